From an optimization exercise on the open Yosys and OpenROAD flow, aimed at small area, a short achievable clock period and few clock cycles per item; shortcuts taken in it are not production practice.
Where RTL was checked, it was by simulation tests only, not by an equivalence proof against the original.
The runs stand in the order in which they began. Some may have run side by side, so a run need not build on the results above it, and the first need not be the original design.
The series may have gaps, and a smaller design here may also do less where the tests do not look.
The RTL of runs 6, 7 and 9 was laid out without a check of its function.
Power figures rest on the tool's default switching activity, not on a simulated workload.

<file path="design/flow/design.v">
`default_nettype none
package srrw_pkg;
    localparam int FRAME_W = 24;
    localparam int TIMER_W = 16;
    localparam int BYTES_W = 16;
    localparam int OSLOT_W = 5;
    typedef logic [1:0] t_code;
    localparam t_code OP_START  = 2'd0;
    localparam t_code OP_TICK   = 2'd1;
    localparam t_code OP_ARRIVE = 2'd2;
    localparam t_code KIND_REQ     = 2'd0;
    localparam t_code KIND_DLV     = 2'd1;
    localparam t_code KIND_DLV_REQ = 2'd2;
    localparam logic [1:0] REG_LAST_FRAME = 2'd0;
    localparam logic [1:0] REG_TIMEOUT    = 2'd1;
    localparam logic [1:0] REG_TAIL_BYTES = 2'd2;
    typedef enum logic [8:0] {
        ST_IDLE  = 9'b000000001,
        ST_NORM  = 9'b000000010,
        ST_START = 9'b000000100,
        ST_TRD   = 9'b000001000,
        ST_TUPD  = 9'b000010000,
        ST_TEND  = 9'b000100000,
        ST_TREQ  = 9'b001000000,
        ST_ARR   = 9'b010000000,
        ST_DLV   = 9'b100000000
    } t_state;
endpackage
`default_nettype wire
`default_nettype none
module srrw_ram #(
    parameter int WIDTH = 8,
    parameter int DEPTH = 4
) (
    input  wire logic                                       i_clk,
    input  wire logic                                       i_wr_en,
    input  wire logic [((DEPTH > 1) ? $clog2(DEPTH) : 1)-1:0] i_wr_addr,
    input  wire logic [WIDTH-1:0]                           i_wr_data,
    input  wire logic                                       i_rd_en,
    input  wire logic [((DEPTH > 1) ? $clog2(DEPTH) : 1)-1:0] i_rd_addr,
    output logic      [WIDTH-1:0]                           o_rd_data
);
    logic [WIDTH-1:0] r_mem [DEPTH];
    always_ff @(posedge i_clk) begin
        if (i_wr_en) begin
            r_mem[i_wr_addr] <= i_wr_data;
        end
        if (i_rd_en) begin
            o_rd_data <= r_mem[i_rd_addr];
        end
    end
endmodule
`default_nettype wire
`default_nettype none
module selective_repeat_receive_window #(
    parameter int WINDOW_SLOTS = 32,
    parameter int FRAME_BYTES  = 1000
) (
    input  wire logic                          i_clk,
    input  wire logic                          i_rst_n,
    input  wire logic                          start,
    output logic                               busy,
    input  wire logic [1:0]                    i_opcode,
    input  wire logic [srrw_pkg::FRAME_W-1:0]  i_frame_number,
    output logic                               o_valid,
    output logic [1:0]                         o_kind,
    output logic [srrw_pkg::FRAME_W-1:0]       o_request_frame,
    output logic [srrw_pkg::FRAME_W-1:0]       o_deliver_frame,
    output logic [srrw_pkg::OSLOT_W-1:0]       o_deliver_slot,
    output logic [srrw_pkg::BYTES_W-1:0]       o_deliver_bytes,
    output logic                               o_complete,
    output logic                               o_last,
    input  wire logic                          psel,
    input  wire logic                          penable,
    input  wire logic                          pwrite,
    input  wire logic [3:0]                    paddr,
    input  wire logic [31:0]                   pwdata,
    output logic [31:0]                        prdata,
    output logic                               pready
);
    localparam int SW = (WINDOW_SLOTS > 1) ? $clog2(WINDOW_SLOTS) : 1;
    localparam int WW = $clog2(WINDOW_SLOTS + 1);
    localparam int AW = SW;
    localparam int RW = srrw_pkg::FRAME_W + srrw_pkg::TIMER_W;
    logic [srrw_pkg::FRAME_W-1:0] r_lfi;
    logic [srrw_pkg::TIMER_W-1:0] r_timeout;
    logic [srrw_pkg::BYTES_W-1:0] r_tail;
    srrw_pkg::t_state r_state, n_state;
    logic [1:0]         r_op;
    logic [srrw_pkg::FRAME_W-1:0] r_fr;
    logic [srrw_pkg::FRAME_W-1:0] r_base_frame;
    logic [SW-1:0]      r_base_slot;
    logic               r_rcv [WINDOW_SLOTS];
    logic [SW-1:0]      r_idx;
    logic [SW-1:0]      r_slot;
    logic [WW-1:0]      r_cnt;
    logic               r_found;
    logic [SW-1:0]      r_best;
    logic [srrw_pkg::TIMER_W-1:0] r_best_t;
    logic [WW-1:0]      w_size;
    logic [WW-1:0]      w_m1;
    logic               idx_end;
    logic [srrw_pkg::FRAME_W-1:0] diff;
    logic               in_win;
    logic [SW:0]        s_sum;
    logic [SW-1:0]      s_arr;
    logic [SW:0]        s_inc;
    logic [SW-1:0]      s_next;
    logic [srrw_pkg::FRAME_W:0]   refill_frame;
    logic               refill;
    logic               done;
    logic [srrw_pkg::BYTES_W-1:0] bytes;
    logic               dlv_last;
    logic [srrw_pkg::TIMER_W-1:0] t_rd;
    logic [srrw_pkg::FRAME_W-1:0] f_rd;
    logic [srrw_pkg::TIMER_W-1:0] t_dec;
    logic               cfg_wr;
    logic           ram_we, ram_re;
    logic [AW-1:0]  ram_wa, ram_ra;
    logic [RW-1:0]  ram_wd, ram_rd;
    srrw_ram #(.WIDTH(RW), .DEPTH(WINDOW_SLOTS)) u_slot_ram (
        .i_clk     (i_clk),
        .i_wr_en   (ram_we),
        .i_wr_addr (ram_wa),
        .i_wr_data (ram_wd),
        .i_rd_en   (ram_re),
        .i_rd_addr (ram_ra),
        .o_rd_data (ram_rd)
    );
    assign pready = 1'b1;
    assign cfg_wr = psel && penable && pwrite;
    assign busy   = (r_state != srrw_pkg::ST_IDLE);
    always_comb begin
        case (paddr[3:2])
            srrw_pkg::REG_LAST_FRAME: prdata = 32'(r_lfi);
            srrw_pkg::REG_TIMEOUT:    prdata = 32'(r_timeout);
            srrw_pkg::REG_TAIL_BYTES: prdata = 32'(r_tail);
            default:        prdata = 32'd0;
        endcase
    end
    always_ff @(posedge i_clk) begin
        if (!i_rst_n) begin
            r_lfi     <= '0;
            r_timeout <= srrw_pkg::TIMER_W'(10);
            r_tail    <= '0;
        end else if (cfg_wr) begin
            case (paddr[3:2])
                srrw_pkg::REG_LAST_FRAME: r_lfi     <= pwdata[srrw_pkg::FRAME_W-1:0];
                srrw_pkg::REG_TIMEOUT:    r_timeout <= pwdata[srrw_pkg::TIMER_W-1:0];
                srrw_pkg::REG_TAIL_BYTES: r_tail    <= pwdata[srrw_pkg::BYTES_W-1:0];
                default: ;
            endcase
        end
    end
    assign w_size  = (r_lfi < srrw_pkg::FRAME_W'(WINDOW_SLOTS)) ? WW'(r_lfi) + WW'(1) : WW'(WINDOW_SLOTS);
    assign w_m1    = w_size - WW'(1);
    assign idx_end = (WW'(r_idx) == w_m1);
    assign diff   = r_fr - r_base_frame;
    assign in_win = (r_fr >= r_base_frame) && (diff < srrw_pkg::FRAME_W'(w_size));
    assign s_sum  = (SW+1)'(r_base_slot) + (SW+1)'(diff);
    assign s_arr  = (s_sum >= (SW+1)'(w_size)) ? SW'(s_sum - (SW+1)'(w_size)) : SW'(s_sum);
    assign s_inc  = (SW+1)'(r_slot) + (SW+1)'(1);
    assign s_next = (s_inc == (SW+1)'(w_size)) ? '0 : SW'(s_inc);
    assign refill_frame = (srrw_pkg::FRAME_W+1)'(r_base_frame) + (srrw_pkg::FRAME_W+1)'(w_size);
    assign refill       = (refill_frame <= (srrw_pkg::FRAME_W+1)'(r_lfi));
    assign done         = (r_base_frame == r_lfi);
    assign bytes        = (done && r_tail != '0 && r_tail < srrw_pkg::BYTES_W'(FRAME_BYTES))
                          ? r_tail : srrw_pkg::BYTES_W'(FRAME_BYTES);
    assign dlv_last     = done || (r_cnt == w_m1) || !r_rcv[s_next];
    assign f_rd  = ram_rd[RW-1:srrw_pkg::TIMER_W];
    assign t_rd  = ram_rd[srrw_pkg::TIMER_W-1:0];
    assign t_dec = (t_rd != '0) ? t_rd - srrw_pkg::TIMER_W'(1) : t_rd;
    always_comb begin
        ram_we = 1'b0;
        ram_wa = AW'(r_idx);
        ram_wd = {srrw_pkg::FRAME_W'(r_idx), r_timeout};
        ram_re = 1'b0;
        ram_ra = AW'(r_idx);
        case (r_state)
            srrw_pkg::ST_START: ram_we = (WW'(r_idx) < w_size);
            srrw_pkg::ST_TRD:   ram_re = !r_rcv[r_idx];
            srrw_pkg::ST_TUPD: begin
                ram_we = 1'b1;
                ram_wd = {f_rd, t_dec};
            end
            srrw_pkg::ST_TEND: begin
                ram_re = 1'b1;
                ram_ra = AW'(r_best);
            end
            srrw_pkg::ST_TREQ: begin
                ram_we = 1'b1;
                ram_wa = AW'(r_best);
                ram_wd = {f_rd, r_timeout};
            end
            srrw_pkg::ST_DLV: begin
                ram_we = refill;
                ram_wa = AW'(r_slot);
                ram_wd = {refill_frame[srrw_pkg::FRAME_W-1:0], r_timeout};
            end
            default: ;
        endcase
    end
    always_comb begin
        n_state = r_state;
        case (r_state)
            srrw_pkg::ST_IDLE: begin
                if (start) begin
                    n_state = srrw_pkg::ST_NORM;
                end
            end
            srrw_pkg::ST_NORM: begin
                if (WW'(r_base_slot) < w_size) begin
                    case (r_op)
                        srrw_pkg::OP_START:  n_state = srrw_pkg::ST_START;
                        srrw_pkg::OP_TICK:   n_state = srrw_pkg::ST_TRD;
                        srrw_pkg::OP_ARRIVE: n_state = srrw_pkg::ST_ARR;
                        default:   n_state = srrw_pkg::ST_IDLE;
                    endcase
                end
            end
            srrw_pkg::ST_START: begin
                if (r_idx == SW'(WINDOW_SLOTS - 1)) n_state = srrw_pkg::ST_IDLE;
            end
            srrw_pkg::ST_TRD: begin
                if (!r_rcv[r_idx]) n_state = srrw_pkg::ST_TUPD;
                else if (idx_end)  n_state = srrw_pkg::ST_TEND;
            end
            srrw_pkg::ST_TUPD: n_state = idx_end ? srrw_pkg::ST_TEND : srrw_pkg::ST_TRD;
            srrw_pkg::ST_TEND: n_state = (r_found && r_best_t == '0) ? srrw_pkg::ST_TREQ : srrw_pkg::ST_IDLE;
            srrw_pkg::ST_TREQ: n_state = srrw_pkg::ST_IDLE;
            srrw_pkg::ST_ARR: begin
                if (in_win && !r_rcv[s_arr] && r_fr == r_base_frame && r_base_frame <= r_lfi)
                    n_state = srrw_pkg::ST_DLV;
                else
                    n_state = srrw_pkg::ST_IDLE;
            end
            srrw_pkg::ST_DLV: begin
                if (dlv_last) n_state = srrw_pkg::ST_IDLE;
            end
            default: n_state = srrw_pkg::ST_IDLE;
        endcase
    end
    always_ff @(posedge i_clk) begin
        if (!i_rst_n) begin
            r_state      <= srrw_pkg::ST_IDLE;
            r_base_frame <= '0;
            r_base_slot  <= '0;
            o_valid      <= 1'b0;
            for (int k = 0; k < WINDOW_SLOTS; k++) r_rcv[k] <= 1'b1;
        end else begin
            r_state <= n_state;
            o_valid <= 1'b0;
            case (r_state)
                srrw_pkg::ST_IDLE: begin
                    r_op  <= i_opcode;
                    r_fr  <= i_frame_number;
                    r_idx <= '0;
                end
                srrw_pkg::ST_NORM: begin
                    if (WW'(r_base_slot) >= w_size)
                        r_base_slot <= r_base_slot - SW'(w_size);
                    r_found <= 1'b0;
                    r_cnt   <= '0;
                end
                srrw_pkg::ST_START: begin
                    r_base_frame <= '0;
                    r_base_slot  <= '0;
                    r_idx        <= r_idx + SW'(1);
                    if (WW'(r_idx) < w_size) begin
                        r_rcv[r_idx]    <= 1'b0;
                        o_valid         <= 1'b1;
                        o_kind          <= srrw_pkg::KIND_REQ;
                        o_request_frame <= srrw_pkg::FRAME_W'(r_idx);
                        o_deliver_frame <= '0;
                        o_deliver_slot  <= '0;
                        o_deliver_bytes <= '0;
                        o_complete      <= 1'b0;
                        o_last          <= idx_end;
                    end else begin
                        r_rcv[r_idx] <= 1'b1;
                    end
                end
                srrw_pkg::ST_TRD: begin
                    if (r_rcv[r_idx] && !idx_end) r_idx <= r_idx + SW'(1);
                end
                srrw_pkg::ST_TUPD: begin
                    if (!r_found || t_dec < r_best_t) begin
                        r_found  <= 1'b1;
                        r_best   <= r_idx;
                        r_best_t <= t_dec;
                    end
                    if (!idx_end) r_idx <= r_idx + SW'(1);
                end
                srrw_pkg::ST_TREQ: begin
                    o_valid         <= 1'b1;
                    o_kind          <= srrw_pkg::KIND_REQ;
                    o_request_frame <= f_rd;
                    o_deliver_frame <= '0;
                    o_deliver_slot  <= '0;
                    o_deliver_bytes <= '0;
                    o_complete      <= 1'b0;
                    o_last          <= 1'b1;
                end
                srrw_pkg::ST_ARR: begin
                    r_slot <= s_arr;
                    if (in_win) r_rcv[s_arr] <= 1'b1;
                end
                srrw_pkg::ST_DLV: begin
                    o_valid         <= 1'b1;
                    o_kind          <= refill ? srrw_pkg::KIND_DLV_REQ : srrw_pkg::KIND_DLV;
                    o_request_frame <= refill ? refill_frame[srrw_pkg::FRAME_W-1:0] : '0;
                    o_deliver_frame <= r_base_frame;
                    o_deliver_slot  <= srrw_pkg::OSLOT_W'(r_slot);
                    o_deliver_bytes <= bytes;
                    o_complete      <= done;
                    o_last          <= dlv_last;
                    if (refill) r_rcv[r_slot] <= 1'b0;
                    r_base_frame <= r_base_frame + srrw_pkg::FRAME_W'(1);
                    r_base_slot  <= s_next;
                    r_slot       <= s_next;
                    r_cnt        <= r_cnt + WW'(1);
                end
                default: ;
            endcase
        end
    end
endmodule
`default_nettype wire
</file>
<file path="design/flow/run.sh">
#!/bin/bash
# synth_recipe.tcl (not shown) runs the flow's synth.tcl, then flattens the netlist and writes it again
# the make line also repeats each setting of config.mk as NAME=value (left out here)
make -C /OpenROAD-flow-scripts/flow DESIGN_CONFIG=/design/flow/config.mk WORK_HOME=/design/flow/orfs CLKGATE_MAP_FILE= SYNTH_SCRIPT=/design/flow/synth_recipe.tcl finish
</file>
<file path="design/flow/config.mk">
export PLATFORM = sky130hd
export DESIGN_NAME = selective_repeat_receive_window
export DESIGN_NICKNAME = selective_repeat_receive_window
export VERILOG_FILES = /design/flow/design.v
export SDC_FILE = /design/flow/constraint.sdc
export NUM_CORES = 4
export LEC_CHECK = 0
export CAP_MARGIN = 20
export CORE_MARGIN = 2
export CORE_UTILIZATION = 40
export SLEW_MARGIN = 20
</file>
<file path="design/flow/constraint.sdc">
create_clock -name core_clock -period 9.0 [get_ports {i_clk}]
set_input_delay 1.8000 -clock core_clock [delete_from_list [all_inputs] [get_ports {i_clk}]]
set_output_delay 1.8000 -clock core_clock [all_outputs]
set_load 0.01 [all_outputs]
</file>
==> results by group, run 1 <==
Clocking
  • Max Buffers Root-to-Sink: 3
  • Setup bufs post-CTS: 0
  • Clk slew on worst S/H paths: 60 ps
  • Clock sinks: 1589
  • Cts bufs inserted: 170
  • Post-CTS sizing: 0
  • Clock latency on the worst-skew pair: 820 ps
  • CTS tree: done
  • CTS Hold Bufs: 0
  • Htree depth: 4
  • Root Buffer: clkbuf_16

Synthesis
  • XOR/XNOR Fraction of Synth Area: 0.01116
  • Number of synthesized flops with an enable pin: 1489
  • Synth warn: 2
  • Mux cell area share after synthesis: 0.01772
  • Top cells by area in the synthesized netlist: edfxtp_1 (64%), nand2_1 (5.3%), a211oi_1 (4.8%), and2_1 (3.0%), dfxtp_1 (2.9%)
  • Simple-gate share of the synthesized area: 0.1171
  • Share of the yosys chip area belonging to registers: 0.6690
  • Synth Cell Area: 69830 µm²
  • Compound-Gate Fraction of Synth Area: 0.1336
  • Syn Area/Cell: 12.62 µm²
  • Synth cell types: 85
  • Area leader, netlist: edfxtp_1
  • Adder-Cell Fraction of Synth Area: 0.02419
  • Cells after synthesis: 5535
  • Post-synth top cells: edfxtp_1 (1489), nand2_1 (978), a211oi_1 (448)
  • Top-count cell post-synth: edfxtp_1
  • Synth async-reset ratio: 0
  • Largest family of logic cells by synthesized area: compound AO/OA/AOI/OAI gates
  • Top FF cell, synth: edfxtp_1
  • Register bit total from synthesis: 1589
  • Top cell type's share of synthesized area: 0.6403

Pwr
  • Max IR drop VDD: 0.1984 mV
  • Power per cell area: 220.4 nW/µm²
  • Leakage: 26.10 nW
  • Overall Power: 17.69 mW

Finish
  • Multi-input gate area: 21780 µm²
  • Non-filler cells, final: 8086
  • Fin util: 0.4624
  • Design Area, Final: 80280 µm²
  • Share of cells above drive strength 1: 0.08558
  • Ant diodes: 0
  • Area Overhead vs Synth: 14.98%
  • Register cell area after layout: 46710 µm²
  • Fillers: 15410
  • Final net count: 5826

STA
  • Unrepaired setup endpoints after global routing: no
  • Slew Limit Headroom: 0.2618
  • Clk_skew: 30.31 ps
  • Fin. max-slew vios: 0
  • Period utilization: 0.9184
  • Post-route minimum period: 8266 ps
  • TNS Setup: 0 ps
  • Worst Tran Pin Value: 1107 ps
  • FMAX: 0.1210 GHz
  • Hold Violations, Final: 0
  • Final setup violation count: 0
  • Final hold slack: 456.7 ps
  • Setup ws final: 734.5 ps

Global route
  • First-pass GRT wire length: 289.6 mm
  • Largest net degree at the start of global routing: 178
  • Initial antenna violation count: 6
  • Global router's overall resource usage: 0.2144
  • Vias in the first global route: 43970
  • Gr ovfl total: 0

Drt
  • Routed Antenna Nets: 0
  • Pre-Repair DR Iteration Count: 6
  • Wire per inst: 24.23 µm
  • Via/cell ratio: 5.691
  • 1st-iter DRT viols: 4565
  • Vias: 46020
  • Drt drc: 0
  • WL final: 195.9 mm

Floorplanning
  • FP Rows: 153
  • CORE AREA: 173600 µm²
  • # IOs: 176
  • Die Wd: 421.8 µm
  • Initial core utilization: 0.4022
  • Die area: 177900 µm²
  • Chip height: 421.8 µm

Worst setup path
  • Cell repeated most along the worst path: nor2_1
  • CP Capture Type: flip-flop
  • Reg2Reg Depth: 31
  • Critical path launch point type: flip-flop
  • Levels on crit path: 31
  • CP bufs+invs: 4
  • Crit path max fanout: 16
  • CP Class: reg2reg
  • WP data required: 9480 ps
  • Slowest CP cell: nor2_4
  • Worst setup path start: r_lfi[15]$_SDFFE_PN0P_
  • Crit path max-delay family: simple AND/OR/NAND/NOR gates
  • R2R setup slack: 730 ps
  • Critical path's largest stage delay: 660 ps
  • RR Startpoint: r_lfi[15]$_SDFFE_PN0P_
  • Worst Path Arrival: 8740 ps
  • RR Endpoint: u_slot_ram.r_mem[26][20]$_DFFE_PP_

Hold path
  • Worst min-delay path class: reg2reg
  • Hold depth: 2
  • Hold endpoint: r_lfi[19]$_SDFFE_PN0P_
  • Hold path start: r_lfi[19]$_SDFFE_PN0P_

Placed design
  • Detail Placement HPWL: 122.1 mm
  • Routability Congestion: 0.9344
  • Placement Cell Area: 74690 µm²
  • Pre-CTS setup slack: 814.2 ps
  • Port bufs: 156
  • Placed cells: 7778

Flow run
  • Max cap viols: 0

Outcome
  • Run status: complete, no violations
[area by class of cell]
type,count,area share
sequential,1589,0.5819
inverter,127,0.005938
clock inverter,97,0.01306
multi-input combinational,3465,0.2713
clock buffer,210,0.05592
timing repair buffer,273,0.03566
tap,2325,0.03623
[registers in the layout, indices dropped and copies added (netlist names), 24 cells and up, named ones only]
signal                cells
r_base_frame             24
u_slot_ram.r_mem       1280
o_request_frame          24
r_fr                     24
r_rcv                    32
r_lfi                    24
u_slot_ram.o_rd_data     40
o_deliver_frame          24
[worst max path at each step]
stage,to,slack [ps]
after detailed placement,u_slot_ram.r_mem[26][20]$_DFFE_PP_,810
after CTS,u_slot_ram.r_mem[26][4]$_DFFE_PP_,760
after global placement,u_slot_ram.r_mem[26][12]$_DFFE_PP_,810
after floorplan,u_slot_ram.r_mem[11][0]$_DFFE_PP_,1790
after global routing,u_slot_ram.r_mem[26][4]$_DFFE_PP_,240
final,u_slot_ram.r_mem[26][20]$_DFFE_PP_,730
[kinds of logic (layout without fill, tap and decap cells)]
logic type / count (synthesis) / in the layout
AND/OR/NAND/NOR: 1773 / 1773
flip-flops: 1589 / 1589
AO/OA/AOI/OAI: 1361 / 1361
buffers and inverters: 494 / 707
adder cells (fa/ha/maj): 132 / 132
multiplexers: 95 / 95
XOR/XNOR: 89 / 89
other: 2 / 15
[layout by cell type (no fill, tap or decap), types with 9 or more instances in the layout]
cell type           n
and2_1            340
nor2b_1            23
nor2_1            147
clkbuf_1           36
a311oi_1          162
mux2i_1            49
nand2_1           971
clkbuf_16         174
a21o_1             66
inv_1             125
and3_1             19
edfxtp_1         1489
mux4_2             20
o21ai_0           123
buf_12             33
dfxtp_1           100
o21bai_1            9
ha_1              127
nor2_4             33
xor2_1             22
clkdlybuf4s50_1   154
or3_1              19
a31oi_1           168
buf_4              83
mux2_2             16
nor3_1             51
conb_1             15
clkinv_2           27
nand3_1            48
nand2b_1           16
clkinv_1           33
a211oi_1          448
nand4_1            38
xnor2_1            67
bufinv_16          18
nor4_1             17
o211ai_1           19
a21oi_1           262
o21a_1             13
[metal layers]
metal	vias to the layer above	wire (µm)	GRT usage
li1	21060	-	-
met1	23070	87170	0.3050
met3	273	12320	0.03211
met4	0	5730	0.06822
met5	-	0	0
met2	1617	90700	0.3378
[worst register-to-register path: cells and delay by family (launching register included)]
kind | cells | cell delay [ps]
XOR/XNOR | 1 | 490
AO/OA/AOI/OAI | 9 | 1700
AND/OR/NAND/NOR | 15 | 4100
flip-flops | 1 | 350
buffers and inverters | 4 | 870
adder cells (fa/ha/maj) | 2 | 410
[power breakdown]
part	total [mW]	switching, mW	internal, mW
Clock	7.00	2.93	4.07
Sequential	8.13	0.0430	8.09
Combinational	2.56	1.72	0.838
Testbench counts, summed over its fixed seeds: cycles 62,480, items 4,808.
==> run 2: changes to the inputs <==
==> design/flow/design.v (replaced) <==
`default_nettype none
package srrw_pkg;
    localparam int FRAME_W = 24;
    localparam int TIMER_W = 16;
    localparam int BYTES_W = 16;
    localparam int OSLOT_W = 5;
    typedef logic [1:0] t_code;
    localparam t_code OP_START  = 2'd0;
    localparam t_code OP_TICK   = 2'd1;
    localparam t_code OP_ARRIVE = 2'd2;
    localparam t_code KIND_REQ     = 2'd0;
    localparam t_code KIND_DLV     = 2'd1;
    localparam t_code KIND_DLV_REQ = 2'd2;
    localparam logic [1:0] REG_LAST_FRAME = 2'd0;
    localparam logic [1:0] REG_TIMEOUT    = 2'd1;
    localparam logic [1:0] REG_TAIL_BYTES = 2'd2;
    typedef enum logic [8:0] {
        ST_IDLE  = 9'b000000001,
        ST_NORM  = 9'b000000010,
        ST_START = 9'b000000100,
        ST_TRD   = 9'b000001000,
        ST_TUPD  = 9'b000010000,
        ST_TEND  = 9'b000100000,
        ST_TREQ  = 9'b001000000,
        ST_ARR   = 9'b010000000,
        ST_DLV   = 9'b100000000
    } t_state;
endpackage
`default_nettype wire
`default_nettype none
module srrw_ram #(
    parameter int WIDTH = 8,
    parameter int DEPTH = 4
) (
    input  wire logic                                       i_clk,
    input  wire logic                                       i_wr_en,
    input  wire logic [((DEPTH > 1) ? $clog2(DEPTH) : 1)-1:0] i_wr_addr,
    input  wire logic [WIDTH-1:0]                           i_wr_data,
    input  wire logic                                       i_rd_en,
    input  wire logic [((DEPTH > 1) ? $clog2(DEPTH) : 1)-1:0] i_rd_addr,
    output logic      [WIDTH-1:0]                           o_rd_data
);
    logic [WIDTH-1:0] r_mem [DEPTH];
    always_ff @(posedge i_clk) begin
        if (i_wr_en) begin
            r_mem[i_wr_addr] <= i_wr_data;
        end
        if (i_rd_en) begin
            o_rd_data <= r_mem[i_rd_addr];
        end
    end
endmodule
`default_nettype wire
`default_nettype none
module selective_repeat_receive_window #(
    parameter int WINDOW_SLOTS = 32,
    parameter int FRAME_BYTES  = 1000
) (
    input  wire logic                          i_clk,
    input  wire logic                          i_rst_n,
    input  wire logic                          start,
    output logic                               busy,
    input  wire logic [1:0]                    i_opcode,
    input  wire logic [srrw_pkg::FRAME_W-1:0]  i_frame_number,
    output logic                               o_valid,
    output logic [1:0]                         o_kind,
    output logic [srrw_pkg::FRAME_W-1:0]       o_request_frame,
    output logic [srrw_pkg::FRAME_W-1:0]       o_deliver_frame,
    output logic [srrw_pkg::OSLOT_W-1:0]       o_deliver_slot,
    output logic [srrw_pkg::BYTES_W-1:0]       o_deliver_bytes,
    output logic                               o_complete,
    output logic                               o_last,
    input  wire logic                          psel,
    input  wire logic                          penable,
    input  wire logic                          pwrite,
    input  wire logic [3:0]                    paddr,
    input  wire logic [31:0]                   pwdata,
    output logic [31:0]                        prdata,
    output logic                               pready
);
    localparam int NS = 32;
    localparam int FW = srrw_pkg::FRAME_W;
    localparam int TW = srrw_pkg::TIMER_W;
    localparam int BW = srrw_pkg::BYTES_W;
    logic [FW-1:0] r_lfi;
    logic [TW-1:0] r_timeout;
    logic [BW-1:0] r_tail;
    logic [4:0]    r_wm1;        
    logic [FW-1:0] r_bf;         
    logic [4:0]    r_bs;         
    logic [4:0]    r_bsm;        
    logic [NS-1:0] r_rcv;
    logic [FW-1:0] r_frame [NS];
    logic [TW-1:0] r_timer [NS];
    logic          r_st;         
    logic [4:0]    r_k;
    logic          r_ch;         
    logic [4:0]    r_cnt;        
    logic cfg_wr;
    assign pready = 1'b1;
    assign cfg_wr = psel && penable && pwrite;
    assign busy   = r_st || r_ch;
    always_comb begin
        case (paddr[3:2])
            srrw_pkg::REG_LAST_FRAME: prdata = 32'(r_lfi);
            srrw_pkg::REG_TIMEOUT:    prdata = 32'(r_timeout);
            srrw_pkg::REG_TAIL_BYTES: prdata = 32'(r_tail);
            default:                  prdata = 32'd0;
        endcase
    end
    logic [4:0] wr_wm1;
    logic [5:0] wr_w;
    logic [4:0] wr_bsm;
    always_comb begin
        logic [10:0] rem;
        wr_wm1 = (pwdata[FW-1:5] == '0) ? pwdata[4:0] : 5'd31;
        wr_w   = 6'(wr_wm1) + 6'd1;
        rem    = 11'(r_bs);
        for (int i = 4; i >= 0; i--) begin
            if (rem >= (11'(wr_w) << i)) rem = rem - (11'(wr_w) << i);
        end
        wr_bsm = rem[4:0];
    end
    always_ff @(posedge i_clk) begin
        if (!i_rst_n) begin
            r_lfi     <= '0;
            r_timeout <= TW'(10);
            r_tail    <= '0;
            r_wm1     <= '0;
        end else if (cfg_wr) begin
            case (paddr[3:2])
                srrw_pkg::REG_LAST_FRAME: begin
                    r_lfi <= pwdata[FW-1:0];
                    r_wm1 <= wr_wm1;
                end
                srrw_pkg::REG_TIMEOUT:    r_timeout <= pwdata[TW-1:0];
                srrw_pkg::REG_TAIL_BYTES: r_tail    <= pwdata[BW-1:0];
                default: ;
            endcase
        end
    end
    logic take, op_start, op_tick, op_arr;
    assign take     = start && !busy;
    assign op_start = take && (i_opcode == srrw_pkg::OP_START);
    assign op_tick  = take && (i_opcode == srrw_pkg::OP_TICK);
    assign op_arr   = take && (i_opcode == srrw_pkg::OP_ARRIVE);
    logic [NS-1:0] in_w;
    always_comb begin
        for (int k = 0; k < NS; k++) in_w[k] = (5'(k) <= r_wm1);
    end
    logic [NS-1:0] elig, hit, sel;
    logic          any_hit;
    logic [FW-1:0] sel_frame;
    always_comb begin
        logic seen;
        seen      = 1'b0;
        sel_frame = '0;
        for (int k = 0; k < NS; k++) begin
            elig[k] = !r_rcv[k] && in_w[k];
            hit[k]  = elig[k] && (r_timer[k][TW-1:1] == '0);
            sel[k]  = hit[k] && !seen;
            seen    = seen || hit[k];
            sel_frame = sel_frame | (sel[k] ? r_frame[k] : '0);
        end
        any_hit = seen;
    end
    logic [FW:0]   diff;
    logic          in_win;
    logic [5:0]    s_sum;
    logic [4:0]    s_arr;
    logic          is_base;
    logic          bf_ok;
    logic          chain0;
    assign diff    = {1'b0, i_frame_number} - {1'b0, r_bf};
    assign in_win  = !diff[FW] && (diff[FW-1:5] == '0) && (diff[4:0] <= r_wm1);
    assign s_sum   = 6'(r_bsm) + 6'(diff[4:0]);
    assign s_arr   = (s_sum > 6'(r_wm1)) ? 5'(s_sum - 6'(r_wm1) - 6'd1) : s_sum[4:0];
    assign is_base = (i_frame_number == r_bf);
    assign bf_ok   = (r_bf <= r_lfi);
    assign chain0  = is_base && !r_rcv[r_bsm] && bf_ok;
    logic          dlv;
    logic          done;
    logic [FW:0]   nsum;
    logic          refill;
    logic [BW-1:0] bytes;
    logic [4:0]    s_next;
    logic          dlv_last;
    assign dlv      = (op_arr && chain0) || r_ch;
    assign done     = (r_bf == r_lfi);
    assign nsum     = {1'b0, r_bf} + (FW+1)'(NS);
    assign refill   = (nsum <= {1'b0, r_lfi});
    assign bytes    = (done && r_tail != '0 && r_tail < BW'(FRAME_BYTES)) ? r_tail : BW'(FRAME_BYTES);
    assign s_next   = (r_bsm == r_wm1) ? 5'd0 : r_bsm + 5'd1;
    assign dlv_last = done || (r_cnt == r_wm1) || !r_rcv[s_next];
    logic          st_wr;
    logic [4:0]    st_idx;
    logic          fw_en;
    logic [4:0]    fw_idx;
    logic [FW-1:0] fw_data;
    assign st_wr   = op_start || r_st;
    assign st_idx  = r_st ? r_k : 5'd0;
    assign fw_en   = st_wr || (dlv && refill);
    assign fw_idx  = st_wr ? st_idx : r_bsm;
    assign fw_data = st_wr ? FW'(st_idx) : nsum[FW-1:0];
    always_ff @(posedge i_clk) begin
        for (int k = 0; k < NS; k++) begin
            if (fw_en && fw_idx == 5'(k)) r_frame[k] <= fw_data;
            if (op_start || (op_tick && sel[k]) || (dlv && refill && r_bsm == 5'(k)))
                r_timer[k] <= r_timeout;
            else if (op_tick && elig[k] && r_timer[k] != '0)
                r_timer[k] <= r_timer[k] - TW'(1);
        end
    end
    always_ff @(posedge i_clk) begin
        if (!i_rst_n) begin
            r_rcv   <= '1;
            r_bf    <= '0;
            r_bs    <= '0;
            r_bsm   <= '0;
            r_st    <= 1'b0;
            r_k     <= '0;
            r_ch    <= 1'b0;
            r_cnt   <= '0;
            o_valid <= 1'b0;
        end else begin
            o_valid <= 1'b0;
            if (cfg_wr && paddr[3:2] == srrw_pkg::REG_LAST_FRAME) r_bsm <= wr_bsm;
            if (take) r_bs <= r_bsm;
            if (op_start) begin
                r_bf  <= '0;
                r_bs  <= '0;
                r_bsm <= '0;
                r_rcv <= ~in_w;
                r_st  <= (r_wm1 != '0);
                r_k   <= 5'd1;
                o_valid         <= 1'b1;
                o_kind          <= srrw_pkg::KIND_REQ;
                o_request_frame <= '0;
                o_deliver_frame <= '0;
                o_deliver_slot  <= '0;
                o_deliver_bytes <= '0;
                o_complete      <= 1'b0;
                o_last          <= (r_wm1 == '0);
            end
            if (r_st) begin
                r_k  <= r_k + 5'd1;
                r_st <= (r_k != r_wm1);
                o_valid         <= 1'b1;
                o_kind          <= srrw_pkg::KIND_REQ;
                o_request_frame <= FW'(r_k);
                o_deliver_frame <= '0;
                o_deliver_slot  <= '0;
                o_deliver_bytes <= '0;
                o_complete      <= 1'b0;
                o_last          <= (r_k == r_wm1);
            end
            if (op_tick) begin
                o_valid         <= any_hit;
                o_kind          <= srrw_pkg::KIND_REQ;
                o_request_frame <= sel_frame;
                o_deliver_frame <= '0;
                o_deliver_slot  <= '0;
                o_deliver_bytes <= '0;
                o_complete      <= 1'b0;
                o_last          <= 1'b1;
            end
            if (op_arr && in_win) r_rcv[s_arr] <= 1'b1;
            if (dlv) begin
                if (refill) r_rcv[r_bsm] <= 1'b0;
                r_bf  <= r_bf + FW'(1);
                r_bs  <= s_next;
                r_bsm <= s_next;
                r_ch  <= !dlv_last;
                r_cnt <= dlv_last ? 5'd0 : r_cnt + 5'd1;
                o_valid         <= 1'b1;
                o_kind          <= refill ? srrw_pkg::KIND_DLV_REQ : srrw_pkg::KIND_DLV;
                o_request_frame <= refill ? nsum[FW-1:0] : '0;
                o_deliver_frame <= r_bf;
                o_deliver_slot  <= r_bsm;
                o_deliver_bytes <= bytes;
                o_complete      <= done;
                o_last          <= dlv_last;
            end
        end
    end
endmodule
`default_nettype wire
==> results by group, run 2 <==
STA
  • Final hold slack: 464.9 ps (+8.225 ps)
  • Post-route minimum period: 9492 ps (+1226 ps)
  • Clk_skew: 61.93 ps (+31.62 ps)
  • Slew Limit Headroom: 0.1892 (-0.07259)
  • Worst Tran Pin Value: 1213 ps (+105.5 ps)
  • Hold Violations, Final: 0 (unchanged)
  • Fin. max-slew vios: 0 (unchanged)
  • Period utilization: 1.055 (+0.1362)
  • Final setup violation count: 5 (+5)
  • Setup ws final: -491.6 ps (-1226 ps)
  • Unrepaired setup endpoints after global routing: yes
  • FMAX: 0.1054 GHz (-13%)

Floorplanning
  • Initial core utilization: 0.4016 (-0.0005784)
  • # IOs: 176 (unchanged)
  • Chip height: 437.5 µm (+3.7%)
  • Die Wd: 437.5 µm (+3.7%)
  • CORE AREA: 187200 µm² (+7.8%)
  • FP Rows: 159 (+3.9%)
  • Die area: 191400 µm² (+7.6%)

Synthesis
  • Synth cell types: 102 (+20%)
  • Area leader, netlist: edfxtp_1
  • Synth warn: 3 (+1)
  • Top FF cell, synth: edfxtp_1
  • Top cell type's share of synthesized area: 0.5405 (-0.09990)
  • Share of the yosys chip area belonging to registers: 0.5777 (-0.09129)
  • Post-synth top cells: edfxtp_1 (1353), nand2_1 (815), nor2_1 (722)
  • Cells after synthesis: 7016 (+27%)
  • Synth async-reset ratio: 0 (unchanged)
  • Top-count cell post-synth: edfxtp_1
  • Register bit total from synthesis: 1493 (-6.0%)
  • Synth Cell Area: 75180 µm² (+7.7%)
  • Top cells by area in the synthesized netlist: edfxtp_1 (54%), xnor2_1 (4.3%), nand2_1 (4.1%), a21oi_1 (3.7%), dfxtp_1 (3.7%)
  • Number of synthesized flops with an enable pin: 1353 (-9.1%)
  • Syn Area/Cell: 10.71 µm² (-15%)

Flow run
  • Max cap viols: 0 (unchanged)

Finish
  • Max reg flops: 768 (-40%)
  • Final net count: 7593 (+30%)
  • Fin util: 0.4678 (+0.005395)
  • Commonest non-fill, non-tap cells in the layout: edfxtp_1 (1353), nand2_1 (809), nor2_1 (693), a21oi_1 (553), buf_4 (404)
  • Fillers: 17100 (+11%)
  • Commonest non-fill, non-tap cell in the layout: edfxtp_1
  • Biggest regs: r_frame (768), r_timer (512), r_rcv (32)
  • Most flops, register: r_frame
  • Area Overhead vs Synth: 16.49%
  • Share of cells above drive strength 1: 0.1214 (+0.03587)
  • Design Area, Final: 87570 µm² (+9.1%)

Pwr
  • Leakage: 29.00 nW (+11%)
  • Clock power frac: 0.426 (+0.030)
  • Switching Share: 0.2348 (-0.03079)
  • Overall Power: 15.23 mW (-14%)
  • Sw Pwr: 3.577 mW (-24%)
  • Max IR drop VDD: 0.1606 mV (-19%)
  • Comb power frac: 0.064 (-0.081)
  • Share of power burned in registers: 0.510 (+0.051)
  • Power per cell area: 174.0 nW/µm² (-21%)
  • Pint: 11.66 mW (-10%)

Hold path
  • Hold endpoint: r_lfi[18]$_SDFFE_PN0P_
  • Worst min-delay path class: reg2reg
  • Hold path start: r_lfi[18]$_SDFFE_PN0P_
  • Hold depth: 2 (unchanged)

Clocking
  • Htree depth: 4 (unchanged)
  • CTS tree: done
  • Clock latency on the worst-skew pair: 850 ps (+30 ps)
  • Max Buffers Root-to-Sink: 3 (unchanged)
  • Cts bufs inserted: 157 (-7.6%)
  • Root Buffer: clkbuf_16
  • CTS Hold Bufs: 0 (unchanged)
  • Clock sinks: 1493 (-6.0%)
  • Clk slew on worst S/H paths: 60 ps (about the same)

Drt
  • Via/cell ratio: 5.821 (+2.3%)
  • 1st-iter DRT viols: 5858 (+28%)
  • Drt drc: 0 (unchanged)
  • WL final: 236.6 mm (+21%)
  • Vias: 58110 (+26%)
  • Pre-Repair DR Iteration Count: 6 (unchanged)
  • Wire per inst: 23.70 µm (-2.2%)
  • Routed Antenna Nets: 0 (unchanged)

Worst setup path
  • WP data required: 9680 ps (+200 ps)
  • RR Endpoint: r_bsm[4]$_SDFFE_PN0P_
  • Critical path's largest stage delay: 440 ps (-220 ps)
  • Crit path max fanout: 5 (-11)
  • CP Capture Type: flip-flop
  • Reg2Reg Depth: 51 (+65%)
  • Critical path launch point type: primary input
  • RR Startpoint: r_bs[4]$_SDFFE_PN0P_
  • R2R setup slack: 960 ps (+230 ps)
  • CP Class: in2reg
  • Cell repeated most along the worst path: buf_4
  • Slowest CP cell: or3_4
  • Worst Path Arrival: 10170 ps (+1430 ps)

Placed design
  • Port bufs: 156 (unchanged)
  • Placement Cell Area: 81660 µm² (+9.3%)
  • Routability Congestion: 0.9332 (-0.13%)
  • Pre-CTS setup slack: -2202 ps (-3016 ps)
  • Detail Placement HPWL: 151.8 mm (+24%)

Global route
  • Global router's overall resource usage: 0.2388 (+0.02445)
  • Largest net degree at the start of global routing: 68 (-62%)
  • First-pass GRT wire length: 347.7 mm (+20%)
  • Initial antenna violation count: 6 (unchanged)
  • Vias in the first global route: 54690 (+24%)
  • Gr ovfl total: 0 (unchanged)

Outcome
  • Layout violations: negative setup slack
  • Run status: finished with violations
[run 2: changes by cell type in the layout (fill, tap and decap cells not counted), sizes merged, moves of 99 or more]
cell,change
a211oi,-407
a21oi,+297
a311oi,-155
and2,-297
buf,+306
edfxtp,-136
nand2,-162
nand3,+200
nor2,+545
nor3,+187
nor4,+131
o21ai,+215
xnor2,+298
xor2,+99
[run 2: through the flow]
step	std cells	TNS, ps
2_1_floorplan	7029	-5448
3_3_place_gp	9625	-10460
3_5_place_dp	9626	-10870
4_1_cts	9974	-1740
5_1_grt	9981	-4507
6_report	9982	-2338
[run 2: worst max-delay path: cells and delay by family]
kind | cells | cell delay, ps
AO/OA/AOI/OAI | 13 | 1730
adder cells (fa/ha/maj) | 4 | 880
AND/OR/NAND/NOR | 17 | 2770
buffers and inverters | 17 | 2110
multiplexers | 3 | 840
[run 2: metal layers]
layer / track usage / part of all wire / vias up
met4: 0.08498 / 0.033 / 0
li1: - / - / 26680
met5: 0 / 0 / -
met3: 0.03323 / 0.073 / 435
met2: 0.3780 / 0.46 / 2284
met1: 0.3349 / 0.43 / 28710
[run 2: area by class of cell]
class	instances	area [µm²]	share of cell area
well taps	2495	3122	0.03565
clock buffers	209	4269	0.04875
multi-input cells	4932	30470	0.3479
diodes	2	5.005	0.00005715
inverters	209	788.3	0.009002
flip-flops and latches	1493	43450	0.4962
clock inverters	74	802.0	0.009159
repair buffers	568	4666	0.05328
[run 2: how the worst max path moves through the flow]
stage / startpoint / end / cells past startpoint
after floorplan: pwdata[19] / r_bsm[1]$_SDFFE_PN0P_ / 51
after global placement: pwdata[19] / r_bsm[0]$_SDFFE_PN0P_ / 51
after detailed placement: pwdata[19] / r_bsm[4]$_SDFFE_PN0P_ / 49
after CTS: pwdata[16] / r_bsm[0]$_SDFFE_PN0P_ / 52
after global routing: pwdata[17] / r_bsm[4]$_SDFFE_PN0P_ / 53
final: pwdata[17] / r_bsm[4]$_SDFFE_PN0P_ / 54
[run 2: power by group through the flow]
| stage | logic (mW) | clock network (mW) | registers [mW] |
|---|---|---|---|
| floorplan | 0.614 | 0 | 7.87 |
| global placement | 0.926 | 0 | 7.90 |
| detailed placement | 0.947 | 0 | 7.91 |
| CTS | 0.954 | 6.58 | 7.76 |
| global route | 1.05 | 6.84 | 7.77 |
| finish | 0.974 | 6.50 | 7.76 |
[run 2: what timing repair did]
item,4_1_cts,5_1_grt
resized for setup,118,26
hold endpoints to repair,0,0
setup buffers,65,8
pin swaps,55,45
setup endpoints to repair,5,5
gates cloned,0,0
[run 2: cell families (layout without fill, tap and decap cells)]
group | Yosys count | after routing | synth area share
other | 2 | 17 | 0.00009990
and+or+nand+nor | 2658 | 2658 | 0.1677
buffers and inverters | 604 | 1060 | 0.03141
AOI/OAI and AO/OA | 1541 | 1541 | 0.1276
xor gates and xnor gates | 486 | 486 | 0.05662
DFF | 1493 | 1493 | 0.5777
muxes | 68 | 68 | 0.01090
adders and majority gates | 164 | 164 | 0.02799
Testbench counts for the RTL of run 2, summed over its fixed seeds: cycles 9,473, items 4,808.
==> run 3: changes to the inputs <==
--- a/design/flow/design.v
+++ b/design/flow/design.v
@@ -91,15 +91,17 @@
     logic [4:0]    r_bsm;        
     logic [NS-1:0] r_rcv;
     logic [FW-1:0] r_frame [NS];
-    logic [TW-1:0] r_timer [NS];
+    logic [TW-1:0] r_tinv [NS];   
     logic          r_st;         
     logic [4:0]    r_k;
     logic          r_ch;         
     logic [4:0]    r_cnt;        
+    logic          r_red;        
+    logic          r_park;       
     logic cfg_wr;
     assign pready = 1'b1;
     assign cfg_wr = psel && penable && pwrite;
-    assign busy   = r_st || r_ch;
+    assign busy   = r_st || r_ch || r_park;
     always_comb begin
         case (paddr[3:2])
             srrw_pkg::REG_LAST_FRAME: prdata = 32'(r_lfi);
@@ -109,18 +111,7 @@
         endcase
     end
     logic [4:0] wr_wm1;
-    logic [5:0] wr_w;
-    logic [4:0] wr_bsm;
-    always_comb begin
-        logic [10:0] rem;
-        wr_wm1 = (pwdata[FW-1:5] == '0) ? pwdata[4:0] : 5'd31;
-        wr_w   = 6'(wr_wm1) + 6'd1;
-        rem    = 11'(r_bs);
-        for (int i = 4; i >= 0; i--) begin
-            if (rem >= (11'(wr_w) << i)) rem = rem - (11'(wr_w) << i);
-        end
-        wr_bsm = rem[4:0];
-    end
+    assign wr_wm1 = (pwdata[FW-1:5] == '0) ? pwdata[4:0] : 5'd31;
     always_ff @(posedge i_clk) begin
         if (!i_rst_n) begin
             r_lfi     <= '0;
@@ -139,11 +130,20 @@
             endcase
         end
     end
-    logic take, op_start, op_tick, op_arr;
+    logic          bsm_gt;
+    assign bsm_gt = (r_bsm > r_wm1);
+    logic          take, park, run;
+    logic [1:0]    it_op;
+    logic [FW-1:0] it_fr;
+    logic          op_start, op_tick, op_arr;
     assign take     = start && !busy;
-    assign op_start = take && (i_opcode == srrw_pkg::OP_START);
-    assign op_tick  = take && (i_opcode == srrw_pkg::OP_TICK);
-    assign op_arr   = take && (i_opcode == srrw_pkg::OP_ARRIVE);
+    assign park     = take && r_red && (i_opcode != srrw_pkg::OP_START);
+    assign run      = (take && !park) || (r_park && !bsm_gt);
+    assign it_op    = r_park ? o_kind : i_opcode;
+    assign it_fr    = r_park ? o_request_frame : i_frame_number;
+    assign op_start = run && (it_op == srrw_pkg::OP_START);
+    assign op_tick  = run && (it_op == srrw_pkg::OP_TICK);
+    assign op_arr   = run && (it_op == srrw_pkg::OP_ARRIVE);
     logic [NS-1:0] in_w;
     always_comb begin
         for (int k = 0; k < NS; k++) in_w[k] = (5'(k) <= r_wm1);
@@ -157,7 +157,7 @@
         sel_frame = '0;
         for (int k = 0; k < NS; k++) begin
             elig[k] = !r_rcv[k] && in_w[k];
-            hit[k]  = elig[k] && (r_timer[k][TW-1:1] == '0);
+            hit[k]  = elig[k] && (r_tinv[k][TW-1:1] == '1);
             sel[k]  = hit[k] && !seen;
             seen    = seen || hit[k];
             sel_frame = sel_frame | (sel[k] ? r_frame[k] : '0);
@@ -171,11 +171,11 @@
     logic          is_base;
     logic          bf_ok;
     logic          chain0;
-    assign diff    = {1'b0, i_frame_number} - {1'b0, r_bf};
+    assign diff    = {1'b0, it_fr} - {1'b0, r_bf};
     assign in_win  = !diff[FW] && (diff[FW-1:5] == '0) && (diff[4:0] <= r_wm1);
     assign s_sum   = 6'(r_bsm) + 6'(diff[4:0]);
     assign s_arr   = (s_sum > 6'(r_wm1)) ? 5'(s_sum - 6'(r_wm1) - 6'd1) : s_sum[4:0];
-    assign is_base = (i_frame_number == r_bf);
+    assign is_base = (it_fr == r_bf);
     assign bf_ok   = (r_bf <= r_lfi);
     assign chain0  = is_base && !r_rcv[r_bsm] && bf_ok;
     logic          dlv;
@@ -202,13 +202,22 @@
     assign fw_en   = st_wr || (dlv && refill);
     assign fw_idx  = st_wr ? st_idx : r_bsm;
     assign fw_data = st_wr ? FW'(st_idx) : nsum[FW-1:0];
+    logic [TW-1:0] t_next [NS];
+    always_comb begin
+        for (int k = 0; k < NS; k++) begin
+            logic ld, c;
+            ld = op_start || (op_tick && sel[k]) || (dlv && refill && r_bsm == 5'(k));
+            c  = op_tick && elig[k] && (r_tinv[k] != '1);
+            for (int i = 0; i < TW; i++) begin
+                t_next[k][i] = ld ? !r_timeout[i] : (r_tinv[k][i] ^ c);
+                c = c && r_tinv[k][i];
+            end
+        end
+    end
     always_ff @(posedge i_clk) begin
         for (int k = 0; k < NS; k++) begin
             if (fw_en && fw_idx == 5'(k)) r_frame[k] <= fw_data;
-            if (op_start || (op_tick && sel[k]) || (dlv && refill && r_bsm == 5'(k)))
-                r_timer[k] <= r_timeout;
-            else if (op_tick && elig[k] && r_timer[k] != '0)
-                r_timer[k] <= r_timer[k] - TW'(1);
+            r_tinv[k] <= t_next[k];
         end
     end
     always_ff @(posedge i_clk) begin
@@ -221,12 +230,30 @@
             r_k     <= '0;
             r_ch    <= 1'b0;
             r_cnt   <= '0;
+            r_red   <= 1'b0;
+            r_park  <= 1'b0;
             o_valid <= 1'b0;
         end else begin
             o_valid <= 1'b0;
-            if (cfg_wr && paddr[3:2] == srrw_pkg::REG_LAST_FRAME) r_bsm <= wr_bsm;
-            if (take) r_bs <= r_bsm;
+            if (r_red) begin
+                if (bsm_gt) r_bsm <= r_bsm - r_wm1 - 5'd1;
+                else        r_red <= 1'b0;
+            end
+            if (cfg_wr && paddr[3:2] == srrw_pkg::REG_LAST_FRAME) begin
+                r_bsm <= r_bs;
+                r_red <= (r_bs > wr_wm1);
+            end
+            if (park) begin
+                r_park          <= 1'b1;
+                o_kind          <= i_opcode;
+                o_request_frame <= i_frame_number;
+            end
+            if (run) begin
+                r_park <= 1'b0;
+                r_bs   <= r_bsm;
+            end
             if (op_start) begin
+                r_red <= 1'b0;
                 r_bf  <= '0;
                 r_bs  <= '0;
                 r_bsm <= '0;
==> results by group, run 3 <==
Finish
  • Fillers: 15460 (-9.6%)
  • Most flops, register: r_frame
  • Area Overhead vs Synth: 14.55%
  • Fin util: 0.4610 (-0.006746)
  • Final net count: 7080 (-6.8%)
  • Commonest non-fill, non-tap cell in the layout: edfxtp_1
  • Share of cells above drive strength 1: 0.09852 (-0.02293)
  • Register cell area after layout: 38370 µm² (-12%)
  • Commonest non-fill, non-tap cells in the layout: edfxtp_1 (841), nand2_1 (816), dfxtp_1 (639), ha_1 (590), o21ai_0 (480)
  • Multi-input gate area: 28420 µm² (-6.7%)
  • Biggest regs: r_frame (768), r_tinv (512), r_rcv (32)
  • Non-filler cells, final: 8756 (-12%)
  • Max reg flops: 768 (unchanged)

Pwr
  • Leakage: 29.72 nW (+2.5%)
  • Switching Share: 0.2410 (+0.006135)
  • Sw Pwr: 3.649 mW (+2.0%)
  • Power per cell area: 193.8 nW/µm² (+11%)
  • Max IR drop VDD: 0.2008 mV (+25%)
  • Clock power frac: 0.420 (-0.006)
  • Share of power burned in registers: 0.505 (-0.005)
  • Pint: 11.49 mW (-1.4%)
  • Comb power frac: 0.075 (+0.011)

Outcome
  • Run status: complete, no violations

Placed design
  • Port bufs: 156 (unchanged)
  • Detail Placement HPWL: 145.9 mm (-3.8%)
  • Routability Congestion: 0.9582 (+2.7%)
  • Placed cells: 8482 (-12%)

Hold path
  • Worst min-delay path class: reg2reg
  • Hold endpoint: r_lfi[18]$_SDFFE_PN0P_
  • Hold depth: 2 (unchanged)
  • Hold path start: r_lfi[18]$_SDFFE_PN0P_

Synthesis
  • Top FF cell, synth: edfxtp_1
  • Register bit total from synthesis: 1495 (+0.13%)
  • Syn Area/Cell: 10.89 µm² (+1.6%)
  • Synth cell types: 96 (-5.9%)
  • Synth warn: 4 (+1)
  • Post-synth top cells: edfxtp_1 (841), nand2_1 (818), dfxtp_1 (654)
  • Number of synthesized flops with an enable pin: 841 (-38%)
  • Top-count cell post-synth: edfxtp_1
  • Top cell type's share of synthesized area: 0.3702 (-0.1702)
  • Area leader, netlist: edfxtp_1
  • Synth async-reset ratio: 0 (unchanged)
  • Cells after synthesis: 6266 (-11%)
  • Share of the yosys chip area belonging to registers: 0.5622 (-0.01554)
  • Synth Cell Area: 68210 µm² (-9.3%)
  • Top cells by area in the synthesized netlist: edfxtp_1 (37%), dfxtp_1 (19%), ha_1 (11%), nand2_1 (4.5%), o21ai_0 (3.6%)

Worst setup path
  • Critical path's largest stage delay: 600 ps (+160 ps)
  • Cell repeated most along the worst path: o21ai_0
  • Worst Path Arrival: 8140 ps (-2030 ps)
  • CP Capture Type: flip-flop
  • CP Class: in2reg
  • Crit path max fanout: 10 (+5)
  • RR Startpoint: r_park$_SDFFE_PP0P_
  • WP data required: 9740 ps (+60 ps)
  • R2R setup slack: 2000 ps (+1040 ps)
  • RR Endpoint: r_rcv[15]$_SDFF_PN1_
  • Reg2Reg Depth: 23 (-55%)
  • Slowest CP cell: and4_1
  • Worst setup path start: i_frame_number[0]
  • Critical path launch point type: primary input

Drt
  • Pre-Repair DR Iteration Count: 6 (unchanged)
  • Vias: 50860 (-12%)
  • WL final: 216.5 mm (-8.5%)
  • Routed Antenna Nets: 0 (unchanged)
  • Drt drc: 0 (unchanged)
  • Via/cell ratio: 5.808 (-0.22%)
  • 1st-iter DRT viols: 5552 (-5.2%)
  • Wire per inst: 24.72 µm (+4.3%)

Clocking
  • Cts bufs inserted: 152 (-3.2%)
  • Setup bufs post-CTS: 0 (-100%)
  • Clock latency on the worst-skew pair: 820 ps (-30 ps)
  • Post-CTS sizing: 0 (-100%)
  • Clock sinks: 1495 (+0.13%)
  • Max Buffers Root-to-Sink: 3 (unchanged)
  • Root Buffer: clkbuf_16
  • Htree depth: 4 (unchanged)
  • CTS Hold Bufs: 0 (unchanged)
  • CTS tree: done
  • Clk slew on worst S/H paths: 70 ps (about the same)

Floorplanning
  • # IOs: 176 (unchanged)
  • Initial core utilization: 0.4025 (+0.0009088)
  • CORE AREA: 169500 µm² (-9.5%)
  • Die area: 173800 µm² (-9.2%)
  • FP Rows: 151 (-5.0%)
  • Chip height: 416.9 µm (-4.7%)
  • Die Wd: 416.9 µm (-4.7%)

STA
  • Hold Violations, Final: 0 (unchanged)
  • Slew Limit Headroom: 0.1950 (+0.005804)
  • Final setup violation count: 0 (-5)
  • Worst Tran Pin Value: 1203 ps (-9.753 ps)
  • Post-route minimum period: 7404 ps (-2088 ps)
  • Period utilization: 0.8227 (-0.2319)
  • Unrepaired setup endpoints after global routing: no
  • Fin. max-slew vios: 0 (unchanged)
  • Final hold slack: 453.9 ps (-11.03 ps)
  • FMAX: 0.1351 GHz (+28%)
  • TNS Setup: 0 ps (+2338 ps)
  • Clk_skew: 35.51 ps (-26.42 ps)

Global route
  • Global router's overall resource usage: 0.2425 (+0.003728)
  • Gr ovfl total: 0 (unchanged)
  • Initial antenna violation count: 5 (-1)
  • First-pass GRT wire length: 316.2 mm (-9.0%)
  • Vias in the first global route: 47610 (-13%)
  • Largest net degree at the start of global routing: 93 (+37%)

Flow run
  • Max cap viols: 0 (unchanged)
[run 3: cell count changes after synthesis, sizes merged, moves of 67 or more]
cell	change
dfxtp	+514
edfxtp	-512
ha	+433
xnor2	-303
nor2	-233
nor3	-173
a21oi	-161
o21ai	+146
inv	-94
xor2	-93
nor4	-83
nand3	-67
[run 3: how the worst max path moves through the flow]
| stage | end | depth (start not counted) |
|---|---|---|
| 2_1_floorplan | o_complete$_SDFFCE_PP0P_ | 14 |
| 3_3_place_gp | r_rcv[11]$_SDFF_PN1_ | 25 |
| 3_5_place_dp | r_rcv[15]$_SDFF_PN1_ | 25 |
| 4_1_cts | r_rcv[15]$_SDFF_PN1_ | 25 |
| 5_1_grt | r_rcv[15]$_SDFF_PN1_ | 25 |
| 6_report | r_rcv[15]$_SDFF_PN1_ | 25 |
[run 3: metal layers]
metal  vias up  wire length, µm  GRT usage
met5         -               13          0
met4         2             5339    0.07068
met3       307            15780    0.03531
met2      2022            98790     0.3833
met1     24940            96520     0.3452
li1      23590                -          -
[run 3: area by class of cell]
class,instances,share of cell area
well taps,2218,0.03552
flip-flops and latches,1495,0.4910
clock buffers,203,0.05358
clock inverters,70,0.009592
multi-input cells,4282,0.3638
diodes,1,0.00003203
inverters,115,0.005541
repair buffers,372,0.04093
[run 3: kinds of logic (layout without fill, tap and decap cells)]
logic type               after synthesis  in the layout  synth area share
other                                  2             16         0.0001101
flip-flops                          1495           1495            0.5622
AO/OA/AOI/OAI                       1519           1519            0.1400
XOR/XNOR                              90             90           0.01156
AND/OR/NAND/NOR                     1972           1972            0.1316
buffers and inverters                502            760           0.02931
adder cells (fa/ha/maj)              594            594            0.1094
multiplexers                          92             92           0.01583
[run 3: worst max-delay path, delay by kind of cell]
kind / cells / cell delay (ps)
multiplexers: 2 / 570
AND/OR/NAND/NOR: 2 / 810
adder cells (fa/ha/maj): 5 / 1540
XOR/XNOR: 3 / 910
AO/OA/AOI/OAI: 9 / 1630
buffers and inverters: 4 / 870
[run 3: metrics by stage]
| stage | setup slack (ps) | instance area (µm²) | power (mW) |
|---|---|---|---|
| after CTS | 1810 | 78060 | 15.22 |
| after floorplan | 2031 | 68260 | 8.495 |
| final | 1596 | 78130 | 15.14 |
| after detailed placement | 972.8 | 73120 | 8.905 |
| after global routing | 1284 | 78130 | 15.67 |
| after global placement | 936.7 | 73090 | 8.856 |
[run 3: power groups by stage]
stage / sequential, mW / clock, mW / combinational [mW]
2_1_floorplan: 7.75 / 0 / 0.745
3_3_place_gp: 7.78 / 0 / 1.07
3_5_place_dp: 7.80 / 0 / 1.11
4_1_cts: 7.65 / 6.45 / 1.11
5_1_grt: 7.68 / 6.72 / 1.28
6_report: 7.65 / 6.36 / 1.13
Testbench counts for the RTL of run 3, summed over its fixed seeds: cycles 9,473, items 4,808.
==> run 4: changes to the inputs <==
--- a/design/flow/config.mk
+++ b/design/flow/config.mk
@@ -8,4 +8,5 @@
 export CAP_MARGIN = 20
 export CORE_MARGIN = 2
 export CORE_UTILIZATION = 40
+export SETUP_SLACK_MARGIN = 4.5
 export SLEW_MARGIN = 20
==> results by group, run 4 <==
Outcome
  • Run status: complete, no violations

Finish
  • Biggest regs: r_frame (768), r_tinv (512), r_rcv (32)
  • Final net count: 7611 (+7.5%)
  • Most flops, register: r_frame
  • Share of cells above drive strength 1: 0.3510 (+0.2525)
  • Area Overhead vs Synth: 42.45%
  • Commonest non-fill, non-tap cell in the layout: edfxtp_1
  • Fillers: 13420 (-13%)
  • Max reg flops: 768 (unchanged)
  • Commonest non-fill, non-tap cells in the layout: edfxtp_1 (841), dfxtp_1 (626), nand2_1 (572), ha_4 (501), nor2_1 (328)

Pwr
  • Max IR drop VDD: 0.2086 mV (+3.9%)
  • Comb power frac: 0.122 (+0.047)
  • Pint: 12.07 mW (+5.0%)
  • Switching Share: 0.2571 (+0.01613)
  • Sw Pwr: 4.178 mW (+14%)
  • Clock power frac: 0.398 (-0.022)
  • Power per cell area: 167.2 nW/µm² (-14%)
  • Share of power burned in registers: 0.480 (-0.025)
  • Leakage: 34.43 nW (+16%)

Placed design
  • Pre-CTS setup slack: 1414 ps (+441.0 ps)
  • Port bufs: 156 (unchanged)
  • Detail Placement HPWL: 150.7 mm (+3.3%)
  • Routability Congestion: 0.9494 (-0.92%)

Worst setup path
  • WP data required: 9740 ps (about the same)
  • Critical path's largest stage delay: 580 ps (-20 ps)
  • Critical path launch point type: primary input
  • Worst Path Arrival: 6450 ps (-1690 ps)
  • RR Startpoint: r_park$_SDFFE_PP0P_
  • R2R setup slack: 3440 ps (+1440 ps)
  • Crit path max-delay family: adder cells
  • Worst setup path start: i_frame_number[0]
  • CP Class: in2reg
  • Slowest CP cell: fa_2
  • Cell repeated most along the worst path: inv_2
  • CP Capture Type: flip-flop
  • Crit path max fanout: 8 (-2)
  • CP bufs+invs: 6 (+2)

Synthesis
  • Register bit total from synthesis: 1495 (unchanged)
  • Post-synth top cells: edfxtp_1 (841), nand2_1 (818), dfxtp_1 (654)
  • Top-count cell post-synth: edfxtp_1
  • Top cell type's share of synthesized area: 0.3702 (unchanged)
  • Adder-Cell Fraction of Synth Area: 0.1094 (unchanged)
  • Number of synthesized flops with an enable pin: 841 (unchanged)
  • Synth Cell Area: 68210 µm² (unchanged)
  • Cells after synthesis: 6266 (unchanged)
  • Mux cell area share after synthesis: 0.01583 (unchanged)
  • Area leader, netlist: edfxtp_1
  • Share of the yosys chip area belonging to registers: 0.5622 (unchanged)
  • XOR/XNOR Fraction of Synth Area: 0.01156 (unchanged)
  • Synth async-reset ratio: 0 (unchanged)
  • Simple-gate share of the synthesized area: 0.1316 (unchanged)
  • Syn Area/Cell: 10.89 µm² (unchanged)
  • Synth cell types: 96 (unchanged)
  • Synth warn: 4 (unchanged)
  • Compound-Gate Fraction of Synth Area: 0.1400 (unchanged)
  • Top cells by area in the synthesized netlist: edfxtp_1 (37%), dfxtp_1 (19%), ha_1 (11%), nand2_1 (4.5%), o21ai_0 (3.6%)
  • Largest family of logic cells by synthesized area: compound AO/OA/AOI/OAI gates
  • Top FF cell, synth: edfxtp_1

Floorplanning
  • # IOs: 176 (unchanged)
  • CORE AREA: 169500 µm² (unchanged)
  • Die area: 173800 µm² (unchanged)
  • Die Wd: 416.9 µm (unchanged)
  • Initial core utilization: 0.4025 (unchanged)
  • Chip height: 416.9 µm (unchanged)
  • FP Rows: 151 (unchanged)

STA
  • Hold Violations, Final: 0 (unchanged)
  • Worst Tran Pin Value: 1345 ps (+141.7 ps)
  • Setup ws final: 3286 ps (+1690 ps)
  • Post-route minimum period: 5714 ps (-1690 ps)
  • Slew Limit Headroom: 0.1035 (-0.09150)
  • Final setup violation count: 0 (unchanged)
  • Unrepaired setup endpoints after global routing: yes
  • TNS Setup: 0 ps (unchanged)
  • Clk_skew: 42.70 ps (+7.186 ps)
  • Period utilization: 0.6349 (-0.1878)
  • FMAX: 0.1750 GHz (+30%)
  • Fin. max-slew vios: 0 (unchanged)

Flow run
  • Max cap viols: 0 (unchanged)

Clocking
  • CTS tree: done
  • Clock sinks: 1495 (unchanged)
  • CTS Hold Bufs: 0 (unchanged)
  • Clock latency on the worst-skew pair: 820 ps (about the same)
  • Max Buffers Root-to-Sink: 3 (unchanged)
  • Htree depth: 4 (unchanged)
  • Cts bufs inserted: 158 (+3.9%)
  • Root Buffer: clkbuf_16
  • Clk slew on worst S/H paths: 60 ps (about the same)

Hold path
  • Worst min-delay path class: reg2reg
  • Hold path start: r_lfi[21]$_SDFFE_PN0P_

Global route
  • Global router's overall resource usage: 0.2778 (+0.03530)
  • Gr ovfl total: 0 (unchanged)
  • First-pass GRT wire length: 356.9 mm (+13%)
  • Vias in the first global route: 52370 (+10%)
  • Largest net degree at the start of global routing: 66 (-29%)
  • Initial antenna violation count: 9 (+4)

Drt
  • Wire per inst: 28.36 µm (+15%)
  • Via/cell ratio: 6.118 (+5.3%)
  • Drt drc: 0 (unchanged)
  • WL final: 263.4 mm (+22%)
  • Routed Antenna Nets: 0 (unchanged)
  • Vias: 56830 (+12%)
  • 1st-iter DRT viols: 6786 (+22%)
  • Pre-Repair DR Iteration Count: 8 (+2)
run 4: cell counts after synthesis:
No cell type changed its count.
run 4: kinds of logic (layout without fill, tap and decap cells):
logic type / count (synthesis) / in the layout
adder cells (fa/ha/maj): 594 / 594
multiplexers: 92 / 92
other: 2 / 16
AO/OA/AOI/OAI: 1519 / 1531
buffers and inverters: 502 / 1235
AND/OR/NAND/NOR: 1972 / 2017
flip-flops: 1495 / 1495
XOR/XNOR: 90 / 90
run 4: worst paths after layout:
check,endpoint,depth (start not counted)
setup / recovery,r_rcv[5]$_SDFF_PN1_,28
hold / removal,r_lfi[21]$_SDFFE_PN0P_,2
setup reg to reg,r_rcv[5]$_SDFF_PN1_,28
hold reg to reg,r_lfi[21]$_SDFFE_PN0P_,2
run 4: area by class of cell:
type                       instances  area [µm²]  share of cell area
antenna                            1       2.502          0.00002575
clock buffer                     206        4420             0.04549
clock inverter                    74       639.4            0.006580
inverter                         115       471.7            0.004855
multi-input combinational       4339       40130              0.4130
sequential                      1495       38400              0.3952
tap                             2218        2775             0.02856
timing repair buffer             840       10320              0.1062
run 4: repair_timing:
action | 4_1_cts | 5_1_grt
resized for setup | 671 | 1085
cloned | 58 | 77
setup buffers | 316 | 96
endpoints found under the setup margin | 2197 | 1402
pin swaps | 222 | 407
run 4: tightest hold or removal path, stage by stage, from the launching register on:
cell and delay (ps):
dfxtp_1 310, nand2_1 50, a21oi_1 50
run 4: layer usage:
layer  share of wire  vias up  track usage
met3           0.098      582      0.05211
met1            0.41    28340       0.3837
met5         0.00010        -            0
met4           0.037        4      0.09512
met2            0.45     3038       0.4375
li1                -    24870            -
run 4: power groups by stage:
stage / combinational, mW / sequential [mW] / clock [mW]
2_1_floorplan: 0.863 / 7.89 / 0
3_3_place_gp: 1.19 / 7.93 / 0
3_5_place_dp: 1.24 / 7.94 / 0
4_1_cts: 1.50 / 7.80 / 6.52
5_1_grt: 2.13 / 7.83 / 6.80
6_report: 1.98 / 7.80 / 6.47
run 4: through the flow:
step	cells	area [µm²]	util	hold slack (ps)	total power, mW
after floorplan	6279	75290	-	436.3	8.754
after global placement	8458	79660	0.4701	443.7	9.111
after detailed placement	8459	79700	0.4703	451.8	9.180
after CTS	9113	91020	0.5371	460.7	15.81
after global routing	9288	97170	0.5733	480.1	16.76
final	9288	97170	0.5733	458.6	16.25
==> run 5: changes to the inputs <==
--- a/design/flow/design.v
+++ b/design/flow/design.v
@@ -82,6 +82,7 @@
     localparam int FW = srrw_pkg::FRAME_W;
     localparam int TW = srrw_pkg::TIMER_W;
     localparam int BW = srrw_pkg::BYTES_W;
+    localparam int HW = FW - 5;      
     logic [FW-1:0] r_lfi;
     logic [TW-1:0] r_timeout;
     logic [BW-1:0] r_tail;
@@ -91,7 +92,7 @@
     logic [4:0]    r_bsm;        
     logic [NS-1:0] r_rcv;
     logic [FW-1:0] r_frame [NS];
-    logic [TW-1:0] r_tinv [NS];   
+    logic [TW-1:0] r_tinv [NS];  
     logic          r_st;         
     logic [4:0]    r_k;
     logic          r_ch;         
@@ -130,68 +131,123 @@
             endcase
         end
     end
+    logic w32;
+    assign w32 = (r_wm1 == 5'd31);
+    logic [HW-1:0] bf_hi;
+    logic [4:0]    bf_lo;
+    logic [HW:0]   bf_hi1;       
+    logic [4:0]    kofs;         
+    logic          bf_ok, done, refill;
+    logic [FW-1:0] nfr;          
+    assign bf_hi  = r_bf[FW-1:5];
+    assign bf_lo  = r_bf[4:0];
+    assign bf_hi1 = {1'b0, bf_hi} + (HW+1)'(1);
+    assign kofs   = r_bsm - bf_lo;
+    assign bf_ok  = (r_bf <= r_lfi);
+    assign done   = (r_bf == r_lfi);
+    assign refill = ({bf_hi1, bf_lo} <= {1'b0, r_lfi});
+    assign nfr    = {bf_hi1[HW-1:0], bf_lo};
     logic          bsm_gt;
-    assign bsm_gt = (r_bsm > r_wm1);
-    logic          take, park, run;
-    logic [1:0]    it_op;
-    logic [FW-1:0] it_fr;
-    logic          op_start, op_tick, op_arr;
+    logic          take, park, direct, prun;
+    logic          op_start, op_tick, arr_d, arr_p;
+    assign bsm_gt   = (r_bsm > r_wm1);
     assign take     = start && !busy;
-    assign park     = take && r_red && (i_opcode != srrw_pkg::OP_START);
-    assign run      = (take && !park) || (r_park && !bsm_gt);
-    assign it_op    = r_park ? o_kind : i_opcode;
-    assign it_fr    = r_park ? o_request_frame : i_frame_number;
-    assign op_start = run && (it_op == srrw_pkg::OP_START);
-    assign op_tick  = run && (it_op == srrw_pkg::OP_TICK);
-    assign op_arr   = run && (it_op == srrw_pkg::OP_ARRIVE);
-    logic [NS-1:0] in_w;
+    assign park     = take && (i_opcode != srrw_pkg::OP_START) &&
+                      (r_red || (!w32 && i_opcode == srrw_pkg::OP_ARRIVE));
+    assign direct   = take && !r_red && (w32 || i_opcode != srrw_pkg::OP_ARRIVE);
+    assign prun     = r_park && !bsm_gt;
+    assign op_start = take && (i_opcode == srrw_pkg::OP_START);
+    assign op_tick  = (direct && i_opcode == srrw_pkg::OP_TICK) ||
+                      (prun && o_kind == srrw_pkg::OP_TICK);
+    assign arr_d    = direct && (i_opcode == srrw_pkg::OP_ARRIVE);
+    assign arr_p    = prun && (o_kind == srrw_pkg::OP_ARRIVE);
+    logic [HW-1:0] f_hi;
+    logic [4:0]    f_lo;
+    logic          d_eq, d_inc, d_brw, d_in, d_base;
+    logic [4:0]    d_s;
+    assign f_hi   = i_frame_number[FW-1:5];
+    assign f_lo   = i_frame_number[4:0];
+    assign d_eq   = (f_hi == bf_hi);
+    assign d_inc  = (f_hi == bf_hi1[HW-1:0]) && !bf_hi1[HW];
+    assign d_brw  = (f_lo < bf_lo);
+    assign d_in   = d_brw ? d_inc : d_eq;
+    assign d_s    = f_lo + kofs;
+    assign d_base = d_eq && (f_lo == bf_lo);
+    logic [HW-1:0] p_hi;
+    logic [4:0]    p_lo, p_d;
+    logic          p_eq, p_inc, p_brw, p_in, p_base;
+    logic [5:0]    p_sum;
+    logic [4:0]    p_s;
+    assign p_hi   = o_request_frame[FW-1:5];
+    assign p_lo   = o_request_frame[4:0];
+    assign p_eq   = (p_hi == bf_hi);
+    assign p_inc  = (p_hi == bf_hi1[HW-1:0]) && !bf_hi1[HW];
+    assign p_brw  = (p_lo < bf_lo);
+    assign p_d    = p_lo - bf_lo;
+    assign p_in   = (p_brw ? p_inc : p_eq) && (p_d <= r_wm1);
+    assign p_sum  = 6'(r_bsm) + 6'(p_d);
+    assign p_s    = (p_sum > 6'(r_wm1)) ? 5'(p_sum - 6'(r_wm1) - 6'd1) : p_sum[4:0];
+    assign p_base = p_eq && (p_lo == bf_lo);
+    logic [NS-1:0] arr_set;
+    logic          chain0;
+    always_comb begin
+        for (int k = 0; k < NS; k++)
+            arr_set[k] = (arr_d && d_in && d_s == 5'(k)) || (arr_p && p_in && p_s == 5'(k));
+    end
+    assign chain0 = ((arr_d && d_base) || (arr_p && p_base)) && !r_rcv[r_bsm] && bf_ok;
+    logic          dlv;
+    logic [BW-1:0] bytes;
+    logic [4:0]    s_next;
+    logic          dlv_last;
+    logic [NS-1:0] rf_at;        
+    assign dlv      = chain0 || r_ch;
+    assign bytes    = (done && r_tail != '0 && r_tail < BW'(FRAME_BYTES)) ? r_tail : BW'(FRAME_BYTES);
+    assign s_next   = (r_bsm == r_wm1) ? 5'd0 : r_bsm + 5'd1;
+    assign dlv_last = done || (r_cnt == r_wm1) || !r_rcv[s_next];
     always_comb begin
-        for (int k = 0; k < NS; k++) in_w[k] = (5'(k) <= r_wm1);
+        for (int k = 0; k < NS; k++) rf_at[k] = dlv && refill && (r_bsm == 5'(k));
     end
-    logic [NS-1:0] elig, hit, sel;
+    logic [NS-1:0] in_w, elig, hit, sel;
     logic          any_hit;
     logic [FW-1:0] sel_frame;
+    logic [NS-1:0] seen;         
     always_comb begin
-        logic seen;
-        seen      = 1'b0;
+        logic [NS-1:0] pre;
         sel_frame = '0;
         for (int k = 0; k < NS; k++) begin
+            in_w[k] = (5'(k) <= r_wm1);
             elig[k] = !r_rcv[k] && in_w[k];
-            hit[k]  = elig[k] && (r_tinv[k][TW-1:1] == '1);
-            sel[k]  = hit[k] && !seen;
-            seen    = seen || hit[k];
+            hit[k]  = elig[k] && (&r_tinv[k][TW-1:1]);
+        end
+        pre = hit;
+        for (int l = 1; l < NS; l = l * 2) begin
+            for (int k = NS - 1; k >= 0; k--) begin
+                if ((k / l) % 2 == 1) pre[k] = pre[k] | pre[(k / l) * l - 1];
+            end
+        end
+        seen = {pre[NS-2:0], 1'b0};
+        for (int k = 0; k < NS; k++) begin
+            sel[k] = hit[k] && !seen[k];
             sel_frame = sel_frame | (sel[k] ? r_frame[k] : '0);
         end
-        any_hit = seen;
+        any_hit = pre[NS-1];
+    end
+    logic [TW-1:0] t_next [NS];
+    always_comb begin
+        for (int k = 0; k < NS; k++) begin
+            logic ld, dec, all_lo, c;
+            ld     = op_start || (op_tick && sel[k]) || rf_at[k];
+            dec    = op_tick && elig[k] && !(&r_tinv[k]);
+            all_lo = 1'b1;
+            c      = 1'b0;
+            for (int i = 0; i < TW; i++) begin
+                if (i % 4 == 0) c = dec && all_lo;
+                t_next[k][i] = ld ? !r_timeout[i] : r_tinv[k][i] ^ c;
+                c      = c && r_tinv[k][i];
+                all_lo = all_lo && r_tinv[k][i];
+            end
+        end
     end
-    logic [FW:0]   diff;
-    logic          in_win;
-    logic [5:0]    s_sum;
-    logic [4:0]    s_arr;
-    logic          is_base;
-    logic          bf_ok;
-    logic          chain0;
-    assign diff    = {1'b0, it_fr} - {1'b0, r_bf};
-    assign in_win  = !diff[FW] && (diff[FW-1:5] == '0) && (diff[4:0] <= r_wm1);
-    assign s_sum   = 6'(r_bsm) + 6'(diff[4:0]);
-    assign s_arr   = (s_sum > 6'(r_wm1)) ? 5'(s_sum - 6'(r_wm1) - 6'd1) : s_sum[4:0];
-    assign is_base = (it_fr == r_bf);
-    assign bf_ok   = (r_bf <= r_lfi);
-    assign chain0  = is_base && !r_rcv[r_bsm] && bf_ok;
-    logic          dlv;
-    logic          done;
-    logic [FW:0]   nsum;
-    logic          refill;
-    logic [BW-1:0] bytes;
-    logic [4:0]    s_next;
-    logic          dlv_last;
-    assign dlv      = (op_arr && chain0) || r_ch;
-    assign done     = (r_bf == r_lfi);
-    assign nsum     = {1'b0, r_bf} + (FW+1)'(NS);
-    assign refill   = (nsum <= {1'b0, r_lfi});
-    assign bytes    = (done && r_tail != '0 && r_tail < BW'(FRAME_BYTES)) ? r_tail : BW'(FRAME_BYTES);
-    assign s_next   = (r_bsm == r_wm1) ? 5'd0 : r_bsm + 5'd1;
-    assign dlv_last = done || (r_cnt == r_wm1) || !r_rcv[s_next];
     logic          st_wr;
     logic [4:0]    st_idx;
     logic          fw_en;
@@ -201,19 +257,7 @@
     assign st_idx  = r_st ? r_k : 5'd0;
     assign fw_en   = st_wr || (dlv && refill);
     assign fw_idx  = st_wr ? st_idx : r_bsm;
-    assign fw_data = st_wr ? FW'(st_idx) : nsum[FW-1:0];
-    logic [TW-1:0] t_next [NS];
-    always_comb begin
-        for (int k = 0; k < NS; k++) begin
-            logic ld, c;
-            ld = op_start || (op_tick && sel[k]) || (dlv && refill && r_bsm == 5'(k));
-            c  = op_tick && elig[k] && (r_tinv[k] != '1);
-            for (int i = 0; i < TW; i++) begin
-                t_next[k][i] = ld ? !r_timeout[i] : (r_tinv[k][i] ^ c);
-                c = c && r_tinv[k][i];
-            end
-        end
-    end
+    assign fw_data = st_wr ? FW'(st_idx) : nfr;
     always_ff @(posedge i_clk) begin
         for (int k = 0; k < NS; k++) begin
             if (fw_en && fw_idx == 5'(k)) r_frame[k] <= fw_data;
@@ -248,10 +292,11 @@
                 o_kind          <= i_opcode;
                 o_request_frame <= i_frame_number;
             end
-            if (run) begin
+            if (direct || prun) begin
                 r_park <= 1'b0;
                 r_bs   <= r_bsm;
             end
+            r_rcv <= (r_rcv | arr_set) & ~rf_at;
             if (op_start) begin
                 r_red <= 1'b0;
                 r_bf  <= '0;
@@ -291,9 +336,7 @@
                 o_complete      <= 1'b0;
                 o_last          <= 1'b1;
             end
-            if (op_arr && in_win) r_rcv[s_arr] <= 1'b1;
             if (dlv) begin
-                if (refill) r_rcv[r_bsm] <= 1'b0;
                 r_bf  <= r_bf + FW'(1);
                 r_bs  <= s_next;
                 r_bsm <= s_next;
@@ -301,7 +344,7 @@
                 r_cnt <= dlv_last ? 5'd0 : r_cnt + 5'd1;
                 o_valid         <= 1'b1;
                 o_kind          <= refill ? srrw_pkg::KIND_DLV_REQ : srrw_pkg::KIND_DLV;
-                o_request_frame <= refill ? nsum[FW-1:0] : '0;
+                o_request_frame <= refill ? nfr : '0;
                 o_deliver_frame <= r_bf;
                 o_deliver_slot  <= r_bsm;
                 o_deliver_bytes <= bytes;
--- a/design/flow/config.mk
+++ b/design/flow/config.mk
@@ -8,5 +8,5 @@
 export CAP_MARGIN = 20
 export CORE_MARGIN = 2
 export CORE_UTILIZATION = 40
-export SETUP_SLACK_MARGIN = 4.5
+export SETUP_SLACK_MARGIN = 5
 export SLEW_MARGIN = 20
==> results by group, run 5 <==
Outcome
  • Run status: complete, no violations

Finish
  • Max reg flops: 768 (unchanged)
  • Most flops, register: r_frame
  • Commonest non-fill, non-tap cells in the layout: edfxtp_1 (841), dfxtp_1 (613), nand2_1 (496), buf_4 (373), mux2i_1 (367)
  • Biggest regs: r_frame (768), r_tinv (512), r_rcv (32)
  • Area Overhead vs Synth: 36.08%
  • Commonest non-fill, non-tap cell in the layout: edfxtp_1
  • Non-filler cells, final: 9674 (+4.2%)
  • Fillers: 14520 (+8.2%)
  • Final net count: 7755 (+1.9%)
  • Share of cells above drive strength 1: 0.2881 (-0.06288)

Clocking
  • Clock sinks: 1495 (unchanged)
  • CTS tree: done
  • Clock latency on the worst-skew pair: 840 ps (+20 ps)
  • Cts bufs inserted: 158 (unchanged)
  • CTS Hold Bufs: 0 (unchanged)
  • Root Buffer: clkbuf_16
  • Htree depth: 4 (unchanged)
  • Max Buffers Root-to-Sink: 3 (unchanged)
  • Clk slew on worst S/H paths: 60 ps (about the same)

Worst setup path
  • Worst Path Arrival: 5170 ps (-1280 ps)
  • Critical path's largest stage delay: 630 ps (+50 ps)
  • CP Class: reg2reg
  • Cell repeated most along the worst path: buf_12
  • CP Capture Type: flip-flop
  • Critical path launch point type: flip-flop
  • Crit path cell chain: buf_12, nand4_1, or4_4, nor2_2, xor2_2, ha_1, nand4_1, nor4_4, a211oi_2, nand4_1, buf_6, a21boi_4, buf_6, a31oi_4, or3_4, buf_6, nor2_4, buf_12, buf_12, buf_12
  • WP data required: 9560 ps (-180 ps)
  • Crit path max fanout: 9 (+1)
  • R2R setup slack: 4380 ps (+940 ps)
  • Slowest CP cell: or4_4

STA
  • Hold Violations, Final: 0 (unchanged)
  • FMAX: 0.2167 GHz (+24%)
  • Period utilization: 0.5128 (-0.1220)
  • Worst Tran Pin Value: 1273 ps (-72.28 ps)
  • Post-route minimum period: 4616 ps (-1098 ps)
  • Clk_skew: 38.53 ps (-4.166 ps)
  • TNS Setup: 0 ps (unchanged)
  • Slew Limit Headroom: 0.1427 (+0.03922)
  • Final setup violation count: 0 (unchanged)
  • Unrepaired setup endpoints after global routing: yes
  • Setup ws final: 4384 ps (+1098 ps)
  • Fin. max-slew vios: 0 (unchanged)

Global route
  • Vias in the first global route: 55500 (+6.0%)
  • Gr ovfl total: 0 (unchanged)
  • Initial antenna violation count: 3 (-6)
  • Largest net degree at the start of global routing: 86 (+30%)
  • Global router's overall resource usage: 0.2994 (+0.02155)
  • First-pass GRT wire length: 394.4 mm (+10%)

Placed design
  • Pre-CTS setup slack: 2030 ps (+616.4 ps)
  • Detail Placement HPWL: 162.3 mm (+7.6%)
  • Port bufs: 156 (unchanged)
  • Routability Congestion: 0.9746 (+2.7%)
  • Placed cells: 8694 (+2.8%)

Synthesis
  • Synth async-reset ratio: 0 (unchanged)
  • Top cell type's share of synthesized area: 0.3564 (-0.01388)
  • Synth warn: 4 (unchanged)
  • Top-count cell post-synth: edfxtp_1
  • Area leader, netlist: edfxtp_1
  • Syn Area/Cell: 11.14 µm² (+2.3%)
  • Synth cell types: 109 (+14%)
  • Share of the yosys chip area belonging to registers: 0.5411 (-0.02107)
  • Post-synth top cells: edfxtp_1 (841), dfxtp_1 (654), nand2_1 (559)
  • Number of synthesized flops with an enable pin: 841 (unchanged)
  • Cells after synthesis: 6364 (+1.6%)
  • Top FF cell, synth: edfxtp_1
  • Register bit total from synthesis: 1495 (unchanged)
  • Top cells by area in the synthesized netlist: edfxtp_1 (36%), dfxtp_1 (18%), ha_1 (8.5%), mux2i_1 (5.2%), nand2_1 (3.0%)
  • Synth Cell Area: 70870 µm² (+3.9%)

Drt
  • 1st-iter DRT viols: 7435 (+9.6%)
  • Via/cell ratio: 6.060 (-0.95%)
  • Drt drc: 0 (unchanged)
  • Wire per inst: 29.06 µm (+2.5%)
  • WL final: 281.1 mm (+6.7%)
  • Vias: 58630 (+3.2%)
  • Routed Antenna Nets: 0 (unchanged)
  • Pre-Repair DR Iteration Count: 6 (-2)

Floorplanning
  • CORE AREA: 176100 µm² (+3.9%)
  • Initial core utilization: 0.4024 (about the same)
  • Die Wd: 424.9 µm (+1.9%)
  • Die area: 180500 µm² (+3.9%)
  • FP Rows: 154 (+2.0%)
  • # IOs: 176 (unchanged)
  • Chip height: 424.9 µm (+1.9%)

Pwr
  • Comb power frac: 0.114 (-0.008)
  • Share of power burned in registers: 0.465 (-0.015)
  • Clock power frac: 0.421 (+0.023)
  • Switching Share: 0.2567 (-0.0004103)
  • Power per cell area: 167.5 nW/µm² (+0.15%)
  • Leakage: 38.25 nW (+11%)
  • Pint: 12.01 mW (-0.55%)
  • Max IR drop VDD: 0.2010 mV (-3.6%)
  • Sw Pwr: 4.146 mW (-0.77%)
  • Overall Power: 16.15 mW (-0.61%)

Flow run
  • Max cap viols: 0 (unchanged)

Hold path
  • Worst min-delay path class: reg2reg
[run 5: power groups by stage]
stage / sequential (mW) / combinational, mW / clock [mW]
floorplan: 7.62 / 0.863 / 0
CTS: 7.51 / 1.63 / 6.85
global route: 7.53 / 1.93 / 7.13
global placement: 7.65 / 1.21 / 0
finish: 7.51 / 1.84 / 6.80
detailed placement: 7.66 / 1.23 / 0
[run 5: through the flow]
stage	area, µm²	hold WS (ps)	util
after detailed placement	78030	448.1	0.4431
after global routing	96430	483.5	0.5475
after global placement	77960	445.2	0.4427
after floorplan	73920	436.3	-
after CTS	93420	462.7	0.5305
final	96430	465.2	0.5476
[run 5: area by class of cell]
| class | instances | area, µm² | share of cell area |
|---|---|---|---|
| sequential | 1495 | 38440 | 0.3986 |
| multi-input combinational | 4196 | 36100 | 0.3744 |
| tap | 2340 | 2928 | 0.03036 |
| clock inverter | 85 | 1052 | 0.01091 |
| timing repair buffer | 987 | 12150 | 0.1260 |
| clock buffer | 206 | 4327 | 0.04487 |
| antenna | 3 | 7.507 | 0.00007785 |
| inverter | 362 | 1425 | 0.01478 |
[run 5: critical path, delay by kind of cell (launching register included)]
kind | cells | cell delay [ps]
DFF | 1 | 350
adders and majority gates | 1 | 300
buffers and inverters | 7 | 1010
xor gates and xnor gates | 1 | 280
and+or+nand+nor | 8 | 1870
AOI/OAI and AO/OA | 3 | 490
[run 5: final timing paths]
check                                       startpoint                         to  depth (start not counted)
worst max register to register   r_bf[17]$_SDFFE_PN0P_  r_frame[15][11]$_DFFE_PP_                         20
worst min-delay path            r_lfi[20]$_SDFFE_PN0P_     r_lfi[20]$_SDFFE_PN0P_                          2
worst min register to register  r_lfi[20]$_SDFFE_PN0P_     r_lfi[20]$_SDFFE_PN0P_                          2
worst max-delay path             r_bf[17]$_SDFFE_PN0P_  r_frame[15][11]$_DFFE_PP_                         20
[run 5: repair_timing]
item                       in CTS  in global routing
setup endpoints to repair    2095               1459
resized for setup            1002                409
setup buffers                 450                125
pin swaps                     276                167
cloned                         95                 13
[run 5: logic make-up (layout without fill, tap and decap cells)]
| family | after synthesis | after routing | share of synthesized area |
|---|---|---|---|
| simple gates | 1868 | 1892 | 0.1316 |
| flops | 1495 | 1495 | 0.5411 |
| compound gates | 1158 | 1175 | 0.1122 |
| buf+inv | 727 | 1640 | 0.04239 |
| fa+ha+maj | 487 | 487 | 0.08683 |
| mux | 385 | 385 | 0.05593 |
| xor+xnor | 242 | 242 | 0.02991 |
| other cells | 2 | 18 | 0.0001060 |
[run 5: routing by layer]
| layer | vias to the layer above | global-route usage | wire [µm] |
|---|---|---|---|
| li1 | 25340 | - | - |
| met1 | 29150 | 0.4046 | 111700 |
| met2 | 3373 | 0.4532 | 122700 |
| met3 | 769 | 0.07313 | 32020 |
| met4 | 0 | 0.1356 | 14660 |
| met5 | - | 0 | 0 |
Testbench counts for the RTL of run 5, summed over its fixed seeds: cycles 9,473, items 4,808.
==> run 6: changes to the inputs <==
--- a/design/flow/design.v
+++ b/design/flow/design.v
@@ -83,6 +83,16 @@
     localparam int TW = srrw_pkg::TIMER_W;
     localparam int BW = srrw_pkg::BYTES_W;
     localparam int HW = FW - 5;      
+    function automatic logic [31:0] below_all(input logic [31:0] x);
+        logic [31:0] p;
+        p = x;
+        for (int l = 1; l < 32; l = l * 2) begin
+            for (int k = 31; k >= 0; k--) begin
+                if ((k / l) % 2 == 1) p[k] = p[k] & p[(k / l) * l - 1];
+            end
+        end
+        below_all = {p[30:0], 1'b1};
+    endfunction
     logic [FW-1:0] r_lfi;
     logic [TW-1:0] r_timeout;
     logic [BW-1:0] r_tail;
@@ -99,10 +109,25 @@
     logic [4:0]    r_cnt;        
     logic          r_red;        
     logic          r_park;       
+    logic          r_prun;       
+    logic [4:0]    r_ps;         
+    logic          r_pin;        
+    logic          r_pbase;      
+    logic          r_tailok;     
+    logic [4:0]    r_oslot;      
+    logic          r_odlv;       
+    logic [FW-1:0] r_ofr;        
+    logic          r_bfok;       
+    logic          r_refill;     
+    logic [NS-1:0] r_ldm;        
+    logic [NS-1:0] r_pdm;        
+    logic          r_fwv;        
+    logic [4:0]    r_fwi;
+    logic [FW-1:0] r_fwd;
     logic cfg_wr;
     assign pready = 1'b1;
     assign cfg_wr = psel && penable && pwrite;
-    assign busy   = r_st || r_ch || r_park;
+    assign busy   = r_st || r_ch || r_park || r_prun;
     always_comb begin
         case (paddr[3:2])
             srrw_pkg::REG_LAST_FRAME: prdata = 32'(r_lfi);
@@ -126,7 +151,10 @@
                     r_wm1 <= wr_wm1;
                 end
                 srrw_pkg::REG_TIMEOUT:    r_timeout <= pwdata[TW-1:0];
-                srrw_pkg::REG_TAIL_BYTES: r_tail    <= pwdata[BW-1:0];
+                srrw_pkg::REG_TAIL_BYTES: begin
+                    r_tail   <= pwdata[BW-1:0];
+                    r_tailok <= (pwdata[BW-1:0] != '0) && (pwdata[BW-1:0] < BW'(FRAME_BYTES));
+                end
                 default: ;
             endcase
         end
@@ -141,11 +169,15 @@
     logic [FW-1:0] nfr;          
     assign bf_hi  = r_bf[FW-1:5];
     assign bf_lo  = r_bf[4:0];
-    assign bf_hi1 = {1'b0, bf_hi} + (HW+1)'(1);
+    logic [31:0] bf_pa;          
+    assign bf_pa  = below_all({8'd0, r_bf});
+    logic [31:0] hi_pa;
+    assign hi_pa  = below_all({13'd0, bf_hi});
+    assign bf_hi1 = {1'b0, bf_hi} ^ hi_pa[HW:0];
     assign kofs   = r_bsm - bf_lo;
-    assign bf_ok  = (r_bf <= r_lfi);
+    assign bf_ok  = r_bfok;
     assign done   = (r_bf == r_lfi);
-    assign refill = ({bf_hi1, bf_lo} <= {1'b0, r_lfi});
+    assign refill = r_refill;
     assign nfr    = {bf_hi1[HW-1:0], bf_lo};
     logic          bsm_gt;
     logic          take, park, direct, prun;
@@ -155,7 +187,7 @@
     assign park     = take && (i_opcode != srrw_pkg::OP_START) &&
                       (r_red || (!w32 && i_opcode == srrw_pkg::OP_ARRIVE));
     assign direct   = take && !r_red && (w32 || i_opcode != srrw_pkg::OP_ARRIVE);
-    assign prun     = r_park && !bsm_gt;
+    assign prun     = r_prun;
     assign op_start = take && (i_opcode == srrw_pkg::OP_START);
     assign op_tick  = (direct && i_opcode == srrw_pkg::OP_TICK) ||
                       (prun && o_kind == srrw_pkg::OP_TICK);
@@ -192,16 +224,14 @@
     logic          chain0;
     always_comb begin
         for (int k = 0; k < NS; k++)
-            arr_set[k] = (arr_d && d_in && d_s == 5'(k)) || (arr_p && p_in && p_s == 5'(k));
+            arr_set[k] = (arr_d && d_in && d_s == 5'(k)) || (arr_p && r_pin && r_ps == 5'(k));
     end
-    assign chain0 = ((arr_d && d_base) || (arr_p && p_base)) && !r_rcv[r_bsm] && bf_ok;
+    assign chain0 = ((arr_d && d_base) || (arr_p && r_pbase)) && !r_rcv[r_bsm] && bf_ok;
     logic          dlv;
-    logic [BW-1:0] bytes;
     logic [4:0]    s_next;
     logic          dlv_last;
     logic [NS-1:0] rf_at;        
     assign dlv      = chain0 || r_ch;
-    assign bytes    = (done && r_tail != '0 && r_tail < BW'(FRAME_BYTES)) ? r_tail : BW'(FRAME_BYTES);
     assign s_next   = (r_bsm == r_wm1) ? 5'd0 : r_bsm + 5'd1;
     assign dlv_last = done || (r_cnt == r_wm1) || !r_rcv[s_next];
     always_comb begin
@@ -211,13 +241,18 @@
     logic          any_hit;
     logic [FW-1:0] sel_frame;
     logic [NS-1:0] seen;         
+    logic          to_le1;
+    assign to_le1 = (r_timeout[TW-1:1] == '0);
     always_comb begin
         logic [NS-1:0] pre;
+        logic          le1, le2;
         sel_frame = '0;
         for (int k = 0; k < NS; k++) begin
             in_w[k] = (5'(k) <= r_wm1);
             elig[k] = !r_rcv[k] && in_w[k];
-            hit[k]  = elig[k] && (&r_tinv[k][TW-1:1]);
+            le1     = &r_tinv[k][TW-1:1];
+            le2     = (&r_tinv[k][TW-1:2]) && (r_tinv[k][1] || r_tinv[k][0]);
+            hit[k]  = elig[k] && (r_ldm[k] ? to_le1 : r_pdm[k] ? le2 : le1);
         end
         pre = hit;
         for (int l = 1; l < NS; l = l * 2) begin
@@ -232,17 +267,20 @@
         end
         any_hit = pre[NS-1];
     end
+    logic [FW-1:0] tick_frame;   
+    assign tick_frame = (r_fwv && sel[r_fwi]) ? r_fwd : sel_frame;
     logic [TW-1:0] t_next [NS];
+    logic [NS-1:0] ld_m;
     always_comb begin
         for (int k = 0; k < NS; k++) begin
-            logic ld, dec, all_lo, c;
-            ld     = op_start || (op_tick && sel[k]) || rf_at[k];
-            dec    = op_tick && elig[k] && !(&r_tinv[k]);
-            all_lo = 1'b1;
-            c      = 1'b0;
+            logic dec, all_lo, c;
+            ld_m[k] = op_start || (op_tick && sel[k]) || rf_at[k];
+            dec     = r_pdm[k] && !(&r_tinv[k]);
+            all_lo  = 1'b1;
+            c       = 1'b0;
             for (int i = 0; i < TW; i++) begin
-                if (i % 4 == 0) c = dec && all_lo;
-                t_next[k][i] = ld ? !r_timeout[i] : r_tinv[k][i] ^ c;
+                if (i % 8 == 0) c = dec && all_lo;
+                t_next[k][i] = r_ldm[k] ? !r_timeout[i] : r_tinv[k][i] ^ c;
                 c      = c && r_tinv[k][i];
                 all_lo = all_lo && r_tinv[k][i];
             end
@@ -260,10 +298,20 @@
     assign fw_data = st_wr ? FW'(st_idx) : nfr;
     always_ff @(posedge i_clk) begin
         for (int k = 0; k < NS; k++) begin
-            if (fw_en && fw_idx == 5'(k)) r_frame[k] <= fw_data;
+            if (r_fwv && r_fwi == 5'(k)) r_frame[k] <= r_fwd;
             r_tinv[k] <= t_next[k];
         end
+        r_ofr   <= r_bf;
+        r_oslot <= r_bsm;
+        r_ps    <= p_s;
+        r_pin   <= p_in;
+        r_pbase <= p_base;
+        r_fwi <= fw_idx;
+        r_fwd <= fw_data;
     end
+    assign o_deliver_frame = r_odlv ? r_ofr : '0;
+    assign o_deliver_slot  = r_odlv ? r_oslot : '0;
+    assign o_deliver_bytes = !r_odlv ? '0 : (o_complete && r_tailok) ? r_tail : BW'(FRAME_BYTES);
     always_ff @(posedge i_clk) begin
         if (!i_rst_n) begin
             r_rcv   <= '1;
@@ -276,29 +324,49 @@
             r_cnt   <= '0;
             r_red   <= 1'b0;
             r_park  <= 1'b0;
+            r_prun  <= 1'b0;
+            r_tailok <= 1'b0;
             o_valid <= 1'b0;
+            r_odlv  <= 1'b0;
+            r_bfok  <= 1'b1;
+            r_refill <= 1'b0;
+            r_ldm   <= '0;
+            r_pdm   <= '0;
+            r_fwv   <= 1'b0;
         end else begin
             o_valid <= 1'b0;
+            r_odlv  <= dlv;
+            r_ldm   <= ld_m;
+            r_pdm   <= {NS{op_tick}} & elig;
+            r_fwv   <= fw_en;
             if (r_red) begin
                 if (bsm_gt) r_bsm <= r_bsm - r_wm1 - 5'd1;
                 else        r_red <= 1'b0;
             end
             if (cfg_wr && paddr[3:2] == srrw_pkg::REG_LAST_FRAME) begin
-                r_bsm <= r_bs;
-                r_red <= (r_bs > wr_wm1);
+                r_bsm    <= r_bs;
+                r_red    <= (r_bs > wr_wm1);
+                r_bfok   <= (r_bf <= pwdata[FW-1:0]);
+                r_refill <= ({bf_hi1, bf_lo} <= {1'b0, pwdata[FW-1:0]});
             end
             if (park) begin
                 r_park          <= 1'b1;
                 o_kind          <= i_opcode;
                 o_request_frame <= i_frame_number;
             end
-            if (direct || prun) begin
+            if (r_park && !bsm_gt) begin
                 r_park <= 1'b0;
+                r_prun <= 1'b1;
+            end
+            if (direct || prun) begin
+                r_prun <= 1'b0;
                 r_bs   <= r_bsm;
             end
             r_rcv <= (r_rcv | arr_set) & ~rf_at;
             if (op_start) begin
-                r_red <= 1'b0;
+                r_red    <= 1'b0;
+                r_bfok   <= 1'b1;
+                r_refill <= (r_lfi[FW-1:5] != '0);
                 r_bf  <= '0;
                 r_bs  <= '0;
                 r_bsm <= '0;
@@ -308,9 +376,6 @@
                 o_valid         <= 1'b1;
                 o_kind          <= srrw_pkg::KIND_REQ;
                 o_request_frame <= '0;
-                o_deliver_frame <= '0;
-                o_deliver_slot  <= '0;
-                o_deliver_bytes <= '0;
                 o_complete      <= 1'b0;
                 o_last          <= (r_wm1 == '0);
             end
@@ -320,24 +385,20 @@
                 o_valid         <= 1'b1;
                 o_kind          <= srrw_pkg::KIND_REQ;
                 o_request_frame <= FW'(r_k);
-                o_deliver_frame <= '0;
-                o_deliver_slot  <= '0;
-                o_deliver_bytes <= '0;
                 o_complete      <= 1'b0;
                 o_last          <= (r_k == r_wm1);
             end
             if (op_tick) begin
                 o_valid         <= any_hit;
                 o_kind          <= srrw_pkg::KIND_REQ;
-                o_request_frame <= sel_frame;
-                o_deliver_frame <= '0;
-                o_deliver_slot  <= '0;
-                o_deliver_bytes <= '0;
+                o_request_frame <= tick_frame;
                 o_complete      <= 1'b0;
                 o_last          <= 1'b1;
             end
             if (dlv) begin
-                r_bf  <= r_bf + FW'(1);
+                r_bfok   <= bf_pa[FW] || (r_bfok && !done);
+                r_refill <= bf_pa[FW] ? (r_lfi[FW-1:5] != '0) : (r_refill && (nfr != r_lfi));
+                r_bf  <= r_bf ^ bf_pa[FW-1:0];
                 r_bs  <= s_next;
                 r_bsm <= s_next;
                 r_ch  <= !dlv_last;
@@ -345,9 +406,6 @@
                 o_valid         <= 1'b1;
                 o_kind          <= refill ? srrw_pkg::KIND_DLV_REQ : srrw_pkg::KIND_DLV;
                 o_request_frame <= refill ? nfr : '0;
-                o_deliver_frame <= r_bf;
-                o_deliver_slot  <= r_bsm;
-                o_deliver_bytes <= bytes;
                 o_complete      <= done;
                 o_last          <= dlv_last;
             end
==> design/flow/flow/run.sh (new file) <==
#!/bin/bash
# The standard layout, with every input and output port buffered by a
# sky130_fd_sc_hd__buf_4 instead of the cell buffer_ports picks by default.
# The make output goes to flow_make.log; each ORFS step logs under orfs/logs/.
set -euo pipefail
bash standard.sh "BUFFER_PORTS_ARGS=-buffer_cell sky130_fd_sc_hd__buf_4" finish > flow_make.log 2>&1
==> design/flow/standard.sh (new file) <==
#!/bin/bash
# synth_recipe.tcl (not shown) runs the flow's synth.tcl, then flattens the netlist and writes it again
# the make line also repeats each setting of config.mk as NAME=value (left out here)
make -C /OpenROAD-flow-scripts/flow DESIGN_CONFIG=/design/flow/config.mk WORK_HOME=/design/flow/orfs CLKGATE_MAP_FILE= SYNTH_SCRIPT=/design/flow/synth_recipe.tcl "${@:-finish}"
removed: design/flow/run.sh
==> results by group, run 6 <==
Outcome
  • Run status: complete, no violations

STA
  • Clk_skew: 53.24 ps (+14.71 ps)
  • FMAX: 0.2101 GHz (-3.0%)
  • Final hold slack: 457.6 ps (-7.621 ps)
  • Period utilization: 0.5288 (+0.01592)
  • Final setup violation count: 0 (unchanged)
  • Post-route minimum period: 4759 ps (+143.3 ps)
  • Slew Limit Headroom: 0.2468 (+0.1041)
  • Unrepaired setup endpoints after global routing: yes
  • Fin. max-slew vios: 0 (unchanged)
  • Hold Violations, Final: 0 (unchanged)
  • TNS Setup: 0 ps (unchanged)
  • Worst Tran Pin Value: 1128 ps (-144.2 ps)

Global route
  • First-pass GRT wire length: 335.0 mm (-15%)
  • Initial antenna violation count: 8 (+5)
  • Gr ovfl total: 0 (unchanged)
  • Global router's overall resource usage: 0.2427 (-0.05670)
  • Largest net degree at the start of global routing: 71 (-17%)
  • Vias in the first global route: 50500 (-9.0%)

Synthesis
  • Number of synthesized flops with an enable pin: 796 (-5.4%)
  • Synth Cell Area: 72420 µm² (+2.2%)
  • Share of the yosys chip area belonging to registers: 0.5479 (+0.006781)
  • Top cell type's share of synthesized area: 0.3301 (-0.02630)
  • Synth warn: 6 (+2)
  • Register bit total from synthesis: 1584 (+6.0%)
  • Area leader, netlist: edfxtp_1
  • Top FF cell, synth: edfxtp_1
  • Cells after synthesis: 6432 (+1.1%)
  • Post-synth top cells: edfxtp_1 (796), dfxtp_1 (788), ha_1 (551)
  • Synth async-reset ratio: 0 (unchanged)
  • Top cells by area in the synthesized netlist: edfxtp_1 (33%), dfxtp_1 (22%), ha_1 (9.5%), mux2i_1 (6.0%), inv_1 (2.6%)
  • Synth cell types: 94 (-14%)
  • Top-count cell post-synth: edfxtp_1
  • Syn Area/Cell: 11.26 µm² (+1.1%)

Placed design
  • Routability Congestion: 0.9925 (+1.8%)
  • Port bufs: 146 (-6.4%)
  • Placed cells: 8709 (+0.17%)
  • Detail Placement HPWL: 144.8 mm (-11%)

Pwr
  • Max IR drop VDD: 0.1690 mV (-16%)
  • Leakage: 34.87 nW (-8.8%)
  • Power per cell area: 190.5 nW/µm² (+14%)

Floorplanning
  • CORE AREA: 180400 µm² (+2.4%)
  • Die Wd: 429.5 µm (+1.1%)
  • FP Rows: 156 (+1.3%)
  • Chip height: 429.5 µm (+1.1%)
  • Initial core utilization: 0.4015 (-0.0008483)
  • Die area: 184500 µm² (+2.2%)
  • # IOs: 176 (unchanged)

Clocking
  • CTS tree: done
  • Clk slew on worst S/H paths: 60 ps (about the same)
  • Max Buffers Root-to-Sink: 3 (unchanged)
  • Htree depth: 4 (unchanged)
  • Clock sinks: 1584 (+6.0%)
  • CTS Hold Bufs: 0 (unchanged)
  • Cts bufs inserted: 163 (+3.2%)
  • Root Buffer: clkbuf_16
  • Clock latency on the worst-skew pair: 820 ps (-20 ps)

Finish
  • Commonest non-fill, non-tap cell in the layout: edfxtp_1
  • Max reg flops: 768 (unchanged)
  • Most flops, register: r_frame
  • Biggest regs: r_frame (768), r_tinv (512)
  • Final net count: 7289 (-6.0%)
  • Non-filler cells, final: 9170 (-5.2%)
  • Share of cells above drive strength 1: 0.1559 (-0.1322)
  • Area Overhead vs Synth: 18.02%
  • Commonest non-fill, non-tap cells in the layout: edfxtp_1 (796), dfxtp_1 (725), ha_1 (546), inv_1 (495), nand2_1 (438)
  • Fillers: 16240 (+12%)

Drt
  • Drt drc: 0 (unchanged)
  • WL final: 231.6 mm (-18%)
  • Pre-Repair DR Iteration Count: 8 (+2)
  • Via/cell ratio: 5.731 (-5.4%)
  • 1st-iter DRT viols: 5207 (-30%)
  • Vias: 52550 (-10%)
  • Routed Antenna Nets: 0 (unchanged)
  • Wire per inst: 25.26 µm (-13%)

Worst setup path
  • Worst Path Arrival: 5290 ps (+120 ps)
  • Critical path launch point type: flip-flop
  • Crit path max fanout: 24 (+15)
  • CP Capture Type: flip-flop
  • WP data required: 9530 ps (-30 ps)
  • CP Class: reg2reg

Hold path
  • Worst min-delay path class: reg2reg

Flow run
  • Max cap viols: 0 (unchanged)
run 6: per-stage QoR:
step	power (mW)	util	setup WS (ps)	area, µm²
after floorplan	9.069	-	4797	72830
after global placement	9.435	0.4242	2822	76500
after detailed placement	9.486	0.4242	2823	76500
after CTS	16.33	0.4689	4426	84560
after global routing	16.84	0.4739	4198	85460
final	16.28	0.4739	4241	85470
run 6: cell type report:
cell class | count | area [µm²] | share of cell area
Multi-Input combinational cell | 3964 | 31120 | 0.3641
Antenna cell | 6 | 15.01 | 0.0001757
Tap cell | 2370 | 2965 | 0.03469
Inverter | 508 | 1941 | 0.02271
Sequential cell | 1584 | 39790 | 0.4656
Clock inverter | 89 | 982.2 | 0.01149
Clock buffer | 208 | 4392 | 0.05138
Timing Repair Buffer | 441 | 4265 | 0.04990
run 6: logic make-up after synthesis:
| kind of cell | share of synthesized area |
|---|---|
| flip-flops | 0.5479 |
| other | 0.0001037 |
| adder cells (fa/ha/maj) | 0.09741 |
| AO/OA/AOI/OAI | 0.1108 |
| buffers and inverters | 0.04955 |
| XOR/XNOR | 0.02516 |
| multiplexers | 0.06343 |
| AND/OR/NAND/NOR | 0.1057 |
run 6: power breakdown:
group | switching, mW | internal, mW | leakage (nW)
clock network | 3.01 | 3.82 | 2.62
registers | 0.280 | 7.86 | 14.0
logic | 0.772 | 0.544 | 18.2
run 6: layer usage:
layer / routed length, µm / vias to the layer above / track usage
li1: - / 23880 / -
met3: 18140 / 419 / 0.04779
met2: 106600 / 2118 / 0.3870
met5: 27 / - / 0
met1: 99370 / 26130 / 0.3312
met4: 7502 / 4 / 0.07718
run 6: worst max-delay path, cell delays in order, from the launching register on:
cell and delay [ps]:
dfxtp_2 320, or4_4 540, nor3_4 230, buf_6 210, nand2_2 90, buf_12 160
o211ai_1 180, buf_4 210, buf_4 140, nor4_2 50, nand4_4 170, buf_12 150
nor3_4 40, buf_6 140, buf_4 130, buf_4 170, buf_6 220, a22o_1 270
a2111o_1 370, o211ai_1 480, o211ai_1 160
run 6: path summary, 6_finish.rpt:
check                                                    end                      start  slack (ps)  cells after the start
worst max-delay path            o_request_frame[4]$_DFFE_PP_  r_timeout[8]$_SDFFE_PN0P_        4240                     20
worst min-delay path                 r_tail[14]$_SDFFE_PN0P_    r_tail[14]$_SDFFE_PN0P_         460                      2
worst min register to register       r_tail[14]$_SDFFE_PN0P_    r_tail[14]$_SDFFE_PN0P_         460                      2
worst max register to register  o_request_frame[4]$_DFFE_PP_  r_timeout[8]$_SDFFE_PN0P_        4240                     20
run 6: timing repair:
| item | 4_1_cts | 5_1_grt |
|---|---|---|
| pin swaps | 73 | 55 |
| setup buffers | 90 | 47 |
| gates cloned | 16 | 5 |
| resized for setup | 361 | 112 |
| endpoints found under the setup margin | 188 | 176 |
==> run 7: changes to the inputs <==
--- a/design/flow/design.v
+++ b/design/flow/design.v
@@ -97,6 +97,8 @@
     logic [TW-1:0] r_timeout;
     logic [BW-1:0] r_tail;
     logic [4:0]    r_wm1;        
+    logic          r_w32;        
+    logic [31:0]   r_inw;        
     logic [FW-1:0] r_bf;         
     logic [4:0]    r_bs;         
     logic [4:0]    r_bsm;        
@@ -144,11 +146,15 @@
             r_timeout <= TW'(10);
             r_tail    <= '0;
             r_wm1     <= '0;
+            r_w32     <= 1'b0;
+            r_inw     <= 32'd1;
         end else if (cfg_wr) begin
             case (paddr[3:2])
                 srrw_pkg::REG_LAST_FRAME: begin
                     r_lfi <= pwdata[FW-1:0];
                     r_wm1 <= wr_wm1;
+                    r_w32 <= (wr_wm1 == 5'd31);
+                    for (int k = 0; k < 32; k++) r_inw[k] <= (5'(k) <= wr_wm1);
                 end
                 srrw_pkg::REG_TIMEOUT:    r_timeout <= pwdata[TW-1:0];
                 srrw_pkg::REG_TAIL_BYTES: begin
@@ -160,7 +166,7 @@
         end
     end
     logic w32;
-    assign w32 = (r_wm1 == 5'd31);
+    assign w32 = r_w32;
     logic [HW-1:0] bf_hi;
     logic [4:0]    bf_lo;
     logic [HW:0]   bf_hi1;       
@@ -248,7 +254,7 @@
         logic          le1, le2;
         sel_frame = '0;
         for (int k = 0; k < NS; k++) begin
-            in_w[k] = (5'(k) <= r_wm1);
+            in_w[k] = r_inw[k];
             elig[k] = !r_rcv[k] && in_w[k];
             le1     = &r_tinv[k][TW-1:1];
             le2     = (&r_tinv[k][TW-1:2]) && (r_tinv[k][1] || r_tinv[k][0]);
--- a/design/flow/config.mk
+++ b/design/flow/config.mk
@@ -7,6 +7,6 @@
 export LEC_CHECK = 0
 export CAP_MARGIN = 20
 export CORE_MARGIN = 2
-export CORE_UTILIZATION = 40
+export CORE_UTILIZATION = 65
 export SETUP_SLACK_MARGIN = 5
 export SLEW_MARGIN = 20
==> results by group, run 7 <==
Clocking
  • Clock sinks: 1616 (+2.0%)
  • CTS Hold Bufs: 0 (unchanged)
  • Htree depth: 4 (unchanged)
  • Clk slew on worst S/H paths: 60 ps (about the same)
  • Max Buffers Root-to-Sink: 3 (unchanged)
  • Clock latency on the worst-skew pair: 810 ps (about the same)
  • Cts bufs inserted: 160 (-1.8%)
  • Root Buffer: clkbuf_16
  • CTS tree: done

Floorplanning
  • CORE AREA: 112700 µm² (-38%)
  • FP Rows: 123 (-21%)
  • Chip height: 341.1 µm (-21%)
  • Die Wd: 341.1 µm (-21%)
  • Die area: 116300 µm² (-37%)
  • # IOs: 176 (unchanged)
  • Initial core utilization: 0.6555 (+0.2540)

Pwr
  • Overall Power: 16.68 mW (+2.4%)
  • Power per cell area: 192.8 nW/µm² (+1.2%)
  • Max IR drop VDD: 0.2380 mV (+41%)
  • Leakage: 34.24 nW (-1.8%)

Synthesis
  • Number of synthesized flops with an enable pin: 796 (unchanged)
  • Top cell type's share of synthesized area: 0.3237 (-0.006392)
  • Cells after synthesis: 6761 (+5.1%)
  • Post-synth top cells: dfxtp_1 (820), edfxtp_1 (796), nand2_1 (637)
  • Share of the yosys chip area belonging to registers: 0.5460 (-0.001936)
  • Top FF cell, synth: dfxtp_1
  • Top-count cell post-synth: dfxtp_1
  • Syn Area/Cell: 10.92 µm² (-3.0%)
  • Area leader, netlist: edfxtp_1
  • Register bit total from synthesis: 1616 (+2.0%)
  • Synth warn: 6 (unchanged)
  • Top cells by area in the synthesized netlist: edfxtp_1 (32%), dfxtp_1 (22%), ha_1 (9.3%), mux2i_1 (4.1%), nand2_1 (3.2%)
  • Synth async-reset ratio: 0 (unchanged)
  • Synth cell types: 92 (-2.1%)
  • Synth Cell Area: 73850 µm² (+2.0%)

Worst setup path
  • Crit path max fanout: 6 (-75%)
  • Worst Path Arrival: 2630 ps (-2660 ps)
  • Crit path cell chain: buf_16, nor2b_4, buf_12, buf_16, nand2_4, o21ai_2, buf_4
  • Critical path launch point type: primary input
  • Critical path's largest stage delay: 200 ps (-340 ps)
  • Cell repeated most along the worst path: buf_16
  • CP Capture Type: output pin
  • Slowest CP cell: nor2b_4
  • CP Class: in2out
  • WP data required: 7200 ps (-2330 ps)
  • Reg2Reg Depth: 16 (-20%)

Finish
  • Share of cells above drive strength 1: 0.1671 (+0.01126)
  • Final net count: 7609 (+4.4%)
  • Area Overhead vs Synth: 17.13%
  • Commonest non-fill, non-tap cell in the layout: edfxtp_1
  • Non-filler cells, final: 8617 (-6.0%)
  • Biggest regs: r_frame (768), r_tinv (512)
  • Most flops, register: r_frame
  • Max reg flops: 768 (unchanged)
  • Design Area, Final: 86500 µm² (+1.2%)
  • Commonest non-fill, non-tap cells in the layout: edfxtp_1 (796), dfxtp_1 (757), nand2_1 (611), ha_1 (540), inv_1 (359)

STA
  • FMAX: 0.2256 GHz (+7.4%)
  • Worst Tran Pin Value: 1138 ps (+9.530 ps)
  • Setup ws final: 4568 ps (+327.2 ps)
  • Slew Limit Headroom: 0.2404 (-0.006342)
  • Hold Violations, Final: 0 (unchanged)
  • Unrepaired setup endpoints after global routing: yes
  • Period utilization: 0.4924 (-0.03636)
  • Clk_skew: 54.83 ps (+1.589 ps)
  • Fin. max-slew vios: 0 (unchanged)
  • TNS Setup: 0 ps (unchanged)
  • Post-route minimum period: 4432 ps (-327.2 ps)
  • Final setup violation count: 0 (unchanged)

Drt
  • Via/cell ratio: 6.637 (+16%)
  • Routed Antenna Nets: 0 (unchanged)
  • Drt drc: 0 (unchanged)
  • Pre-Repair DR Iteration Count: 8 (unchanged)
  • Wire per inst: 27.79 µm (+10%)
  • 1st-iter DRT viols: 7631 (+47%)
  • WL final: 239.5 mm (+3.4%)
  • Vias: 57190 (+8.8%)

Global route
  • Vias in the first global route: 54150 (+7.2%)
  • Largest net degree at the start of global routing: 76 (+7.0%)
  • First-pass GRT wire length: 344.5 mm (+2.8%)
  • Initial antenna violation count: 7 (-1)
  • Gr ovfl total: 0 (unchanged)
  • Global router's overall resource usage: 0.3997 (+0.1570)

Placed design
  • Port bufs: 146 (unchanged)
  • Pre-CTS setup slack: 2801 ps (-22.52 ps)
  • Placed cells: 8150 (-6.4%)
  • Detail Placement HPWL: 151.3 mm (+4.5%)
  • Placement Cell Area: 76970 µm² (+0.61%)
  • Routability Congestion: 1.011 (+1.8%)

Hold path
  • Worst min-delay path class: reg2reg
  • Hold depth: 2 (unchanged)

Outcome
  • Run status: complete, no violations

Flow run
  • Max cap viols: 0 (unchanged)
-- run 7: cell count changes in the layout (fill, tap and decap cells not counted), moves of 48 or more --
cell	before	now
a22oi_1	197	96
inv_1	495	359
nand2_1	438	611
nor2_1	308	356
mux2i_1	428	304
o21ai_0	168	320
-- run 7: path summary, 6_finish.rpt --
check | start | endpoint | slack (ps)
max | paddr[2] | prdata[10] | 4570
min | r_tail[12]$_SDFFE_PN0P_ | r_tail[12]$_SDFFE_PN0P_ | 470
max reg2reg | r_rcv[5]$_SDFF_PN1_ | o_request_frame[18]$_DFFE_PP_ | 4820
min reg2reg | r_tail[12]$_SDFFE_PN0P_ | r_tail[12]$_SDFFE_PN0P_ | 470
-- run 7: routing by layer --
layer | wire (µm) | track usage | vias to the layer above
li1 | - | - | 25090
met2 | 108700 | 0.6301 | 3546
met1 | 88990 | 0.5162 | 27720
met3 | 26280 | 0.08016 | 826
met5 | 34 | 0 | -
met4 | 15530 | 0.2308 | 6
-- run 7: where the power goes --
part           switching, mW  internal, mW
logic                  0.856         0.607
clock network           2.98          3.82
registers              0.342          8.07
total                   4.18          12.5
-- run 7: cell type report --
class,count,area (µm²)
sequential,1616,40450
multi-input combinational,4378,32900
fill,7313,26160
timing repair buffer,444,4402
clock buffer,212,4379
tap,1500,1877
inverter,376,1463
clock inverter,82,991.0
timing repair inverter,6,30.03
antenna,3,7.507
-- run 7: what timing repair did --
action,CTS,global route
endpoints found under the hold margin,0,0
setup endpoints to repair,202,133
pin swaps,79,65
resized for setup,360,162
cloned,26,4
setup buffers,97,43
-- run 7: critical path, delay by kind of cell --
family                 cells  cell delay (ps)
buffers and inverters      4              510
AND/OR/NAND/NOR            2              250
AO/OA/AOI/OAI              1               70
-- run 7: cells by family after synthesis --
logic type,Yosys count,share of synthesized area
AND/OR/NAND/NOR,1923,0.1265
flip-flops,1616,0.5460
AO/OA/AOI/OAI,1345,0.1208
buffers and inverters,787,0.04198
adder cells (fa/ha/maj),559,0.09552
multiplexers,322,0.04454
XOR/XNOR,207,0.02455
other,2,0.0001017
-- run 7: through the flow --
step	utilization	hold slack [ps]
finish	0.7678	465.9
floorplan	-	352.9
CTS	0.7572	457.0
global placement	0.6832	440.3
global route	0.7677	486.1
detailed placement	0.6833	448.3
==> run 8: changes to the inputs <==
--- a/design/flow/design.v
+++ b/design/flow/design.v
@@ -97,8 +97,6 @@
     logic [TW-1:0] r_timeout;
     logic [BW-1:0] r_tail;
     logic [4:0]    r_wm1;        
-    logic          r_w32;        
-    logic [31:0]   r_inw;        
     logic [FW-1:0] r_bf;         
     logic [4:0]    r_bs;         
     logic [4:0]    r_bsm;        
@@ -111,12 +109,6 @@
     logic [4:0]    r_cnt;        
     logic          r_red;        
     logic          r_park;       
-    logic          r_prun;       
-    logic [4:0]    r_ps;         
-    logic          r_pin;        
-    logic          r_pbase;      
-    logic          r_tailok;     
-    logic [4:0]    r_oslot;      
     logic          r_odlv;       
     logic [FW-1:0] r_ofr;        
     logic          r_bfok;       
@@ -129,7 +121,7 @@
     logic cfg_wr;
     assign pready = 1'b1;
     assign cfg_wr = psel && penable && pwrite;
-    assign busy   = r_st || r_ch || r_park || r_prun;
+    assign busy   = r_st || r_ch || r_park;
     always_comb begin
         case (paddr[3:2])
             srrw_pkg::REG_LAST_FRAME: prdata = 32'(r_lfi);
@@ -146,27 +138,20 @@
             r_timeout <= TW'(10);
             r_tail    <= '0;
             r_wm1     <= '0;
-            r_w32     <= 1'b0;
-            r_inw     <= 32'd1;
         end else if (cfg_wr) begin
             case (paddr[3:2])
                 srrw_pkg::REG_LAST_FRAME: begin
                     r_lfi <= pwdata[FW-1:0];
                     r_wm1 <= wr_wm1;
-                    r_w32 <= (wr_wm1 == 5'd31);
-                    for (int k = 0; k < 32; k++) r_inw[k] <= (5'(k) <= wr_wm1);
                 end
                 srrw_pkg::REG_TIMEOUT:    r_timeout <= pwdata[TW-1:0];
-                srrw_pkg::REG_TAIL_BYTES: begin
-                    r_tail   <= pwdata[BW-1:0];
-                    r_tailok <= (pwdata[BW-1:0] != '0) && (pwdata[BW-1:0] < BW'(FRAME_BYTES));
-                end
+                srrw_pkg::REG_TAIL_BYTES: r_tail    <= pwdata[BW-1:0];
                 default: ;
             endcase
         end
     end
     logic w32;
-    assign w32 = r_w32;
+    assign w32 = (r_wm1 == 5'd31);
     logic [HW-1:0] bf_hi;
     logic [4:0]    bf_lo;
     logic [HW:0]   bf_hi1;       
@@ -193,7 +178,7 @@
     assign park     = take && (i_opcode != srrw_pkg::OP_START) &&
                       (r_red || (!w32 && i_opcode == srrw_pkg::OP_ARRIVE));
     assign direct   = take && !r_red && (w32 || i_opcode != srrw_pkg::OP_ARRIVE);
-    assign prun     = r_prun;
+    assign prun     = r_park && !bsm_gt;
     assign op_start = take && (i_opcode == srrw_pkg::OP_START);
     assign op_tick  = (direct && i_opcode == srrw_pkg::OP_TICK) ||
                       (prun && o_kind == srrw_pkg::OP_TICK);
@@ -230,9 +215,9 @@
     logic          chain0;
     always_comb begin
         for (int k = 0; k < NS; k++)
-            arr_set[k] = (arr_d && d_in && d_s == 5'(k)) || (arr_p && r_pin && r_ps == 5'(k));
+            arr_set[k] = (arr_d && d_in && d_s == 5'(k)) || (arr_p && p_in && p_s == 5'(k));
     end
-    assign chain0 = ((arr_d && d_base) || (arr_p && r_pbase)) && !r_rcv[r_bsm] && bf_ok;
+    assign chain0 = ((arr_d && d_base) || (arr_p && p_base)) && !r_rcv[r_bsm] && bf_ok;
     logic          dlv;
     logic [4:0]    s_next;
     logic          dlv_last;
@@ -254,7 +239,7 @@
         logic          le1, le2;
         sel_frame = '0;
         for (int k = 0; k < NS; k++) begin
-            in_w[k] = r_inw[k];
+            in_w[k] = (5'(k) <= r_wm1);
             elig[k] = !r_rcv[k] && in_w[k];
             le1     = &r_tinv[k][TW-1:1];
             le2     = (&r_tinv[k][TW-1:2]) && (r_tinv[k][1] || r_tinv[k][0]);
@@ -307,17 +292,15 @@
             if (r_fwv && r_fwi == 5'(k)) r_frame[k] <= r_fwd;
             r_tinv[k] <= t_next[k];
         end
-        r_ofr   <= r_bf;
-        r_oslot <= r_bsm;
-        r_ps    <= p_s;
-        r_pin   <= p_in;
-        r_pbase <= p_base;
+        r_ofr <= r_bf;
         r_fwi <= fw_idx;
         r_fwd <= fw_data;
     end
+    logic          tail_ok;
+    assign tail_ok         = (r_tail != '0) && (r_tail < BW'(FRAME_BYTES));
     assign o_deliver_frame = r_odlv ? r_ofr : '0;
-    assign o_deliver_slot  = r_odlv ? r_oslot : '0;
-    assign o_deliver_bytes = !r_odlv ? '0 : (o_complete && r_tailok) ? r_tail : BW'(FRAME_BYTES);
+    assign o_deliver_slot  = !r_odlv ? '0 : (r_bsm == '0) ? r_wm1 : r_bsm - 5'd1;
+    assign o_deliver_bytes = !r_odlv ? '0 : (o_complete && tail_ok) ? r_tail : BW'(FRAME_BYTES);
     always_ff @(posedge i_clk) begin
         if (!i_rst_n) begin
             r_rcv   <= '1;
@@ -330,8 +313,6 @@
             r_cnt   <= '0;
             r_red   <= 1'b0;
             r_park  <= 1'b0;
-            r_prun  <= 1'b0;
-            r_tailok <= 1'b0;
             o_valid <= 1'b0;
             r_odlv  <= 1'b0;
             r_bfok  <= 1'b1;
@@ -360,12 +341,8 @@
                 o_kind          <= i_opcode;
                 o_request_frame <= i_frame_number;
             end
-            if (r_park && !bsm_gt) begin
-                r_park <= 1'b0;
-                r_prun <= 1'b1;
-            end
             if (direct || prun) begin
-                r_prun <= 1'b0;
+                r_park <= 1'b0;
                 r_bs   <= r_bsm;
             end
             r_rcv <= (r_rcv | arr_set) & ~rf_at;
==> design/flow/run.sh (new file) <==
#!/bin/bash
# synth_recipe.tcl (not shown) runs the flow's synth.tcl, then flattens the netlist and writes it again
# the make line also repeats each setting of config.mk as NAME=value (left out here)
make -C /OpenROAD-flow-scripts/flow DESIGN_CONFIG=/design/flow/config.mk WORK_HOME=/design/flow/orfs CLKGATE_MAP_FILE= SYNTH_SCRIPT=/design/flow/synth_recipe.tcl finish
--- a/design/flow/config.mk
+++ b/design/flow/config.mk
@@ -7,6 +7,6 @@
 export LEC_CHECK = 0
 export CAP_MARGIN = 20
 export CORE_MARGIN = 2
-export CORE_UTILIZATION = 65
-export SETUP_SLACK_MARGIN = 5
+export CORE_UTILIZATION = 40
+export SETUP_SLACK_MARGIN = 4.5
 export SLEW_MARGIN = 20
removed: design/flow/flow/run.sh
removed: design/flow/standard.sh
==> results by group, run 8 <==
Pwr
  • Power per cell area: 189.0 nW/µm² (-2.0%)
  • Pint: 12.29 mW (-1.7%)
  • Max IR drop VDD: 0.2120 mV (-11%)
  • Clock power frac: 0.418 (+0.010)
  • Comb power frac: 0.095 (+0.007)
  • Overall Power: 16.47 mW (-1.3%)
  • Switching Share: 0.2539 (+0.003433)
  • Sw Pwr: 4.180 mW (about the same)
  • Share of power burned in registers: 0.487 (-0.018)
  • Leakage: 34.74 nW (+1.4%)

STA
  • Slew Limit Headroom: 0.1924 (-0.04805)
  • Worst Tran Pin Value: 1210 ps (+71.95 ps)
  • Fin. max-slew vios: 0 (unchanged)
  • Clk_skew: 54.29 ps (-0.5425 ps)
  • Period utilization: 0.5064 (+0.01395)
  • FMAX: 0.2194 GHz (-2.8%)
  • Unrepaired setup endpoints after global routing: yes
  • Hold Violations, Final: 0 (unchanged)
  • TNS Setup: 0 ps (unchanged)
  • Final hold slack: 497.3 ps (+31.46 ps)
  • Post-route minimum period: 4557 ps (+125.5 ps)
  • Final setup violation count: 0 (unchanged)

Synthesis
  • Number of synthesized flops with an enable pin: 796 (unchanged)
  • Syn Area/Cell: 11.08 µm² (+1.4%)
  • Synth cell types: 107 (+16%)
  • Mux cell area share after synthesis: 0.06385 (+0.01931)
  • Largest family of logic cells by synthesized area: simple AND/OR/NAND/NOR gates
  • Synth async-reset ratio: 0 (unchanged)
  • Top FF cell, synth: edfxtp_1
  • Simple-gate share of the synthesized area: 0.1184 (-0.008135)
  • Adder-Cell Fraction of Synth Area: 0.09570 (+0.0001808)
  • Top cell type's share of synthesized area: 0.3237 (about the same)
  • Synth warn: 4 (-2)
  • Compound-Gate Fraction of Synth Area: 0.1143 (-0.006526)
  • Register bit total from synthesis: 1571 (-2.8%)
  • XOR/XNOR Fraction of Synth Area: 0.02511 (+0.0005621)
  • Post-synth top cells: edfxtp_1 (796), dfxtp_1 (775), ha_1 (552)
  • Top-count cell post-synth: edfxtp_1
  • Top cells by area in the synthesized netlist: edfxtp_1 (32%), dfxtp_1 (21%), ha_1 (9.4%), mux2i_1 (6.0%), inv_1 (2.6%)
  • Area leader, netlist: edfxtp_1
  • Cells after synthesis: 6667 (-1.4%)
  • Share of the yosys chip area belonging to registers: 0.5338 (-0.01214)
  • Synth Cell Area: 73840 µm² (about the same)

Clocking
  • Clock sinks: 1571 (-2.8%)
  • Root Buffer: clkbuf_16
  • Cts bufs inserted: 166 (+3.8%)
  • CTS tree: done
  • Max Buffers Root-to-Sink: 3 (unchanged)
  • Clock latency on the worst-skew pair: 840 ps (+30 ps)
  • Clk slew on worst S/H paths: 60 ps (about the same)
  • Htree depth: 4 (unchanged)

Floorplanning
  • FP Rows: 157 (+28%)
  • Die Wd: 433.7 µm (+27%)
  • CORE AREA: 183300 µm² (+63%)
  • # IOs: 176 (unchanged)
  • Die area: 188100 µm² (+62%)
  • Initial core utilization: 0.4029 (-0.2527)
  • Chip height: 433.7 µm (+27%)

Hold path
  • Hold depth: 2 (unchanged)
  • Hold endpoint: r_lfi[2]$_SDFFE_PN0P_
  • Hold path start: r_lfi[2]$_SDFFE_PN0P_
  • Worst min-delay path class: reg2reg

Global route
  • Global router's overall resource usage: 0.2595 (-0.1403)
  • Initial antenna violation count: 5 (-2)
  • Vias in the first global route: 53030 (-2.1%)
  • Largest net degree at the start of global routing: 77 (+1.3%)
  • First-pass GRT wire length: 360.1 mm (+4.5%)
  • Gr ovfl total: 0 (unchanged)

Worst setup path
  • CP Class: in2reg
  • Crit path max fanout: 13 (+7)
  • CP bufs+invs: 2 (-2)
  • Cell repeated most along the worst path: nor3_1
  • Crit path cell chain: clkdlybuf4s50_1, xnor2_1, nand3_1, nor3_1, nand3_2, nand3b_1, o41ai_4, a41oi_4, nor3_1, buf_4, nand2_1, o21ai_0, o221ai_1
  • Slowest CP cell: clkdlybuf4s50_1
  • RR Startpoint: o_request_frame[0]$_DFFE_PP_
  • Worst Path Arrival: 5230 ps (+2600 ps)
  • WP data required: 9670 ps (+2470 ps)
  • R2R setup slack: 4470 ps (-350 ps)
  • Critical path launch point type: primary input
  • Critical path's largest stage delay: 680 ps (+480 ps)
  • Crit path max-delay family: simple AND/OR/NAND/NOR gates
  • RR Endpoint: r_rcv[23]$_SDFF_PN1_
  • CP Capture Type: flip-flop
  • Reg2Reg Depth: 20 (+4)

Finish
  • Share of cells above drive strength 1: 0.1457 (-0.02142)
  • Final net count: 7544 (-0.85%)
  • Max reg flops: 768 (unchanged)
  • Commonest non-fill, non-tap cell in the layout: edfxtp_1
  • Design Area, Final: 87130 µm² (+0.74%)
  • Area Overhead vs Synth: 18.00%
  • Most flops, register: r_frame
  • Biggest regs: r_frame (768), r_tinv (512)
  • Commonest non-fill, non-tap cells in the layout: edfxtp_1 (796), dfxtp_1 (710), ha_1 (544), inv_1 (512), nand2_1 (469)

Drt
  • Drt drc: 0 (unchanged)
  • Wire per inst: 26.52 µm (-4.6%)
  • Via/cell ratio: 5.859 (-12%)
  • 1st-iter DRT viols: 6041 (-21%)
  • Routed Antenna Nets: 0 (unchanged)
  • WL final: 252.3 mm (+5.3%)
  • Pre-Repair DR Iteration Count: 8 (unchanged)
  • Vias: 55750 (-2.5%)

Placed design
  • Detail Placement HPWL: 167.2 mm (+10%)
  • Port bufs: 150 (+2.7%)
  • Placement Cell Area: 78410 µm² (+1.9%)
  • Routability Congestion: 0.9893 (-2.1%)

Outcome
  • Run status: complete, no violations

Flow run
  • Max cap viols: 0 (unchanged)
[run 8: cell count changes in the layout (fill, tap and decap cells not counted), moves of 91 or more]
cell / change
buf_4: -110
clkdlybuf4s50_1: +91
inv_1: +153
mux2i_1: +132
nand2_1: -142
o21ai_0: -151
[run 8: logic make-up (layout without fill, tap and decap cells)]
logic type	after synthesis	after routing
buffers and inverters	899	1266
other	2	18
flip-flops	1571	1571
multiplexers	458	458
adder cells (fa/ha/maj)	560	560
AO/OA/AOI/OAI	1246	1246
XOR/XNOR	210	210
AND/OR/NAND/NOR	1721	1722
[run 8: through the flow]
| stage | cells | setup slack (ps) | util |
|---|---|---|---|
| 2_1_floorplan | 6680 | 4513 | - |
| 3_3_place_gp | 9082 | 2523 | 0.4278 |
| 3_5_place_dp | 9083 | 2526 | 0.4278 |
| 4_1_cts | 9465 | 4364 | 0.4682 |
| 5_1_grt | 9513 | 4346 | 0.4754 |
| 6_report | 9515 | 4443 | 0.4754 |
[run 8: metal layers]
layer | track usage | wire [µm] | up-vias | part of all wire
li1 | - | - | 24980 | -
met1 | 0.3593 | 108000 | 27890 | 0.43
met2 | 0.4147 | 116000 | 2417 | 0.46
met3 | 0.03984 | 19750 | 462 | 0.078
met4 | 0.08522 | 8498 | 2 | 0.034
met5 | 0 | 13 | - | 0.000052
[run 8: worst max path at each step]
stage	start	endpoint	slack (ps)	cells past startpoint
2_1_floorplan	i_frame_number[17]	o_kind[0]$_DFFE_PP_	4510	11
3_3_place_gp	r_timeout[7]$_SDFFE_PN0P_	o_request_frame[3]$_DFFE_PP_	2520	16
3_5_place_dp	r_timeout[7]$_SDFFE_PN0P_	o_request_frame[3]$_DFFE_PP_	2530	16
4_1_cts	r_wm1[2]$_SDFFE_PN0P_	o_request_frame[3]$_DFFE_PP_	4360	16
5_1_grt	o_request_frame[0]$_DFFE_PP_	r_rcv[19]$_SDFF_PN1_	4350	19
6_report	i_frame_number[15]	r_rcv[23]$_SDFF_PN1_	4440	13
[run 8: repair_timing]
item,in CTS,in global routing
pin swaps,42,73
setup endpoints to repair,207,130
setup buffers,75,44
gates resized for setup,435,244
cloned,7,3
hold buffers,0,0
hold endpoints to repair,0,0
[run 8: power groups by stage]
stage / registers [mW] / logic (mW) / clock network (mW)
floorplan: 8.08 / 0.904 / 0
global placement: 8.16 / 1.26 / 0
detailed placement: 8.17 / 1.30 / 0
CTS: 8.02 / 1.44 / 6.98
global route: 8.06 / 1.71 / 7.25
finish: 8.02 / 1.56 / 6.88
[run 8: area by class of cell]
type / instances / area [µm²]
Antenna cell: 3 / 7.507
Sequential cell: 1571 / 39530
Fill cell: 16510 / 96140
Inverter: 522 / 1987
Timing Repair Buffer: 444 / 4124
Clock inverter: 79 / 925.9
Clock buffer: 221 / 4512
Multi-Input combinational cell: 4211 / 32960
Tap cell: 2464 / 3083
[run 8: worst reg2reg max path, cell delays in order, from the launching register on]
cell and delay (ps):
edfxtp_1 410, inv_1 80, ha_2 190, inv_2 40, fa_2 630, ha_1 250, a21o_1 190, a21oi_2 190
xnor2_2 180, ha_4 270, a21o_1 180, a211oi_2 240, nor2_2 70, nor3_4 250, buf_6 170, mux2_4 360
nand2_4 120, nor2_4 70, a21o_1 190, a31oi_2 180, o221ai_1 120
Testbench counts for the RTL of run 8, summed over its fixed seeds: cycles 9,473, items 4,808.
==> run 9: changes to the inputs <==
--- a/design/flow/design.v
+++ b/design/flow/design.v
@@ -97,6 +97,8 @@
     logic [TW-1:0] r_timeout;
     logic [BW-1:0] r_tail;
     logic [4:0]    r_wm1;        
+    logic          r_w32;        
+    logic [31:0]   r_inw;        
     logic [FW-1:0] r_bf;         
     logic [4:0]    r_bs;         
     logic [4:0]    r_bsm;        
@@ -109,6 +111,12 @@
     logic [4:0]    r_cnt;        
     logic          r_red;        
     logic          r_park;       
+    logic          r_prun;       
+    logic [4:0]    r_ps;         
+    logic          r_pin;        
+    logic          r_pbase;      
+    logic          r_tailok;     
+    logic [4:0]    r_oslot;      
     logic          r_odlv;       
     logic [FW-1:0] r_ofr;        
     logic          r_bfok;       
@@ -121,7 +129,7 @@
     logic cfg_wr;
     assign pready = 1'b1;
     assign cfg_wr = psel && penable && pwrite;
-    assign busy   = r_st || r_ch || r_park;
+    assign busy   = r_st || r_ch || r_park || r_prun;
     always_comb begin
         case (paddr[3:2])
             srrw_pkg::REG_LAST_FRAME: prdata = 32'(r_lfi);
@@ -138,20 +146,27 @@
             r_timeout <= TW'(10);
             r_tail    <= '0;
             r_wm1     <= '0;
+            r_w32     <= 1'b0;
+            r_inw     <= 32'd1;
         end else if (cfg_wr) begin
             case (paddr[3:2])
                 srrw_pkg::REG_LAST_FRAME: begin
                     r_lfi <= pwdata[FW-1:0];
                     r_wm1 <= wr_wm1;
+                    r_w32 <= (wr_wm1 == 5'd31);
+                    for (int k = 0; k < 32; k++) r_inw[k] <= (5'(k) <= wr_wm1);
                 end
                 srrw_pkg::REG_TIMEOUT:    r_timeout <= pwdata[TW-1:0];
-                srrw_pkg::REG_TAIL_BYTES: r_tail    <= pwdata[BW-1:0];
+                srrw_pkg::REG_TAIL_BYTES: begin
+                    r_tail   <= pwdata[BW-1:0];
+                    r_tailok <= (pwdata[BW-1:0] != '0) && (pwdata[BW-1:0] < BW'(FRAME_BYTES));
+                end
                 default: ;
             endcase
         end
     end
     logic w32;
-    assign w32 = (r_wm1 == 5'd31);
+    assign w32 = r_w32;
     logic [HW-1:0] bf_hi;
     logic [4:0]    bf_lo;
     logic [HW:0]   bf_hi1;       
@@ -178,7 +193,7 @@
     assign park     = take && (i_opcode != srrw_pkg::OP_START) &&
                       (r_red || (!w32 && i_opcode == srrw_pkg::OP_ARRIVE));
     assign direct   = take && !r_red && (w32 || i_opcode != srrw_pkg::OP_ARRIVE);
-    assign prun     = r_park && !bsm_gt;
+    assign prun     = r_prun;
     assign op_start = take && (i_opcode == srrw_pkg::OP_START);
     assign op_tick  = (direct && i_opcode == srrw_pkg::OP_TICK) ||
                       (prun && o_kind == srrw_pkg::OP_TICK);
@@ -215,9 +230,9 @@
     logic          chain0;
     always_comb begin
         for (int k = 0; k < NS; k++)
-            arr_set[k] = (arr_d && d_in && d_s == 5'(k)) || (arr_p && p_in && p_s == 5'(k));
+            arr_set[k] = (arr_d && d_in && d_s == 5'(k)) || (arr_p && r_pin && r_ps == 5'(k));
     end
-    assign chain0 = ((arr_d && d_base) || (arr_p && p_base)) && !r_rcv[r_bsm] && bf_ok;
+    assign chain0 = ((arr_d && d_base) || (arr_p && r_pbase)) && !r_rcv[r_bsm] && bf_ok;
     logic          dlv;
     logic [4:0]    s_next;
     logic          dlv_last;
@@ -231,35 +246,47 @@
     logic [NS-1:0] in_w, elig, hit, sel;
     logic          any_hit;
     logic [FW-1:0] sel_frame;
-    logic [NS-1:0] seen;         
+    logic [NS-1:0] lsel;         
+    logic [3:0]    ghit, gsel;
+    logic [FW-1:0] gframe [4];
     logic          to_le1;
     assign to_le1 = (r_timeout[TW-1:1] == '0);
     always_comb begin
-        logic [NS-1:0] pre;
         logic          le1, le2;
         sel_frame = '0;
         for (int k = 0; k < NS; k++) begin
-            in_w[k] = (5'(k) <= r_wm1);
+            in_w[k] = r_inw[k];
             elig[k] = !r_rcv[k] && in_w[k];
             le1     = &r_tinv[k][TW-1:1];
             le2     = (&r_tinv[k][TW-1:2]) && (r_tinv[k][1] || r_tinv[k][0]);
             hit[k]  = elig[k] && (r_ldm[k] ? to_le1 : r_pdm[k] ? le2 : le1);
         end
-        pre = hit;
-        for (int l = 1; l < NS; l = l * 2) begin
-            for (int k = NS - 1; k >= 0; k--) begin
-                if ((k / l) % 2 == 1) pre[k] = pre[k] | pre[(k / l) * l - 1];
+        for (int g = 0; g < 4; g++) begin
+            logic [FW-1:0] gf;
+            logic          gs;
+            gf = '0;
+            gs = 1'b0;
+            for (int i = 0; i < 8; i++) begin
+                lsel[8*g+i] = hit[8*g+i] && !gs;
+                gs = gs || hit[8*g+i];
+                gf = gf | (lsel[8*g+i] ? r_frame[8*g+i] : '0);
             end
+            gframe[g] = gf;
+            ghit[g]   = gs;
         end
-        seen = {pre[NS-2:0], 1'b0};
-        for (int k = 0; k < NS; k++) begin
-            sel[k] = hit[k] && !seen[k];
-            sel_frame = sel_frame | (sel[k] ? r_frame[k] : '0);
+        for (int g = 0; g < 4; g++) begin
+            gsel[g] = ghit[g] && !(|(ghit & ((4'd1 << g) - 4'd1)));
+            for (int i = 0; i < 8; i++) sel[8*g+i] = lsel[8*g+i] && !(|(ghit & ((4'd1 << g) - 4'd1)));
+            sel_frame = sel_frame | (gsel[g] ? gframe[g] : '0);
         end
-        any_hit = pre[NS-1];
+        any_hit = |ghit;
     end
+    logic [NS-1:0] fw_at;        
     logic [FW-1:0] tick_frame;   
-    assign tick_frame = (r_fwv && sel[r_fwi]) ? r_fwd : sel_frame;
+    always_comb begin
+        for (int k = 0; k < NS; k++) fw_at[k] = r_fwv && (r_fwi == 5'(k));
+    end
+    assign tick_frame = (|(sel & fw_at)) ? r_fwd : sel_frame;
     logic [TW-1:0] t_next [NS];
     logic [NS-1:0] ld_m;
     always_comb begin
@@ -292,15 +319,17 @@
             if (r_fwv && r_fwi == 5'(k)) r_frame[k] <= r_fwd;
             r_tinv[k] <= t_next[k];
         end
-        r_ofr <= r_bf;
+        r_ofr   <= r_bf;
+        r_oslot <= r_bsm;
+        r_ps    <= p_s;
+        r_pin   <= p_in;
+        r_pbase <= p_base;
         r_fwi <= fw_idx;
         r_fwd <= fw_data;
     end
-    logic          tail_ok;
-    assign tail_ok         = (r_tail != '0) && (r_tail < BW'(FRAME_BYTES));
     assign o_deliver_frame = r_odlv ? r_ofr : '0;
-    assign o_deliver_slot  = !r_odlv ? '0 : (r_bsm == '0) ? r_wm1 : r_bsm - 5'd1;
-    assign o_deliver_bytes = !r_odlv ? '0 : (o_complete && tail_ok) ? r_tail : BW'(FRAME_BYTES);
+    assign o_deliver_slot  = r_odlv ? r_oslot : '0;
+    assign o_deliver_bytes = !r_odlv ? '0 : (o_complete && r_tailok) ? r_tail : BW'(FRAME_BYTES);
     always_ff @(posedge i_clk) begin
         if (!i_rst_n) begin
             r_rcv   <= '1;
@@ -313,6 +342,8 @@
             r_cnt   <= '0;
             r_red   <= 1'b0;
             r_park  <= 1'b0;
+            r_prun  <= 1'b0;
+            r_tailok <= 1'b0;
             o_valid <= 1'b0;
             r_odlv  <= 1'b0;
             r_bfok  <= 1'b1;
@@ -341,8 +372,12 @@
                 o_kind          <= i_opcode;
                 o_request_frame <= i_frame_number;
             end
-            if (direct || prun) begin
+            if (r_park && !bsm_gt) begin
                 r_park <= 1'b0;
+                r_prun <= 1'b1;
+            end
+            if (direct || prun) begin
+                r_prun <= 1'b0;
                 r_bs   <= r_bsm;
             end
             r_rcv <= (r_rcv | arr_set) & ~rf_at;
==> design/flow/flow/run.sh (new file) <==
#!/bin/bash
# The standard layout, with every input and output port buffered by a
# sky130_fd_sc_hd__buf_4 instead of the cell buffer_ports picks by default.
# The make output goes to flow_make.log; each ORFS step logs under orfs/logs/.
set -euo pipefail
bash standard.sh "BUFFER_PORTS_ARGS=-buffer_cell sky130_fd_sc_hd__buf_4" finish > flow_make.log 2>&1
==> design/flow/standard.sh (new file) <==
#!/bin/bash
# synth_recipe.tcl (not shown) runs the flow's synth.tcl, then flattens the netlist and writes it again
# the make line also repeats each setting of config.mk as NAME=value (left out here)
make -C /OpenROAD-flow-scripts/flow DESIGN_CONFIG=/design/flow/config.mk WORK_HOME=/design/flow/orfs CLKGATE_MAP_FILE= SYNTH_SCRIPT=/design/flow/synth_recipe.tcl "${@:-finish}"
--- a/design/flow/config.mk
+++ b/design/flow/config.mk
@@ -7,6 +7,6 @@
 export LEC_CHECK = 0
 export CAP_MARGIN = 20
 export CORE_MARGIN = 2
-export CORE_UTILIZATION = 40
-export SETUP_SLACK_MARGIN = 4.5
+export CORE_UTILIZATION = 55
+export SETUP_SLACK_MARGIN = 4.8
 export SLEW_MARGIN = 20
removed: design/flow/run.sh
==> results by group, run 9 <==
STA
  • Clk_skew: 53.65 ps (-0.6339 ps)
  • Fin. max-slew vios: 0 (unchanged)
  • Setup ws final: 4666 ps (+223.2 ps)
  • Worst Tran Pin Value: 1237 ps (+27.32 ps)
  • Slew Limit Headroom: 0.1689 (-0.02345)
  • Post-route minimum period: 4334 ps (-223.2 ps)
  • Final setup violation count: 0 (unchanged)
  • Unrepaired setup endpoints after global routing: yes
  • Hold Violations, Final: 0 (unchanged)
  • TNS Setup: 0 ps (unchanged)
  • Period utilization: 0.4816 (-0.02479)
  • FMAX: 0.2307 GHz (+5.1%)

Clocking
  • Cts bufs inserted: 171 (+3.0%)
  • CTS tree: done
  • Htree depth: 4 (unchanged)
  • Root Buffer: clkbuf_16
  • Clk slew on worst S/H paths: 60 ps (about the same)
  • Clock latency on the worst-skew pair: 820 ps (-20 ps)
  • Clock sinks: 1616 (+2.9%)
  • Max Buffers Root-to-Sink: 3 (unchanged)

Drt
  • WL final: 233.0 mm (-7.6%)
  • Wire per inst: 26.73 µm (+0.82%)
  • Drt drc: 0 (unchanged)
  • Pre-Repair DR Iteration Count: 6 (-2)
  • Vias: 53500 (-4.0%)
  • 1st-iter DRT viols: 5390 (-11%)
  • Routed Antenna Nets: 0 (unchanged)
  • Via/cell ratio: 6.137 (+4.7%)

Synthesis
  • Syn Area/Cell: 11.07 µm² (about the same)
  • Synth Cell Area: 73350 µm² (-0.66%)
  • Synth cell types: 103 (-3.7%)
  • Top FF cell, synth: dfxtp_1
  • Number of synthesized flops with an enable pin: 796 (unchanged)
  • Area leader, netlist: edfxtp_1
  • Top-count cell post-synth: dfxtp_1
  • Register bit total from synthesis: 1616 (+2.9%)
  • Share of the yosys chip area belonging to registers: 0.5496 (+0.01581)
  • Synth warn: 7 (+3)
  • Synth async-reset ratio: 0 (unchanged)
  • Top cell type's share of synthesized area: 0.3259 (+0.002142)
  • Top cells by area in the synthesized netlist: edfxtp_1 (33%), dfxtp_1 (22%), ha_1 (9.4%), mux2i_1 (3.8%), nand2_1 (3.2%)
  • Post-synth top cells: dfxtp_1 (820), edfxtp_1 (796), nand2_1 (632)
  • Cells after synthesis: 6628 (-0.58%)

Global route
  • GRT met1 Usage: 0.4416 (+0.08230)
  • Met3 Use GR: 0.04918 (+0.009342)
  • Vias in the first global route: 50560 (-4.7%)
  • Global router's overall resource usage: 0.3311 (+0.07158)
  • GRT Max-Usage Layer: met2
  • Largest net degree at the start of global routing: 69 (-10%)
  • Initial antenna violation count: 5 (unchanged)
  • First-pass GRT wire length: 333.4 mm (-7.4%)
  • Met2 usage: 0.5392 (+0.1245)
  • Gr ovfl total: 0 (unchanged)

Pwr
  • Max IR drop VDD: 0.2009 mV (-5.2%)
  • Leakage: 33.41 nW (-3.8%)
  • Power per cell area: 198.6 nW/µm² (+5.1%)
  • Overall Power: 16.75 mW (+1.7%)

Floorplanning
  • Chip height: 369.2 µm (-15%)
  • Initial core utilization: 0.5517 (+0.1488)
  • # IOs: 176 (unchanged)
  • Die Wd: 369.2 µm (-15%)
  • Die area: 136300 µm² (-28%)
  • FP Rows: 134 (-15%)
  • CORE AREA: 133000 µm² (-27%)

Placed design
  • Pre-CTS setup slack: 3006 ps (+479.9 ps)
  • Placement Cell Area: 76560 µm² (-2.4%)
  • Port bufs: 146 (-2.7%)
  • Routability Congestion: 0.9995 (+1.0%)
  • Detail Placement HPWL: 149.4 mm (-11%)

Worst setup path
  • CP bufs+invs: 3 (+1)
  • Slowest CP cell: nor2b_4
  • Critical path launch point type: primary input
  • WP data required: 7200 ps (-2470 ps)
  • Crit path max fanout: 6 (-7)
  • Worst Path Arrival: 2530 ps (-2700 ps)
  • Crit path cell chain: buf_16, nor2b_4, buf_6, nand2_2, o21ai_2, buf_4
  • Crit path max-delay family: buffers and inverters
  • Critical path's largest stage delay: 190 ps (-490 ps)
  • CP Capture Type: output pin
  • CP Class: in2out

Hold path
  • Worst min-delay path class: reg2reg

Finish
  • Area Overhead vs Synth: 15.02%
  • Commonest non-fill, non-tap cell in the layout: edfxtp_1
  • Max reg flops: 768 (unchanged)
  • Share of cells above drive strength 1: 0.1330 (-0.01269)
  • Commonest non-fill, non-tap cells in the layout: edfxtp_1 (796), dfxtp_1 (776), nand2_1 (615), ha_1 (550), o21ai_0 (377)
  • Design Area, Final: 84370 µm² (-3.2%)
  • Biggest regs: r_frame (768), r_tinv (512)
  • Final net count: 7440 (-1.4%)
  • Fin util: 0.6346 (+0.1592)
  • Most flops, register: r_frame

Flow run
  • Max cap viols: 0 (unchanged)

Outcome
  • Run status: complete, no violations
## run 9: final cells by class
cell class              instances  area, µm²
fillers                     10650      48580
flip-flops and latches       1616      40380
multi-input cells            4266      31230
clock buffers                 242       4831
repair buffers                396       3588
well taps                    1768       2212
inverters                     359       1373
clock inverters                64      730.7
repair inverters                3      15.01
diodes                          3      7.507
## run 9: where the power goes
group,internal (mW),leakage (nW),switching [mW]
registers,8.11,13.7,0.314
clock network,3.95,2.69,3.03
logic,0.535,17.0,0.817
total,12.6,33.4,4.16
## run 9: per-stage QoR
step | std cells | hold slack, ps
2_1_floorplan | 6645 | 349.7
3_3_place_gp | 8319 | 437.6
3_5_place_dp | 8320 | 448.6
4_1_cts | 8669 | 461.7
5_1_grt | 8715 | 480.8
6_report | 8717 | 467.0
## run 9: final timing paths
path                              start  depth (start not counted)  slack [ps]                            end
max                            paddr[3]                          6        4670                      prdata[0]
min             r_tail[10]$_SDFFE_PN0P_                          2         470        r_tail[10]$_SDFFE_PN0P_
max reg2reg  r_timeout[14]$_SDFFE_PN0P_                         15        4840  o_request_frame[11]$_DFFE_PP_
min reg2reg     r_tail[10]$_SDFFE_PN0P_                          2         470        r_tail[10]$_SDFFE_PN0P_
## run 9: metal layers
metal  up-vias  wire length (µm)
met1     26200             95940
li1      24680                 -
met2      2132            109100
met3       485             16940
met4         2             11070
met5         -                13
## run 9: worst register-to-register path: cells and delay by family (launching register included)
kind | cells | cell delay [ps]
compound gates | 6 | 2100
simple gates | 4 | 690
buf+inv | 5 | 790
flops | 1 | 350
## run 9: timing repair
action | 4_1_cts | 5_1_grt
pin swaps | 42 | 26
hold buffers | 0 | 0
resized for setup | 198 | 78
setup buffers | 35 | 36
cloned | 8 | 9
setup endpoints to repair | 180 | 91
## run 9: cell families after synthesis
kind of cell,synth area share
buffers and inverters,0.04273
multiplexers,0.04298
adder cells (fa/ha/maj),0.09617
XOR/XNOR,0.02460
flip-flops,0.5496
other,0.0001024
AO/OA/AOI/OAI,0.1301
AND/OR/NAND/NOR,0.1137
==> run 10: changes to the inputs <==
--- a/design/flow/design.v
+++ b/design/flow/design.v
@@ -147,6 +147,7 @@
             r_tail    <= '0;
             r_wm1     <= '0;
             r_w32     <= 1'b0;
+            r_tailok  <= 1'b0;
             r_inw     <= 32'd1;
         end else if (cfg_wr) begin
             case (paddr[3:2])
@@ -343,7 +344,6 @@
             r_red   <= 1'b0;
             r_park  <= 1'b0;
             r_prun  <= 1'b0;
-            r_tailok <= 1'b0;
             o_valid <= 1'b0;
             r_odlv  <= 1'b0;
             r_bfok  <= 1'b1;
--- a/design/flow/config.mk
+++ b/design/flow/config.mk
@@ -8,5 +8,7 @@
 export CAP_MARGIN = 20
 export CORE_MARGIN = 2
 export CORE_UTILIZATION = 55
+export CTS_CLUSTER_DIAMETER = 100
+export CTS_CLUSTER_SIZE = 20
 export SETUP_SLACK_MARGIN = 4.8
 export SLEW_MARGIN = 20
==> results by group, run 10 <==
Outcome
  • Run status: complete, no violations

Drt
  • WL final: 238.8 mm (+2.5%)
  • Via/cell ratio: 6.249 (+1.8%)
  • Wire per inst: 27.42 µm (+2.6%)
  • Vias: 54420 (+1.7%)
  • Drt drc: 0 (unchanged)
  • Pre-Repair DR Iteration Count: 9 (+3)
  • Routed Antenna Nets: 0 (unchanged)
  • 1st-iter DRT viols: 6192 (+15%)

Finish
  • Commonest non-fill, non-tap cell in the layout: edfxtp_1
  • Area Overhead vs Synth: 11.35%
  • Final net count: 7521 (+1.1%)
  • Design Area, Final: 82520 µm² (-2.2%)
  • Commonest non-fill, non-tap cells in the layout: edfxtp_1 (796), dfxtp_1 (774), nand2_1 (605), ha_1 (550), inv_1 (396)
  • Max reg flops: 768 (unchanged)
  • Share of cells above drive strength 1: 0.1187 (-0.01435)
  • Fillers: 10970 (+3.0%)
  • Most flops, register: r_frame
  • Biggest regs: r_frame (768), r_tinv (512)
  • Fin util: 0.6175 (-0.01705)
  • Non-filler cells, final: 8708 (-0.10%)

Clocking
  • CTS tree: done
  • Htree depth: 3 (-1)
  • Max Buffers Root-to-Sink: 3 (unchanged)
  • Clock latency on the worst-skew pair: 770 ps (-50 ps)
  • Clock sinks: 1617 (+0.062%)
  • Root Buffer: clkbuf_16
  • CTS Hold Bufs: 0 (unchanged)
  • Clk slew on worst S/H paths: 80 ps (+20 ps)
  • Cts bufs inserted: 92 (-46%)

STA
  • Worst Tran Pin Value: 1203 ps (-34.51 ps)
  • Final setup violation count: 0 (unchanged)
  • Slew Limit Headroom: 0.1956 (+0.02663)
  • TNS Setup: 0 ps (unchanged)
  • Clk_skew: 67.03 ps (+13.37 ps)
  • Period utilization: 0.4988 (+0.01729)
  • Setup ws final: 4510 ps (-155.6 ps)
  • Fin. max-slew vios: 0 (unchanged)
  • Post-route minimum period: 4490 ps (+155.6 ps)
  • FMAX: 0.2227 GHz (-3.5%)
  • Unrepaired setup endpoints after global routing: yes
  • Hold Violations, Final: 0 (unchanged)

Synthesis
  • Share of the yosys chip area belonging to registers: 0.5443 (-0.005298)
  • Synth cell types: 105 (+1.9%)
  • Synth Cell Area: 74100 µm² (+1.0%)
  • Number of synthesized flops with an enable pin: 796 (unchanged)
  • Cells after synthesis: 6797 (+2.5%)
  • Top cell type's share of synthesized area: 0.3226 (-0.003301)
  • Post-synth top cells: dfxtp_1 (821), edfxtp_1 (796), nand2_1 (623)
  • Top FF cell, synth: dfxtp_1
  • Area leader, netlist: edfxtp_1
  • Register bit total from synthesis: 1617 (+0.062%)
  • Synth warn: 5 (-2)
  • Syn Area/Cell: 10.90 µm² (-1.5%)
  • Top cells by area in the synthesized netlist: edfxtp_1 (32%), dfxtp_1 (22%), ha_1 (9.3%), mux2i_1 (4.6%), nand2_1 (3.2%)
  • Synth async-reset ratio: 0 (unchanged)
  • Top-count cell post-synth: dfxtp_1

Worst setup path
  • WP data required: 7200 ps (about the same)
  • Crit path max fanout: 4 (-2)
  • Critical path launch point type: primary input
  • CP Class: in2out
  • Reg2Reg Depth: 16 (+1)
  • CP Capture Type: output pin
  • Worst Path Arrival: 2690 ps (+160 ps)

Pwr
  • Power per cell area: 170.7 nW/µm² (-14%)
  • Max IR drop VDD: 0.1803 mV (-10%)
  • Leakage: 32.59 nW (-2.4%)

Hold path
  • Worst min-delay path class: reg2reg
  • Hold depth: 0 (-2)

Floorplanning
  • Die Wd: 371.1 µm (+0.51%)
  • Initial core utilization: 0.5546 (+0.002849)
  • Die area: 137700 µm² (+1.0%)
  • # IOs: 176 (unchanged)
  • CORE AREA: 133600 µm² (+0.50%)
  • FP Rows: 134 (unchanged)
  • Chip height: 371.1 µm (+0.51%)

Global route
  • Initial antenna violation count: 15 (+10)
  • Vias in the first global route: 51180 (+1.2%)
  • First-pass GRT wire length: 344.2 mm (+3.2%)
  • Global router's overall resource usage: 0.3400 (+0.008909)
  • Largest net degree at the start of global routing: 85 (+23%)
  • Gr ovfl total: 0 (unchanged)

Placed design
  • Port bufs: 156 (+6.8%)
  • Placement Cell Area: 77350 µm² (+1.0%)
  • Detail Placement HPWL: 151.2 mm (+1.2%)
  • Placed cells: 8478 (+1.9%)
  • Routability Congestion: 0.9869 (-1.3%)
  • Pre-CTS setup slack: 2895 ps (-110.7 ps)

Flow run
  • Max cap viols: 0 (unchanged)
## run 10: cell count changes after synthesis, moves of 15 or more
| cell | change |
|---|---|
| a211oi_1 | +20 |
| a21oi_1 | +79 |
| a22o_1 | -24 |
| buf_2 | -26 |
| buf_4 | -15 |
| clkbuf_1 | +34 |
| inv_1 | +49 |
| mux2i_1 | +64 |
| nand3_1 | +26 |
| nor2_1 | +24 |
| o21ai_0 | -41 |
| o21bai_1 | -20 |
| o221ai_1 | +33 |
## run 10: path summary, 6_finish.rpt
path / to / start / slack (ps)
setup reg to reg: o_request_frame[16]$_DFFE_PP_ / r_timeout[10]$_SDFFE_PN0P_ / 4850
hold reg to reg: r_ofr[9]$_DFF_P_ / r_bf[9]$_SDFFE_PN0P_ / 480
setup / recovery: prdata[7] / paddr[2] / 4510
hold / removal: r_ofr[9]$_DFF_P_ / r_bf[9]$_SDFFE_PN0P_ / 480
## run 10: cell families (layout without fill, tap and decap cells)
family | Yosys count | in the layout | share of synthesized area
other | 2 | 14 | 0.0001013
adder cells (fa/ha/maj) | 559 | 559 | 0.09519
multiplexers | 352 | 352 | 0.04846
buffers and inverters | 807 | 932 | 0.04302
AO/OA/AOI/OAI | 1415 | 1416 | 0.1242
flip-flops | 1617 | 1617 | 0.5443
XOR/XNOR | 208 | 208 | 0.02458
AND/OR/NAND/NOR | 1837 | 1842 | 0.1201
## run 10: repair_timing
item                                    in CTS  in global routing
pin swaps                                   29                 29
setup buffers                               46                 27
endpoints found under the setup margin     153                115
hold endpoints to repair                     0                  0
resized for setup                          227                 95
gates cloned                                15                  2
## run 10: layout make-up
class	instances	area, µm²	share of cell area
Sequential cell	1617	40430	0.4900
Multi-Input combinational cell	4386	32090	0.3888
Timing Repair Buffer	390	3537	0.04287
Clock buffer	121	2411	0.02922
Tap cell	1768	2212	0.02681
Inverter	405	1553	0.01882
Clock inverter	14	262.8	0.003184
Antenna cell	5	12.51	0.0001516
Timing Repair inverter	2	10.01	0.0001213
## run 10: routing by layer
| layer | part of all wire | track usage | routed length (µm) |
|---|---|---|---|
| met5 | 0.00016 | 0 | 38 |
| met4 | 0.045 | 0.1429 | 10710 |
| met3 | 0.081 | 0.05436 | 19350 |
| met2 | 0.46 | 0.5349 | 108700 |
| met1 | 0.42 | 0.4674 | 100000 |
## run 10: through the flow
stage,hold WS (ps),total power [mW]
after global placement,455.7,9.673
after CTS,481.7,14.13
after detailed placement,470.7,9.723
final,484.0,14.09
after global routing,487.3,14.60
after floorplan,352.9,9.296
## run 10: critical path: stages
cell	delay (ps)
buf_16	120
nor2b_4	160
bufbuf_16	270
nand2_1	50
o21ai_0	100
buf_4	170
## run 10: where the power goes
group          leakage, nW  switching [mW]  total (mW)  internal (mW)
logic                 17.6           0.771        1.29          0.523
clock network         1.28            2.50        4.44           1.94
registers             13.7           0.313        8.35           8.04
total                 32.6            3.58        14.1           10.5
Testbench counts for the RTL of run 10, summed over its fixed seeds: cycles 9,473, items 4,808.
==> run 11: changes to the inputs <==
--- a/design/flow/design.v
+++ b/design/flow/design.v
@@ -98,7 +98,6 @@
     logic [BW-1:0] r_tail;
     logic [4:0]    r_wm1;        
     logic          r_w32;        
-    logic [31:0]   r_inw;        
     logic [FW-1:0] r_bf;         
     logic [4:0]    r_bs;         
     logic [4:0]    r_bsm;        
@@ -148,14 +147,12 @@
             r_wm1     <= '0;
             r_w32     <= 1'b0;
             r_tailok  <= 1'b0;
-            r_inw     <= 32'd1;
         end else if (cfg_wr) begin
             case (paddr[3:2])
                 srrw_pkg::REG_LAST_FRAME: begin
                     r_lfi <= pwdata[FW-1:0];
                     r_wm1 <= wr_wm1;
                     r_w32 <= (wr_wm1 == 5'd31);
-                    for (int k = 0; k < 32; k++) r_inw[k] <= (5'(k) <= wr_wm1);
                 end
                 srrw_pkg::REG_TIMEOUT:    r_timeout <= pwdata[TW-1:0];
                 srrw_pkg::REG_TAIL_BYTES: begin
@@ -256,7 +253,7 @@
         logic          le1, le2;
         sel_frame = '0;
         for (int k = 0; k < NS; k++) begin
-            in_w[k] = r_inw[k];
+            in_w[k] = r_w32 || (5'(k) <= r_wm1);
             elig[k] = !r_rcv[k] && in_w[k];
             le1     = &r_tinv[k][TW-1:1];
             le2     = (&r_tinv[k][TW-1:2]) && (r_tinv[k][1] || r_tinv[k][0]);
--- a/design/flow/config.mk
+++ b/design/flow/config.mk
@@ -12,3 +12,4 @@
 export CTS_CLUSTER_SIZE = 20
 export SETUP_SLACK_MARGIN = 4.8
 export SLEW_MARGIN = 20
+export TNS_END_PERCENT = 0
==> results by group, run 11 <==
Outcome
  • Run status: complete, no violations

Synthesis
  • Syn Area/Cell: 11.25 µm² (+3.2%)
  • Top cell type's share of synthesized area: 0.3242 (+0.001692)
  • Cells after synthesis: 6554 (-3.6%)
  • Register bit total from synthesis: 1586 (-1.9%)
  • Synth cell types: 104 (-0.95%)
  • Top-count cell post-synth: edfxtp_1
  • Share of the yosys chip area belonging to registers: 0.5388 (-0.005564)
  • Top FF cell, synth: edfxtp_1
  • Synth warn: 5 (unchanged)
  • Post-synth top cells: edfxtp_1 (796), dfxtp_1 (790), ha_1 (551)
  • Synth Cell Area: 73720 µm² (-0.52%)
  • Top cells by area in the synthesized netlist: edfxtp_1 (32%), dfxtp_1 (21%), ha_1 (9.4%), mux2i_1 (6.7%), inv_1 (2.8%)
  • Number of synthesized flops with an enable pin: 796 (unchanged)
  • Synth async-reset ratio: 0 (unchanged)
  • Area leader, netlist: edfxtp_1

Pwr
  • Leakage: 33.71 nW (+3.4%)
  • Max IR drop VDD: 0.2281 mV (+26%)
  • Overall Power: 13.66 mW (-3.0%)
  • Power per cell area: 167.4 nW/µm² (-1.9%)

Clocking
  • Max Buffers Root-to-Sink: 3 (unchanged)
  • Clock latency on the worst-skew pair: 750 ps (-20 ps)
  • Htree depth: 3 (unchanged)
  • Clk slew on worst S/H paths: 90 ps (about the same)
  • Cts bufs inserted: 90 (-2.2%)
  • Root Buffer: clkbuf_16
  • CTS tree: done
  • Clock sinks: 1586 (-1.9%)
  • CTS Hold Bufs: 0 (unchanged)

Worst setup path
  • Crit path max fanout: 8 (+4)
  • WP data required: 7200 ps (about the same)
  • Worst Path Arrival: 2600 ps (-90 ps)
  • Critical path launch point type: primary input
  • CP Capture Type: output pin
  • CP Class: in2out

Global route
  • First-pass GRT wire length: 327.8 mm (-4.7%)
  • Global router's overall resource usage: 0.3223 (-0.01772)
  • Gr ovfl total: 0 (unchanged)
  • Initial antenna violation count: 9 (-6)
  • Largest net degree at the start of global routing: 102 (+20%)
  • Vias in the first global route: 49870 (-2.5%)

Drt
  • Via/cell ratio: 6.168 (-1.3%)
  • WL final: 225.4 mm (-5.6%)
  • 1st-iter DRT viols: 5276 (-15%)
  • Wire per inst: 26.60 µm (-3.0%)
  • Pre-Repair DR Iteration Count: 7 (-2)
  • Drt drc: 0 (unchanged)
  • Vias: 52260 (-4.0%)
  • Routed Antenna Nets: 0 (unchanged)

STA
  • Period utilization: 0.4884 (-0.01043)
  • Fin. max-slew vios: 0 (unchanged)
  • Clk_skew: 50.17 ps (-16.86 ps)
  • Unrepaired setup endpoints after global routing: yes
  • Setup ws final: 4604 ps (+93.90 ps)
  • Slew Limit Headroom: 0.1907 (-0.004887)
  • Hold Violations, Final: 0 (unchanged)
  • Final setup violation count: 0 (unchanged)
  • TNS Setup: 0 ps (unchanged)
  • FMAX: 0.2275 GHz (+2.1%)
  • Final hold slack: 473.9 ps (-10.14 ps)
  • Worst Tran Pin Value: 1205 ps (+2.359 ps)
  • Post-route minimum period: 4396 ps (-93.90 ps)

Floorplanning
  • Die Wd: 370.1 µm (-0.26%)
  • # IOs: 176 (unchanged)
  • Initial core utilization: 0.5531 (-0.001505)
  • Die area: 137000 µm² (-0.52%)
  • CORE AREA: 133300 µm² (-0.25%)
  • FP Rows: 134 (unchanged)
  • Chip height: 370.1 µm (-0.26%)

Placed design
  • Port bufs: 156 (unchanged)
  • Detail Placement HPWL: 148.8 mm (-1.6%)
  • Routability Congestion: 1.008 (+2.1%)
  • Pre-CTS setup slack: 2985 ps (+89.75 ps)
  • Placement Cell Area: 77120 µm² (-0.30%)
  • Placed cells: 8268 (-2.5%)

Finish
  • Commonest non-fill, non-tap cells in the layout: edfxtp_1 (796), dfxtp_1 (739), ha_1 (551), inv_1 (546), mux2i_1 (481)
  • Most flops, register: r_frame
  • Max reg flops: 768 (unchanged)
  • Share of cells above drive strength 1: 0.1212 (+0.002484)
  • Biggest regs: r_frame (768), r_tinv (512)
  • Design Area, Final: 81590 µm² (-1.1%)
  • Final net count: 7290 (-3.1%)
  • Area Overhead vs Synth: 10.67%
  • Commonest non-fill, non-tap cell in the layout: edfxtp_1
  • Fin util: 0.6121 (-0.005430)
  • Non-filler cells, final: 8473 (-2.7%)

Hold path
  • Worst min-delay path class: reg2reg

Flow run
  • Max cap viols: 0 (unchanged)
-- run 11: cell types whose count changed after synthesis, moves of 33 or more --
cell | previous run | this run
xor2_1 | 135 | 168
mux2i_1 | 343 | 490
nand2_1 | 623 | 423
o21ai_0 | 354 | 162
inv_1 | 404 | 546
a32oi_1 | 8 | 41
nor2_1 | 429 | 355
a21oi_1 | 402 | 337
clkbuf_1 | 304 | 246
-- run 11: worst paths after layout --
path                                               from                       endpoint  slack, ps  depth (start not counted)
worst max-delay path                           paddr[2]                     prdata[11]       4600                          7
worst min-delay path            r_tail[13]$_SDFFE_PN0P_        r_tail[13]$_SDFFE_PN0P_        470                          2
worst max register to register    r_wm1[3]$_SDFFE_PN0P_  o_request_frame[19]$_DFFE_PP_       4670                         17
worst min register to register  r_tail[13]$_SDFFE_PN0P_        r_tail[13]$_SDFFE_PN0P_        470                          2
-- run 11: power by group --
| part | leakage (nW) | internal [mW] | switching [mW] | total (mW) |
|---|---|---|---|---|
| clock network | 1.23 | 1.88 | 2.42 | 4.30 |
| registers | 14.3 | 7.84 | 0.263 | 8.10 |
| logic | 18.2 | 0.503 | 0.755 | 1.26 |
-- run 11: repair_timing --
item / in CTS / in global routing
pin swaps: 22 / 16
gates cloned: 6 / 4
setup buffers: 37 / 24
endpoints found under the setup margin: 166 / 150
resized for setup: 173 / 90
-- run 11: final cells by class --
class	instances	area (µm²)
flip-flops and latches	1586	39790
repair buffers	376	3272
inverters	549	2063
well taps	1768	2212
fillers	10960	51700
multi-input cells	4060	31670
clock buffers	120	2375
diodes	3	7.507
clock inverters	11	198.9
-- run 11: routing by layer --
layer  global-route usage  vias up  part of all wire
met3              0.04812      411             0.072
met2               0.5275     2002              0.47
li1                     -    24050                 -
met5                    0        -          0.000098
met4               0.1174        4             0.041
met1               0.4353    25800              0.42
-- run 11: cells by family after synthesis --
logic type | after synthesis | synth area share
buffers and inverters | 917 | 0.04841
other | 2 | 0.0001019
XOR/XNOR | 217 | 0.02578
AO/OA/AOI/OAI | 1189 | 0.1116
adder cells (fa/ha/maj) | 559 | 0.09569
multiplexers | 514 | 0.07162
flip-flops | 1586 | 0.5388
AND/OR/NAND/NOR | 1570 | 0.1080
-- run 11: worst max-delay path, cell delays in order --
cell	delay, ps
buf_16	130
nor2b_4	130
buf_6	130
buf_12	110
nand2_2	40
o21ai_1	100
buf_4	150
Testbench counts for the RTL of run 11, summed over its fixed seeds: cycles 9,473, items 4,808.
==> run 12: changes to the inputs <==
--- a/design/flow/design.v
+++ b/design/flow/design.v
@@ -118,8 +118,6 @@
     logic [4:0]    r_oslot;      
     logic          r_odlv;       
     logic [FW-1:0] r_ofr;        
-    logic          r_bfok;       
-    logic          r_refill;     
     logic [NS-1:0] r_ldm;        
     logic [NS-1:0] r_pdm;        
     logic          r_fwv;        
@@ -179,9 +177,9 @@
     assign hi_pa  = below_all({13'd0, bf_hi});
     assign bf_hi1 = {1'b0, bf_hi} ^ hi_pa[HW:0];
     assign kofs   = r_bsm - bf_lo;
-    assign bf_ok  = r_bfok;
+    assign bf_ok  = (r_bf <= r_lfi);
     assign done   = (r_bf == r_lfi);
-    assign refill = r_refill;
+    assign refill = ({bf_hi1, bf_lo} <= {1'b0, r_lfi});
     assign nfr    = {bf_hi1[HW-1:0], bf_lo};
     logic          bsm_gt;
     logic          take, park, direct, prun;
@@ -343,8 +341,6 @@
             r_prun  <= 1'b0;
             o_valid <= 1'b0;
             r_odlv  <= 1'b0;
-            r_bfok  <= 1'b1;
-            r_refill <= 1'b0;
             r_ldm   <= '0;
             r_pdm   <= '0;
             r_fwv   <= 1'b0;
@@ -361,8 +357,6 @@
             if (cfg_wr && paddr[3:2] == srrw_pkg::REG_LAST_FRAME) begin
                 r_bsm    <= r_bs;
                 r_red    <= (r_bs > wr_wm1);
-                r_bfok   <= (r_bf <= pwdata[FW-1:0]);
-                r_refill <= ({bf_hi1, bf_lo} <= {1'b0, pwdata[FW-1:0]});
             end
             if (park) begin
                 r_park          <= 1'b1;
@@ -380,8 +374,6 @@
             r_rcv <= (r_rcv | arr_set) & ~rf_at;
             if (op_start) begin
                 r_red    <= 1'b0;
-                r_bfok   <= 1'b1;
-                r_refill <= (r_lfi[FW-1:5] != '0);
                 r_bf  <= '0;
                 r_bs  <= '0;
                 r_bsm <= '0;
@@ -411,8 +403,6 @@
                 o_last          <= 1'b1;
             end
             if (dlv) begin
-                r_bfok   <= bf_pa[FW] || (r_bfok && !done);
-                r_refill <= bf_pa[FW] ? (r_lfi[FW-1:5] != '0) : (r_refill && (nfr != r_lfi));
                 r_bf  <= r_bf ^ bf_pa[FW-1:0];
                 r_bs  <= s_next;
                 r_bsm <= s_next;
==> results by group, run 12 <==
Outcome
  • Run status: complete, no violations

Finish
  • Commonest non-fill, non-tap cell in the layout: edfxtp_1
  • Area Overhead vs Synth: 9.662%
  • Fin util: 0.6072 (-0.004926)
  • Biggest regs: r_frame (768), r_tinv (512)
  • Max reg flops: 768 (unchanged)
  • Final net count: 7243 (-0.64%)
  • Share of cells above drive strength 1: 0.1085 (-0.01264)
  • Fillers: 10840 (-1.1%)
  • Commonest non-fill, non-tap cells in the layout: edfxtp_1 (796), dfxtp_1 (735), nand2_1 (641), ha_1 (549), inv_1 (496)
  • Most flops, register: r_frame

Global route
  • Met2 usage: 0.5170 (-0.01048)
  • Largest net degree at the start of global routing: 80 (-22%)
  • First-pass GRT wire length: 318.2 mm (-2.9%)
  • Gr ovfl total: 0 (unchanged)
  • Met3 Use GR: 0.04228 (-0.005840)
  • Initial antenna violation count: 4 (-5)
  • Global router's overall resource usage: 0.3154 (-0.006891)
  • GRT met1 Usage: 0.4222 (-0.01306)
  • Vias in the first global route: 48660 (-2.4%)
  • GRT Max-Usage Layer: met2

Hold path
  • Worst min-delay path class: reg2reg

Worst setup path
  • Slowest CP cell: buf_6
  • Crit path cell chain: buf_16, nor2b_4, buf_6, nand2_1, o21ai_0, buf_4
  • Critical path's largest stage delay: 170 ps (+20 ps)
  • WP data required: 7200 ps (about the same)
  • Worst Path Arrival: 2590 ps (about the same)
  • CP Capture Type: output pin
  • Crit path max-delay family: buffers and inverters
  • CP bufs+invs: 3 (-1)
  • Critical path launch point type: primary input
  • CP Class: in2out
  • Crit path max fanout: 8 (unchanged)

Synthesis
  • Number of synthesized flops with an enable pin: 796 (unchanged)
  • Synth cell types: 103 (-0.96%)
  • Syn Area/Cell: 11.07 µm² (-1.6%)
  • Share of the yosys chip area belonging to registers: 0.5458 (+0.007025)
  • Top-count cell post-synth: edfxtp_1
  • Top cells by area in the synthesized netlist: edfxtp_1 (33%), dfxtp_1 (22%), ha_1 (9.5%), mux2i_1 (5.6%), nand2_1 (3.4%)
  • Synth warn: 5 (unchanged)
  • Synth async-reset ratio: 0 (unchanged)
  • Register bit total from synthesis: 1584 (-0.13%)
  • Cells after synthesis: 6566 (+0.18%)
  • Synth Cell Area: 72700 µm² (-1.4%)
  • Post-synth top cells: edfxtp_1 (796), dfxtp_1 (788), nand2_1 (650)
  • Area leader, netlist: edfxtp_1
  • Top cell type's share of synthesized area: 0.3288 (+0.004559)
  • Top FF cell, synth: edfxtp_1

Clocking
  • Cts bufs inserted: 90 (unchanged)
  • Root Buffer: clkbuf_16
  • Max Buffers Root-to-Sink: 3 (unchanged)
  • Clock sinks: 1584 (-0.13%)
  • Htree depth: 3 (unchanged)
  • Clk slew on worst S/H paths: 80 ps (about the same)
  • CTS tree: done
  • Clock latency on the worst-skew pair: 750 ps (about the same)

Pwr
  • Pint: 10.23 mW (+0.11%)
  • Sw Pwr: 3.343 mW (-2.8%)
  • Clock power frac: 0.319 (+0.004)
  • Share of power burned in registers: 0.597 (+0.004)
  • Switching Share: 0.2462 (-0.005568)
  • Comb power frac: 0.084 (-0.008)
  • Power per cell area: 170.3 nW/µm² (+1.7%)
  • Leakage: 33.17 nW (-1.6%)
  • Max IR drop VDD: 0.1985 mV (-13%)

STA
  • Fin. max-slew vios: 0 (unchanged)
  • Hold Violations, Final: 0 (unchanged)
  • FMAX: 0.2278 GHz (+0.14%)
  • Period utilization: 0.4877 (-0.0006978)
  • Setup ws final: 4611 ps (+6.280 ps)
  • Final setup violation count: 0 (unchanged)
  • Slew Limit Headroom: 0.1880 (-0.002673)
  • Unrepaired setup endpoints after global routing: yes
  • Clk_skew: 56.14 ps (+5.970 ps)
  • TNS Setup: 0 ps (unchanged)
  • Post-route minimum period: 4389 ps (-6.280 ps)
  • Worst Tran Pin Value: 1201 ps (-3.862 ps)

Flow run
  • Max cap viols: 0 (unchanged)

Placed design
  • Detail Placement HPWL: 141.6 mm (-4.8%)
  • Pre-CTS setup slack: 3380 ps (+394.5 ps)
  • Port bufs: 156 (unchanged)
  • Routability Congestion: 0.9775 (-3.0%)

Drt
  • WL final: 218.3 mm (-3.2%)
  • Pre-Repair DR Iteration Count: 8 (+1)
  • Wire per inst: 25.95 µm (-2.5%)
  • 1st-iter DRT viols: 5231 (-0.85%)
  • Routed Antenna Nets: 0 (unchanged)
  • Drt drc: 0 (unchanged)
  • Vias: 51350 (-1.7%)
  • Via/cell ratio: 6.105 (-1.0%)

Floorplanning
  • # IOs: 176 (unchanged)
  • Chip height: 367.6 µm (-0.69%)
  • CORE AREA: 131300 µm² (-1.5%)
  • FP Rows: 133 (-0.75%)
  • Die area: 135100 µm² (-1.4%)
  • Initial core utilization: 0.5537 (+0.0006102)
  • Die Wd: 367.6 µm (-0.69%)
-- run 12: worst register-to-register path: cells and delay by family (launching register included) --
kind	cells	cell delay [ps]
AO/OA/AOI/OAI	5	2240
AND/OR/NAND/NOR	4	920
buffers and inverters	2	570
flip-flops	1	350
-- run 12: cell type report --
class	instances	area [µm²]	share of cell area
Timing Repair inverter	2	10.01	0.0001256
Clock buffer	118	2357	0.02957
Tap cell	1755	2196	0.02754
Multi-Input combinational cell	4109	30480	0.3823
Antenna cell	4	10.01	0.0001256
Inverter	502	1902	0.02386
Sequential cell	1584	39770	0.4988
Clock inverter	11	256.5	0.003217
Timing Repair Buffer	327	2745	0.03443
-- run 12: cell families after synthesis --
kind of cell	synth area share
AOI/OAI and AO/OA	0.1161
xor gates and xnor gates	0.01988
adders and majority gates	0.09718
buffers and inverters	0.04740
DFF	0.5458
muxes	0.06069
other	0.0001033
and+or+nand+nor	0.1129
-- run 12: final timing paths --
| check | from | endpoint | slack, ps | cells past startpoint |
|---|---|---|---|---|
| min reg2reg | r_lfi[20]$_SDFFE_PN0P_ | r_lfi[20]$_SDFFE_PN0P_ | 460 | 2 |
| min | r_lfi[20]$_SDFFE_PN0P_ | r_lfi[20]$_SDFFE_PN0P_ | 460 | 2 |
| max | paddr[3] | prdata[9] | 4610 | 6 |
| max reg2reg | r_timeout[8]$_SDFFE_PN0P_ | o_request_frame[15]$_DFFE_PP_ | 4680 | 11 |
-- run 12: repair_timing --
item | 4_1_cts | 5_1_grt
cloned | 1 | 7
hold buffers | 0 | 0
gates resized for setup | 78 | 100
setup buffers | 10 | 23
endpoints found under the setup margin | 192 | 178
pin swaps | 6 | 19
-- run 12: per-stage QoR --
stage	area [µm²]	instances	hold slack, ps	total power [mW]
6_report	79720	8412	457.7	13.57
5_1_grt	79710	8408	459.4	14.08
4_1_cts	78940	8377	457.9	13.63
3_5_place_dp	75880	8237	446.3	9.365
3_3_place_gp	75880	8237	443.0	9.320
2_1_floorplan	72810	6573	352.9	9.002
-- run 12: layer usage --
metal	part of all wire	wire length (µm)
met5	0.000060	13
met4	0.048	10370
met3	0.069	15010
met2	0.47	102400
met1	0.41	90440
-- run 12: power by group through the flow --
stage / Combinational [mW] / Sequential (mW) / Clock [mW]
6_report: 1.14 / 8.10 / 4.33
5_1_grt: 1.29 / 8.14 / 4.65
4_1_cts: 1.12 / 8.10 / 4.41
3_5_place_dp: 1.10 / 8.26 / 0
3_3_place_gp: 1.07 / 8.25 / 0
2_1_floorplan: 0.823 / 8.18 / 0
Testbench counts for the RTL of run 12, summed over its fixed seeds: cycles 9,473, items 4,808.
==> run 13: changes to the inputs <==
--- a/design/flow/config.mk
+++ b/design/flow/config.mk
@@ -9,7 +9,7 @@
 export CORE_MARGIN = 2
 export CORE_UTILIZATION = 55
 export CTS_CLUSTER_DIAMETER = 100
-export CTS_CLUSTER_SIZE = 20
+export CTS_CLUSTER_SIZE = 25
 export SETUP_SLACK_MARGIN = 4.8
 export SLEW_MARGIN = 20
 export TNS_END_PERCENT = 0
==> results by group, run 13 <==
Outcome
  • Run status: complete, no violations

Synthesis
  • Number of synthesized flops with an enable pin: 796 (unchanged)
  • Adder-Cell Fraction of Synth Area: 0.09718 (unchanged)
  • Top cells by area in the synthesized netlist: edfxtp_1 (33%), dfxtp_1 (22%), ha_1 (9.5%), mux2i_1 (5.6%), nand2_1 (3.4%)
  • Register bit total from synthesis: 1584 (unchanged)
  • Share of the yosys chip area belonging to registers: 0.5458 (unchanged)
  • Syn Area/Cell: 11.07 µm² (unchanged)
  • Largest family of logic cells by synthesized area: compound AO/OA/AOI/OAI gates
  • Area leader, netlist: edfxtp_1
  • Synth cell types: 103 (unchanged)
  • Synth async-reset ratio: 0 (unchanged)
  • Mux cell area share after synthesis: 0.06069 (unchanged)
  • Simple-gate share of the synthesized area: 0.1129 (unchanged)
  • Cells after synthesis: 6566 (unchanged)
  • Top cell type's share of synthesized area: 0.3288 (unchanged)
  • Post-synth top cells: edfxtp_1 (796), dfxtp_1 (788), nand2_1 (650)
  • Top-count cell post-synth: edfxtp_1
  • Top FF cell, synth: edfxtp_1
  • Synth warn: 5 (unchanged)
  • XOR/XNOR Fraction of Synth Area: 0.01988 (unchanged)
  • Compound-Gate Fraction of Synth Area: 0.1161 (unchanged)
  • Synth Cell Area: 72700 µm² (unchanged)

Placed design
  • Routability Congestion: 0.9775 (unchanged)
  • Detail Placement HPWL: 141.6 mm (unchanged)
  • Port bufs: 156 (unchanged)
  • Placement Cell Area: 75880 µm² (unchanged)
  • Pre-CTS setup slack: 3380 ps (unchanged)
  • Placed cells: 8237 (unchanged)

STA
  • Fin. max-slew vios: 0 (unchanged)
  • Slew Limit Headroom: 0.2185 (+0.03045)
  • Final setup violation count: 0 (unchanged)
  • Post-route minimum period: 4395 ps (+5.680 ps)
  • Worst Tran Pin Value: 1168 ps (-33.07 ps)
  • Hold Violations, Final: 0 (unchanged)
  • Final hold slack: 461.2 ps (+3.492 ps)
  • Clk_skew: 41.91 ps (-14.23 ps)
  • Unrepaired setup endpoints after global routing: yes
  • Period utilization: 0.4883 (+0.0006311)
  • FMAX: 0.2275 GHz (-0.13%)
  • Setup ws final: 4605 ps (-5.680 ps)
  • TNS Setup: 0 ps (unchanged)

Drt
  • WL final: 218.1 mm (about the same)
  • 1st-iter DRT viols: 5348 (+2.2%)
  • Drt drc: 0 (unchanged)
  • Pre-Repair DR Iteration Count: 8 (unchanged)
  • Vias: 51260 (-0.18%)
  • Via/cell ratio: 6.106 (about the same)
  • Routed Antenna Nets: 0 (unchanged)
  • Wire per inst: 25.98 µm (+0.13%)

Finish
  • Share of cells above drive strength 1: 0.1074 (-0.001111)
  • Max reg flops: 768 (unchanged)
  • Most flops, register: r_frame
  • Design Area, Final: 79350 µm² (-0.47%)
  • Area Overhead vs Synth: 9.148%
  • Multi-input gate area: 30480 µm² (about the same)
  • Commonest non-fill, non-tap cells in the layout: edfxtp_1 (796), dfxtp_1 (737), nand2_1 (641), ha_1 (549), inv_1 (496)
  • Commonest non-fill, non-tap cell in the layout: edfxtp_1
  • Register cell area after layout: 39760 µm² (about the same)
  • Final net count: 7229 (-0.19%)
  • Biggest regs: r_frame (768), r_tinv (512)
  • Fillers: 10870 (+0.26%)
  • Non-filler cells, final: 8395 (-0.20%)
  • Fin util: 0.6043 (-0.002850)

Global route
  • Initial antenna violation count: 3 (-1)
  • First-pass GRT wire length: 317.5 mm (-0.21%)
  • Global router's overall resource usage: 0.3147 (-0.0006196)
  • Vias in the first global route: 48520 (-0.28%)
  • Gr ovfl total: 0 (unchanged)
  • Largest net degree at the start of global routing: 80 (unchanged)

Floorplanning
  • FP Rows: 133 (unchanged)
  • Die Wd: 367.6 µm (unchanged)
  • # IOs: 176 (unchanged)
  • CORE AREA: 131300 µm² (unchanged)
  • Die area: 135100 µm² (unchanged)
  • Chip height: 367.6 µm (unchanged)
  • Initial core utilization: 0.5537 (unchanged)

Worst setup path
  • Reg2Reg Depth: 15 (+4)
  • Crit path max fanout: 8 (unchanged)
  • RR Startpoint: r_bf[13]$_SDFFE_PN0P_
  • CP Capture Type: output pin
  • Critical path launch point type: primary input
  • Worst Path Arrival: 2600 ps (about the same)
  • CP Class: in2out
  • WP data required: 7200 ps (about the same)
  • Worst Setup EP: prdata[9]
  • R2R setup slack: 4670 ps (about the same)
  • Worst setup path start: paddr[3]
  • RR Endpoint: r_rcv[23]$_SDFF_PN1_

Clocking
  • Clk slew on worst S/H paths: 100 ps (+20 ps)
  • Cts bufs inserted: 75 (-17%)
  • Clock latency on the worst-skew pair: 740 ps (about the same)
  • CTS tree: done
  • Clock sinks: 1584 (unchanged)
  • Max Buffers Root-to-Sink: 3 (unchanged)
  • Htree depth: 3 (unchanged)
  • Root Buffer: clkbuf_16

Pwr
  • Clock power frac: 0.302 (-0.017)
  • Comb power frac: 0.086 (+0.002)
  • Overall Power: 13.24 mW (-2.5%)
  • Pint: 9.949 mW (-2.8%)
  • Power per cell area: 166.8 nW/µm² (-2.0%)
  • Switching Share: 0.2483 (+0.002102)
  • Share of power burned in registers: 0.612 (+0.015)
  • Leakage: 32.99 nW (-0.57%)
  • Sw Pwr: 3.287 mW (-1.7%)
  • Max IR drop VDD: 0.1573 mV (-21%)

Hold path
  • Hold path start: r_lfi[20]$_SDFFE_PN0P_
  • Worst min-delay path class: reg2reg

Flow run
  • Max cap viols: 0 (unchanged)
## run 13: worst max-delay path, cell delays in order
cell	delay [ps]
buf_16	120
nor2b_4	150
buf_6	170
nand2_1	60
o21ai_0	120
buf_4	160
## run 13: worst min path at each step
stage                             end  slack [ps]  cells past startpoint
6_report       r_lfi[20]$_SDFFE_PN0P_         460                      2
3_5_place_dp   r_lfi[19]$_SDFFE_PN0P_         450                      2
5_1_grt        r_lfi[19]$_SDFFE_PN0P_         480                      2
3_3_place_gp   r_lfi[18]$_SDFFE_PN0P_         440                      2
2_1_floorplan       r_ofr[10]$_DFF_P_         350                      0
4_1_cts        r_lfi[20]$_SDFFE_PN0P_         460                      2
## run 13: logic make-up (layout without fill, tap and decap cells)
| logic type | count (synthesis) | count (layout) |
|---|---|---|
| AOI/OAI and AO/OA | 1267 | 1268 |
| xor gates and xnor gates | 165 | 165 |
| DFF | 1584 | 1584 |
| and+or+nand+nor | 1680 | 1680 |
| muxes | 427 | 427 |
| other | 2 | 11 |
| buffers and inverters | 881 | 945 |
| adders and majority gates | 560 | 560 |
## run 13: timing repair
| action | 4_1_cts | 5_1_grt |
|---|---|---|
| hold buffers | 0 | 0 |
| setup buffers | 9 | 24 |
| pin swaps | 5 | 20 |
| cloned | 1 | 7 |
| gates resized for setup | 74 | 106 |
| setup endpoints to repair | 193 | 178 |
## run 13: final cells by class
cell class | instances | area share
Inverter | 502 | 0.02397
Tap cell | 1755 | 0.02767
Timing Repair inverter | 2 | 0.0001262
Timing Repair Buffer | 328 | 0.03474
Sequential cell | 1584 | 0.5012
Clock inverter | 17 | 0.003453
Multi-Input combinational cell | 4109 | 0.3842
Antenna cell | 2 | 0.00006308
Clock buffer | 96 | 0.02465
## run 13: power groups by stage
stage / registers [mW] / clock network (mW) / logic (mW)
final: 8.10 / 3.99 / 1.14
after global routing: 8.14 / 4.31 / 1.29
after CTS: 8.10 / 4.07 / 1.12
after detailed placement: 8.26 / 0 / 1.10
after global placement: 8.25 / 0 / 1.07
after floorplan: 8.18 / 0 / 0.823
## run 13: routing by layer
metal	wire length, µm	global-route usage	vias to the layer above	part of all wire
li1	-	-	23700	-
met1	90640	0.4223	25210	0.42
met2	103000	0.5183	1918	0.47
met3	14460	0.04066	436	0.066
met4	9991	0.1249	2	0.046
met5	16	0	-	0.000073

separate check: timing with driven ports:
In the flow no input, the clock included, has a driving cell. The finished layouts below were timed again as built, in two steps.
Step 1 assumes that a clkbuf_16 drives the clock port and a buf_2 every other input.
Step 2 moves the port delays by t, midway between the first and last clock arrival at a register: inputs arrive t later, outputs are due t later. That takes back most of the time a late clock gives input paths.
a / b / c = ideal / step 1 / step 2; a / b = the first two.
run	t (ns)	setup slack, ns	hold slack, ns	worst data-port slew with drivers (ns)	cell pins on the clock port's net
run 1	0.888	0.734 / 0.734 / 0.734	0.457 / 0.457 / 0.457	0.11	1
run 2	0.892	-0.492 / -0.446 / -1.338	0.465 / 0.465 / 0.465	0.08	1
run 3	0.884	1.596 / 1.649 / 0.765	0.454 / 0.454 / 0.454	0.11	1
run 4	0.885	3.286 / 3.333 / 2.448	0.459 / 0.459 / 0.459	0.15	1
run 5	0.915	4.384 / 4.384 / 3.732	0.465 / 0.465 / 0.465	0.17	1
run 6	0.883	4.241 / 4.241 / 3.953	0.458 / 0.458 / 0.458	0.14	1
run 7	0.859	4.568 / 4.461 / 3.917	0.466 / 0.466 / 0.466	0.15	1
run 8	0.910	4.443 / 4.363 / 3.583	0.497 / 0.497 / 0.497	0.12	1
run 9	0.875	4.666 / 4.467 / 4.038	0.467 / 0.467 / 0.467	0.26	1
run 10	0.819	4.510 / 4.376 / 4.116	0.484 / 0.484 / 0.484	0.14	1
run 11	0.809	4.604 / 4.502 / 3.858	0.474 / 0.474 / 0.474	0.15	1
run 12	0.807	4.611 / 4.467 / 3.926	0.458 / 0.458 / 0.458	0.19	1
run 13	0.802	4.605 / 4.459 / 3.971	0.461 / 0.461 / 0.461	0.18	1
For run 8, which loses most, drivers alone change the setup slack by -0.080 ns; drivers and shift together by -0.860 ns.
